This is an optimization exercise on Yosys and OpenROAD, whose aim is small area, a short achievable clock period and few clock cycles per item, not a production implementation.
RTL that was checked went through simulation tests only; none was proved equivalent to the original.
Runs are listed by start time; runs that overlapped did not see each other's results, and the first one shown may already differ from the original design.
The series may have gaps, and a smaller design here may also do less where the tests do not look.
For runs 2, 3, 5, 10, 12 to 14 and 16, only the layout was checked, not whether the RTL still works.

File: run.sh
#!/bin/bash
# synth_recipe.tcl (not shown) runs the flow's synth.tcl, then flattens the netlist and writes it again
# the make line also repeats each setting of config.mk as NAME=value (left out here)
make -C /OpenROAD-flow-scripts/flow DESIGN_CONFIG=/design/flow/config.mk WORK_HOME=/design/flow/orfs CLKGATE_MAP_FILE= SYNTH_SCRIPT=/design/flow/synth_recipe.tcl finish
File: config.mk
export PLATFORM = sky130hd
export DESIGN_NAME = accumulator_pingpong_bank
export DESIGN_NICKNAME = accumulator_pingpong_bank
export VERILOG_FILES = /design/flow/design.v
export SDC_FILE = /design/flow/constraint.sdc
export NUM_CORES = 4
export LEC_CHECK = 0
export CAP_MARGIN = 20
export CORE_MARGIN = 2
export CORE_UTILIZATION = 40
export SETUP_SLACK_MARGIN = 0.3
export SLEW_MARGIN = 20
File: constraint.sdc
create_clock -name core_clock -period 7.0 [get_ports {clk_i}]
set_input_delay 1.4000 -clock core_clock [delete_from_list [all_inputs] [get_ports {clk_i}]]
set_output_delay 1.4000 -clock core_clock [all_outputs]
set_load 0.01 [all_outputs]
File: design.v
`default_nettype none
module accumulator_pingpong_bank #(
  parameter int ROWS      = 4,
  parameter int COLS      = 4,
  parameter int IN_WIDTH  = 16,
  parameter int ACC_WIDTH = 32,
  parameter int SATURATE  = 1
) (
  input  logic                                     clk_i,
  input  logic                                     reset_n_i,
  input  logic                                     in_valid_i,
  output logic                                     in_ready_o,
  input  logic                                     in_last_i,
  input  logic [ROWS-1:0][COLS-1:0][IN_WIDTH-1:0]  in_data_i,
  output logic                                     out_valid_o,
  input  logic                                     out_ready_i,
  output logic [COLS-1:0][ACC_WIDTH-1:0]           out_data_o,
  output logic [$clog2(ROWS)-1:0]                  out_row_o,
  output logic                                     out_last_o,
  output logic                                     out_overflow_o
);
  localparam int ROW_W = $clog2(ROWS);
  localparam logic [ROW_W-1:0] LAST_ROW = ROW_W'(ROWS - 1);
  logic [1:0][ROWS-1:0][COLS-1:0][ACC_WIDTH-1:0] bank_q;
  logic [1:0][ROWS-1:0][COLS-1:0][ACC_WIDTH-1:0] bank_d;
  logic [1:0]           full_q, full_d;
  logic [1:0]           ovf_q, ovf_d;
  logic                 fill_sel_q, fill_sel_d;
  logic                 drain_sel_q, drain_sel_d;
  logic                 first_q, first_d;
  logic [ROW_W-1:0]     row_cnt_q, row_cnt_d;
  logic                 accept;
  logic                 drain_hs;
  logic                 any_ovf;
  logic [ACC_WIDTH:0]   elem;
  function automatic logic [ACC_WIDTH:0] acc_add(input logic [ACC_WIDTH-1:0] acc,
                                                  input logic [IN_WIDTH-1:0]  din);
    logic [ACC_WIDTH-1:0] ext;
    logic [ACC_WIDTH:0]   sum;
    logic                 ovf;
    logic [ACC_WIDTH-1:0] res;
    ext = ACC_WIDTH'($signed(din));
    sum = {acc[ACC_WIDTH-1], acc} + {ext[ACC_WIDTH-1], ext};
    ovf = sum[ACC_WIDTH] ^ sum[ACC_WIDTH-1];
    res = sum[ACC_WIDTH-1:0];
    if (ovf && (SATURATE != 0)) begin
      res = sum[ACC_WIDTH] ? {1'b1, {(ACC_WIDTH-1){1'b0}}} : {1'b0, {(ACC_WIDTH-1){1'b1}}};
    end
    acc_add = {ovf, res};
  endfunction
  assign in_ready_o     = !full_q[fill_sel_q];
  assign out_valid_o    = full_q[drain_sel_q];
  assign out_row_o      = row_cnt_q;
  assign out_last_o     = (row_cnt_q == LAST_ROW);
  assign out_overflow_o = ovf_q[drain_sel_q];
  assign accept   = in_valid_i && in_ready_o;
  assign drain_hs = out_valid_o && out_ready_i;
  for (genvar c = 0; c < COLS; c++) begin : g_out
    assign out_data_o[c] = bank_q[drain_sel_q][row_cnt_q][c];
  end
  always_comb begin
    bank_d      = bank_q;
    full_d      = full_q;
    ovf_d       = ovf_q;
    fill_sel_d  = fill_sel_q;
    drain_sel_d = drain_sel_q;
    first_d     = first_q;
    row_cnt_d   = row_cnt_q;
    any_ovf     = 1'b0;
    elem        = '0;
    if (accept) begin
      for (int r = 0; r < ROWS; r++) begin
        for (int c = 0; c < COLS; c++) begin
          elem = acc_add(bank_q[fill_sel_q][r][c], in_data_i[r][c]);
          if (first_q) begin
            bank_d[fill_sel_q][r][c] = ACC_WIDTH'($signed(in_data_i[r][c]));
          end else begin
            bank_d[fill_sel_q][r][c] = elem[ACC_WIDTH-1:0];
            any_ovf = any_ovf | elem[ACC_WIDTH];
          end
        end
      end
      ovf_d[fill_sel_q] = first_q ? 1'b0 : (ovf_q[fill_sel_q] | any_ovf);
      first_d = in_last_i;
      if (in_last_i) begin
        full_d[fill_sel_q] = 1'b1;
        fill_sel_d         = ~fill_sel_q;
      end
    end
    if (drain_hs) begin
      if (row_cnt_q == LAST_ROW) begin
        row_cnt_d           = '0;
        full_d[drain_sel_q] = 1'b0;
        drain_sel_d         = ~drain_sel_q;
      end else begin
        row_cnt_d = row_cnt_q + 1'b1;
      end
    end
  end
  always_ff @(posedge clk_i) begin
    if (!reset_n_i) begin
      for (int b = 0; b < 2; b++) begin
        for (int r = 0; r < ROWS; r++) begin
          for (int c = 0; c < COLS; c++) begin
            bank_q[b][r][c] <= '0;
          end
        end
      end
      full_q      <= '0;
      ovf_q       <= '0;
      fill_sel_q  <= 1'b0;
      drain_sel_q <= 1'b0;
      first_q     <= 1'b1;
      row_cnt_q   <= '0;
    end else begin
      bank_q      <= bank_d;
      full_q      <= full_d;
      ovf_q       <= ovf_d;
      fill_sel_q  <= fill_sel_d;
      drain_sel_q <= drain_sel_d;
      first_q     <= first_d;
      row_cnt_q   <= row_cnt_d;
    end
  end
endmodule
`default_nettype wire
==> results.json, run 1 <==
{
  "grt_first_pass_wirelength_um": 468000,
  "setup_viol": 0,
  "dieWidth_um": 447,
  "startpoint": "fill_sel_q$_SDFFE_PN0P_",
  "min_period_over_period": 0.947,
  "fin_tns_setup_ns": 0,
  "grt_pass1_vias": 71900,
  "hp-class": "flop to flop",
  "maxCapViolations": 0,
  "die_area_mm2": 0.200,
  "hold_viol_final": 0,
  "crit_path_max_incr_delay_ns": 0.56,
  "seq_area_frac_synth": 0.263,
  "die_h_um": 447,
  "slew_violations": 0,
  "max_freq_mhz": 151,
  "synthesis.area_mm2": 0.0786,
  "crit_slowest_cell": "a211oi_1",
  "syn_inst": 9280,
  "async_reset_ff_frac": 0,
  "drive_gt1_frac": 0.159,
  "drt-met1-wl_um": 135000,
  "synthTopCellsByCount": "1,033 x dfxtp_1, 958 x a21oi_1, 882 x nand2_1, 769 x o21ai_0, 698 x nor2_1",
  "cp.required_ns": 7.68,
  "slew_headroom": 0.240,
  "dp_hpwl_um": 235000,
  "io_buffer_count": 394,
  "cp_data_arrival_time_ns": 7.31,
  "synth_cell_types": 98,
  "synth.most_common_cell": "dfxtp_1",
  "synth-seq-cells": 1033,
  "numClockSinks": 1033,
  "clk_latency_ns": 0.81,
  "viasPerCell": 6.18,
  "synth_edf_count": 0,
  "std_cell_rows": 162,
  "numCtsBuffers": 134,
  "dr.first_iter.drc_count": 7308,
  "synth.avg_cell_area_um2": 8.47,
  "nets": 10300,
  "area_delta_synth_final_pct": 15.6,
  "synth-main-ff-cell": "dfxtp_1",
  "path_max_fanout": 30,
  "grtUsageTotal": 0.307,
  "wl_per_cell_um": 26.0,
  "tightestPinTransition_ns": 1.14,
  "reg2reg_setup_slack_ns": 0.37,
  "crit_path_frequent_cell": "buf_4",
  "drt-pass1-iter-count": 6,
  "vias": 75800,
  "clk_path_buf_depth": 3,
  "wl_met2_um": 143000,
  "path_cells": "buf_12 -> buf_4 -> mux2_2 -> ha_1 -> a21o_1 -> a21o_1 -> a211o_1 -> a211o_1 -> a211oi_1 -> nor4_1 -> buf_4 -> a211oi_1 -> or2_2 -> ha_1 -> nor4_2 -> buf_4 -> and3_1 -> or3b_2 -> a221oi_1 -> buf_4 -> nand4b_1 -> a32o_1",
  "synth-warning-count": 1,
  "coreArea_mm2": 0.195,
  "r2r_cells": 22,
  "yosysTopAreaCell": "dfxtp_1",
  "outcome": "timing/DRC/antenna clean",
  "root_buffer": "clkbuf_16",
  "tritoncts": "done",
  "synth_top_area_share": 0.263,
  "worst_clock_skew_ns": 0.0400,
  "ys_top_cells_by_area": "dfxtp_1 26%, mux2_2 9.0%, ha_1 8.3%",
  "rsz0062_at_grt": "yes",
  "nFillCells": 18700,
  "htreeDepth": 4,
  "overflow": 0,
  "start_util": 0.403,
  "cp-start-kind": "flop",
  "top_layer_used": "met5",
  "antenna_found_initial": 28,
  "cts.clk_slew.worst_paths_ns": 0.06,
  "io_pins": 395,
  "critPathCaptureType": "flop",
  "dr_wl_met3_um": 23100,
  "worstReg2RegStart": "fill_sel_q$_SDFFE_PN0P_",
  "period_minus_slack_ns": 6.63,
  "gp_congestion": 0.984,
  "crit_type": "flop to flop",
  "drcViolationCount": 0,
  "wl_um": 318000,
  "ant_nets": 0,
  "grt_max_degree": 187,
  "cts_hold_buf": 0
}
## layout by cell type (no fill, tap or decap), types with 54 or more instances in the layout
| cell | synthesis | layout |
|---|---|---|
| nor2b_1 | 67 | 67 |
| o21bai_1 | 66 | 66 |
| dfxtp_1 | 1033 | 1029 |
| and2_1 | 88 | 87 |
| o21a_1 | 140 | 140 |
| a2bb2oi_1 | 63 | 63 |
| nand2_1 | 882 | 879 |
| mux4_2 | 256 | 256 |
| buf_4 | 3 | 258 |
| a211oi_1 | 178 | 178 |
| or3_1 | 70 | 70 |
| xnor2_1 | 279 | 277 |
| o31ai_1 | 55 | 54 |
| a22o_1 | 84 | 84 |
| nor3_1 | 114 | 112 |
| clkbuf_16 | 0 | 139 |
| a21oi_1 | 958 | 956 |
| mux2_2 | 630 | 630 |
| nand3_1 | 183 | 182 |
| and3_1 | 57 | 56 |
| a22oi_1 | 63 | 63 |
| o211ai_1 | 69 | 69 |
| nor2_1 | 698 | 692 |
| clkdlybuf4s50_1 | 0 | 392 |
| nand2b_1 | 108 | 108 |
| a21o_1 | 251 | 251 |
| o21ai_0 | 769 | 766 |
| ha_1 | 523 | 521 |
| xor2_1 | 147 | 147 |
| inv_1 | 182 | 180 |
| a31oi_1 | 87 | 86 |
## final cells by class
class / count / area [um^2] / share of cell area
Antenna cell: 19 / 47.5 / 0.000523
Clock buffer: 192 / 3970 / 0.0436
Clock inverter: 54 / 599 / 0.00659
Inverter: 183 / 709 / 0.00780
Multi-Input combinational cell: 7481 / 55200 / 0.607
Sequential cell: 1033 / 20700 / 0.228
Tap cell: 2624 / 3280 / 0.0361
Timing Repair Buffer: 679 / 6410 / 0.0705
## cell families (layout without fill, tap and decap cells)
logic type / count (synthesis) / after routing / synth area share
XOR/XNOR: 429 / 429 / 0.0481
adder cells (fa/ha/maj): 581 / 581 / 0.0926
other: 0 / 19 / 0
AND/OR/NAND/NOR: 2387 / 2387 / 0.136
AO/OA/AOI/OAI: 3156 / 3156 / 0.254
flip-flops: 1033 / 1033 / 0.263
buffers and inverters: 766 / 1108 / 0.0372
multiplexers: 928 / 928 / 0.169
## critical path: cells and delay by family, from the launching register on
kind	cells	cell delay (ns)
AO/OA/AOI/OAI	8	2.42
adder cells (fa/ha/maj)	2	0.68
buffers and inverters	5	1.25
flip-flops	1	0.37
multiplexers	1	0.40
AND/OR/NAND/NOR	6	1.35
## how the worst min path moves through the flow
stage	startpoint	endpoint	slack (ns)	depth (start not counted)
2_1_floorplan	flop	flop	0.44	2
3_3_place_gp	flop	flop	0.45	2
3_5_place_dp	flop	flop	0.46	2
4_1_cts	flop	flop	0.47	2
5_1_grt	flop	flop	0.49	2
6_report	flop	flop	0.47	2
## stage by stage
| step | hold WS, ns | util | area (um^2) | instances | worst slack, ns |
|---|---|---|---|---|---|
| 3_3_place_gp | 0.450 | 0.442 | 86200 | 12000 | -0.547 |
| 6_report | 0.466 | 0.466 | 90900 | 12300 | 0.373 |
| 3_5_place_dp | 0.456 | 0.442 | 86300 | 12000 | -0.547 |
| 5_1_grt | 0.490 | 0.466 | 90900 | 12300 | 0.194 |
| 4_1_cts | 0.466 | 0.465 | 90800 | 12200 | 0.321 |
| 2_1_floorplan | 0.436 | - | 78600 | 9280 | 0.523 |
## routing by layer
layer / track usage / up-vias
met5: 0 / -
met4: 0.151 / 10
met3: 0.0398 / 576
met2: 0.486 / 3157
met1: 0.410 / 37100
li1: - / 35000
## what timing repair did
item	CTS	global route
setup buffers	0	0
endpoints found under the setup margin	1	46
resized for setup	1	16
hold endpoints to repair	0	0
pin swaps	0	2
Testbench counts, summed over its fixed seeds: cycles 6,902, beats 6,772.
Power of run 1 is not shown: the default activity estimate is doubtful for this run.
==> run 2: changes to the inputs <==
==> design.v (replaced) <==
`default_nettype none
module accumulator_pingpong_bank #(
  parameter int ROWS      = 4,
  parameter int COLS      = 4,
  parameter int IN_WIDTH  = 16,
  parameter int ACC_WIDTH = 32,
  parameter int SATURATE  = 1
) (
  input  logic                                     clk_i,
  input  logic                                     reset_n_i,
  input  logic                                     in_valid_i,
  output logic                                     in_ready_o,
  input  logic                                     in_last_i,
  input  logic [ROWS-1:0][COLS-1:0][IN_WIDTH-1:0]  in_data_i,
  output logic                                     out_valid_o,
  input  logic                                     out_ready_i,
  output logic [COLS-1:0][ACC_WIDTH-1:0]           out_data_o,
  output logic [$clog2(ROWS)-1:0]                  out_row_o,
  output logic                                     out_last_o,
  output logic                                     out_overflow_o
);
  localparam int ROW_W = $clog2(ROWS);
  localparam logic [ROW_W-1:0] LAST_ROW = ROW_W'(ROWS - 1);
  localparam int HW = ACC_WIDTH - IN_WIDTH;    
  logic [ROWS-1:0][COLS-1:0][ACC_WIDTH-1:0] acc_q;
  logic             full_q;     
  logic             start_q;    
  logic             ovf_q;
  logic [ROW_W-1:0] row_q;
  logic accept, drain_hs, any_ovf;
  logic [ROWS*COLS-1:0] ovf_e;
  assign in_ready_o     = !full_q;
  assign accept         = in_valid_i && !full_q;
  assign out_valid_o    = full_q;
  assign drain_hs       = full_q && out_ready_i;
  assign out_row_o      = row_q;
  assign out_last_o     = (row_q == LAST_ROW);
  assign out_overflow_o = ovf_q;
  for (genvar c = 0; c < COLS; c++) begin : g_out
    assign out_data_o[c] = acc_q[row_q][c];
  end
  for (genvar r = 0; r < ROWS; r++) begin : g_r
    for (genvar c = 0; c < COLS; c++) begin : g_c
      logic [IN_WIDTH-1:0] d, lo_a, lo_s;
      logic [HW-1:0]       hi_a, hi_x, hi_n;
      logic                cy, sg, mv, lim, sat;
      assign d    = accept ? in_data_i[r][c] : '0;
      assign lo_a = start_q ? '0 : acc_q[r][c][IN_WIDTH-1:0];
      assign hi_a = start_q ? '0 : acc_q[r][c][ACC_WIDTH-1:IN_WIDTH];
      assign {cy, lo_s} = {1'b0, lo_a} + {1'b0, d};
      assign sg   = d[IN_WIDTH-1];
      assign mv   = cy ^ sg;                         
      assign hi_x = hi_a ^ {HW{sg}};
      assign lim  = (hi_x == {1'b0, {(HW-1){1'b1}}});  
      assign hi_n = (hi_x + 1'b1) ^ {HW{sg}};
      assign sat  = mv && lim;
      assign ovf_e[r*COLS+c] = sat;
      always_ff @(posedge clk_i) begin
        acc_q[r][c][ACC_WIDTH-1:IN_WIDTH] <= (mv && !lim) ? hi_n : hi_a;
        acc_q[r][c][IN_WIDTH-1:0]         <= sat ? {IN_WIDTH{~sg}} : lo_s;
      end
    end
  end
  assign any_ovf = |ovf_e;
  always_ff @(posedge clk_i) begin
    if (!reset_n_i) begin
      full_q  <= 1'b0;
      start_q <= 1'b1;
      ovf_q   <= 1'b0;
      row_q   <= '0;
    end else begin
      if (accept) begin
        ovf_q   <= !start_q && (ovf_q || any_ovf);
        start_q <= 1'b0;
        full_q  <= in_last_i;
      end
      if (drain_hs) begin
        row_q <= row_q + 1'b1;
        if (row_q == LAST_ROW) begin
          full_q  <= 1'b0;
          start_q <= 1'b1;
        end
      end
    end
  end
endmodule
`default_nettype wire
--- a/config.mk
+++ b/config.mk
@@ -6,7 +6,8 @@
 export NUM_CORES = 4
 export LEC_CHECK = 0
+export ABC_CLOCK_PERIOD_IN_PS = 2500
 export CAP_MARGIN = 20
 export CORE_MARGIN = 2
-export CORE_UTILIZATION = 40
-export SETUP_SLACK_MARGIN = 0.3
+export CORE_UTILIZATION = 45
+export SETUP_SLACK_MARGIN = 4.5
 export SLEW_MARGIN = 20
==> results.json, run 2 <==
{
  "outcome": "timing/DRC/antenna clean",
  "drive_gt1_frac": 0.292,
  "wl_per_cell_um": 23.0,
  "placed_cell_area_mm2": 0.0484,
  "tightestPinTransition_ns": 0.736,
  "drcViolationCount": 0,
  "min_from": "acc_q[282]$_DFF_P_",
  "layout_common_cells": "512 x dfxtp_1, 363 x nor2b_1, 351 x buf_6, 306 x xnor2_1, 305 x nand2_1",
  "max_freq_mhz": 221,
  "drt-pass1-iter-count": 5,
  "io_pins": 395,
  "synth_cell_types": 118,
  "dpl_worst_slack_ns": 0.835,
  "maxCapViolations": 0,
  "postLayoutSetupSlackWorst_ns": 2.48,
  "antenna_found_initial": 11,
  "slew_violations": 0,
  "root_buffer": "clkbuf_16",
  "cts_hold_buf": 0,
  "r2r_cells": 13,
  "grt_max_degree": 132,
  "min_period_over_period": 0.646,
  "grt_first_pass_wirelength_um": 245000,
  "tritoncts": "done",
  "grtUsageTotal": 0.321,
  "dieWidth_um": 312,
  "synthTopCellsByCount": "517 x dfxtp_1, 481 x o21ai_0, 373 x nor2b_1, 372 x nand2_1, 331 x xnor2_1",
  "synth-warning-count": 1,
  "period_minus_slack_ns": 4.52,
  "hold_viol_final": 0,
  "hp-class": "flop to flop",
  "yosysTopAreaCell": "dfxtp_1",
  "async_reset_ff_frac": 0,
  "viasPerCell": 5.97,
  "worst_clock_skew_ns": 0.0260,
  "overflow": 0,
  "crit_type": "input port to flop",
  "slew_headroom": 0.509,
  "reg2reg_setup_slack_ns": 2.84,
  "ys_top_cells_by_area": "dfxtp_1 24%, ha_1 8.0%, xnor2_1 6.8%",
  "cp-start-kind": "input port",
  "synth.avg_cell_area_um2": 8.16,
  "vias": 43400,
  "area_delta_synth_final_pct": 42.7,
  "worstReg2RegStart": "start_q$_SDFF_PN1_",
  "whs_path_depth": 2,
  "wl_um": 167000,
  "setup_viol": 0,
  "fin_area_mm2": 0.0608,
  "clk_path_buf_depth": 3,
  "path_max_fanout": 17,
  "ant_nets": 0,
  "std_cell_rows": 112,
  "synth-main-ff-cell": "dfxtp_1",
  "largest_reg_flops": 512,
  "final_common_cell": "dfxtp_1",
  "critPathCaptureType": "flop",
  "dp_hpwl_um": 107000,
  "die_h_um": 312,
  "synth_edf_count": 0,
  "min_to": "acc_q[282]$_DFF_P_",
  "numClockSinks": 517,
  "synth.most_common_cell": "dfxtp_1",
  "fin_tns_setup_ns": 0,
  "htreeDepth": 3,
  "clk_latency_ns": 0.63,
  "cp.required_ns": 7.50,
  "seq_area_frac_synth": 0.243,
  "synth_top_area_share": 0.243,
  "dr.first_iter.drc_count": 3108,
  "io_buffer_count": 394,
  "top_register": "acc_q",
  "coreArea_mm2": 0.0936,
  "largestRegisters": "acc_q: 512 flops, row_q: 2 flops",
  "cp_data_arrival_time_ns": 5.02,
  "numCtsBuffers": 68,
  "nets": 6519,
  "rsz0062_at_grt": "yes",
  "grt_pass1_vias": 41400,
  "syn_inst": 5225,
  "hold_slack_ns": 0.508,
  "start_util": 0.455,
  "cts.clk_slew.worst_paths_ns": 0.06,
  "gp_congestion": 0.935,
  "synth-seq-cells": 517,
  "synthesis.area_mm2": 0.0426,
  "r2r-end": "acc_q[239]$_DFF_P_",
  "startpoint": "in_valid_i",
  "die_area_mm2": 0.0972
}
-- run 2: worst max path at each step --
stage,endpoint,cells after the start,slack [ns]
after floorplan,ovf_q$_SDFFE_PN0N_,18,2.09
after global placement,ovf_q$_SDFFE_PN0N_,17,0.88
after detailed placement,acc_q[345]$_DFF_P_,15,0.83
after CTS,ovf_q$_SDFFE_PN0N_,17,2.57
after global routing,ovf_q$_SDFFE_PN0N_,20,2.40
final,ovf_q$_SDFFE_PN0N_,20,2.48
-- run 2: worst max-delay path, stage by stage --
cell and delay, ns:
buf_12 0.11, nor2b_4 0.13, buf_12 0.15, buf_16 0.15, buf_6 0.12, and2_4 0.13, ha_4 0.16, fa_2 0.39
a21o_1 0.18, a21oi_2 0.18, o211ai_1 0.20, nand4bb_1 0.22, nand4_1 0.12, buf_6 0.15, buf_6 0.12, nand4_1 0.10
buf_4 0.33, nand4_1 0.32, nor3_1 0.23, a21oi_1 0.09
-- run 2: logic make-up after synthesis --
family                     count (synthesis)  synth area share
AOI/OAI and AO/OA                       1377             0.206
xor gates and xnor gates                 438            0.0902
and+or+nand+nor                         2015             0.258
adders and majority gates                289            0.0877
muxes                                    149            0.0730
buffers and inverters                    440            0.0421
DFF                                      517             0.243
-- run 2: through the flow --
stage / std cells / util
6_report: 7273 / 0.650
5_1_grt: 7268 / 0.650
4_1_cts: 7109 / 0.612
3_5_place_dp: 6617 / 0.517
3_3_place_gp: 6617 / 0.517
2_1_floorplan: 5225 / -
-- run 2: layer usage --
metal,vias to the layer above,part of all wire,GRT usage
li1,20400,-,-
met1,21000,0.39,0.392
met2,1508,0.49,0.555
met3,406,0.060,0.0433
met4,10,0.059,0.154
met5,-,0.00034,0
-- run 2: layout make-up --
type                            count  area (um^2)
Multi-Input combinational cell   4275        35200
Antenna cell                        5         12.5
Timing Repair Buffer              968        11000
Sequential cell                   517        10400
Timing Repair inverter              2         16.3
Clock inverter                     13         66.3
Inverter                          137          579
Clock buffer                      102         1980
Tap cell                         1254         1570
Fill cell                        7686        32800
-- run 2: timing repair --
| action | 4_1_cts | 5_1_grt |
|---|---|---|
| pin swaps | 286 | 225 |
| endpoints found under the hold margin | 0 | 0 |
| cloned | 38 | 7 |
| setup buffers | 339 | 152 |
| resized for setup | 1353 | 573 |
| endpoints found under the setup margin | 648 | 647 |
Power of run 2 is not shown: the default activity estimate is doubtful for this run.
==> run 3: changes to the inputs <==
==> design.v (replaced) <==
`default_nettype none
module accumulator_pingpong_bank #(
  parameter int ROWS      = 4,
  parameter int COLS      = 4,
  parameter int IN_WIDTH  = 16,
  parameter int ACC_WIDTH = 32,
  parameter int SATURATE  = 1
) (
  input  logic                                     clk_i,
  input  logic                                     reset_n_i,
  input  logic                                     in_valid_i,
  output logic                                     in_ready_o,
  input  logic                                     in_last_i,
  input  logic [ROWS-1:0][COLS-1:0][IN_WIDTH-1:0]  in_data_i,
  output logic                                     out_valid_o,
  input  logic                                     out_ready_i,
  output logic [COLS-1:0][ACC_WIDTH-1:0]           out_data_o,
  output logic [$clog2(ROWS)-1:0]                  out_row_o,
  output logic                                     out_last_o,
  output logic                                     out_overflow_o
);
  localparam int ROW_W = $clog2(ROWS);
  localparam logic [ROW_W-1:0] LAST_ROW = ROW_W'(ROWS - 1);
  localparam int HW = ACC_WIDTH - IN_WIDTH;    
  logic [ROWS-1:0][COLS-1:0][ACC_WIDTH-1:0] acc_q;
  logic [ROWS-1:0][COLS-1:0][IN_WIDTH-1:0]  beat_q;   
  logic             beat_last_q;   
  logic             full_q;        
  logic             flush_q;       
  logic             ovf_q;
  logic [ROW_W-1:0] row_q;
  logic accept, shift, any_ovf;
  logic [ROWS*COLS-1:0] ovf_e;
  assign in_ready_o     = !full_q && !beat_last_q;
  assign accept         = reset_n_i && in_valid_i && in_ready_o;
  assign out_valid_o    = full_q && !flush_q;
  assign shift          = full_q && (out_ready_i || flush_q);
  assign out_row_o      = row_q;
  assign out_last_o     = (row_q == LAST_ROW);
  assign out_overflow_o = ovf_q;
  assign out_data_o     = acc_q[0];
  always_ff @(posedge clk_i) begin
    beat_q      <= accept ? in_data_i : '0;
    beat_last_q <= accept && in_last_i;
  end
  for (genvar r = 0; r < ROWS; r++) begin : g_r
    for (genvar c = 0; c < COLS; c++) begin : g_c
      logic [IN_WIDTH-1:0]  d, lo_s;
      logic [HW-1:0]        hi_a, hi_x, hi_n;
      logic [ACC_WIDTH-1:0] sum, below;
      logic                 cy, sg, mv, lim, sat;
      assign d    = beat_q[r][c];
      assign hi_a = acc_q[r][c][ACC_WIDTH-1:IN_WIDTH];
      assign {cy, lo_s} = {1'b0, acc_q[r][c][IN_WIDTH-1:0]} + {1'b0, d};
      assign sg   = d[IN_WIDTH-1];
      assign mv   = cy ^ sg;                           
      assign hi_x = hi_a ^ {HW{sg}};
      assign lim  = (hi_x == {1'b0, {(HW-1){1'b1}}});  
      assign hi_n = (hi_x + 1'b1) ^ {HW{sg}};
      assign sat  = mv && lim;
      assign ovf_e[r*COLS+c] = sat;
      assign sum  = {(mv && !lim) ? hi_n : hi_a, sat ? {IN_WIDTH{~sg}} : lo_s};
      if (r == ROWS - 1) begin : g_bot
        assign below = '0;
      end else begin : g_mid
        assign below = acc_q[r+1][c];
      end
      always_ff @(posedge clk_i) begin
        acc_q[r][c] <= shift ? below : sum;
      end
    end
  end
  assign any_ovf = |ovf_e;
  always_ff @(posedge clk_i) begin
    if (!reset_n_i) begin
      full_q  <= 1'b1;
      flush_q <= 1'b1;
      ovf_q   <= 1'b0;
      row_q   <= '0;
    end else begin
      if (!full_q) begin
        ovf_q  <= ovf_q || any_ovf;
        full_q <= beat_last_q;
      end
      if (shift) begin
        row_q <= row_q + 1'b1;
        if (row_q == LAST_ROW) begin
          full_q  <= 1'b0;
          flush_q <= 1'b0;
          ovf_q   <= 1'b0;
        end
      end
    end
  end
endmodule
`default_nettype wire
--- a/config.mk
+++ b/config.mk
@@ -6,5 +6,4 @@
 export NUM_CORES = 4
 export LEC_CHECK = 0
-export ABC_CLOCK_PERIOD_IN_PS = 2500
 export CAP_MARGIN = 20
 export CORE_MARGIN = 2
==> results.json, run 3 <==
{
  "outcome": "timing/DRC/antenna clean",
  "synth_top_area_share": 0.261,
  "start_util": 0.454,
  "coreArea_mm2": 0.0984,
  "clk_path_buf_depth": 3,
  "io_pins": 395,
  "cts.clk_slew.worst_paths_ns": 0.06,
  "grt_pass1_vias": 36200,
  "io_buffer_count": 394,
  "drive_gt1_frac": 0.219,
  "synth_cell_types": 99,
  "die_h_um": 319,
  "area_delta_synth_final_pct": 31.8,
  "cp-start-kind": "flop",
  "synth_edf_count": 192,
  "synth_comb_area_leader": "simple AND/OR/NAND/NOR gates",
  "critPathCaptureType": "flop",
  "whs_path_depth": 2,
  "viasPerCell": 5.31,
  "htreeDepth": 3,
  "dr.first_iter.drc_count": 2348,
  "synth.most_common_cell": "nor2_1",
  "cp_data_arrival_time_ns": 3.69,
  "synth_fa_ha_area_frac": 0.0836,
  "synthesis.area_mm2": 0.0447,
  "tightestPinTransition_ns": 0.890,
  "min_from": "flush_q$_SDFFE_PN1P_",
  "ys_top_cells_by_area": "dfxtp_1 26%, edfxtp_1 13%, ha_1 7.6%",
  "final_common_cell": "nor2_1",
  "hp-class": "flop to flop",
  "max_freq_mhz": 319,
  "hold_viol_final": 0,
  "busiest_layer": "met2",
  "nets": 6283,
  "slew_headroom": 0.407,
  "synth_xor_area_frac": 0.104,
  "grtUsageTotal": 0.242,
  "largestRegisters": "acc_q: 512 flops, beat_q: 256 flops, row_q: 2 flops",
  "worstReg2RegStart": "beat_q[64]$_SDFF_PN0_",
  "crit_path_max_incr_delay_ns": 0.39,
  "met1_usage": 0.328,
  "synth_compound_area_frac": 0.161,
  "synth-simple-area-share": 0.211,
  "largest_reg_flops": 512,
  "syn_inst": 5228,
  "multiInputGateArea_mm2": 0.0283,
  "wl_per_cell_um": 18.2,
  "ff_latch_area_mm2": 0.0176,
  "drt-pass1-iter-count": 7,
  "async_reset_ff_frac": 0,
  "synth-warning-count": 1,
  "rsz0062_at_grt": "yes",
  "gp_congestion": 0.875,
  "overflow": 0,
  "synthMuxAreaShare": 0.00417,
  "setup_viol": 0,
  "grt_first_pass_wirelength_um": 199000,
  "vias": 37700,
  "gr-usage-met3": 0.0363,
  "root_buffer": "clkbuf_16",
  "reg2reg_setup_slack_ns": 3.87,
  "synthTopCellsByCount": "666 x nor2_1, 582 x dfxtp_1, 545 x nand2_1, 515 x a21oi_1, 313 x o21ai_0",
  "min_period_over_period": 0.448,
  "synth-main-ff-cell": "dfxtp_1",
  "synth.avg_cell_area_um2": 8.55,
  "maxCapViolations": 0,
  "crit_slowest_cell": "o41a_1",
  "period_minus_slack_ns": 3.13,
  "layout_common_cells": "646 x nor2_1, 506 x nand2_1, 476 x dfxtp_1, 357 x a21oi_1, 287 x xnor2_1",
  "crit_type": "flop to flop",
  "cp.required_ns": 7.55,
  "antenna_found_initial": 4,
  "worst_clock_skew_ns": 0.0187,
  "top_register": "acc_q",
  "yosysTopAreaCell": "dfxtp_1",
  "grt_max_degree": 164,
  "fin_tns_setup_ns": 0,
  "numCtsBuffers": 92,
  "numClockSinks": 774,
  "ant_nets": 0,
  "path_max_fanout": 8,
  "std_cell_rows": 115,
  "r2r_cells": 13,
  "wl_um": 129000,
  "nFillCells": 8579,
  "die_area_mm2": 0.102,
  "clk_latency_ns": 0.68,
  "drcViolationCount": 0,
  "path_cells": "ha_4 -> fa_2 -> a211oi_2 -> nor2_2 -> o41ai_2 -> o21ai_1 -> o41a_1 -> a31oi_4 -> mux2i_4 -> buf_6 -> nand2_4 -> nand2_1 -> a21oi_1",
  "r2r-end": "acc_q[137]$_DFF_P_",
  "seq_area_frac_synth": 0.390,
  "synth-seq-cells": 774,
  "dp_hpwl_um": 81200,
  "min_to": "flush_q$_SDFFE_PN1P_",
  "met2_usage": 0.400,
  "dieWidth_um": 319,
  "tritoncts": "done",
  "slew_violations": 0
}
## run 3: changes by cell type in the layout (fill, tap and decap cells not counted), sizes merged, moves of 66 or more
cell,previous run,this run
o21ai,491,322
a21oi,308,516
nor2b,373,49
nand3,140,74
nand4,92,25
nor2,297,666
edfxtp,0,192
mux4,128,0
buf,697,479
inv,137,69
nand2,373,551
xor2,106,226
## run 3: cells by family after synthesis
logic type / after synthesis
simple gates: 1985
compound gates: 1214
flops: 774
xor+xnor: 528
buf+inv: 420
fa+ha+maj: 289
mux: 18
## run 3: worst max path at each step
stage                                startpoint                    to  slack [ns]  cells after the start
after floorplan              acc_q[128]$_DFF_P_  acc_q[144]$_DFFE_PP_        4.11                     10
after global placement    beat_q[63]$_SDFF_PN0_      ovf_q$_SDFF_PN0_        2.99                     10
after detailed placement  beat_q[63]$_SDFF_PN0_      ovf_q$_SDFF_PN0_        2.93                     10
after CTS                 beat_q[64]$_SDFF_PN0_  acc_q[144]$_DFFE_PP_        3.85                     12
after global routing      beat_q[64]$_SDFF_PN0_    acc_q[133]$_DFF_P_        3.75                     13
final                     beat_q[64]$_SDFF_PN0_    acc_q[137]$_DFF_P_        3.87                     13
## run 3: metal layers
layer / routed length, um / part of all wire
met1: 60100 / 0.47
met2: 60200 / 0.47
met3: 5810 / 0.045
met4: 3140 / 0.024
met5: 0 / 0
## run 3: through the flow
| stage | area, um^2 | setup WS (ns) | util | hold slack [ns] | instances |
|---|---|---|---|---|---|
| global route | 58900 | 3.75 | 0.599 | 0.503 | 7101 |
| floorplan | 46300 | 4.11 | - | 0.447 | 5228 |
| global placement | 49800 | 2.99 | 0.506 | 0.469 | 6580 |
| detailed placement | 49800 | 2.93 | 0.506 | 0.477 | 6580 |
| finish | 58900 | 3.87 | 0.599 | 0.473 | 7101 |
| CTS | 57000 | 3.85 | 0.579 | 0.487 | 7001 |
## run 3: worst max-delay path, delay by kind of cell, from the launching register on
kind,cells,cell delay [ns]
AOI/OAI and AO/OA,6,1.39
adders and majority gates,2,0.52
buffers and inverters,1,0.14
DFF,1,0.36
muxes,1,0.33
and+or+nand+nor,3,0.27
## run 3: what timing repair did
action / 4_1_cts / 5_1_grt
endpoints found under the hold margin: 0 / 0
gates cloned: 27 / 8
gates resized for setup: 1109 / 239
endpoints found under the setup margin: 963 / 729
hold buffers: 0 / 0
pin swaps: 155 / 104
setup buffers: 221 / 90
## run 3: cell type report
| type | count | share of cell area |
|---|---|---|
| antenna | 2 | 0.0000850 |
| clock buffer | 127 | 0.0477 |
| clock inverter | 46 | 0.00837 |
| inverter | 67 | 0.00459 |
| multi-input combinational | 4049 | 0.480 |
| sequential | 774 | 0.299 |
| tap | 1287 | 0.0273 |
| timing repair buffer | 749 | 0.133 |
Power of run 3 is not shown: the default activity estimate is doubtful for this run.
==> run 4: changes to the inputs <==
--- a/design.v
+++ b/design.v
@@ -46,19 +46,29 @@
   for (genvar r = 0; r < ROWS; r++) begin : g_r
     for (genvar c = 0; c < COLS; c++) begin : g_c
-      logic [IN_WIDTH-1:0]  d, lo_s;
-      logic [HW-1:0]        hi_a, hi_x, hi_n;
-      logic [ACC_WIDTH-1:0] sum, below;
-      logic                 cy, sg, mv, lim, sat;
+      logic [IN_WIDTH-1:0]  d, lo_a, lo_s, lo_n;
+      logic [HW-1:0]        hi_a, ones, zeros, tog, hi_n;
+      logic [ACC_WIDTH-1:0] below;
+      logic                 cy, sg, top_up, top_dn, up, dn, satp, satn;
       assign d    = beat_q[r][c];
+      assign lo_a = acc_q[r][c][IN_WIDTH-1:0];
       assign hi_a = acc_q[r][c][ACC_WIDTH-1:IN_WIDTH];
-      assign {cy, lo_s} = {1'b0, acc_q[r][c][IN_WIDTH-1:0]} + {1'b0, d};
+      assign {cy, lo_s} = {1'b0, lo_a} + {1'b0, d};
       assign sg   = d[IN_WIDTH-1];
-      assign mv   = cy ^ sg;                           
-      assign hi_x = hi_a ^ {HW{sg}};
-      assign lim  = (hi_x == {1'b0, {(HW-1){1'b1}}});  
-      assign hi_n = (hi_x + 1'b1) ^ {HW{sg}};
-      assign sat  = mv && lim;
-      assign ovf_e[r*COLS+c] = sat;
-      assign sum  = {(mv && !lim) ? hi_n : hi_a, sat ? {IN_WIDTH{~sg}} : lo_s};
+      assign ones[0]  = 1'b1;
+      assign zeros[0] = 1'b1;
+      for (genvar i = 1; i < HW; i++) begin : g_pre
+        assign ones[i]  = &hi_a[i-1:0];
+        assign zeros[i] = ~|hi_a[i-1:0];
+      end
+      assign top_up = !hi_a[HW-1] && ones[HW-1];    
+      assign top_dn = hi_a[HW-1] && zeros[HW-1];    
+      assign up   = cy && !sg;
+      assign dn   = !cy && sg;
+      assign satp = up && top_up;
+      assign satn = dn && top_dn;
+      assign tog  = ({HW{up && !top_up}} & ones) | ({HW{dn && !top_dn}} & zeros);
+      assign hi_n = hi_a ^ tog;
+      assign lo_n = (lo_s | {IN_WIDTH{satp}}) & ~{IN_WIDTH{satn}};
+      assign ovf_e[r*COLS+c] = satp || satn;
       if (r == ROWS - 1) begin : g_bot
         assign below = '0;
@@ -67,5 +77,5 @@
       end
       always_ff @(posedge clk_i) begin
-        acc_q[r][c] <= shift ? below : sum;
+        acc_q[r][c] <= shift ? below : {hi_n, lo_n};
       end
     end
==> results.json, run 4 <==
{
  "gp_congestion": 0.887,
  "die_h_um": 311,
  "dieWidth_um": 311,
  "synth.most_common_cell": "dfxtp_1",
  "min_to": "acc_q[2]$_DFF_P_",
  "largest_reg_flops": 512,
  "tightestPinTransition_ns": 0.876,
  "wl_per_cell_um": 19.5,
  "nFillCells": 7534,
  "drcViolationCount": 0,
  "min_period_over_period": 0.453,
  "hp-class": "flop to flop",
  "slew_headroom": 0.409,
  "grt_pass1_vias": 37100,
  "ant_nets": 0,
  "start_util": 0.454,
  "yosysTopAreaCell": "dfxtp_1",
  "reg2reg_setup_slack_ns": 3.83,
  "std_cell_rows": 112,
  "synth.avg_cell_area_um2": 8.29,
  "cp_data_arrival_time_ns": 3.66,
  "crit_type": "flop to flop",
  "async_reset_ff_frac": 0,
  "path_cells": "ha_4 -> fa_2 -> nand3_4 -> a2111oi_4 -> nor3_2 -> a211oi_2 -> o31a_1 -> buf_4 -> nor2_4 -> nor3_4 -> buf_12 -> or3_1 -> nor2_2 -> a211oi_1",
  "setup_viol": 0,
  "placed_cells": 6393,
  "synth-main-ff-cell": "dfxtp_1",
  "tritoncts": "done",
  "maxCapViolations": 0,
  "grt_first_pass_wirelength_um": 206000,
  "root_buffer": "clkbuf_16",
  "htreeDepth": 3,
  "nets": 6216,
  "final_common_cell": "dfxtp_1",
  "antenna_found_initial": 20,
  "worstReg2RegStart": "acc_q[224]$_DFF_P_",
  "path_max_fanout": 7,
  "dr.first_iter.drc_count": 2527,
  "timing.critical_path.buf_inv": 2,
  "overflow": 0,
  "largestRegisters": "acc_q: 512 flops, beat_q: 256 flops, row_q: 2 flops",
  "wl_um": 137000,
  "min_from": "acc_q[130]$_DFF_P_",
  "clk_latency_ns": 0.67,
  "cts_hold_buf": 0,
  "synth_cell_types": 97,
  "synth-warning-count": 1,
  "numCtsBuffers": 89,
  "seq_area_frac_synth": 0.366,
  "io_pins": 395,
  "synth-seq-cells": 774,
  "die_area_mm2": 0.0965,
  "top_register": "acc_q",
  "numClockSinks": 774,
  "critPathCaptureType": "flop",
  "cp-start-kind": "flop",
  "instances_no_fill": 7017,
  "outcome": "timing/DRC/antenna clean",
  "fin_tns_setup_ns": 0,
  "slew_violations": 0,
  "syn_inst": 5100,
  "vias": 38600,
  "whs_path_depth": 2,
  "io_buffer_count": 394,
  "coreArea_mm2": 0.0932,
  "synth_top_area_share": 0.366,
  "r2r_cells": 14,
  "crit_slowest_cell": "or3_1",
  "cts.clk_slew.worst_paths_ns": 0.07,
  "period_minus_slack_ns": 3.17,
  "path_delay_family": "simple AND/OR/NAND/NOR gates",
  "grtUsageTotal": 0.264,
  "worst_clock_skew_ns": 0.0281,
  "layout_common_cells": "582 x dfxtp_1, 430 x nand2_1, 323 x nor2_1, 308 x o21ai_1, 278 x and2_1",
  "hold_viol_final": 0,
  "viasPerCell": 5.50,
  "multiInputGateArea_mm2": 0.0305,
  "dp_hpwl_um": 85600,
  "ff_latch_area_mm2": 0.0160,
  "drt-pass1-iter-count": 5,
  "r2r-end": "ovf_q$_SDFF_PN0_",
  "synth_edf_count": 0,
  "area_delta_synth_final_pct": 43.0,
  "clk_path_buf_depth": 3,
  "grt_max_degree": 102,
  "max_freq_mhz": 315,
  "hold_slack_ns": 0.440,
  "ys_top_cells_by_area": "dfxtp_1 37%, ha_1 7.6%, o21ai_0 6.7%",
  "rsz0062_at_grt": "yes",
  "cp.required_ns": 7.49,
  "drive_gt1_frac": 0.316,
  "crit_path_max_incr_delay_ns": 0.43,
  "synthesis.area_mm2": 0.0423,
  "synthTopCellsByCount": "774 x dfxtp_1, 567 x o21ai_0, 476 x nand2_1, 379 x nor2_1, 372 x a21oi_1"
}
run 4: cell types whose count changed after synthesis, moves of 42 or more:
cell and delta:
dfxtp_1 +192, clkbuf_1 +44, nor3_1 +42, o21ai_0 +254, nor2_1 -287, a21oi_1 -143, edfxtp_1 -192, nand2_1 -69
run 4: layout make-up:
type                            count  area share
Antenna cell                        7    0.000290
Sequential cell                   774       0.264
Tap cell                         1254      0.0259
Inverter                           97     0.00606
Clock inverter                     50      0.0121
Clock buffer                      115      0.0416
Multi-Input combinational cell   3869       0.505
Timing Repair Buffer              851       0.145
run 4: how the worst max path moves through the flow:
stage / startpoint / end / slack (ns) / depth (start not counted)
2_1_floorplan: acc_q[448]$_SDFF_PP0_ / acc_q[474]$_SDFF_PP0_ / 4.01 / 11
3_3_place_gp: out_ready_i / acc_q[30]$_DFF_P_ / 2.89 / 6
3_5_place_dp: out_ready_i / acc_q[128]$_DFF_P_ / 2.87 / 6
4_1_cts: acc_q[209]$_DFF_P_ / ovf_q$_SDFF_PN0_ / 3.84 / 11
5_1_grt: acc_q[224]$_DFF_P_ / ovf_q$_SDFF_PN0_ / 3.71 / 14
6_report: acc_q[224]$_DFF_P_ / ovf_q$_SDFF_PN0_ / 3.83 / 14
run 4: logic make-up (layout without fill, tap and decap cells):
group                    Yosys count  after routing  synth area share
AND/OR/NAND/NOR                 1737           1745             0.206
AO/OA/AOI/OAI                   1362           1363             0.188
flip-flops                       774            774             0.366
buffers and inverters            466           1113            0.0537
XOR/XNOR                         452            452            0.0936
adder cells (fa/ha/maj)          273            273            0.0836
multiplexers                      36             36           0.00852
other                              0              7                 0
run 4: worst min-delay path: cells and delay by family (launching register included):
| family | cells | cell delay (ns) |
|---|---|---|
| AO/OA/AOI/OAI | 1 | 0.05 |
| AND/OR/NAND/NOR | 1 | 0.06 |
| flip-flops | 1 | 0.31 |
run 4: metal layers:
metal	wire, um	track usage	up-vias
li1	-	-	19100
met1	60900	0.349	18300
met2	63900	0.433	975
met3	7990	0.0552	256
met4	4250	0.0763	16
met5	109	0	-
run 4: what timing repair did:
item,CTS,global route
resized for setup,1606,581
setup endpoints to repair,835,837
setup buffers,306,118
cloned,21,7
pin swaps,355,326
run 4: per-stage QoR:
stage | setup slack (ns) | util | cell area (um^2)
after floorplan | 4.01 | - | 44300
after global placement | 2.89 | 0.513 | 47800
after detailed placement | 2.87 | 0.513 | 47800
after CTS | 3.84 | 0.612 | 57000
after global routing | 3.71 | 0.649 | 60500
final | 3.83 | 0.649 | 60500
Testbench counts for the RTL of run 4, summed over its fixed seeds: cycles 9,667, beats 6,772.
Power of run 4 is not shown: the default activity estimate is doubtful for this run.
==> run 5: changes to the inputs <==
--- a/design.v
+++ b/design.v
@@ -46,12 +46,12 @@
   for (genvar r = 0; r < ROWS; r++) begin : g_r
     for (genvar c = 0; c < COLS; c++) begin : g_c
-      logic [IN_WIDTH-1:0]  d, lo_a, lo_s, lo_n;
-      logic [HW-1:0]        hi_a, ones, zeros, tog, hi_n;
-      logic [ACC_WIDTH-1:0] below;
+      logic [IN_WIDTH-1:0]  d, lo_a, lo_s;
+      logic [HW-1:0]        hi_a, ones, zeros;
+      logic [ACC_WIDTH-1:0] below, nxt;
       logic                 cy, sg, top_up, top_dn, up, dn, satp, satn;
       assign d    = beat_q[r][c];
       assign lo_a = acc_q[r][c][IN_WIDTH-1:0];
       assign hi_a = acc_q[r][c][ACC_WIDTH-1:IN_WIDTH];
-      assign {cy, lo_s} = {1'b0, lo_a} + {1'b0, d};
+      accpp_add #(.W(IN_WIDTH)) u_add (.a(lo_a), .b(d), .s(lo_s), .co(cy));
       assign sg   = d[IN_WIDTH-1];
       assign ones[0]  = 1'b1;
@@ -67,8 +67,5 @@
       assign satp = up && top_up;
       assign satn = dn && top_dn;
-      assign tog  = ({HW{up && !top_up}} & ones) | ({HW{dn && !top_dn}} & zeros);
-      assign hi_n = hi_a ^ tog;
-      assign lo_n = (lo_s | {IN_WIDTH{satp}}) & ~{IN_WIDTH{satn}};
-      assign ovf_e[r*COLS+c] = satp || satn;
+      accpp_mux u_sat (.s(cy), .a(sg && top_dn), .b(!sg && top_up), .y(ovf_e[r*COLS+c]));
       if (r == ROWS - 1) begin : g_bot
         assign below = '0;
@@ -76,10 +73,32 @@
         assign below = acc_q[r+1][c];
       end
+      for (genvar i = 0; i < IN_WIDTH; i++) begin : g_lo
+        accpp_lo_bit u_b (.s(lo_s[i]), .satp(satp), .satn(satn), .shift(shift),
+                          .below(below[i]), .y(nxt[i]));
+      end
+      for (genvar i = 0; i < HW; i++) begin : g_hi
+        logic t, x;
+        accpp_tog u_t (.up(up && !top_up), .ones(ones[i]), .dn(dn && !top_dn), .zeros(zeros[i]), .t(t));
+        accpp_xor u_x (.a(hi_a[i]), .b(t), .y(x));
+        accpp_mux u_m (.s(shift), .a(x), .b(below[IN_WIDTH+i]), .y(nxt[IN_WIDTH+i]));
+      end
       always_ff @(posedge clk_i) begin
-        acc_q[r][c] <= shift ? below : {hi_n, lo_n};
+        acc_q[r][c] <= nxt;
       end
     end
   end
-  assign any_ovf = |ovf_e;
+  logic [7:0] ovf_n1;
+  logic [3:0] ovf_o2;
+  logic [1:0] ovf_n3;
+  for (genvar k = 0; k < 8; k++) begin : g_ovf1
+    accpp_nor2 u_o (.a(ovf_e[2*k]), .b(ovf_e[2*k+1]), .y(ovf_n1[k]));
+  end
+  for (genvar k = 0; k < 4; k++) begin : g_ovf2
+    accpp_nand2 u_o (.a(ovf_n1[2*k]), .b(ovf_n1[2*k+1]), .y(ovf_o2[k]));
+  end
+  for (genvar k = 0; k < 2; k++) begin : g_ovf3
+    accpp_nor2 u_o (.a(ovf_o2[2*k]), .b(ovf_o2[2*k+1]), .y(ovf_n3[k]));
+  end
+  accpp_nand2 u_ovf (.a(ovf_n3[0]), .b(ovf_n3[1]), .y(any_ovf));
   always_ff @(posedge clk_i) begin
     if (!reset_n_i) begin
@@ -104,3 +123,66 @@
   end
 endmodule
+module accpp_add #(
+  parameter int W = 16
+) (
+  input  logic [W-1:0] a,
+  input  logic [W-1:0] b,
+  output logic [W-1:0] s,
+  output logic         co
+);
+  localparam int L = $clog2(W);
+  logic [L:0][W-1:0] g, p;
+  for (genvar i = 0; i < W; i++) begin : g_in
+    accpp_ha u_ha (.a(a[i]), .b(b[i]), .g(g[0][i]), .p(p[0][i]));
+  end
+  for (genvar l = 0; l < L; l++) begin : g_lvl
+    for (genvar i = 0; i < W; i++) begin : g_bit
+      localparam int J = ((i >> l) << l) - 1;
+      if (((i >> l) & 1) == 0) begin : g_pass
+        assign g[l+1][i] = g[l][i];
+        assign p[l+1][i] = p[l][i];
+      end else if ((i >> (l + 1)) == 0) begin : g_gray
+        accpp_gray u_c (.gh(g[l][i]), .ph(p[l][i]), .gl(g[l][J]), .go(g[l+1][i]));
+        assign p[l+1][i] = 1'b0;
+      end else begin : g_black
+        accpp_black u_c (.gh(g[l][i]), .ph(p[l][i]), .gl(g[l][J]), .pl(p[l][J]),
+                         .go(g[l+1][i]), .po(p[l+1][i]));
+      end
+    end
+  end
+  assign s[0] = p[0][0];
+  for (genvar i = 1; i < W; i++) begin : g_sum
+    accpp_xor u_x (.a(p[0][i]), .b(g[L][i-1]), .y(s[i]));
+  end
+  assign co = g[L][W-1];
+endmodule
+module accpp_ha (input logic a, b, output logic g, p);
+  assign g = a & b;
+  assign p = a ^ b;
+endmodule
+module accpp_gray (input logic gh, ph, gl, output logic go);
+  assign go = gh | (ph & gl);
+endmodule
+module accpp_black (input logic gh, ph, gl, pl, output logic go, po);
+  assign go = gh | (ph & gl);
+  assign po = ph & pl;
+endmodule
+module accpp_xor (input logic a, b, output logic y);
+  assign y = a ^ b;
+endmodule
+module accpp_lo_bit (input logic s, satp, satn, shift, below, output logic y);
+  assign y = shift ? below : ((s || satp) && !satn);
+endmodule
+module accpp_nor2 (input logic a, b, output logic y);
+  assign y = !(a || b);
+endmodule
+module accpp_nand2 (input logic a, b, output logic y);
+  assign y = !(a && b);
+endmodule
+module accpp_tog (input logic up, ones, dn, zeros, output logic t);
+  assign t = (up && ones) || (dn && zeros);
+endmodule
+module accpp_mux (input logic s, a, b, output logic y);
+  assign y = s ? b : a;
+endmodule
 `default_nettype wire
--- a/config.mk
+++ b/config.mk
@@ -11,2 +11,4 @@
 export SETUP_SLACK_MARGIN = 4.5
 export SLEW_MARGIN = 20
+export SYNTH_HIERARCHICAL = 1
+export SYNTH_MINIMUM_KEEP_SIZE = 0
==> results.json, run 5 <==
{
  "outcome": "timing/DRC/antenna clean",
  "cts.clk_slew.worst_paths_ns": 0.06,
  "synthTopCellsByCount": "774 x dfxtp_1, 624 x and2_1, 513 x a21o_1, 496 x xor2_1, 390 x nor2_1",
  "coreArea_mm2": 0.102,
  "reg2reg_setup_slack_ns": 4.30,
  "synth_edf_count": 0,
  "nFillCells": 8671,
  "wl_um": 131000,
  "io_buffer_count": 394,
  "drt-pass1-iter-count": 5,
  "maxCapViolations": 0,
  "dpl_worst_slack_ns": 3.35,
  "final_common_cell": "and2_1",
  "numClockSinks": 774,
  "std_cell_rows": 117,
  "ant_nets": 0,
  "tightestPinTransition_ns": 0.941,
  "root_buffer": "clkbuf_16",
  "synthesis.area_mm2": 0.0463,
  "clk_latency_ns": 0.67,
  "overflow": 0,
  "path_cells": "ha_4 -> a21o_1 -> a21o_1 -> a21o_4 -> a21o_4 -> mux2_4 -> nor2_4 -> nand2_1 -> nor2_1 -> nand2_2 -> nor2b_1 -> o21ai_1 -> a21oi_1",
  "critPathCaptureType": "flop",
  "ys_top_cells_by_area": "dfxtp_1 33%, xor2_1 9.4%, mux2_4 8.8%",
  "min_to": "acc_q[13]$_DFF_P_",
  "area_delta_synth_final_pct": 34.1,
  "cp.required_ns": 7.54,
  "grt_max_degree": 160,
  "start_util": 0.455,
  "cts_hold_buf": 0,
  "path_delay_family": "compound AO/OA/AOI/OAI gates",
  "timing.critical_path.buf_inv": 0,
  "whs_path_depth": 2,
  "min_period_over_period": 0.385,
  "r2r-end": "ovf_q$_SDFF_PN0_",
  "crit_slowest_cell": "dfxtp_4",
  "io_pins": 395,
  "die_h_um": 325,
  "layout_common_cells": "605 x and2_1, 495 x xor2_1, 491 x dfxtp_1, 480 x a21o_1, 376 x nor2_1",
  "numCtsBuffers": 92,
  "grtUsageTotal": 0.231,
  "wl_per_cell_um": 18.4,
  "synth-main-ff-cell": "dfxtp_1",
  "multiInputGateArea_mm2": 0.0336,
  "tritoncts": "done",
  "slew_violations": 0,
  "synth_top_area_share": 0.334,
  "crit_path_max_incr_delay_ns": 0.35,
  "drive_gt1_frac": 0.268,
  "antenna_found_initial": 14,
  "dp_hpwl_um": 82400,
  "synth-seq-cells": 774,
  "ff_latch_area_mm2": 0.0161,
  "drcViolationCount": 0,
  "path_max_fanout": 4,
  "die_area_mm2": 0.106,
  "worst_clock_skew_ns": 0.0280,
  "setup_viol": 0,
  "seq_area_frac_synth": 0.334,
  "synth.most_common_cell": "dfxtp_1",
  "gp_congestion": 0.835,
  "yosysTopAreaCell": "dfxtp_1",
  "nets": 6165,
  "max_freq_mhz": 371,
  "hp-class": "flop to flop",
  "synth.avg_cell_area_um2": 9.56,
  "clk_path_buf_depth": 3,
  "met2_usage": 0.378,
  "top_register": "acc_q",
  "busiest_layer": "met2",
  "worstReg2RegStart": "acc_q[225]$_DFF_P_",
  "dieWidth_um": 325,
  "vias": 37500,
  "postLayoutSetupSlackWorst_ns": 4.30,
  "synth_cell_types": 40,
  "fin_tns_setup_ns": 0,
  "cp-start-kind": "flop",
  "largest_reg_flops": 512,
  "dr.first_iter.drc_count": 2246,
  "rsz0062_at_grt": "yes",
  "synth-warning-count": 7,
  "htreeDepth": 3,
  "async_reset_ff_frac": 0,
  "r2r_cells": 13,
  "cp_data_arrival_time_ns": 3.24,
  "viasPerCell": 5.28,
  "grt_pass1_vias": 35800,
  "hold_viol_final": 0,
  "slew_headroom": 0.373,
  "met1_usage": 0.310,
  "min_from": "acc_q[141]$_DFF_P_",
  "period_minus_slack_ns": 2.70,
  "grt_first_pass_wirelength_um": 199000,
  "crit_type": "flop to flop",
  "largestRegisters": "acc_q: 512 flops, beat_q: 256 flops, row_q: 2 flops",
  "gr-usage-met3": 0.0369,
  "syn_inst": 4849
}
==> run 5: cell types whose count changed after synthesis, sizes merged, moves of 180 or more <==
cell	previous run	this run
nand2	477	297
a22o	3	256
and2	285	625
clkbuf	226	25
a21oi	373	12
mux2	0	272
o31ai	22	256
xor2	191	496
xnor2	261	1
o21ai	583	1
a21o	62	513
==> run 5: kinds of logic after synthesis <==
group	share of synthesized area
DFF	0.334
adders and majority gates	0.0694
AOI/OAI and AO/OA	0.175
and+or+nand+nor	0.206
buffers and inverters	0.0330
muxes	0.0884
other	0.000162
xor gates and xnor gates	0.0939
==> run 5: cell type report <==
type | count | area share
repair buffers | 705 | 0.116
diodes | 6 | 0.000242
multi-input cells | 3994 | 0.540
clock buffers | 135 | 0.0441
clock inverters | 35 | 0.00741
inverters | 80 | 0.00483
well taps | 1368 | 0.0276
flip-flops and latches | 774 | 0.260
==> run 5: Yosys stat by module (local to each module, per instance), a selection <==
module,area (um^2),cells inside,flops+latches
accpp_tog,8.76,1,0
accpp_nand2,3.75,1,0
accpp_mux,15.0,1,0
accpp_xor,8.76,1,0
accpp_black,13.8,2,0
accpp_lo_bit,15.0,3,0
accpp_gray,7.51,1,0
accumulator_pingpong_bank,22900,1986,774
accpp_ha,12.5,1,0
accpp_nor2,3.75,1,0
==> run 5: metrics by stage <==
step	instance area [um^2]	instances	util	hold slack [ns]
2_1_floorplan	46900	5007	-	0.432
3_3_place_gp	51700	6633	0.508	0.441
3_5_place_dp	51800	6633	0.508	0.449
4_1_cts	59200	7032	0.581	0.443
5_1_grt	62100	7096	0.610	0.477
6_report	62100	7097	0.610	0.458
==> run 5: routing by layer <==
layer / routed length [um] / share of wire
met1: 60600 / 0.46
met2: 60700 / 0.46
met3: 5700 / 0.044
met4: 3750 / 0.029
met5: 23 / 0.00018
==> run 5: worst max-delay path by stage <==
stage / start / end / cells past startpoint
after CTS: full_q$_SDFF_PN1_ / out_valid_o / 2
after detailed placement: out_ready_i / acc_q[54]$_DFF_P_ / 5
final: acc_q[225]$_DFF_P_ / ovf_q$_SDFF_PN0_ / 13
after floorplan: out_ready_i / acc_q[112]$_DFF_P_ / 2
after global placement: out_ready_i / acc_q[55]$_DFF_P_ / 5
after global routing: row_q[1]$_SDFFE_PN0P_ / out_last_o / 2
==> run 5: worst min-delay path: stages, from the launching register on <==
cell	delay, ns
dfxtp_1	0.31
nand2_1	0.06
o31ai_1	0.05
==> run 5: repair_timing <==
action / 4_1_cts / 5_1_grt
resized for setup: 1253 / 365
pin swaps: 284 / 341
setup buffers: 192 / 54
setup endpoints to repair: 854 / 727
cloned: 37 / 5
Power of run 5 is not shown: the default activity estimate is doubtful for this run.
==> run 6: changes to the inputs <==
--- a/design.v
+++ b/design.v
@@ -30,5 +30,5 @@
   logic             ovf_q;
   logic [ROW_W-1:0] row_q;
-  logic accept, shift, any_ovf;
+  logic accept, shift, ovf_d;
   logic [ROWS*COLS-1:0] ovf_e;
   assign in_ready_o     = !full_q && !beat_last_q;
@@ -41,4 +41,5 @@
   assign out_data_o     = acc_q[0];
   always_ff @(posedge clk_i) begin
+    ovf_q       <= ovf_d;
     beat_q      <= accept ? in_data_i : '0;
     beat_last_q <= accept && in_last_i;
@@ -48,5 +49,5 @@
       logic [IN_WIDTH-1:0]  d, lo_a, lo_s;
       logic [HW-1:0]        hi_a, ones, zeros;
-      logic [ACC_WIDTH-1:0] below, nxt;
+      logic [ACC_WIDTH-1:0] nxt;
       logic                 cy, sg, top_up, top_dn, up, dn, satp, satn;
       assign d    = beat_q[r][c];
@@ -68,12 +69,11 @@
       assign satn = dn && top_dn;
       accpp_mux u_sat (.s(cy), .a(sg && top_dn), .b(!sg && top_up), .y(ovf_e[r*COLS+c]));
-      if (r == ROWS - 1) begin : g_bot
-        assign below = '0;
-      end else begin : g_mid
-        assign below = acc_q[r+1][c];
-      end
       for (genvar i = 0; i < IN_WIDTH; i++) begin : g_lo
-        accpp_lo_bit u_b (.s(lo_s[i]), .satp(satp), .satn(satn), .shift(shift),
-                          .below(below[i]), .y(nxt[i]));
+        if (r == ROWS - 1) begin : g_bot
+          accpp_lo_bit0 u_b (.s(lo_s[i]), .satp(satp), .satn(satn), .shift(shift), .y(nxt[i]));
+        end else begin : g_mid
+          accpp_lo_bit u_b (.s(lo_s[i]), .satp(satp), .satn(satn), .shift(shift),
+                            .below(acc_q[r+1][c][i]), .y(nxt[i]));
+        end
       end
       for (genvar i = 0; i < HW; i++) begin : g_hi
@@ -81,5 +81,9 @@
         accpp_tog u_t (.up(up && !top_up), .ones(ones[i]), .dn(dn && !top_dn), .zeros(zeros[i]), .t(t));
         accpp_xor u_x (.a(hi_a[i]), .b(t), .y(x));
-        accpp_mux u_m (.s(shift), .a(x), .b(below[IN_WIDTH+i]), .y(nxt[IN_WIDTH+i]));
+        if (r == ROWS - 1) begin : g_bot
+          accpp_andn u_m (.a(x), .b(shift), .y(nxt[IN_WIDTH+i]));
+        end else begin : g_mid
+          accpp_mux u_m (.s(shift), .a(x), .b(acc_q[r+1][c][IN_WIDTH+i]), .y(nxt[IN_WIDTH+i]));
+        end
       end
       always_ff @(posedge clk_i) begin
@@ -100,14 +104,13 @@
     accpp_nor2 u_o (.a(ovf_o2[2*k]), .b(ovf_o2[2*k+1]), .y(ovf_n3[k]));
   end
-  accpp_nand2 u_ovf (.a(ovf_n3[0]), .b(ovf_n3[1]), .y(any_ovf));
+  accpp_nand3 u_ovf (.a(ovf_n3[0]), .b(ovf_n3[1]), .c(!(ovf_q && !(shift && row_q == LAST_ROW))),
+                     .y(ovf_d));
   always_ff @(posedge clk_i) begin
     if (!reset_n_i) begin
       full_q  <= 1'b1;
       flush_q <= 1'b1;
-      ovf_q   <= 1'b0;
       row_q   <= '0;
     end else begin
       if (!full_q) begin
-        ovf_q  <= ovf_q || any_ovf;
         full_q <= beat_last_q;
       end
@@ -117,5 +120,4 @@
           full_q  <= 1'b0;
           flush_q <= 1'b0;
-          ovf_q   <= 1'b0;
         end
       end
@@ -134,5 +136,6 @@
   logic [L:0][W-1:0] g, p;
   for (genvar i = 0; i < W; i++) begin : g_in
-    accpp_ha u_ha (.a(a[i]), .b(b[i]), .g(g[0][i]), .p(p[0][i]));
+    accpp_and u_g (.a(a[i]), .b(b[i]), .y(g[0][i]));
+    accpp_xor u_p (.a(a[i]), .b(b[i]), .y(p[0][i]));
   end
   for (genvar l = 0; l < L; l++) begin : g_lvl
@@ -157,8 +160,4 @@
   assign co = g[L][W-1];
 endmodule
-module accpp_ha (input logic a, b, output logic g, p);
-  assign g = a & b;
-  assign p = a ^ b;
-endmodule
 module accpp_gray (input logic gh, ph, gl, output logic go);
   assign go = gh | (ph & gl);
@@ -167,4 +166,7 @@
   assign go = gh | (ph & gl);
   assign po = ph & pl;
+endmodule
+module accpp_and (input logic a, b, output logic y);
+  assign y = a & b;
 endmodule
 module accpp_xor (input logic a, b, output logic y);
@@ -176,4 +178,13 @@
 module accpp_nor2 (input logic a, b, output logic y);
   assign y = !(a || b);
+endmodule
+module accpp_nand3 (input logic a, b, c, output logic y);
+  assign y = !(a && b && c);
+endmodule
+module accpp_andn (input logic a, b, output logic y);
+  assign y = a && !b;
+endmodule
+module accpp_lo_bit0 (input logic s, satp, satn, shift, output logic y);
+  assign y = !shift && (s || satp) && !satn;
 endmodule
 module accpp_nand2 (input logic a, b, output logic y);
==> results.json, run 6 <==
{
  "die_h_um": 326,
  "crit_slowest_cell": "dfxtp_4",
  "cts_hold_buf": 0,
  "vias": 37400,
  "antenna_found_initial": 15,
  "setup_viol": 0,
  "hp-class": "flop to flop",
  "path_max_fanout": 4,
  "io_pins": 395,
  "root_buffer": "clkbuf_16",
  "top_register": "acc_q",
  "maxCapViolations": 0,
  "fin_area_mm2": 0.0601,
  "min_from": "acc_q[128]$_DFF_P_",
  "numClockSinks": 774,
  "gp_congestion": 0.823,
  "dr_wl_met3_um": 6070,
  "synth-warning-count": 7,
  "drt-pass1-iter-count": 5,
  "top_layer_used": "met5",
  "slew_headroom": 0.456,
  "final_common_cell": "and2_1",
  "seq_area_frac_synth": 0.332,
  "placed_cell_area_mm2": 0.0518,
  "tritoncts": "done",
  "die_area_mm2": 0.106,
  "r2r_cells": 12,
  "largestRegisters": "acc_q: 512 flops, beat_q: 256 flops, row_q: 2 flops",
  "critPathCaptureType": "primary output",
  "max_freq_mhz": 366,
  "largest_reg_flops": 512,
  "multiInputGateArea_mm2": 0.0316,
  "ant_nets": 0,
  "io_buffer_count": 394,
  "hold_viol_final": 0,
  "cts.clk_slew.worst_paths_ns": 0.05,
  "cp.required_ns": 5.60,
  "syn_inst": 5041,
  "r2r-end": "acc_q[62]$_DFF_P_",
  "htreeDepth": 3,
  "reg2reg_setup_slack_ns": 4.28,
  "slew_violations": 0,
  "nFillCells": 9107,
  "clk_latency_ns": 0.68,
  "crit_path_max_incr_delay_ns": 0.37,
  "start_util": 0.453,
  "nets": 5987,
  "synth-main-ff-cell": "dfxtp_1",
  "dp_hpwl_um": 83200,
  "viasPerCell": 5.22,
  "path_cells": "nor2_4 -> buf_6",
  "wl_um": 128000,
  "async_reset_ff_frac": 0,
  "min_to": "acc_q[0]$_DFF_P_",
  "synth-seq-cells": 774,
  "crit_type": "flop to primary output",
  "wl_met2_um": 61600,
  "dr.first_iter.drc_count": 2182,
  "synth_cell_types": 40,
  "cp-start-kind": "flop",
  "ff_latch_area_mm2": 0.0160,
  "tightestPinTransition_ns": 0.816,
  "synth_edf_count": 0,
  "area_delta_synth_final_pct": 28.6,
  "synth_top_area_share": 0.332,
  "wl_per_cell_um": 17.8,
  "dieWidth_um": 326,
  "numCtsBuffers": 92,
  "whs_path_depth": 2,
  "period_minus_slack_ns": 2.73,
  "cp_data_arrival_time_ns": 1.33,
  "worstReg2RegStart": "acc_q[41]$_DFF_P_",
  "clk_path_buf_depth": 3,
  "std_cell_rows": 118,
  "yosysTopAreaCell": "dfxtp_1",
  "drcViolationCount": 0,
  "rsz0062_at_grt": "yes",
  "startpoint": "full_q$_SDFF_PN1_",
  "synth.avg_cell_area_um2": 9.27,
  "grt_first_pass_wirelength_um": 198000,
  "grt_max_degree": 96,
  "outcome": "timing/DRC/antenna clean",
  "grt_pass1_vias": 36400,
  "min_period_over_period": 0.391,
  "drive_gt1_frac": 0.244,
  "worst_clock_skew_ns": 0.0212,
  "ys_top_cells_by_area": "dfxtp_1 33%, xor2_1 14%, and2_1 12%",
  "synthesis.area_mm2": 0.0467,
  "layout_common_cells": "851 x and2_1, 652 x xor2_1, 571 x dfxtp_1, 474 x a21o_1, 382 x nor2_1",
  "grtUsageTotal": 0.228,
  "coreArea_mm2": 0.103,
  "overflow": 0,
  "synth.most_common_cell": "and2_1",
  "synthTopCellsByCount": "881 x and2_1, 774 x dfxtp_1, 752 x xor2_1, 512 x a21o_1, 391 x nor2_1",
  "drt-met1-wl_um": 56600
}
==> run 6: metal layers <==
| layer | global-route usage | vias to the layer above |
|---|---|---|
| met5 | 0 | - |
| met4 | 0.0607 | 14 |
| met3 | 0.0378 | 212 |
| met2 | 0.398 | 754 |
| met1 | 0.291 | 17700 |
| li1 | - | 18700 |
==> run 6: kinds of logic after synthesis <==
| logic type | share of synthesized area |
|---|---|
| AOI/OAI and AO/OA | 0.163 |
| xor gates and xnor gates | 0.141 |
| adders and majority gates | 0.000268 |
| buffers and inverters | 0.0320 |
| DFF | 0.332 |
| muxes | 0.0670 |
| other | 0.0000802 |
| and+or+nand+nor | 0.265 |
==> run 6: layout make-up <==
cell class | instances | area share
Multi-Input combinational cell | 4049 | 0.526
Sequential cell | 774 | 0.266
Timing Repair Buffer | 728 | 0.124
Clock buffer | 131 | 0.0435
Tap cell | 1380 | 0.0287
Clock inverter | 25 | 0.00643
Inverter | 80 | 0.00500
Antenna cell | 4 | 0.000167
==> run 6: through the flow <==
step / TNS, ns / cells / util / worst slack (ns) / hold slack [ns]
2_1_floorplan: -479.90 / 5072 / - / -1.14 / 0.447
3_3_place_gp: 0 / 6712 / 0.502 / 3.16 / 0.448
3_5_place_dp: 0 / 6712 / 0.502 / 3.11 / 0.447
4_1_cts: 0 / 7086 / 0.564 / 4.19 / 0.470
5_1_grt: 0 / 7167 / 0.582 / 4.20 / 0.484
6_report: 0 / 7171 / 0.582 / 4.27 / 0.470
==> run 6: worst max-delay path by stage <==
stage | end | slack, ns | depth (start not counted)
global route | in_ready_o | 4.20 | 2
floorplan | acc_q[112]$_DFF_P_ | -1.14 | 2
CTS | in_ready_o | 4.19 | 2
detailed placement | acc_q[119]$_DFF_P_ | 3.11 | 4
finish | in_ready_o | 4.27 | 2
global placement | acc_q[118]$_DFF_P_ | 3.16 | 4
==> run 6: modules after synthesis (local to each module, per instance), a selection <==
module,area [um^2],flip-flops and latches
accpp_tog,8.76,0
accumulator_pingpong_bank,22800,774
accpp_lo_bit0,13.8,0
accpp_nand3,5.00,0
accpp_black,13.8,0
accpp_xor,8.76,0
accpp_lo_bit,15.0,0
accpp_andn,13.8,0
accpp_nand2,3.75,0
==> run 6: timing repair <==
| item | CTS | global route |
|---|---|---|
| pin swaps | 163 | 276 |
| gates resized for setup | 1145 | 276 |
| setup buffers | 193 | 72 |
| gates cloned | 25 | 9 |
| setup endpoints to repair | 903 | 505 |
==> run 6: critical path: cells and delay by family (launching register included) <==
family	cells	cell delay (ns)
flip-flops	1	0.37
AND/OR/NAND/NOR	1	0.16
buffers and inverters	1	0.14
Testbench counts for the RTL of run 6, summed over its fixed seeds: cycles 9,667, beats 6,772.
Power of run 6 is not shown: the default activity estimate is doubtful for this run.
==> run 7: changes to the inputs <==
--- a/config.mk
+++ b/config.mk
@@ -9,4 +9,5 @@
 export CORE_MARGIN = 2
 export CORE_UTILIZATION = 45
+export CTS_BUF_LIST = sky130_fd_sc_hd__clkbuf_8
 export SETUP_SLACK_MARGIN = 4.5
 export SLEW_MARGIN = 20
==> results.json, run 7 <==
{
  "outcome": "timing/DRC/antenna clean",
  "drcViolationCount": 0,
  "worst_clock_skew_ns": 0.0289,
  "crit_path_max_incr_delay_ns": 0.34,
  "grt_pass1_vias": 35700,
  "die_h_um": 326,
  "syn_inst": 5041,
  "path_max_fanout": 2,
  "synth-seq-cells": 774,
  "yosysTopAreaCell": "dfxtp_1",
  "die_area_mm2": 0.106,
  "synth_edf_count": 0,
  "synth.avg_cell_area_um2": 9.27,
  "ff_latch_area_mm2": 0.0160,
  "min_period_over_period": 0.410,
  "io_buffer_count": 394,
  "numClockSinks": 774,
  "dr.first_iter.drc_count": 2184,
  "crit_slowest_cell": "dfxtp_2",
  "viasPerCell": 5.17,
  "io_pins": 395,
  "hp-class": "flop to flop",
  "dpl_worst_slack_ns": 3.11,
  "layout_common_cells": "858 x and2_1, 654 x xor2_1, 584 x dfxtp_1, 473 x a21o_1, 383 x nor2_1",
  "period_minus_slack_ns": 2.87,
  "seq_area_frac_synth": 0.332,
  "dr_wl_met3_um": 6280,
  "maxCapViolations": 0,
  "multiInputGateArea_mm2": 0.0316,
  "nFillCells": 9141,
  "postLayoutSetupSlackWorst_ns": 4.13,
  "synthTopCellsByCount": "881 x and2_1, 774 x dfxtp_1, 752 x xor2_1, 512 x a21o_1, 391 x nor2_1",
  "wl_per_cell_um": 17.5,
  "wl_met2_um": 60300,
  "std_cell_rows": 118,
  "top_register": "acc_q",
  "clk_latency_ns": 0.81,
  "setup_viol": 0,
  "cp.required_ns": 5.60,
  "cp-start-kind": "flop",
  "slew_headroom": 0.441,
  "overflow": 0,
  "htreeDepth": 4,
  "dieWidth_um": 326,
  "fin_area_mm2": 0.0597,
  "dp_hpwl_um": 83200,
  "coreArea_mm2": 0.103,
  "critPathCaptureType": "primary output",
  "ant_nets": 0,
  "grt_first_pass_wirelength_um": 189000,
  "start_util": 0.453,
  "drt-met1-wl_um": 57100,
  "crit_type": "flop to primary output",
  "path_cells": "nor2_4 -> buf_6",
  "area_delta_synth_final_pct": 27.8,
  "root_buffer": "clkbuf_8",
  "grt_max_degree": 163,
  "placed_cell_area_mm2": 0.0518,
  "final_common_cell": "and2_1",
  "tightestPinTransition_ns": 0.838,
  "slew_violations": 0,
  "numCtsBuffers": 148,
  "hold_viol_final": 0,
  "drt-pass1-iter-count": 5,
  "largestRegisters": "acc_q: 512 flops, beat_q: 256 flops, row_q: 2 flops",
  "synth-main-ff-cell": "dfxtp_1",
  "synth_cell_types": 40,
  "cp_data_arrival_time_ns": 1.47,
  "nets": 6022,
  "max_freq_mhz": 348,
  "tritoncts": "done",
  "top_layer_used": "met5",
  "rsz0062_at_grt": "yes",
  "antenna_found_initial": 16,
  "drive_gt1_frac": 0.246,
  "synthesis.area_mm2": 0.0467,
  "synth-warning-count": 7,
  "synth.most_common_cell": "and2_1",
  "clk_path_buf_depth": 3,
  "gp_congestion": 0.823,
  "ys_top_cells_by_area": "dfxtp_1 33%, xor2_1 14%, and2_1 12%",
  "wl_um": 127000,
  "cts.clk_slew.worst_paths_ns": 0.06,
  "async_reset_ff_frac": 0,
  "grtUsageTotal": 0.217,
  "vias": 37500,
  "hold_slack_ns": 0.464,
  "synth_top_area_share": 0.332,
  "largest_reg_flops": 512
}
-- run 7: cell count changes in the layout (fill, tap and decap cells not counted), sizes merged, moves of 2 or more --
cell	delta
inv	+49
buf	-30
bufinv	-7
clkinvlp	+2
diode	+5
bufbuf	-4
clkinv	-4
dlygate4sd2	-2
clkbuf	+70
a21o	+2
-- run 7: worst max-delay path, delay by kind of cell, from the launching register on --
kind	cells	cell delay (ns)
buf+inv	1	0.14
simple gates	1	0.18
flops	1	0.34
-- run 7: per-stage QoR --
stage	cells	setup TNS, ns	util
2_1_floorplan	5072	-479.90	-
3_3_place_gp	6712	0	0.502
3_5_place_dp	6712	0	0.502
4_1_cts	7074	0	0.548
5_1_grt	7247	0	0.578
6_report	7255	0	0.579
-- run 7: logic make-up after synthesis --
logic type	share of synthesized area
simple gates	0.265
compound gates	0.163
flops	0.332
xor+xnor	0.141
mux	0.0670
fa+ha+maj	0.000268
other cells	0.0000802
buf+inv	0.0320
-- run 7: final timing paths --
kind | cells past startpoint | end | start | slack [ns]
hold reg to reg | 2 | ovf_q$_DFF_P_ | ovf_q$_DFF_P_ | 0.46
setup reg to reg | 12 | acc_q[60]$_DFF_P_ | acc_q[38]$_DFF_P_ | 4.34
setup / recovery | 2 | in_ready_o | beat_last_q$_DFF_P_ | 4.13
hold / removal | 2 | ovf_q$_DFF_P_ | ovf_q$_DFF_P_ | 0.46
-- run 7: metal layers --
metal	GRT usage	vias to the layer above
met2	0.366	728
met4	0.0704	14
met1	0.275	17700
li1	-	18800
met5	0	-
met3	0.0446	213
-- run 7: repair_timing --
action / CTS / global route
setup endpoints to repair: 746 / 650
hold buffers: 0 / 0
resized for setup: 984 / 381
pin swaps: 12 / 350
cloned: 2 / 30
setup buffers: 104 / 142
-- run 7: area by class of cell --
type                       instances  share of cell area
tap                             1380              0.0289
sequential                       774               0.268
clock inverter                    65             0.00580
inverter                          80             0.00503
timing repair buffer             704               0.119
clock buffer                     191              0.0440
multi-input combinational       4052               0.529
antenna                            9            0.000377
-- run 7: per-module statistics from Yosys, one instance, submodules excluded, excerpt --
module	cell area (um^2)	times used	cells inside	flip-flops and latches
accumulator_pingpong_bank	22800	1	1986	774
accpp_lo_bit	15.0	192	3	0
accpp_mux	15.0	208	1	0
accpp_andn	13.8	64	1	0
accpp_black	13.8	272	2	0
accpp_lo_bit0	13.8	64	2	0
accpp_tog	8.76	256	1	0
accpp_xor	8.76	752	1	0
accpp_gray	7.51	240	1	0
accpp_and	6.26	256	1	0
accpp_nand3	5.00	1	1	0
accpp_nand2	3.75	4	1	0
accpp_nor2	3.75	10	1	0
Power of run 7 is not shown: the default activity estimate is doubtful for this run.
==> run 8: changes to the inputs <==
==> flow/run.sh (new file) <==
#!/bin/bash
# Standard layout, but the port buffers are the smallest buffer cell.
set -e
export BUFFER_PORTS_ARGS="-buffer_cell sky130_fd_sc_hd__buf_1"
bash standard.sh > standard.log 2>&1
==> standard.sh (new file) <==
#!/bin/bash
# synth_recipe.tcl (not shown) runs the flow's synth.tcl, then flattens the netlist and writes it again
# the make line also repeats each setting of config.mk as NAME=value (left out here)
make -C /OpenROAD-flow-scripts/flow DESIGN_CONFIG=/design/flow/config.mk WORK_HOME=/design/flow/orfs CLKGATE_MAP_FILE= SYNTH_SCRIPT=/design/flow/synth_recipe.tcl "${@:-finish}"
--- a/config.mk
+++ b/config.mk
@@ -9,5 +9,4 @@
 export CORE_MARGIN = 2
 export CORE_UTILIZATION = 45
-export CTS_BUF_LIST = sky130_fd_sc_hd__clkbuf_8
 export SETUP_SLACK_MARGIN = 4.5
 export SLEW_MARGIN = 20
removed: run.sh
==> results.json, run 8 <==
{
  "viasPerCell": 5.20,
  "grt_pass1_vias": 35800,
  "dieWidth_um": 326,
  "std_cell_rows": 118,
  "synth-warning-count": 7,
  "rsz0062_at_grt": "yes",
  "synth.most_common_cell": "and2_1",
  "maxCapViolations": 0,
  "period_minus_slack_ns": 2.76,
  "root_buffer": "clkbuf_16",
  "crit_type": "flop to primary output",
  "syn_inst": 5041,
  "min_period_over_period": 0.394,
  "coreArea_mm2": 0.103,
  "dr.first_iter.drc_count": 2029,
  "critPathCaptureType": "primary output",
  "synth_cell_types": 40,
  "slew_headroom": 0.426,
  "top_register": "acc_q",
  "gp_congestion": 0.830,
  "hp-class": "flop to flop",
  "overflow": 0,
  "slew_violations": 0,
  "area_delta_synth_final_pct": 22.4,
  "wl_met2_um": 58500,
  "die_h_um": 326,
  "synth_top_area_share": 0.332,
  "cp.required_ns": 5.60,
  "path_cells": "nor2_4 -> buf_6",
  "grt_max_degree": 148,
  "max_freq_mhz": 362,
  "postLayoutSetupSlackWorst_ns": 4.24,
  "yosysTopAreaCell": "dfxtp_1",
  "cts.clk_slew.worst_paths_ns": 0.06,
  "cp-start-kind": "flop",
  "critical_path_cell_count": 2,
  "drt-met1-wl_um": 56400,
  "die_area_mm2": 0.106,
  "whs_path_depth": 2,
  "grt_first_pass_wirelength_um": 194000,
  "start_util": 0.453,
  "numClockSinks": 774,
  "outcome": "timing/DRC/antenna clean",
  "async_reset_ff_frac": 0,
  "worst_clock_skew_ns": 0.0255,
  "dp_hpwl_um": 83000,
  "ff_latch_area_mm2": 0.0160,
  "ant_nets": 0,
  "timing.critical_path.buf_inv": 1,
  "clk_path_buf_depth": 3,
  "top_layer_used": "met5",
  "final_common_cell": "and2_1",
  "placed_cells": 6716,
  "wl_per_cell_um": 17.4,
  "ys_top_cells_by_area": "dfxtp_1 33%, xor2_1 14%, and2_1 12%",
  "io_pins": 395,
  "synth-main-ff-cell": "dfxtp_1",
  "largestRegisters": "acc_q: 512 flops, beat_q: 256 flops, row_q: 2 flops",
  "grtUsageTotal": 0.222,
  "dr_wl_met3_um": 5650,
  "multiInputGateArea_mm2": 0.0313,
  "crit_slowest_cell": "dfxtp_4",
  "synthTopCellsByCount": "881 x and2_1, 774 x dfxtp_1, 752 x xor2_1, 512 x a21o_1, 391 x nor2_1",
  "antenna_found_initial": 12,
  "wl_um": 124000,
  "nFillCells": 9321,
  "synth.avg_cell_area_um2": 9.27,
  "crit_path_max_incr_delay_ns": 0.36,
  "dpl_worst_slack_ns": 3.54,
  "drt-pass1-iter-count": 7,
  "vias": 37000,
  "clk_latency_ns": 0.66,
  "seq_area_frac_synth": 0.332,
  "synth-seq-cells": 774,
  "nets": 5922,
  "numCtsBuffers": 90,
  "setup_viol": 0,
  "tritoncts": "done",
  "r2r_cells": 11,
  "drive_gt1_frac": 0.228,
  "path_delay_family": "flip-flops",
  "largest_reg_flops": 512,
  "hold_viol_final": 0,
  "htreeDepth": 3,
  "tightestPinTransition_ns": 0.862,
  "layout_common_cells": "863 x and2_1, 667 x xor2_1, 576 x dfxtp_1, 484 x a21o_1, 388 x nor2_1",
  "path_max_fanout": 3,
  "io_buffer_count": 394,
  "drcViolationCount": 0,
  "cp_data_arrival_time_ns": 1.36,
  "synth_edf_count": 0,
  "synthesis.area_mm2": 0.0467,
  "instances_no_fill": 7115
}
==> run 8: what timing repair did <==
item,4_1_cts,5_1_grt
gates cloned,24,3
endpoints found under the setup margin,706,558
pin swaps,108,120
resized for setup,702,197
setup buffers,164,41
hold buffers,0,0
==> run 8: metrics by stage <==
step	TNS, ns	util	hold slack, ns	instance area, um^2
after floorplan	-479.90	-	0.447	46900
after global placement	0	0.478	0.450	49300
after detailed placement	0	0.478	0.448	49300
after CTS	0	0.542	0.464	55900
after global routing	0	0.554	0.490	57200
final	0	0.554	0.472	57200
==> run 8: layout make-up <==
cell class / count / area share
antenna: 6 / 0.000263
multi-input combinational: 4049 / 0.547
timing repair buffer: 665 / 0.0887
tap: 1380 / 0.0302
sequential: 774 / 0.279
clock inverter: 28 / 0.00328
clock buffer: 133 / 0.0463
inverter: 80 / 0.00525
==> run 8: cell families after synthesis <==
logic type,after synthesis,synth area share
AO/OA/AOI/OAI,974,0.163
XOR/XNOR,753,0.141
adder cells (fa/ha/maj),1,0.000268
buffers and inverters,254,0.0320
flip-flops,774,0.332
multiplexers,209,0.0670
other,1,0.0000802
AND/OR/NAND/NOR,2075,0.265
==> run 8: path summary, 6_finish.rpt <==
| path | from | endpoint | slack [ns] |
|---|---|---|---|
| worst max-delay path | full_q$_SDFF_PN1_ | in_ready_o | 4.24 |
| worst min-delay path | acc_q[134]$_DFF_P_ | acc_q[6]$_DFF_P_ | 0.47 |
| worst max register to register | beat_q[81]$_SDFF_PN0_ | acc_q[180]$_DFF_P_ | 4.37 |
| worst min register to register | acc_q[134]$_DFF_P_ | acc_q[6]$_DFF_P_ | 0.47 |
==> run 8: routing by layer <==
| layer | vias up | track usage |
|---|---|---|
| li1 | 18600 | - |
| met1 | 17500 | 0.293 |
| met2 | 738 | 0.380 |
| met3 | 185 | 0.0315 |
| met4 | 2 | 0.0580 |
| met5 | - | 0 |
==> run 8: Yosys stat by module (local to each module, per instance), excerpt <==
module | cells | area [um^2] | flip-flops and latches
accpp_nor2 | 1 | 3.75 | 0
accpp_xor | 1 | 8.76 | 0
accpp_nand2 | 1 | 3.75 | 0
accpp_black | 2 | 13.8 | 0
accpp_mux | 1 | 15.0 | 0
accpp_tog | 1 | 8.76 | 0
accpp_gray | 1 | 7.51 | 0
==> run 8: worst min-delay path, cell delays in order (launching register included) <==
cell,delay (ns)
dfxtp_1,0.32
nand2_1,0.06
o31ai_1,0.05
Power of run 8 is not shown: the default activity estimate is doubtful for this run.
==> run 9: changes to the inputs <==
==> run.sh (new file) <==
#!/bin/bash
# synth_recipe.tcl (not shown) runs the flow's synth.tcl, then flattens the netlist and writes it again
# the make line also repeats each setting of config.mk as NAME=value (left out here)
make -C /OpenROAD-flow-scripts/flow DESIGN_CONFIG=/design/flow/config.mk WORK_HOME=/design/flow/orfs CLKGATE_MAP_FILE= SYNTH_SCRIPT=/design/flow/synth_recipe.tcl finish
--- a/config.mk
+++ b/config.mk
@@ -8,5 +8,5 @@
 export CAP_MARGIN = 20
 export CORE_MARGIN = 2
-export CORE_UTILIZATION = 45
+export CORE_UTILIZATION = 60
 export SETUP_SLACK_MARGIN = 4.5
 export SLEW_MARGIN = 20
removed: flow/run.sh
removed: standard.sh
==> results.json, run 9 <==
{
  "outcome": "timing/DRC/antenna clean",
  "worstReg2RegStart": "beat_q[17]$_SDFF_PN0_",
  "crit_slowest_cell": "dfxtp_4",
  "numCtsBuffers": 85,
  "ant_nets": 0,
  "cp.required_ns": 5.60,
  "busiest_layer": "met2",
  "worst_clock_skew_ns": 0.0214,
  "tightestPinTransition_ns": 0.778,
  "layout_common_cells": "848 x and2_1, 623 x xor2_1, 563 x dfxtp_1, 479 x a21o_1, 382 x nor2_1",
  "met1_usage": 0.364,
  "reg2reg_setup_slack_ns": 4.38,
  "path_cells": "ha_4 -> buf_6",
  "synthesis.area_mm2": 0.0467,
  "htreeDepth": 3,
  "start_util": 0.604,
  "synth-warning-count": 7,
  "slew_headroom": 0.481,
  "setup_viol": 0,
  "crit_type": "flop to primary output",
  "tritoncts": "done",
  "crit_path_max_incr_delay_ns": 0.38,
  "slew_violations": 0,
  "grt_pass1_vias": 37100,
  "whs_path_depth": 2,
  "ff_latch_area_mm2": 0.0160,
  "coreArea_mm2": 0.0773,
  "yosysTopAreaCell": "dfxtp_1",
  "top_register": "acc_q",
  "root_buffer": "clkbuf_16",
  "dp_hpwl_um": 78600,
  "dr.first_iter.drc_count": 2282,
  "synth.most_common_cell": "and2_1",
  "grtUsageTotal": 0.293,
  "cp_data_arrival_time_ns": 1.32,
  "hp-class": "flop to flop",
  "maxCapViolations": 0,
  "cts_hold_buf": 0,
  "clk_path_buf_depth": 3,
  "vias": 38200,
  "synthTopCellsByCount": "881 x and2_1, 774 x dfxtp_1, 752 x xor2_1, 512 x a21o_1, 391 x nor2_1",
  "nets": 5983,
  "timing.critical_path.buf_inv": 1,
  "drcViolationCount": 0,
  "synth.avg_cell_area_um2": 9.27,
  "viasPerCell": 5.59,
  "largestRegisters": "acc_q: 512 flops, beat_q: 256 flops, row_q: 2 flops",
  "io_pins": 395,
  "drive_gt1_frac": 0.251,
  "synth_edf_count": 0,
  "drt-pass1-iter-count": 5,
  "final_common_cell": "and2_1",
  "synth_top_area_share": 0.332,
  "grt_first_pass_wirelength_um": 194000,
  "path_max_fanout": 2,
  "synth-main-ff-cell": "dfxtp_1",
  "cp-start-kind": "flop",
  "min_period_over_period": 0.389,
  "area_delta_synth_final_pct": 27.8,
  "min_from": "acc_q[197]$_DFF_P_",
  "antenna_found_initial": 9,
  "multiInputGateArea_mm2": 0.0319,
  "die_area_mm2": 0.0801,
  "io_buffer_count": 394,
  "overflow": 0,
  "synth_cell_types": 40,
  "hold_viol_final": 0,
  "wl_per_cell_um": 18.3,
  "die_h_um": 283,
  "min_to": "acc_q[69]$_DFF_P_",
  "r2r_cells": 12,
  "seq_area_frac_synth": 0.332,
  "fin_tns_setup_ns": 0,
  "critPathCaptureType": "primary output",
  "cts.clk_slew.worst_paths_ns": 0.06,
  "numClockSinks": 774,
  "gp_congestion": 0.845,
  "rsz0062_at_grt": "yes",
  "hold_slack_ns": 0.468,
  "r2r-end": "acc_q[53]$_DFF_P_",
  "grt_max_degree": 125,
  "largest_reg_flops": 512,
  "wl_um": 125000,
  "std_cell_rows": 102,
  "period_minus_slack_ns": 2.72,
  "syn_inst": 5041,
  "met2_usage": 0.515,
  "clk_latency_ns": 0.64,
  "gr-usage-met3": 0.0373,
  "synth-seq-cells": 774,
  "async_reset_ff_frac": 0,
  "dieWidth_um": 283,
  "path_delay_family": "flip-flops",
  "max_freq_mhz": 368,
  "nFillCells": 5434,
  "ys_top_cells_by_area": "dfxtp_1 33%, xor2_1 14%, and2_1 12%"
}
[run 9: cell counts after synthesis]
No cell type changed its count.
[run 9: cell type report]
cell class	instances	area share
Antenna cell	4	0.000168
Clock buffer	118	0.0409
Clock inverter	32	0.00777
Inverter	80	0.00503
Multi-Input combinational cell	4055	0.534
Sequential cell	774	0.267
Tap cell	1040	0.0218
Timing Repair Buffer	725	0.123
[run 9: layer usage]
layer,routed length [um],share of wire
met2,61600,0.49
met5,34,0.00027
met4,4740,0.038
met1,53400,0.43
met3,5440,0.043
[run 9: worst max-delay path by stage]
stage,startpoint,to,slack [ns],cells past startpoint
after floorplan,out_ready_i,acc_q[112]$_DFF_P_,-1.14,2
after global placement,reset_n_i,beat_q[11]$_SDFF_PN0_,3.06,4
after detailed placement,reset_n_i,beat_q[77]$_SDFF_PN0_,2.97,4
after CTS,row_q[0]$_SDFFE_PN0P_,out_last_o,4.20,2
after global routing,row_q[1]$_SDFFE_PN0P_,out_last_o,4.25,2
final,row_q[1]$_SDFFE_PN0P_,out_last_o,4.28,2
[run 9: logic make-up (layout without fill, tap and decap cells)]
logic type	after synthesis	after routing	share of synthesized area
AND/OR/NAND/NOR	2075	2083	0.265
other	1	36	0.0000802
XOR/XNOR	753	753	0.141
AO/OA/AOI/OAI	974	977	0.163
adder cells (fa/ha/maj)	1	1	0.000268
flip-flops	774	774	0.332
multiplexers	209	209	0.0670
buffers and inverters	254	955	0.0320
[run 9: worst min-delay path: stages, from the launching register on]
cell,delay [ns]
dfxtp_1,0.32
nand2_1,0.06
o31ai_1,0.06
[run 9: metrics by stage]
stage / utilization / std cells / cell area [um^2] / worst slack [ns]
CTS: 0.744 / 6738 / 57600 / 4.20
global route: 0.772 / 6826 / 59700 / 4.25
global placement: 0.663 / 6375 / 51300 / 3.06
finish: 0.772 / 6828 / 59700 / 4.28
floorplan: - / 5072 / 46900 / -1.14
detailed placement: 0.664 / 6379 / 51400 / 2.97
[run 9: per-module statistics from Yosys (local to each module, per instance), a selection]
module	flops+latches	times used	cell area, um^2
accumulator_pingpong_bank	774	1	22800
accpp_lo_bit	0	192	15.0
accpp_mux	0	208	15.0
accpp_black	0	272	13.8
accpp_andn	0	64	13.8
accpp_lo_bit0	0	64	13.8
accpp_tog	0	256	8.76
accpp_gray	0	240	7.51
accpp_nand2	0	4	3.75
[run 9: what timing repair did]
action / in CTS / in global routing
setup buffers: 179 / 78
endpoints found under the setup margin: 905 / 650
cloned: 30 / 8
gates resized for setup: 1139 / 333
pin swaps: 226 / 224
Power of run 9 is not shown: the default activity estimate is doubtful for this run.
==> run 10: changes to the inputs <==
--- a/design.v
+++ b/design.v
@@ -30,12 +30,15 @@
   logic             ovf_q;
   logic [ROW_W-1:0] row_q;
+  logic             in_ready_q, out_valid_q, out_last_q;   
+  logic             full_d, flush_d, beat_last_d;
+  logic [ROW_W-1:0] row_d;
   logic accept, shift, ovf_d;
   logic [ROWS*COLS-1:0] ovf_e;
-  assign in_ready_o     = !full_q && !beat_last_q;
+  assign in_ready_o     = in_ready_q;     
   assign accept         = reset_n_i && in_valid_i && in_ready_o;
-  assign out_valid_o    = full_q && !flush_q;
+  assign out_valid_o    = out_valid_q;    
   assign shift          = full_q && (out_ready_i || flush_q);
   assign out_row_o      = row_q;
-  assign out_last_o     = (row_q == LAST_ROW);
+  assign out_last_o     = out_last_q;     
   assign out_overflow_o = ovf_q;
   assign out_data_o     = acc_q[0];
@@ -43,5 +46,5 @@
     ovf_q       <= ovf_d;
     beat_q      <= accept ? in_data_i : '0;
-    beat_last_q <= accept && in_last_i;
+    beat_last_q <= beat_last_d;
   end
   for (genvar r = 0; r < ROWS; r++) begin : g_r
@@ -107,19 +110,30 @@
                      .y(ovf_d));
   always_ff @(posedge clk_i) begin
+    full_q      <= full_d;
+    flush_q     <= flush_d;
+    row_q       <= row_d;
+    in_ready_q  <= !full_d && !beat_last_d;
+    out_valid_q <= full_d && !flush_d;
+    out_last_q  <= (row_d == LAST_ROW);
+  end
+  always_comb begin
+    beat_last_d = accept && in_last_i;
+    full_d      = full_q;
+    flush_d     = flush_q;
+    row_d       = row_q;
+    if (!full_q) begin
+      full_d = beat_last_q;
+    end
+    if (shift) begin
+      row_d = row_q + 1'b1;
+      if (row_q == LAST_ROW) begin
+        full_d  = 1'b0;
+        flush_d = 1'b0;
+      end
+    end
     if (!reset_n_i) begin
-      full_q  <= 1'b1;
-      flush_q <= 1'b1;
-      row_q   <= '0;
-    end else begin
-      if (!full_q) begin
-        full_q <= beat_last_q;
-      end
-      if (shift) begin
-        row_q <= row_q + 1'b1;
-        if (row_q == LAST_ROW) begin
-          full_q  <= 1'b0;
-          flush_q <= 1'b0;
-        end
-      end
+      full_d  = 1'b1;
+      flush_d = 1'b1;
+      row_d   = '0;
     end
   end
--- a/config.mk
+++ b/config.mk
@@ -8,5 +8,5 @@
 export CAP_MARGIN = 20
 export CORE_MARGIN = 2
-export CORE_UTILIZATION = 60
+export CORE_UTILIZATION = 45
 export SETUP_SLACK_MARGIN = 4.5
 export SLEW_MARGIN = 20
==> results.json, run 10 <==
{
  "path_max_fanout": 6,
  "drt-pass1-iter-count": 6,
  "clk_latency_ns": 0.67,
  "cts.clk_slew.worst_paths_ns": 0.06,
  "tightestPinTransition_ns": 0.802,
  "multiInputGateArea_mm2": 0.0320,
  "worstReg2RegStart": "beat_q[149]$_SDFF_PN0_",
  "grt_pass1_vias": 36300,
  "coreArea_mm2": 0.103,
  "synth_edf_count": 0,
  "drive_gt1_frac": 0.266,
  "ff_latch_area_mm2": 0.0161,
  "crit_path_max_incr_delay_ns": 0.37,
  "async_reset_ff_frac": 0,
  "syn_inst": 5053,
  "start_util": 0.453,
  "min_period_over_period": 0.374,
  "min_from": "acc_q[131]$_DFF_P_",
  "layout_common_cells": "839 x and2_1, 607 x xor2_1, 527 x dfxtp_1, 478 x a21o_1, 382 x nor2_1",
  "ys_top_cells_by_area": "dfxtp_1 33%, xor2_1 14%, and2_1 12%",
  "cp_data_arrival_time_ns": 3.17,
  "hp-class": "flop to flop",
  "dr.first_iter.drc_count": 1914,
  "antenna_found_initial": 15,
  "critPathCaptureType": "flop",
  "dp_hpwl_um": 81700,
  "yosysTopAreaCell": "dfxtp_1",
  "period_minus_slack_ns": 2.62,
  "top_register": "acc_q",
  "rsz0062_at_grt": "yes",
  "vias": 37200,
  "overflow": 0,
  "slew_violations": 0,
  "hold_viol_final": 0,
  "io_buffer_count": 394,
  "root_buffer": "clkbuf_16",
  "grt_max_degree": 130,
  "synth_cell_types": 42,
  "nets": 6007,
  "cp.required_ns": 7.55,
  "synth.avg_cell_area_um2": 9.27,
  "path_delay_family": "compound AO/OA/AOI/OAI gates",
  "crit_slowest_cell": "dfxtp_4",
  "tritoncts": "done",
  "htreeDepth": 3,
  "seq_area_frac_synth": 0.332,
  "cp-start-kind": "flop",
  "drcViolationCount": 0,
  "synth.most_common_cell": "and2_1",
  "clk_path_buf_depth": 3,
  "maxCapViolations": 0,
  "final_common_cell": "and2_1",
  "wl_per_cell_um": 17.6,
  "grt_first_pass_wirelength_um": 194000,
  "nFillCells": 8985,
  "die_h_um": 327,
  "viasPerCell": 5.17,
  "std_cell_rows": 118,
  "synthesis.area_mm2": 0.0468,
  "synth_top_area_share": 0.332,
  "numClockSinks": 777,
  "synth-main-ff-cell": "dfxtp_1",
  "outcome": "timing/DRC/antenna clean",
  "instances_no_fill": 7205,
  "placed_cells": 6723,
  "crit_type": "flop to flop",
  "wl_um": 127000,
  "synth-warning-count": 7,
  "path_cells": "xor2_4 -> a21o_1 -> a21o_1 -> a21o_4 -> a21o_4 -> buf_12 -> nand2b_4 -> a21oi_4 -> buf_6 -> a22o_1 -> xor2_1 -> mux2_4",
  "synth-seq-cells": 777,
  "timing.critical_path.buf_inv": 2,
  "startpoint": "beat_q[149]$_SDFF_PN0_",
  "die_area_mm2": 0.107,
  "dieWidth_um": 327,
  "setup_viol": 0,
  "io_pins": 395,
  "numCtsBuffers": 91,
  "cts_hold_buf": 0,
  "largest_reg_flops": 512,
  "worst_clock_skew_ns": 0.0262,
  "gp_congestion": 0.828,
  "area_delta_synth_final_pct": 30.4,
  "grtUsageTotal": 0.224,
  "fin_tns_setup_ns": 0,
  "synthTopCellsByCount": "882 x and2_1, 777 x dfxtp_1, 752 x xor2_1, 512 x a21o_1, 395 x nor2_1",
  "max_freq_mhz": 382,
  "largestRegisters": "acc_q: 512 flops, beat_q: 256 flops, row_q: 2 flops",
  "slew_headroom": 0.465,
  "ant_nets": 0
}
run 10: logic make-up after synthesis:
logic type	share of synthesized area
other	0.0000801
AND/OR/NAND/NOR	0.265
adder cells (fa/ha/maj)	0.000267
multiplexers	0.0667
AO/OA/AOI/OAI	0.163
flip-flops	0.332
buffers and inverters	0.0320
XOR/XNOR	0.141
run 10: metrics by stage:
step           cell area (um^2)  hold WS [ns]   util  setup slack, ns
4_1_cts                   58900         0.473  0.570             4.34
3_3_place_gp              51800         0.462  0.501             2.56
5_1_grt                   61100         0.490  0.591             4.29
6_report                  61100         0.473  0.591             4.38
3_5_place_dp              51900         0.470  0.502             2.49
2_1_floorplan             47000         0.454      -            -6.90
run 10: modules after synthesis (local to each module, per instance), a selection:
module / cells / area [um^2] / flip-flops and latches
accpp_lo_bit0: 2 / 13.8 / 0
accpp_lo_bit: 3 / 15.0 / 0
accpp_nand3: 1 / 5.00 / 0
accpp_mux: 1 / 15.0 / 0
accpp_gray: 1 / 7.51 / 0
accpp_andn: 1 / 13.8 / 0
accpp_tog: 1 / 8.76 / 0
accpp_black: 2 / 13.8 / 0
run 10: timing repair:
action                     4_1_cts  5_1_grt
setup buffers                  205       63
setup endpoints to repair      839      576
resized for setup             1184      344
cloned                          27       14
pin swaps                      196      218
run 10: layer usage:
| layer | global-route usage | routed length, um |
|---|---|---|
| met4 | 0.0832 | 3820 |
| met3 | 0.0485 | 6600 |
| met5 | 0 | 131 |
| met1 | 0.272 | 54900 |
| met2 | 0.385 | 61500 |
run 10: area by class of cell:
class                   count  area share
inverters                  81     0.00504
clock buffers             129      0.0438
well taps                1380      0.0283
diodes                      8    0.000328
repair buffers            739       0.127
flip-flops and latches    777       0.264
multi-input cells        4055       0.524
clock inverters            36     0.00748
run 10: worst register-to-register path, cell delays in order (launching register included):
cell	delay, ns
dfxtp_4	0.37
xor2_4	0.19
a21o_1	0.21
a21o_1	0.19
a21o_4	0.20
a21o_4	0.23
buf_12	0.12
nand2b_4	0.07
a21oi_4	0.05
buf_6	0.16
a22o_1	0.24
xor2_1	0.18
mux2_4	0.29
run 10: final timing paths:
kind	end	slack, ns	cells after the start
setup / recovery	acc_q[313]$_DFF_P_	4.38	12
hold / removal	acc_q[3]$_DFF_P_	0.47	2
setup reg to reg	acc_q[313]$_DFF_P_	4.38	12
hold reg to reg	acc_q[3]$_DFF_P_	0.47	2
Power of run 10 is not shown: the default activity estimate is doubtful for this run.
==> run 11: changes to the inputs <==
--- a/design.v
+++ b/design.v
@@ -45,5 +45,4 @@
   always_ff @(posedge clk_i) begin
     ovf_q       <= ovf_d;
-    beat_q      <= accept ? in_data_i : '0;
     beat_last_q <= beat_last_d;
   end
@@ -53,8 +52,14 @@
       logic [HW-1:0]        hi_a, ones, zeros;
       logic [ACC_WIDTH-1:0] nxt;
-      logic                 cy, sg, top_up, top_dn, up, dn, satp, satn;
+      logic                 sh, cy, sg, top_up, top_dn, up, dn, satp, satn;
       assign d    = beat_q[r][c];
       assign lo_a = acc_q[r][c][IN_WIDTH-1:0];
       assign hi_a = acc_q[r][c][ACC_WIDTH-1:IN_WIDTH];
+      logic tk;
+      accpp_take u_tk (.rst_n(reset_n_i), .valid(in_valid_i), .ready(in_ready_q), .y(tk));
+      always_ff @(posedge clk_i) begin
+        beat_q[r][c] <= tk ? in_data_i[r][c] : '0;
+      end
+      accpp_shift u_sh (.full(full_q), .ready(out_ready_i), .flush(flush_q), .y(sh));
       accpp_add #(.W(IN_WIDTH)) u_add (.a(lo_a), .b(d), .s(lo_s), .co(cy));
       assign sg   = d[IN_WIDTH-1];
@@ -74,7 +79,7 @@
       for (genvar i = 0; i < IN_WIDTH; i++) begin : g_lo
         if (r == ROWS - 1) begin : g_bot
-          accpp_lo_bit0 u_b (.s(lo_s[i]), .satp(satp), .satn(satn), .shift(shift), .y(nxt[i]));
+          accpp_lo_bit0 u_b (.s(lo_s[i]), .satp(satp), .satn(satn), .shift(sh), .y(nxt[i]));
         end else begin : g_mid
-          accpp_lo_bit u_b (.s(lo_s[i]), .satp(satp), .satn(satn), .shift(shift),
+          accpp_lo_bit u_b (.s(lo_s[i]), .satp(satp), .satn(satn), .shift(sh),
                             .below(acc_q[r+1][c][i]), .y(nxt[i]));
         end
@@ -85,7 +90,7 @@
         accpp_xor u_x (.a(hi_a[i]), .b(t), .y(x));
         if (r == ROWS - 1) begin : g_bot
-          accpp_andn u_m (.a(x), .b(shift), .y(nxt[IN_WIDTH+i]));
+          accpp_andn u_m (.a(x), .b(sh), .y(nxt[IN_WIDTH+i]));
         end else begin : g_mid
-          accpp_mux u_m (.s(shift), .a(x), .b(acc_q[r+1][c][IN_WIDTH+i]), .y(nxt[IN_WIDTH+i]));
+          accpp_mux u_m (.s(sh), .a(x), .b(acc_q[r+1][c][IN_WIDTH+i]), .y(nxt[IN_WIDTH+i]));
         end
       end
@@ -193,4 +198,10 @@
   assign y = !(a || b);
 endmodule
+module accpp_take (input logic rst_n, valid, ready, output logic y);
+  assign y = rst_n && valid && ready;
+endmodule
+module accpp_shift (input logic full, ready, flush, output logic y);
+  assign y = full && (ready || flush);
+endmodule
 module accpp_nand3 (input logic a, b, c, output logic y);
   assign y = !(a && b && c);
==> flow/run.sh (new file) <==
#!/bin/bash
# Standard layout, but the port buffers are the smallest buffer cell.
set -e
export BUFFER_PORTS_ARGS="-buffer_cell sky130_fd_sc_hd__buf_1"
bash standard.sh > standard.log 2>&1
==> standard.sh (new file) <==
#!/bin/bash
# synth_recipe.tcl (not shown) runs the flow's synth.tcl, then flattens the netlist and writes it again
# the make line also repeats each setting of config.mk as NAME=value (left out here)
make -C /OpenROAD-flow-scripts/flow DESIGN_CONFIG=/design/flow/config.mk WORK_HOME=/design/flow/orfs CLKGATE_MAP_FILE= SYNTH_SCRIPT=/design/flow/synth_recipe.tcl "${@:-finish}"
removed: run.sh
==> results.json, run 11 <==
{
  "outcome": "timing/DRC/antenna clean",
  "r2r_cells": 12,
  "rsz0062_at_grt": "yes",
  "grt_pass1_vias": 36300,
  "path_max_fanout": 8,
  "r2r-end": "acc_q[20]$_DFF_P_",
  "synth_edf_count": 0,
  "path_cells": "buf_4 -> and2_1 -> a21o_1 -> a21o_1 -> a21o_4 -> a21o_4 -> buf_6 -> nor3b_4 -> clkbuf_16 -> a22o_1 -> xor2_1 -> mux2_4",
  "worstReg2RegStart": "acc_q[6]$_DFF_P_",
  "synthTopCellsByCount": "881 x and2_1, 777 x dfxtp_1, 752 x xor2_1, 512 x a21o_1, 395 x nor2_1",
  "period_minus_slack_ns": 2.67,
  "drt-pass1-iter-count": 8,
  "vias": 37700,
  "largestRegisters": "acc_q: 512 flops, beat_q: 256 flops, row_q: 2 flops",
  "hold_viol_final": 0,
  "ys_top_cells_by_area": "dfxtp_1 33%, xor2_1 14%, and2_1 12%",
  "final_core_util": 0.577,
  "wl_um": 127000,
  "numClockSinks": 777,
  "setup_viol": 0,
  "max_freq_mhz": 375,
  "synth-warning-count": 7,
  "synthesis.area_mm2": 0.0470,
  "gp_congestion": 0.820,
  "final_common_cell": "and2_1",
  "grt_max_degree": 49,
  "synth_top_area_share": 0.331,
  "synth-main-ff-cell": "dfxtp_1",
  "overflow": 0,
  "nFillCells": 9108,
  "critPathCaptureType": "flop",
  "die_area_mm2": 0.107,
  "maxCapViolations": 0,
  "drcViolationCount": 0,
  "cts_hold_buf": 0,
  "synth-seq-cells": 777,
  "cp_data_arrival_time_ns": 3.21,
  "synth_cell_types": 44,
  "io_pins": 395,
  "crit_slowest_cell": "nor3b_4",
  "whs_path_depth": 2,
  "cp-start-kind": "flop",
  "root_buffer": "clkbuf_16",
  "wl_per_cell_um": 17.5,
  "met1_usage": 0.305,
  "die_h_um": 327,
  "hp-class": "flop to flop",
  "htreeDepth": 3,
  "syn_inst": 5070,
  "min_period_over_period": 0.381,
  "crit_type": "flop to flop",
  "tritoncts": "done",
  "seq_area_frac_synth": 0.331,
  "dp_hpwl_um": 85400,
  "largest_reg_flops": 512,
  "synth.most_common_cell": "and2_1",
  "met2_usage": 0.364,
  "min_from": "acc_q[352]$_DFF_P_",
  "crit_path_max_incr_delay_ns": 0.34,
  "numCtsBuffers": 92,
  "antenna_found_initial": 8,
  "path_delay_family": "compound AO/OA/AOI/OAI gates",
  "layout_common_cells": "836 x and2_1, 627 x xor2_1, 550 x dfxtp_1, 467 x a21o_1, 378 x nor2_1",
  "area_delta_synth_final_pct": 27.1,
  "dieWidth_um": 327,
  "fin_tns_setup_ns": 0,
  "async_reset_ff_frac": 0,
  "coreArea_mm2": 0.103,
  "grtUsageTotal": 0.223,
  "clk_latency_ns": 0.67,
  "critical_path_cell_count": 12,
  "worst_clock_skew_ns": 0.0244,
  "tightestPinTransition_ns": 0.787,
  "ant_nets": 0,
  "clk_path_buf_depth": 3,
  "synth.avg_cell_area_um2": 9.27,
  "drive_gt1_frac": 0.262,
  "viasPerCell": 5.21,
  "reg2reg_setup_slack_ns": 4.33,
  "min_to": "acc_q[224]$_DFF_P_",
  "timing.critical_path.buf_inv": 3,
  "startpoint": "acc_q[6]$_DFF_P_",
  "slew_violations": 0,
  "gr-usage-met3": 0.0290,
  "start_util": 0.454,
  "io_buffer_count": 394,
  "std_cell_rows": 118,
  "busiest_layer": "met2",
  "grt_first_pass_wirelength_um": 195000,
  "top_register": "acc_q",
  "cts.clk_slew.worst_paths_ns": 0.07,
  "cp.required_ns": 7.55,
  "nets": 6028,
  "dr.first_iter.drc_count": 1993,
  "slew_headroom": 0.475,
  "yosysTopAreaCell": "dfxtp_1"
}
run 11: kinds of logic after synthesis:
family          after synthesis  synth area share
compound gates              997             0.165
xor+xnor                    753             0.140
fa+ha+maj                     1          0.000266
buf+inv                     241            0.0308
flops                       777             0.331
mux                         208            0.0664
other cells                   1         0.0000798
simple gates               2092             0.266
run 11: final cells by class:
| cell class | count | area [um^2] | area share |
|---|---|---|---|
| Inverter | 80 | 300 | 0.00503 |
| Multi-Input combinational cell | 4088 | 32500 | 0.544 |
| Timing Repair Buffer | 727 | 5890 | 0.0986 |
| Antenna cell | 8 | 20.0 | 0.000335 |
| Clock buffer | 129 | 2700 | 0.0451 |
| Clock inverter | 35 | 566 | 0.00947 |
| Tap cell | 1380 | 1730 | 0.0289 |
| Sequential cell | 777 | 16000 | 0.268 |
run 11: Yosys stat by module, one instance, submodules excluded, a selection:
module / cells / copies in the design
accpp_nor2: 1 / 10
accpp_tog: 1 / 256
accpp_mux: 1 / 208
accumulator_pingpong_bank: 1983 / 1
accpp_lo_bit0: 2 / 64
accpp_and: 1 / 256
accpp_shift: 1 / 16
accpp_nand2: 1 / 4
accpp_andn: 1 / 64
accpp_lo_bit: 3 / 192
accpp_black: 2 / 272
accpp_xor: 1 / 752
accpp_take: 1 / 16
accpp_nand3: 1 / 1
run 11: stage by stage:
stage,setup slack [ns],std cells,cell area (um^2),hold WS (ns)
after floorplan,4.47,5101,47500,0.454
after global placement,3.81,6726,49700,0.467
after detailed placement,3.80,6727,49700,0.469
after CTS,4.32,7123,57500,0.470
after global routing,4.28,7219,59700,0.488
final,4.33,7224,59700,0.461
run 11: what timing repair did:
| action | CTS | global route |
|---|---|---|
| resized for setup | 708 | 303 |
| endpoints found under the setup margin | 647 | 540 |
| pin swaps | 81 | 301 |
| setup buffers | 218 | 86 |
| cloned | 14 | 7 |
run 11: metal layers:
metal	routed length (um)	vias up
met5	0	-
met4	3530	0
met3	4760	189
met2	58600	715
met1	59900	17900
li1	-	18900
run 11: worst register-to-register path, delay by kind of cell, from the launching register on:
kind / cells / cell delay [ns]
muxes: 1 / 0.26
DFF: 1 / 0.33
and+or+nand+nor: 2 / 0.51
AOI/OAI and AO/OA: 5 / 0.90
buffers and inverters: 3 / 0.49
xor gates and xnor gates: 1 / 0.07
run 11: worst max path at each step:
stage                                    end  slack, ns
after CTS                         in_ready_o       4.32
after global routing       acc_q[20]$_DFF_P_       4.28
final                      acc_q[20]$_DFF_P_       4.33
after global placement     acc_q[50]$_DFF_P_       3.81
after detailed placement    acc_q[3]$_DFF_P_       3.80
after floorplan           acc_q[156]$_DFF_P_       4.47
Testbench counts for the RTL of run 11, summed over its fixed seeds: cycles 9,667, beats 6,772.
Power of run 11 is not shown: the default activity estimate is doubtful for this run.
==> run 12: changes to the inputs <==
--- a/design.v
+++ b/design.v
@@ -45,4 +45,5 @@
   always_ff @(posedge clk_i) begin
     ovf_q       <= ovf_d;
+    beat_q      <= accept ? in_data_i : '0;
     beat_last_q <= beat_last_d;
   end
@@ -52,14 +53,8 @@
       logic [HW-1:0]        hi_a, ones, zeros;
       logic [ACC_WIDTH-1:0] nxt;
-      logic                 sh, cy, sg, top_up, top_dn, up, dn, satp, satn;
+      logic                 cy, sg, top_up, top_dn, up, dn, satp, satn;
       assign d    = beat_q[r][c];
       assign lo_a = acc_q[r][c][IN_WIDTH-1:0];
       assign hi_a = acc_q[r][c][ACC_WIDTH-1:IN_WIDTH];
-      logic tk;
-      accpp_take u_tk (.rst_n(reset_n_i), .valid(in_valid_i), .ready(in_ready_q), .y(tk));
-      always_ff @(posedge clk_i) begin
-        beat_q[r][c] <= tk ? in_data_i[r][c] : '0;
-      end
-      accpp_shift u_sh (.full(full_q), .ready(out_ready_i), .flush(flush_q), .y(sh));
       accpp_add #(.W(IN_WIDTH)) u_add (.a(lo_a), .b(d), .s(lo_s), .co(cy));
       assign sg   = d[IN_WIDTH-1];
@@ -79,7 +74,7 @@
       for (genvar i = 0; i < IN_WIDTH; i++) begin : g_lo
         if (r == ROWS - 1) begin : g_bot
-          accpp_lo_bit0 u_b (.s(lo_s[i]), .satp(satp), .satn(satn), .shift(sh), .y(nxt[i]));
+          accpp_lo_bit0 u_b (.s(lo_s[i]), .satp(satp), .satn(satn), .shift(shift), .y(nxt[i]));
         end else begin : g_mid
-          accpp_lo_bit u_b (.s(lo_s[i]), .satp(satp), .satn(satn), .shift(sh),
+          accpp_lo_bit u_b (.s(lo_s[i]), .satp(satp), .satn(satn), .shift(shift),
                             .below(acc_q[r+1][c][i]), .y(nxt[i]));
         end
@@ -90,7 +85,7 @@
         accpp_xor u_x (.a(hi_a[i]), .b(t), .y(x));
         if (r == ROWS - 1) begin : g_bot
-          accpp_andn u_m (.a(x), .b(sh), .y(nxt[IN_WIDTH+i]));
+          accpp_andn u_m (.a(x), .b(shift), .y(nxt[IN_WIDTH+i]));
         end else begin : g_mid
-          accpp_mux u_m (.s(sh), .a(x), .b(acc_q[r+1][c][IN_WIDTH+i]), .y(nxt[IN_WIDTH+i]));
+          accpp_mux u_m (.s(shift), .a(x), .b(acc_q[r+1][c][IN_WIDTH+i]), .y(nxt[IN_WIDTH+i]));
         end
       end
@@ -198,10 +193,4 @@
   assign y = !(a || b);
 endmodule
-module accpp_take (input logic rst_n, valid, ready, output logic y);
-  assign y = rst_n && valid && ready;
-endmodule
-module accpp_shift (input logic full, ready, flush, output logic y);
-  assign y = full && (ready || flush);
-endmodule
 module accpp_nand3 (input logic a, b, c, output logic y);
   assign y = !(a && b && c);
==> run.sh (new file) <==
#!/bin/bash
# synth_recipe.tcl (not shown) runs the flow's synth.tcl, then flattens the netlist and writes it again
# the make line also repeats each setting of config.mk as NAME=value (left out here)
make -C /OpenROAD-flow-scripts/flow DESIGN_CONFIG=/design/flow/config.mk WORK_HOME=/design/flow/orfs CLKGATE_MAP_FILE= SYNTH_SCRIPT=/design/flow/synth_recipe.tcl finish
--- a/config.mk
+++ b/config.mk
@@ -9,5 +9,5 @@
 export CORE_MARGIN = 2
 export CORE_UTILIZATION = 45
-export SETUP_SLACK_MARGIN = 4.5
+export SETUP_SLACK_MARGIN = 4.2
 export SLEW_MARGIN = 20
 export SYNTH_HIERARCHICAL = 1
removed: flow/run.sh
removed: standard.sh
==> results.json, run 12 <==
{
  "dp_hpwl_um": 81700,
  "min_period_over_period": 0.398,
  "synth-simple-area-share": 0.265,
  "path_cells": "dlygate4sd2_1",
  "hold_slack_ns": 0.473,
  "setup_viol": 0,
  "ant_nets": 0,
  "grt_first_pass_wirelength_um": 185000,
  "largest_reg_flops": 512,
  "numCtsBuffers": 91,
  "wl_um": 117000,
  "slew_headroom": 0.395,
  "max_freq_mhz": 359,
  "vias": 35800,
  "overflow": 0,
  "period_minus_slack_ns": 2.79,
  "drcViolationCount": 0,
  "htreeDepth": 3,
  "synth-seq-cells": 777,
  "cp-start-kind": "flop",
  "synthMuxAreaShare": 0.0667,
  "top_register": "acc_q",
  "io_pins": 395,
  "cp_data_arrival_time_ns": 1.39,
  "antenna_found_initial": 13,
  "maxCapViolations": 0,
  "dieWidth_um": 327,
  "die_h_um": 327,
  "synth_edf_count": 0,
  "synth_compound_area_frac": 0.163,
  "grtUsageTotal": 0.211,
  "dr.first_iter.drc_count": 1958,
  "final_common_cell": "and2_1",
  "async_reset_ff_frac": 0,
  "die_area_mm2": 0.107,
  "path_max_fanout": 4,
  "synth-main-ff-cell": "dfxtp_1",
  "layout_common_cells": "882 x and2_1, 735 x xor2_1, 720 x dfxtp_1, 485 x a21o_1, 386 x nor2_1",
  "gp_congestion": 0.828,
  "synth_xor_area_frac": 0.141,
  "drt-pass1-iter-count": 6,
  "rsz0062_at_grt": "yes",
  "grt_max_degree": 130,
  "synth-warning-count": 7,
  "area_delta_synth_final_pct": 20.0,
  "clk_latency_ns": 0.67,
  "std_cell_rows": 118,
  "critPathCaptureType": "primary output",
  "synth_cell_types": 42,
  "yosysTopAreaCell": "dfxtp_1",
  "tritoncts": "done",
  "hold_viol_final": 0,
  "coreArea_mm2": 0.103,
  "viasPerCell": 5.17,
  "synth.most_common_cell": "and2_1",
  "syn_inst": 5053,
  "hp-class": "flop to flop",
  "cts_hold_buf": 0,
  "crit_type": "flop to primary output",
  "synth_top_area_share": 0.332,
  "io_buffer_count": 394,
  "drive_gt1_frac": 0.137,
  "worst_clock_skew_ns": 0.0267,
  "synth.avg_cell_area_um2": 9.27,
  "timing.critical_path.buf_inv": 1,
  "start_util": 0.453,
  "nets": 5735,
  "numClockSinks": 777,
  "outcome": "timing/DRC/antenna clean",
  "grt_pass1_vias": 34800,
  "tightestPinTransition_ns": 0.908,
  "crit_path_max_incr_delay_ns": 0.43,
  "wl_per_cell_um": 16.9,
  "synth_fa_ha_area_frac": 0.000267,
  "clk_path_buf_depth": 3,
  "synth_comb_area_leader": "simple AND/OR/NAND/NOR gates",
  "largestRegisters": "acc_q: 512 flops, beat_q: 256 flops, row_q: 2 flops",
  "ys_top_cells_by_area": "dfxtp_1 33%, xor2_1 14%, and2_1 12%",
  "seq_area_frac_synth": 0.332,
  "root_buffer": "clkbuf_16",
  "slew_violations": 0,
  "synthTopCellsByCount": "882 x and2_1, 777 x dfxtp_1, 752 x xor2_1, 512 x a21o_1, 395 x nor2_1",
  "cp.required_ns": 5.60,
  "crit_slowest_cell": "dfxtp_1",
  "cts.clk_slew.worst_paths_ns": 0.06,
  "synthesis.area_mm2": 0.0468,
  "path_delay_family": "flip-flops"
}
[run 12: routing by layer]
metal	share of wire	track usage	up-vias	wire, um
met5	0.0011	0	-	128
met4	0.028	0.0713	18	3300
met3	0.053	0.0444	173	6200
met2	0.47	0.361	604	55400
met1	0.45	0.264	16700	52300
li1	-	-	18300	-
[run 12: layout make-up]
type,count,area [um^2]
multi-input combinational,4054,30600
clock buffer,129,2670
tap,1380,1730
antenna,4,10.0
timing repair buffer,468,4810
clock inverter,36,457
sequential,777,15700
inverter,81,308
fill,9505,47100
[run 12: metrics by stage]
step           TNS [ns]  setup slack, ns  cell area (um^2)  instances  utilization
2_1_floorplan  -3195.24            -6.90             47000       5084            -
3_3_place_gp          0             2.56             51800       6723        0.501
3_5_place_dp          0             2.49             51900       6723        0.502
4_1_cts               0             3.94             55600       6913        0.538
5_1_grt               0             4.14             56200       6926        0.544
6_report              0             4.21             56200       6929        0.544
[run 12: cell families after synthesis]
| kind of cell | Yosys count |
|---|---|
| AND/OR/NAND/NOR | 2078 |
| AO/OA/AOI/OAI | 980 |
| flip-flops | 777 |
| XOR/XNOR | 753 |
| buffers and inverters | 255 |
| multiplexers | 208 |
| adder cells (fa/ha/maj) | 1 |
| other | 1 |
[run 12: path summary, 6_finish.rpt]
path / from / to / slack (ns) / cells past startpoint
max: in_ready_q$_DFF_P_ / in_ready_o / 4.21 / 1
min: acc_q[166]$_DFF_P_ / acc_q[38]$_DFF_P_ / 0.47 / 2
max reg2reg: acc_q[145]$_DFF_P_ / acc_q[152]$_DFF_P_ / 4.31 / 7
min reg2reg: acc_q[166]$_DFF_P_ / acc_q[38]$_DFF_P_ / 0.47 / 2
[run 12: modules after synthesis (local to each module, per instance), excerpt]
module / area [um^2] / flip-flops and latches / copies in the design
accpp_lo_bit: 15.0 / 0 / 192
accpp_mux: 15.0 / 0 / 208
accpp_black: 13.8 / 0 / 272
accpp_andn: 13.8 / 0 / 64
accpp_lo_bit0: 13.8 / 0 / 64
accpp_tog: 8.76 / 0 / 256
accpp_gray: 7.51 / 0 / 240
accpp_and: 6.26 / 0 / 256
accpp_nand3: 5.00 / 0 / 1
accpp_nor2: 3.75 / 0 / 10
[run 12: what timing repair did]
| item | CTS | global route |
|---|---|---|
| endpoints found under the setup margin | 683 | 417 |
| gates resized for setup | 344 | 94 |
| setup buffers | 21 | 8 |
| gates cloned | 4 | 4 |
| hold endpoints to repair | 0 | 0 |
| pin swaps | 6 | 2 |
Power of run 12 is not shown: the default activity estimate is doubtful for this run.
==> run 13: changes to the inputs <==
--- a/config.mk
+++ b/config.mk
@@ -9,5 +9,5 @@
 export CORE_MARGIN = 2
 export CORE_UTILIZATION = 45
-export SETUP_SLACK_MARGIN = 4.2
+export SETUP_SLACK_MARGIN = 4.0
 export SLEW_MARGIN = 20
 export SYNTH_HIERARCHICAL = 1
==> results.json, run 13 <==
{
  "outcome": "timing/DRC/antenna clean",
  "reg2reg_setup_slack_ns": 4.16,
  "worstReg2RegStart": "acc_q[227]$_DFF_P_",
  "placed_cells": 6723,
  "start_util": 0.453,
  "rsz0062_at_grt": "yes",
  "r2r-end": "ovf_q$_DFF_P_",
  "synthTopCellsByCount": "882 x and2_1, 777 x dfxtp_1, 752 x xor2_1, 512 x a21o_1, 395 x nor2_1",
  "maxCapViolations": 0,
  "antenna_found_initial": 13,
  "hp-class": "flop to flop",
  "io_pins": 395,
  "largestRegisters": "acc_q: 512 flops, beat_q: 256 flops, row_q: 2 flops",
  "period_minus_slack_ns": 3.05,
  "async_reset_ff_frac": 0,
  "whs_path_depth": 2,
  "synth.avg_cell_area_um2": 9.27,
  "io_buffer_count": 394,
  "vias": 35600,
  "grt_pass1_vias": 34400,
  "cts_hold_buf": 0,
  "slew_violations": 0,
  "std_cell_rows": 118,
  "critPathCaptureType": "primary output",
  "worst_clock_skew_ns": 0.0278,
  "min_period_over_period": 0.436,
  "root_buffer": "clkbuf_16",
  "timing.critical_path.buf_inv": 1,
  "wl_per_cell_um": 16.6,
  "layout_common_cells": "882 x and2_1, 752 x xor2_1, 737 x dfxtp_1, 495 x a21o_1, 387 x nor2_1",
  "postLayoutSetupSlackWorst_ns": 3.95,
  "clk_latency_ns": 0.67,
  "min_from": "acc_q[166]$_DFF_P_",
  "nets": 5718,
  "ff_latch_area_mm2": 0.0156,
  "gp_congestion": 0.828,
  "area_delta_synth_final_pct": 18.5,
  "instances_no_fill": 6913,
  "synth-seq-cells": 777,
  "die_area_mm2": 0.107,
  "drt-pass1-iter-count": 6,
  "slew_headroom": 0.263,
  "clk_path_buf_depth": 3,
  "numClockSinks": 777,
  "die_h_um": 327,
  "cts.clk_slew.worst_paths_ns": 0.06,
  "tritoncts": "done",
  "synth_top_area_share": 0.332,
  "synthesis.area_mm2": 0.0468,
  "multiInputGateArea_mm2": 0.0302,
  "largest_reg_flops": 512,
  "wl_um": 115000,
  "drive_gt1_frac": 0.119,
  "ant_nets": 0,
  "syn_inst": 5053,
  "dieWidth_um": 327,
  "crit_slowest_cell": "clkdlybuf4s50_1",
  "dr.first_iter.drc_count": 1745,
  "synth_edf_count": 0,
  "top_register": "acc_q",
  "synth_cell_types": 42,
  "path_delay_family": "buffers and inverters",
  "dpl_worst_slack_ns": 2.49,
  "coreArea_mm2": 0.103,
  "max_freq_mhz": 328,
  "synth-main-ff-cell": "dfxtp_1",
  "tightestPinTransition_ns": 1.11,
  "seq_area_frac_synth": 0.332,
  "r2r_cells": 10,
  "viasPerCell": 5.14,
  "path_cells": "clkdlybuf4s50_1",
  "hold_viol_final": 0,
  "crit_type": "flop to primary output",
  "crit_path_max_incr_delay_ns": 0.57,
  "fin_tns_setup_ns": 0,
  "cp-start-kind": "flop",
  "nFillCells": 9591,
  "synth-warning-count": 7,
  "synth.most_common_cell": "and2_1",
  "ys_top_cells_by_area": "dfxtp_1 33%, xor2_1 14%, and2_1 12%",
  "cp_data_arrival_time_ns": 1.65,
  "drcViolationCount": 0,
  "final_common_cell": "and2_1",
  "overflow": 0,
  "setup_viol": 0,
  "min_to": "acc_q[38]$_DFF_P_",
  "htreeDepth": 3,
  "numCtsBuffers": 91,
  "yosysTopAreaCell": "dfxtp_1",
  "path_max_fanout": 3,
  "grt_first_pass_wirelength_um": 183000,
  "cp.required_ns": 5.60,
  "grtUsageTotal": 0.208,
  "dp_hpwl_um": 81700,
  "grt_max_degree": 130
}
## run 13: cell types whose count changed in the layout (fill, tap and decap cells not counted), moves of 16 or more
cell,change
a21o_4,-17
clkdlybuf4s15_1,-19
clkdlybuf4s15_2,-16
dfxtp_1,+17
dlygate4sd2_1,+44
xor2_1,+17
xor2_2,-17
## run 13: Yosys stat by module, one instance, submodules excluded, a selection
module | times used | flip-flops and latches
accpp_and | 256 | 0
accpp_xor | 752 | 0
accpp_black | 272 | 0
accpp_nand2 | 4 | 0
accumulator_pingpong_bank | 1 | 777
accpp_tog | 256 | 0
accpp_lo_bit | 192 | 0
accpp_nand3 | 1 | 0
accpp_lo_bit0 | 64 | 0
accpp_mux | 208 | 0
## run 13: worst max-delay path by stage
stage,to,cells past startpoint,from,slack [ns]
after floorplan,acc_q[112]$_DFF_P_,3,out_ready_i,-6.90
after global placement,acc_q[380]$_DFF_P_,6,out_ready_i,2.56
after detailed placement,acc_q[377]$_DFF_P_,6,out_ready_i,2.49
after CTS,acc_q[208]$_DFF_P_,10,acc_q[194]$_DFF_P_,3.94
after global routing,in_ready_o,1,in_ready_q$_DFF_P_,3.90
final,in_ready_o,1,in_ready_q$_DFF_P_,3.95
## run 13: per-layer routing
layer	up-vias	track usage	wire length (um)
met5	-	0	128
met4	18	0.0721	3260
met3	169	0.0427	5880
met2	597	0.352	53900
met1	16500	0.263	51700
li1	18300	-	-
## run 13: repair_timing
action	CTS	global route
endpoints found under the setup margin	440	320
setup buffers	8	10
pin swaps	1	5
resized for setup	210	34
cloned	1	1
## run 13: worst min-delay path, delay by kind of cell, from the launching register on
family	cells	cell delay, ns
compound gates	1	0.05
flops	1	0.33
simple gates	1	0.06
## run 13: kinds of logic (layout without fill, tap and decap cells)
family                   Yosys count  after routing  share of synthesized area
XOR/XNOR                         753            753                      0.141
multiplexers                     208            208                     0.0667
adder cells (fa/ha/maj)            1              1                   0.000267
flip-flops                       777            777                      0.332
AND/OR/NAND/NOR                 2078           2079                      0.265
AO/OA/AOI/OAI                    980            980                      0.163
buffers and inverters            255            698                     0.0320
other                              1             37                  0.0000801
## run 13: through the flow
| step | cell area, um^2 | utilization | hold slack (ns) |
|---|---|---|---|
| 6_report | 55500 | 0.537 | 0.474 |
| 5_1_grt | 55500 | 0.537 | 0.498 |
| 4_1_cts | 55200 | 0.534 | 0.478 |
| 3_5_place_dp | 51900 | 0.502 | 0.470 |
| 3_3_place_gp | 51800 | 0.501 | 0.462 |
| 2_1_floorplan | 47000 | - | 0.454 |
## run 13: cell type report
| class | count | area share |
|---|---|---|
| Multi-Input combinational cell | 4053 | 0.544 |
| Sequential cell | 777 | 0.282 |
| Timing Repair Buffer | 452 | 0.0808 |
| Clock buffer | 129 | 0.0482 |
| Tap cell | 1380 | 0.0311 |
| Clock inverter | 36 | 0.00823 |
| Inverter | 81 | 0.00555 |
| Antenna cell | 5 | 0.000226 |
Power of run 13 is not shown: the default activity estimate is doubtful for this run.
==> run 14: changes to the inputs <==
--- a/config.mk
+++ b/config.mk
@@ -9,5 +9,5 @@
 export CORE_MARGIN = 2
 export CORE_UTILIZATION = 45
-export SETUP_SLACK_MARGIN = 4.0
+export SETUP_SLACK_MARGIN = 3.7
 export SLEW_MARGIN = 20
 export SYNTH_HIERARCHICAL = 1
==> results.json, run 14 <==
{
  "synth-main-ff-cell": "dfxtp_1",
  "synthMuxAreaShare": 0.0667,
  "cp_data_arrival_time_ns": 1.86,
  "coreArea_mm2": 0.103,
  "io_pins": 395,
  "startpoint": "acc_q[62]$_DFF_P_",
  "crit_path_max_incr_delay_ns": 0.76,
  "r2r-end": "acc_q[24]$_DFF_P_",
  "slew_violations": 0,
  "critPathCaptureType": "primary output",
  "path_cells": "clkdlybuf4s50_1",
  "area_delta_synth_final_pct": 17.9,
  "vias": 35500,
  "start_util": 0.453,
  "ff_latch_area_mm2": 0.0156,
  "rsz0062_at_grt": "no",
  "min_from": "acc_q[169]$_DFF_P_",
  "path_delay_family": "buffers and inverters",
  "min_to": "acc_q[41]$_DFF_P_",
  "worstReg2RegStart": "beat_q[1]$_SDFF_PN0_",
  "largest_reg_flops": 512,
  "htreeDepth": 3,
  "hold_viol_final": 0,
  "timing.critical_path.buf_inv": 1,
  "antenna_found_initial": 14,
  "wl_um": 114000,
  "io_buffer_count": 394,
  "synth_edf_count": 0,
  "nets": 5706,
  "die_h_um": 327,
  "period_minus_slack_ns": 3.26,
  "cp-start-kind": "flop",
  "viasPerCell": 5.14,
  "max_freq_mhz": 307,
  "hp-class": "flop to flop",
  "drive_gt1_frac": 0.105,
  "grt_pass1_vias": 34400,
  "worst_clock_skew_ns": 0.0281,
  "synth-seq-cells": 777,
  "layout_common_cells": "882 x and2_1, 777 x dfxtp_1, 752 x xor2_1, 512 x a21o_1, 393 x clkdlybuf4s50_1",
  "outcome": "timing/DRC/antenna clean",
  "slew_headroom": 0.264,
  "dieWidth_um": 327,
  "final_common_cell": "and2_1",
  "numCtsBuffers": 91,
  "grtUsageTotal": 0.208,
  "top_register": "acc_q",
  "grt_first_pass_wirelength_um": 182000,
  "largestRegisters": "acc_q: 512 flops, beat_q: 256 flops, row_q: 2 flops",
  "crit_slowest_cell": "clkdlybuf4s50_1",
  "placed_cell_area_mm2": 0.0519,
  "clk_latency_ns": 0.67,
  "synthesis.area_mm2": 0.0468,
  "root_buffer": "clkbuf_16",
  "fin_area_mm2": 0.0552,
  "instances_no_fill": 6901,
  "yosysTopAreaCell": "dfxtp_1",
  "reg2reg_setup_slack_ns": 3.95,
  "min_period_over_period": 0.466,
  "path_max_fanout": 6,
  "cts.clk_slew.worst_paths_ns": 0.06,
  "syn_inst": 5053,
  "synth_compound_area_frac": 0.163,
  "synth_cell_types": 42,
  "ys_top_cells_by_area": "dfxtp_1 33%, xor2_1 14%, and2_1 12%",
  "drcViolationCount": 0,
  "seq_area_frac_synth": 0.332,
  "maxCapViolations": 0,
  "grt_max_degree": 130,
  "gp_congestion": 0.828,
  "synthTopCellsByCount": "882 x and2_1, 777 x dfxtp_1, 752 x xor2_1, 512 x a21o_1, 395 x nor2_1",
  "synth-warning-count": 7,
  "r2r_cells": 9,
  "std_cell_rows": 118,
  "dr.first_iter.drc_count": 1774,
  "synth.most_common_cell": "and2_1",
  "synth_top_area_share": 0.332,
  "whs_path_depth": 2,
  "hold_slack_ns": 0.478,
  "cts_hold_buf": 0,
  "numClockSinks": 777,
  "nFillCells": 9569,
  "multiInputGateArea_mm2": 0.0301,
  "dp_hpwl_um": 81700,
  "cp.required_ns": 5.60,
  "ant_nets": 0,
  "synth_comb_area_leader": "simple AND/OR/NAND/NOR gates",
  "fin_tns_setup_ns": 0,
  "synth_fa_ha_area_frac": 0.000267,
  "synth-simple-area-share": 0.265,
  "wl_per_cell_um": 16.5,
  "placed_cells": 6723,
  "synth_xor_area_frac": 0.141,
  "clk_path_buf_depth": 3,
  "setup_viol": 0,
  "crit_type": "flop to primary output",
  "async_reset_ff_frac": 0,
  "overflow": 0,
  "synth.avg_cell_area_um2": 9.27,
  "drt-pass1-iter-count": 7,
  "die_area_mm2": 0.107,
  "tightestPinTransition_ns": 1.10,
  "tritoncts": "done"
}
-- run 14: cell count changes in the layout (fill, tap and decap cells not counted), sizes merged --
cell	previous run	this run
clkdlybuf4s15	3	0
and3	66	65
buf	57	45
dlygate4sd2	128	1
clkdlybuf4s50	263	393
clkbuf	129	130
-- run 14: worst max path at each step --
stage | to | cells past startpoint
2_1_floorplan | acc_q[112]$_DFF_P_ | 3
3_3_place_gp | acc_q[380]$_DFF_P_ | 6
3_5_place_dp | acc_q[377]$_DFF_P_ | 6
4_1_cts | out_data_o[62] | 1
5_1_grt | out_data_o[56] | 1
6_report | out_data_o[62] | 1
-- run 14: through the flow --
stage | utilization | worst slack [ns]
2_1_floorplan | - | -6.90
6_report | 0.534 | 3.74
4_1_cts | 0.533 | 3.70
3_5_place_dp | 0.502 | 2.49
3_3_place_gp | 0.501 | 2.56
5_1_grt | 0.534 | 3.70
-- run 14: cell families (layout without fill, tap and decap cells) --
family,after synthesis,after routing
AOI/OAI and AO/OA,980,980
xor gates and xnor gates,753,753
adders and majority gates,1,1
buffers and inverters,255,687
DFF,777,777
muxes,208,208
other,1,37
and+or+nand+nor,2078,2078
-- run 14: Yosys stat by module, one instance, submodules excluded, a selection --
module | area [um^2] | flops+latches | times used | cells
accpp_black | 13.8 | 0 | 272 | 2
accpp_tog | 8.76 | 0 | 256 | 1
accpp_mux | 15.0 | 0 | 208 | 1
accpp_xor | 8.76 | 0 | 752 | 1
accpp_lo_bit | 15.0 | 0 | 192 | 3
accpp_lo_bit0 | 13.8 | 0 | 64 | 2
accpp_nor2 | 3.75 | 0 | 10 | 1
accpp_nand3 | 5.00 | 0 | 1 | 1
accpp_gray | 7.51 | 0 | 240 | 1
accpp_andn | 13.8 | 0 | 64 | 1
accpp_nand2 | 3.75 | 0 | 4 | 1
-- run 14: routing by layer --
layer	GRT usage	routed length, um	up-vias	share of wire
met4	0.0694	3210	18	0.028
met1	0.261	51500	16400	0.45
met3	0.0437	5860	167	0.051
li1	-	-	18300	-
met2	0.353	53400	582	0.47
met5	0	128	-	0.0011
-- run 14: area by class of cell --
class	count	share of cell area
Inverter	81	0.00557
Sequential cell	777	0.282
Tap cell	1380	0.0313
Clock buffer	129	0.0484
Timing Repair Buffer	441	0.0797
Clock inverter	36	0.00827
Antenna cell	5	0.000227
Multi-Input combinational cell	4052	0.545
-- run 14: what timing repair did --
| action | in CTS | in global routing |
|---|---|---|
| setup buffers | 0 | 7 |
| endpoints found under the setup margin | 145 | 229 |
| gates cloned | 1 | 0 |
| gates resized for setup | 9 | 15 |
| endpoints found under the hold margin | 0 | 0 |
Power of run 14 is not shown: the default activity estimate is doubtful for this run.
==> run 15: changes to the inputs <==
--- a/design.v
+++ b/design.v
@@ -45,5 +45,4 @@
   always_ff @(posedge clk_i) begin
     ovf_q       <= ovf_d;
-    beat_q      <= accept ? in_data_i : '0;
     beat_last_q <= beat_last_d;
   end
@@ -53,8 +52,14 @@
       logic [HW-1:0]        hi_a, ones, zeros;
       logic [ACC_WIDTH-1:0] nxt;
-      logic                 cy, sg, top_up, top_dn, up, dn, satp, satn;
+      logic                 sh, cy, sg, top_up, top_dn, up, dn, satp, satn;
       assign d    = beat_q[r][c];
       assign lo_a = acc_q[r][c][IN_WIDTH-1:0];
       assign hi_a = acc_q[r][c][ACC_WIDTH-1:IN_WIDTH];
+      logic tk;
+      accpp_take u_tk (.rst_n(reset_n_i), .valid(in_valid_i), .ready(in_ready_q), .y(tk));
+      always_ff @(posedge clk_i) begin
+        beat_q[r][c] <= tk ? in_data_i[r][c] : '0;
+      end
+      accpp_shift u_sh (.full(full_q), .ready(out_ready_i), .flush(flush_q), .y(sh));
       accpp_add #(.W(IN_WIDTH)) u_add (.a(lo_a), .b(d), .s(lo_s), .co(cy));
       assign sg   = d[IN_WIDTH-1];
@@ -74,7 +79,7 @@
       for (genvar i = 0; i < IN_WIDTH; i++) begin : g_lo
         if (r == ROWS - 1) begin : g_bot
-          accpp_lo_bit0 u_b (.s(lo_s[i]), .satp(satp), .satn(satn), .shift(shift), .y(nxt[i]));
+          accpp_lo_bit0 u_b (.s(lo_s[i]), .satp(satp), .satn(satn), .shift(sh), .y(nxt[i]));
         end else begin : g_mid
-          accpp_lo_bit u_b (.s(lo_s[i]), .satp(satp), .satn(satn), .shift(shift),
+          accpp_lo_bit u_b (.s(lo_s[i]), .satp(satp), .satn(satn), .shift(sh),
                             .below(acc_q[r+1][c][i]), .y(nxt[i]));
         end
@@ -85,7 +90,7 @@
         accpp_xor u_x (.a(hi_a[i]), .b(t), .y(x));
         if (r == ROWS - 1) begin : g_bot
-          accpp_andn u_m (.a(x), .b(shift), .y(nxt[IN_WIDTH+i]));
+          accpp_andn u_m (.a(x), .b(sh), .y(nxt[IN_WIDTH+i]));
         end else begin : g_mid
-          accpp_mux u_m (.s(shift), .a(x), .b(acc_q[r+1][c][IN_WIDTH+i]), .y(nxt[IN_WIDTH+i]));
+          accpp_mux u_m (.s(sh), .a(x), .b(acc_q[r+1][c][IN_WIDTH+i]), .y(nxt[IN_WIDTH+i]));
         end
       end
@@ -193,4 +198,10 @@
   assign y = !(a || b);
 endmodule
+module accpp_take (input logic rst_n, valid, ready, output logic y);
+  assign y = rst_n && valid && ready;
+endmodule
+module accpp_shift (input logic full, ready, flush, output logic y);
+  assign y = full && (ready || flush);
+endmodule
 module accpp_nand3 (input logic a, b, c, output logic y);
   assign y = !(a && b && c);
==> flow/run.sh (new file) <==
#!/bin/bash
# Standard layout, but the port buffers are the smallest buffer cell.
set -e
export BUFFER_PORTS_ARGS="-buffer_cell sky130_fd_sc_hd__buf_1"
bash standard.sh > standard.log 2>&1
==> standard.sh (new file) <==
#!/bin/bash
# synth_recipe.tcl (not shown) runs the flow's synth.tcl, then flattens the netlist and writes it again
# the make line also repeats each setting of config.mk as NAME=value (left out here)
make -C /OpenROAD-flow-scripts/flow DESIGN_CONFIG=/design/flow/config.mk WORK_HOME=/design/flow/orfs CLKGATE_MAP_FILE= SYNTH_SCRIPT=/design/flow/synth_recipe.tcl "${@:-finish}"
--- a/config.mk
+++ b/config.mk
@@ -9,5 +9,5 @@
 export CORE_MARGIN = 2
 export CORE_UTILIZATION = 45
-export SETUP_SLACK_MARGIN = 3.7
+export SETUP_SLACK_MARGIN = 4.2
 export SLEW_MARGIN = 20
 export SYNTH_HIERARCHICAL = 1
removed: run.sh
==> results.json, run 15 <==
{
  "grt_first_pass_wirelength_um": 190000,
  "cp_data_arrival_time_ns": 1.33,
  "timing.critical_path.buf_inv": 1,
  "largest_reg_flops": 512,
  "cts_hold_buf": 0,
  "fin_tns_setup_ns": 0,
  "grtUsageTotal": 0.216,
  "synth_edf_count": 0,
  "cts.clk_slew.worst_paths_ns": 0.06,
  "synth-main-ff-cell": "dfxtp_1",
  "min_to": "acc_q[271]$_DFF_P_",
  "drive_gt1_frac": 0.134,
  "gp_congestion": 0.889,
  "numCtsBuffers": 94,
  "synth-seq-cells": 777,
  "synth_cell_types": 44,
  "synth-warning-count": 7,
  "cp.required_ns": 5.60,
  "top_register": "acc_q",
  "synthTopCellsByCount": "881 x and2_1, 777 x dfxtp_1, 752 x xor2_1, 512 x a21o_1, 395 x nor2_1",
  "final_common_cell": "and2_1",
  "io_pins": 395,
  "hold_viol_final": 0,
  "nets": 5762,
  "wl_per_cell_um": 17.1,
  "min_from": "acc_q[399]$_DFF_P_",
  "drt-pass1-iter-count": 7,
  "tightestPinTransition_ns": 0.977,
  "syn_inst": 5070,
  "r2r-end": "acc_q[368]$_DFF_P_",
  "vias": 36400,
  "dieWidth_um": 327,
  "maxCapViolations": 0,
  "synth_top_area_share": 0.331,
  "largestRegisters": "acc_q: 512 flops, beat_q: 256 flops, row_q: 2 flops",
  "tritoncts": "done",
  "viasPerCell": 5.22,
  "max_freq_mhz": 367,
  "path_max_fanout": 10,
  "antenna_found_initial": 8,
  "rsz0062_at_grt": "no",
  "synth.most_common_cell": "and2_1",
  "crit_slowest_cell": "dfxtp_2",
  "seq_area_frac_synth": 0.331,
  "synth.avg_cell_area_um2": 9.27,
  "cp-start-kind": "flop",
  "dp_hpwl_um": 86300,
  "period_minus_slack_ns": 2.73,
  "area_delta_synth_final_pct": 15.5,
  "die_h_um": 327,
  "path_delay_family": "flip-flops",
  "worst_clock_skew_ns": 0.0157,
  "grt_max_degree": 49,
  "root_buffer": "clkbuf_16",
  "ant_nets": 0,
  "path_cells": "clkbuf_4",
  "yosysTopAreaCell": "dfxtp_1",
  "std_cell_rows": 118,
  "r2r_cells": 11,
  "dr.first_iter.drc_count": 1935,
  "slew_violations": 0,
  "htreeDepth": 3,
  "crit_path_max_incr_delay_ns": 0.42,
  "numClockSinks": 777,
  "overflow": 0,
  "die_area_mm2": 0.107,
  "worstReg2RegStart": "beat_q[177]$_SDFF_PN0_",
  "coreArea_mm2": 0.103,
  "drcViolationCount": 0,
  "critPathCaptureType": "primary output",
  "setup_viol": 0,
  "clk_path_buf_depth": 3,
  "async_reset_ff_frac": 0,
  "io_buffer_count": 394,
  "crit_type": "flop to primary output",
  "reg2reg_setup_slack_ns": 4.30,
  "synthesis.area_mm2": 0.0470,
  "ys_top_cells_by_area": "dfxtp_1 33%, xor2_1 14%, and2_1 12%",
  "whs_path_depth": 2,
  "start_util": 0.454,
  "min_period_over_period": 0.390,
  "hold_slack_ns": 0.476,
  "clk_latency_ns": 0.67,
  "slew_headroom": 0.348,
  "outcome": "timing/DRC/antenna clean",
  "grt_pass1_vias": 35200,
  "wl_um": 119000,
  "layout_common_cells": "881 x and2_1, 749 x dfxtp_1, 746 x xor2_1, 477 x a21o_1, 382 x nor2_1",
  "hp-class": "flop to flop"
}
==> run 15: cell count changes in the layout (fill, tap and decap cells not counted), sizes merged, moves of 2 or more <==
| cell | change |
|---|---|
| and3 | +15 |
| buf | +415 |
| bufinv | +10 |
| clkbuf | +4 |
| clkdlybuf4s50 | -393 |
| clkinv | -6 |
| clkinvlp | +3 |
| diode | -4 |
| inv | +2 |
| o21a | +16 |
==> run 15: per-stage QoR <==
stage               instance area (um^2)  worst slack, ns   util  std cells
floorplan                          47200             4.20      -       5101
global placement                   49600             3.50  0.479       6754
detailed placement                 49600             3.71  0.479       6754
CTS                                53800             4.20  0.520       6950
global route                       54300             4.20  0.524       6960
finish                             54300             4.27  0.524       6961
==> run 15: final cells by class <==
cell class | count | area (um^2)
inverters | 80 | 300
fillers | 9638 | 49200
well taps | 1380 | 1730
diodes | 1 | 2.50
repair buffers | 464 | 2310
multi-input cells | 4083 | 30800
clock inverters | 46 | 744
flip-flops and latches | 777 | 15600
clock buffers | 130 | 2790
==> run 15: worst max-delay path by stage <==
stage,cells past startpoint,start,end
2_1_floorplan,10,acc_q[97]$_DFF_P_,acc_q[120]$_DFF_P_
3_3_place_gp,10,acc_q[257]$_DFF_P_,acc_q[280]$_DFF_P_
3_5_place_dp,3,reset_n_i,beat_q[15]$_SDFF_PN0_
4_1_cts,1,acc_q[20]$_DFF_P_,out_data_o[20]
5_1_grt,11,beat_q[145]$_SDFF_PN0_,acc_q[308]$_DFF_P_
6_report,1,acc_q[60]$_DFF_P_,out_data_o[60]
==> run 15: repair_timing <==
item | 4_1_cts | 5_1_grt
gates cloned | 0 | 0
gates resized for setup | 100 | 71
pin swaps | 13 | 7
setup buffers | 20 | 10
endpoints found under the setup margin | 373 | 392
==> run 15: Yosys stat by module, one instance, submodules excluded, excerpt <==
module,cells,times used
accpp_and,1,256
accpp_andn,1,64
accpp_black,2,272
accpp_gray,1,240
accpp_lo_bit,3,192
accpp_lo_bit0,2,64
accpp_mux,1,208
accpp_nand2,1,4
accpp_nand3,1,1
accpp_nor2,1,10
accpp_shift,1,16
accpp_take,1,16
accpp_tog,1,256
accpp_xor,1,752
accumulator_pingpong_bank,1983,1
==> run 15: cell families (layout without fill, tap and decap cells) <==
| group | count (synthesis) | count (layout) | synth area share |
|---|---|---|---|
| xor+xnor | 753 | 753 | 0.140 |
| flops | 777 | 777 | 0.331 |
| simple gates | 2092 | 2092 | 0.266 |
| compound gates | 997 | 997 | 0.165 |
| mux | 208 | 208 | 0.0664 |
| fa+ha+maj | 1 | 1 | 0.000266 |
| buf+inv | 241 | 720 | 0.0308 |
| other cells | 1 | 33 | 0.0000798 |
==> run 15: metal layers <==
layer  routed length, um  global-route usage  vias to the layer above  part of all wire
li1                    -                   -                    18500                 -
met1               55900               0.288                    17000              0.47
met2               53800               0.354                      686              0.45
met3                5290              0.0360                      191             0.044
met4                4000              0.0730                       10             0.034
met5                  69                   0                        -           0.00058
==> run 15: tightest hold or removal path, stage by stage, from the launching register on <==
cell and delay, ns:
dfxtp_1 0.33, nand2_1 0.06, o31ai_1 0.05
Testbench counts for the RTL of run 15, summed over its fixed seeds: cycles 9,667, beats 6,772.
Power of run 15 is not shown: the default activity estimate is doubtful for this run.
==> run 16: changes to the inputs <==
--- a/design.v
+++ b/design.v
@@ -45,4 +45,5 @@
   always_ff @(posedge clk_i) begin
     ovf_q       <= ovf_d;
+    beat_q      <= accept ? in_data_i : '0;
     beat_last_q <= beat_last_d;
   end
@@ -52,14 +53,8 @@
       logic [HW-1:0]        hi_a, ones, zeros;
       logic [ACC_WIDTH-1:0] nxt;
-      logic                 sh, cy, sg, top_up, top_dn, up, dn, satp, satn;
+      logic                 cy, sg, top_up, top_dn, up, dn, satp, satn;
       assign d    = beat_q[r][c];
       assign lo_a = acc_q[r][c][IN_WIDTH-1:0];
       assign hi_a = acc_q[r][c][ACC_WIDTH-1:IN_WIDTH];
-      logic tk;
-      accpp_take u_tk (.rst_n(reset_n_i), .valid(in_valid_i), .ready(in_ready_q), .y(tk));
-      always_ff @(posedge clk_i) begin
-        beat_q[r][c] <= tk ? in_data_i[r][c] : '0;
-      end
-      accpp_shift u_sh (.full(full_q), .ready(out_ready_i), .flush(flush_q), .y(sh));
       accpp_add #(.W(IN_WIDTH)) u_add (.a(lo_a), .b(d), .s(lo_s), .co(cy));
       assign sg   = d[IN_WIDTH-1];
@@ -79,7 +74,7 @@
       for (genvar i = 0; i < IN_WIDTH; i++) begin : g_lo
         if (r == ROWS - 1) begin : g_bot
-          accpp_lo_bit0 u_b (.s(lo_s[i]), .satp(satp), .satn(satn), .shift(sh), .y(nxt[i]));
+          accpp_lo_bit0 u_b (.s(lo_s[i]), .satp(satp), .satn(satn), .shift(shift), .y(nxt[i]));
         end else begin : g_mid
-          accpp_lo_bit u_b (.s(lo_s[i]), .satp(satp), .satn(satn), .shift(sh),
+          accpp_lo_bit u_b (.s(lo_s[i]), .satp(satp), .satn(satn), .shift(shift),
                             .below(acc_q[r+1][c][i]), .y(nxt[i]));
         end
@@ -90,7 +85,7 @@
         accpp_xor u_x (.a(hi_a[i]), .b(t), .y(x));
         if (r == ROWS - 1) begin : g_bot
-          accpp_andn u_m (.a(x), .b(sh), .y(nxt[IN_WIDTH+i]));
+          accpp_andn u_m (.a(x), .b(shift), .y(nxt[IN_WIDTH+i]));
         end else begin : g_mid
-          accpp_mux u_m (.s(sh), .a(x), .b(acc_q[r+1][c][IN_WIDTH+i]), .y(nxt[IN_WIDTH+i]));
+          accpp_mux u_m (.s(shift), .a(x), .b(acc_q[r+1][c][IN_WIDTH+i]), .y(nxt[IN_WIDTH+i]));
         end
       end
@@ -198,10 +193,4 @@
   assign y = !(a || b);
 endmodule
-module accpp_take (input logic rst_n, valid, ready, output logic y);
-  assign y = rst_n && valid && ready;
-endmodule
-module accpp_shift (input logic full, ready, flush, output logic y);
-  assign y = full && (ready || flush);
-endmodule
 module accpp_nand3 (input logic a, b, c, output logic y);
   assign y = !(a && b && c);
==> results.json, run 16 <==
{
  "reg2reg_setup_slack_ns": 4.27,
  "io_buffer_count": 394,
  "viasPerCell": 5.18,
  "worstReg2RegStart": "beat_q[129]$_SDFF_PN0_",
  "final_common_cell": "and2_1",
  "slew_violations": 0,
  "final_core_util": 0.520,
  "vias": 35900,
  "area_delta_synth_final_pct": 14.8,
  "cts_hold_buf": 0,
  "tightestPinTransition_ns": 0.909,
  "dieWidth_um": 327,
  "io_pins": 395,
  "drt-met1-wl_um": 52600,
  "drcViolationCount": 0,
  "start_util": 0.453,
  "grt_pass1_vias": 34400,
  "path_max_fanout": 8,
  "dp_hpwl_um": 82200,
  "gp_congestion": 0.862,
  "largest_reg_flops": 512,
  "min_from": "acc_q[175]$_DFF_P_",
  "drt-pass1-iter-count": 5,
  "numCtsBuffers": 93,
  "wl_met2_um": 54700,
  "cp.required_ns": 5.60,
  "synthesis.area_mm2": 0.0468,
  "layout_common_cells": "882 x and2_1, 751 x dfxtp_1, 738 x xor2_1, 486 x a21o_1, 386 x nor2_1",
  "rsz0062_at_grt": "yes",
  "root_buffer": "clkbuf_16",
  "slew_headroom": 0.394,
  "async_reset_ff_frac": 0,
  "std_cell_rows": 118,
  "antenna_found_initial": 11,
  "synth-warning-count": 7,
  "htreeDepth": 3,
  "outcome": "timing/DRC/antenna clean",
  "drive_gt1_frac": 0.130,
  "top_register": "acc_q",
  "crit_slowest_cell": "dfxtp_1",
  "path_cells": "buf_1",
  "period_minus_slack_ns": 2.74,
  "crit_path_max_incr_delay_ns": 0.48,
  "clk_path_buf_depth": 3,
  "yosysTopAreaCell": "dfxtp_1",
  "cp_data_arrival_time_ns": 1.34,
  "r2r_cells": 10,
  "critPathCaptureType": "primary output",
  "ant_nets": 0,
  "maxCapViolations": 0,
  "dr.first_iter.drc_count": 1948,
  "dr_wl_met3_um": 4970,
  "crit_type": "flop to primary output",
  "r2r-end": "acc_q[274]$_DFF_P_",
  "wl_per_cell_um": 16.6,
  "die_h_um": 327,
  "setup_viol": 0,
  "overflow": 0,
  "synth-seq-cells": 777,
  "wl_um": 115000,
  "synth_top_area_share": 0.332,
  "synth-main-ff-cell": "dfxtp_1",
  "synth_edf_count": 0,
  "seq_area_frac_synth": 0.332,
  "path_delay_family": "flip-flops",
  "max_freq_mhz": 366,
  "top_layer_used": "met5",
  "nets": 5741,
  "ys_top_cells_by_area": "dfxtp_1 33%, xor2_1 14%, and2_1 12%",
  "worst_clock_skew_ns": 0.0168,
  "hp-class": "flop to flop",
  "synthTopCellsByCount": "882 x and2_1, 777 x dfxtp_1, 752 x xor2_1, 512 x a21o_1, 395 x nor2_1",
  "hold_slack_ns": 0.471,
  "whs_path_depth": 2,
  "synth.most_common_cell": "and2_1",
  "grtUsageTotal": 0.206,
  "min_to": "acc_q[47]$_DFF_P_",
  "tritoncts": "done",
  "grt_first_pass_wirelength_um": 181000,
  "cp-start-kind": "flop",
  "coreArea_mm2": 0.103,
  "cts.clk_slew.worst_paths_ns": 0.06,
  "clk_latency_ns": 0.67,
  "syn_inst": 5053,
  "die_area_mm2": 0.107,
  "grt_max_degree": 153,
  "hold_viol_final": 0,
  "min_period_over_period": 0.391,
  "numClockSinks": 777,
  "timing.critical_path.buf_inv": 1,
  "largestRegisters": "acc_q: 512 flops, beat_q: 256 flops, row_q: 2 flops",
  "synth.avg_cell_area_um2": 9.27,
  "synth_cell_types": 42
}
[run 16: cell types whose count changed in the layout (fill, tap and decap cells not counted), moves of 7 or more]
cell and delta:
a21o_1 +9, and3_1 -16, buf_4 +7, xor2_2 +8, o21a_2 -14, nor3b_1 +7, bufinv_16 -9, nor3b_4 -8
a21o_4 -11, clkbuf_1 +7, xor2_1 -8
[run 16: routing by layer]
metal / track usage / vias up
li1: - / 18300
met1: 0.264 / 16800
met2: 0.354 / 628
met3: 0.0325 / 148
met4: 0.0603 / 8
met5: 0 / -
[run 16: cells by family (layout without fill, tap and decap cells)]
group / Yosys count / count (layout) / share of synthesized area
xor+xnor: 753 / 753 / 0.141
flops: 777 / 777 / 0.332
mux: 208 / 208 / 0.0667
compound gates: 980 / 980 / 0.163
buf+inv: 255 / 725 / 0.0320
other cells: 1 / 35 / 0.0000801
simple gates: 2078 / 2079 / 0.265
fa+ha+maj: 1 / 1 / 0.000267
[run 16: per-module statistics from Yosys (local to each module, per instance), excerpt]
module / flip-flops and latches / times used / cell area [um^2]
accpp_nand2: 0 / 4 / 3.75
accpp_mux: 0 / 208 / 15.0
accpp_tog: 0 / 256 / 8.76
accpp_andn: 0 / 64 / 13.8
accpp_nand3: 0 / 1 / 5.00
accpp_and: 0 / 256 / 6.26
accpp_black: 0 / 272 / 13.8
accpp_lo_bit: 0 / 192 / 15.0
accumulator_pingpong_bank: 777 / 1 / 22900
accpp_gray: 0 / 240 / 7.51
accpp_lo_bit0: 0 / 64 / 13.8
accpp_nor2: 0 / 10 / 3.75
accpp_xor: 0 / 752 / 8.76
[run 16: repair_timing]
action	4_1_cts	5_1_grt
cloned	1	3
pin swaps	6	2
endpoints found under the setup margin	504	364
setup buffers	27	7
resized for setup	88	65
[run 16: how the worst max path moves through the flow]
stage	to	from	slack, ns	cells past startpoint
floorplan	acc_q[112]$_DFF_P_	out_ready_i	-6.90	3
CTS	out_data_o[89]	acc_q[89]$_DFF_P_	4.20	1
detailed placement	acc_q[104]$_DFF_P_	out_ready_i	3.01	6
global placement	acc_q[239]$_DFF_P_	out_ready_i	3.07	6
finish	out_data_o[29]	acc_q[29]$_DFF_P_	4.26	1
global route	ovf_q$_DFF_P_	acc_q[65]$_DFF_P_	4.12	10
[run 16: cell type report]
class	count	area, um^2
sequential	777	15600
clock inverter	35	498
timing repair buffer	472	2370
multi-input combinational	4053	30500
fill	9713	49600
tap	1380	1730
antenna	3	7.51
timing repair inverter	1	7.51
clock buffer	136	2770
inverter	81	308
[run 16: through the flow]
step,cell area [um^2],setup WS (ns),instances,TNS [ns]
5_1_grt,53800,4.12,6936,0
3_5_place_dp,49400,3.01,6726,0
3_3_place_gp,49400,3.07,6726,0
2_1_floorplan,47000,-6.90,5084,-3195.24
6_report,53800,4.26,6938,0
4_1_cts,53400,4.20,6925,0
[run 16: worst reg2reg max path: cells and delay by family, from the launching register on]
family / cells / cell delay (ns)
xor gates and xnor gates: 2 / 0.25
AOI/OAI and AO/OA: 5 / 1.17
DFF: 1 / 0.33
buffers and inverters: 1 / 0.28
and+or+nand+nor: 1 / 0.31
muxes: 1 / 0.27
Power of run 16 is not shown: the default activity estimate is doubtful for this run.
==> run 17: changes to the inputs <==
--- a/design.v
+++ b/design.v
@@ -45,5 +45,4 @@
   always_ff @(posedge clk_i) begin
     ovf_q       <= ovf_d;
-    beat_q      <= accept ? in_data_i : '0;
     beat_last_q <= beat_last_d;
   end
@@ -53,8 +52,14 @@
       logic [HW-1:0]        hi_a, ones, zeros;
       logic [ACC_WIDTH-1:0] nxt;
-      logic                 cy, sg, top_up, top_dn, up, dn, satp, satn;
+      logic                 sh, cy, sg, top_up, top_dn, up, dn, satp, satn;
       assign d    = beat_q[r][c];
       assign lo_a = acc_q[r][c][IN_WIDTH-1:0];
       assign hi_a = acc_q[r][c][ACC_WIDTH-1:IN_WIDTH];
+      logic tk;
+      accpp_take u_tk (.rst_n(reset_n_i), .valid(in_valid_i), .ready(in_ready_q), .y(tk));
+      always_ff @(posedge clk_i) begin
+        beat_q[r][c] <= tk ? in_data_i[r][c] : '0;
+      end
+      accpp_shift u_sh (.full(full_q), .ready(out_ready_i), .flush(flush_q), .y(sh));
       accpp_add #(.W(IN_WIDTH)) u_add (.a(lo_a), .b(d), .s(lo_s), .co(cy));
       assign sg   = d[IN_WIDTH-1];
@@ -74,7 +79,7 @@
       for (genvar i = 0; i < IN_WIDTH; i++) begin : g_lo
         if (r == ROWS - 1) begin : g_bot
-          accpp_lo_bit0 u_b (.s(lo_s[i]), .satp(satp), .satn(satn), .shift(shift), .y(nxt[i]));
+          accpp_lo_bit0 u_b (.s(lo_s[i]), .satp(satp), .satn(satn), .shift(sh), .y(nxt[i]));
         end else begin : g_mid
-          accpp_lo_bit u_b (.s(lo_s[i]), .satp(satp), .satn(satn), .shift(shift),
+          accpp_lo_bit u_b (.s(lo_s[i]), .satp(satp), .satn(satn), .shift(sh),
                             .below(acc_q[r+1][c][i]), .y(nxt[i]));
         end
@@ -85,7 +90,7 @@
         accpp_xor u_x (.a(hi_a[i]), .b(t), .y(x));
         if (r == ROWS - 1) begin : g_bot
-          accpp_andn u_m (.a(x), .b(shift), .y(nxt[IN_WIDTH+i]));
+          accpp_andn u_m (.a(x), .b(sh), .y(nxt[IN_WIDTH+i]));
         end else begin : g_mid
-          accpp_mux u_m (.s(shift), .a(x), .b(acc_q[r+1][c][IN_WIDTH+i]), .y(nxt[IN_WIDTH+i]));
+          accpp_mux u_m (.s(sh), .a(x), .b(acc_q[r+1][c][IN_WIDTH+i]), .y(nxt[IN_WIDTH+i]));
         end
       end
@@ -193,4 +198,10 @@
   assign y = !(a || b);
 endmodule
+module accpp_take (input logic rst_n, valid, ready, output logic y);
+  assign y = rst_n && valid && ready;
+endmodule
+module accpp_shift (input logic full, ready, flush, output logic y);
+  assign y = full && (ready || flush);
+endmodule
 module accpp_nand3 (input logic a, b, c, output logic y);
   assign y = !(a && b && c);
--- a/config.mk
+++ b/config.mk
@@ -9,5 +9,5 @@
 export CORE_MARGIN = 2
 export CORE_UTILIZATION = 45
-export SETUP_SLACK_MARGIN = 4.2
+export SETUP_SLACK_MARGIN = 4.3
 export SLEW_MARGIN = 20
 export SYNTH_HIERARCHICAL = 1
==> results.json, run 17 <==
{
  "outcome": "timing/DRC/antenna clean",
  "grt_pass1_vias": 34900,
  "gp_congestion": 0.918,
  "vias": 36200,
  "largestRegisters": "acc_q: 512 flops, beat_q: 256 flops, row_q: 2 flops",
  "cp-start-kind": "flop",
  "grt_first_pass_wirelength_um": 188000,
  "layout_common_cells": "880 x and2_1, 732 x xor2_1, 711 x dfxtp_1, 472 x a21o_1, 379 x nor2_1",
  "die_h_um": 327,
  "wl_um": 118000,
  "synth.most_common_cell": "and2_1",
  "root_buffer": "clkbuf_16",
  "crit_slowest_cell": "dfxtp_1",
  "coreArea_mm2": 0.103,
  "tritoncts": "done",
  "synth-warning-count": 7,
  "final_common_cell": "and2_1",
  "nets": 5767,
  "start_util": 0.454,
  "critPathCaptureType": "primary output",
  "path_cells": "buf_2",
  "path_delay_family": "flip-flops",
  "slew_headroom": 0.453,
  "largest_reg_flops": 512,
  "top_register": "acc_q",
  "ff_latch_area_mm2": 0.0157,
  "setup_viol": 0,
  "synth-main-ff-cell": "dfxtp_1",
  "synth_edf_count": 0,
  "multiInputGateArea_mm2": 0.0312,
  "drive_gt1_frac": 0.151,
  "viasPerCell": 5.21,
  "hp-class": "flop to flop",
  "io_pins": 395,
  "synth-seq-cells": 777,
  "seq_area_frac_synth": 0.331,
  "crit_type": "flop to primary output",
  "numClockSinks": 777,
  "htreeDepth": 3,
  "yosysTopAreaCell": "dfxtp_1",
  "worst_clock_skew_ns": 0.0171,
  "min_period_over_period": 0.378,
  "maxCapViolations": 0,
  "antenna_found_initial": 4,
  "period_minus_slack_ns": 2.65,
  "dp_hpwl_um": 85300,
  "grtUsageTotal": 0.214,
  "cts_hold_buf": 0,
  "fin_tns_setup_ns": 0,
  "synth.avg_cell_area_um2": 9.27,
  "area_delta_synth_final_pct": 16.0,
  "clk_latency_ns": 0.65,
  "cp_data_arrival_time_ns": 1.25,
  "path_max_fanout": 4,
  "crit_path_max_incr_delay_ns": 0.39,
  "synth_top_area_share": 0.331,
  "io_buffer_count": 394,
  "std_cell_rows": 118,
  "hold_viol_final": 0,
  "cp.required_ns": 5.60,
  "async_reset_ff_frac": 0,
  "drcViolationCount": 0,
  "dr.first_iter.drc_count": 1841,
  "ys_top_cells_by_area": "dfxtp_1 33%, xor2_1 14%, and2_1 12%",
  "grt_max_degree": 49,
  "timing.critical_path.buf_inv": 1,
  "synthTopCellsByCount": "881 x and2_1, 777 x dfxtp_1, 752 x xor2_1, 512 x a21o_1, 395 x nor2_1",
  "overflow": 0,
  "dieWidth_um": 327,
  "cts.clk_slew.worst_paths_ns": 0.06,
  "nFillCells": 9691,
  "clk_path_buf_depth": 3,
  "synth_cell_types": 44,
  "syn_inst": 5070,
  "drt-pass1-iter-count": 5,
  "ant_nets": 0,
  "wl_per_cell_um": 17.0,
  "slew_violations": 0,
  "numCtsBuffers": 92,
  "max_freq_mhz": 378,
  "synthesis.area_mm2": 0.0470,
  "rsz0062_at_grt": "no",
  "die_area_mm2": 0.107,
  "tightestPinTransition_ns": 0.821
}
run 17: final cells by class:
| class | count | share of cell area |
|---|---|---|
| Clock buffer | 140 | 0.0509 |
| Tap cell | 1380 | 0.0317 |
| Inverter | 80 | 0.00551 |
| Multi-Input combinational cell | 4084 | 0.572 |
| Timing Repair Buffer | 470 | 0.0470 |
| Clock inverter | 20 | 0.00494 |
| Antenna cell | 6 | 0.000275 |
| Sequential cell | 777 | 0.287 |
run 17: stage by stage:
stage	utilization	setup WS, ns	hold slack [ns]	cell area [um^2]	instances
after floorplan	-	4.31	0.454	47300	5101
after global placement	0.478	3.67	0.463	49500	6733
after detailed placement	0.478	3.70	0.471	49500	6733
after CTS	0.520	4.30	0.471	53800	6935
after global routing	0.527	4.29	0.497	54500	6952
final	0.527	4.35	0.473	54500	6957
run 17: path summary, 6_finish.rpt:
check	start	to	slack, ns	cells after the start
setup / recovery	acc_q[51]$_DFF_P_	out_data_o[51]	4.35	1
hold / removal	acc_q[289]$_DFF_P_	acc_q[161]$_DFF_P_	0.47	2
setup reg to reg	acc_q[33]$_DFF_P_	acc_q[49]$_DFF_P_	4.37	11
hold reg to reg	acc_q[289]$_DFF_P_	acc_q[161]$_DFF_P_	0.47	2
run 17: Yosys stat by module, one instance, submodules excluded, a selection:
module	flops+latches	area (um^2)	cells
accpp_and	0	6.26	1
accpp_andn	0	13.8	1
accpp_black	0	13.8	2
accpp_gray	0	7.51	1
accpp_lo_bit	0	15.0	3
accpp_lo_bit0	0	13.8	2
accpp_mux	0	15.0	1
accpp_nand2	0	3.75	1
accpp_nand3	0	5.00	1
accpp_nor2	0	3.75	1
accpp_shift	0	7.51	1
accpp_take	0	6.26	1
accpp_tog	0	8.76	1
accpp_xor	0	8.76	1
accumulator_pingpong_bank	777	22900	1983
run 17: routing by layer:
layer | part of all wire | vias to the layer above | routed length, um | track usage
met3 | 0.043 | 176 | 5080 | 0.0337
met4 | 0.029 | 0 | 3410 | 0.0664
met5 | 0 | - | 0 | 0
met2 | 0.46 | 618 | 54200 | 0.357
met1 | 0.47 | 17000 | 55700 | 0.283
li1 | - | 18500 | - | -
run 17: worst reg2reg max path, stage by stage, from the launching register on:
cell,delay (ns)
dfxtp_1,0.34
xor2_1,0.17
a21o_1,0.23
a21o_1,0.23
a21o_4,0.26
a21o_4,0.25
nand2b_4,0.10
a21oi_4,0.04
buf_4,0.20
a22o_1,0.25
xor2_1,0.18
mux2_4,0.27
run 17: repair_timing:
action,CTS,global route
setup buffers,42,14
pin swaps,17,12
resized for setup,210,109
endpoints found under the setup margin,495,389
gates cloned,0,2
run 17: cells by family after synthesis:
logic type               count (synthesis)  synth area share
flip-flops                             777             0.331
buffers and inverters                  241            0.0308
AND/OR/NAND/NOR                       2092             0.266
multiplexers                           208            0.0664
adder cells (fa/ha/maj)                  1          0.000266
XOR/XNOR                               753             0.140
other                                    1         0.0000798
AO/OA/AOI/OAI                          997             0.165
Testbench counts for the RTL of run 17, summed over its fixed seeds: cycles 9,667, beats 6,772.
Power of run 17 is not shown: the default activity estimate is doubtful for this run.
==> run 18: changes to the inputs <==
--- a/config.mk
+++ b/config.mk
@@ -9,5 +9,7 @@
 export CORE_MARGIN = 2
 export CORE_UTILIZATION = 45
-export SETUP_SLACK_MARGIN = 4.3
+export CTS_CLUSTER_DIAMETER = 80
+export CTS_CLUSTER_SIZE = 30
+export SETUP_SLACK_MARGIN = 4.2
 export SLEW_MARGIN = 20
 export SYNTH_HIERARCHICAL = 1
==> results.json, run 18 <==
{
  "cts.clk_slew.worst_paths_ns": 0.12,
  "std_cell_rows": 118,
  "whs_path_depth": 2,
  "synth.most_common_cell": "and2_1",
  "crit_path_max_incr_delay_ns": 0.38,
  "synth-main-ff-cell": "dfxtp_1",
  "die_area_mm2": 0.107,
  "path_cells": "buf_1",
  "grt_pass1_vias": 34600,
  "met2_usage": 0.350,
  "met1_usage": 0.287,
  "tritoncts": "done",
  "tightestPinTransition_ns": 0.974,
  "max_freq_mhz": 364,
  "startpoint": "acc_q[2]$_DFF_P_",
  "dp_hpwl_um": 86300,
  "cp-start-kind": "flop",
  "busiest_layer": "met2",
  "reg2reg_setup_slack_ns": 4.32,
  "layout_common_cells": "881 x and2_1, 745 x xor2_1, 745 x dfxtp_1, 478 x a21o_1, 381 x nor2_1",
  "async_reset_ff_frac": 0,
  "synth.avg_cell_area_um2": 9.27,
  "synth-seq-cells": 777,
  "numClockSinks": 777,
  "hp-class": "flop to flop",
  "period_minus_slack_ns": 2.75,
  "crit_type": "flop to primary output",
  "synth_cell_types": 44,
  "gr-usage-met3": 0.0266,
  "yosysTopAreaCell": "dfxtp_1",
  "synthTopCellsByCount": "881 x and2_1, 777 x dfxtp_1, 752 x xor2_1, 512 x a21o_1, 395 x nor2_1",
  "ys_top_cells_by_area": "dfxtp_1 33%, xor2_1 14%, and2_1 12%",
  "syn_inst": 5070,
  "fin_tns_setup_ns": 0,
  "crit_end": "out_data_o[2]",
  "timing.critical_path.buf_inv": 1,
  "top_register": "acc_q",
  "ant_nets": 0,
  "final_common_cell": "and2_1",
  "io_buffer_count": 394,
  "outcome": "timing/DRC/antenna clean",
  "critPathCaptureType": "primary output",
  "viasPerCell": 5.22,
  "hold_viol_final": 0,
  "r2r-end": "acc_q[148]$_DFF_P_",
  "vias": 35900,
  "numCtsBuffers": 47,
  "coreArea_mm2": 0.103,
  "nets": 5715,
  "maxCapViolations": 0,
  "min_period_over_period": 0.392,
  "drcViolationCount": 0,
  "synth_edf_count": 0,
  "drt-pass1-iter-count": 7,
  "area_delta_synth_final_pct": 11.7,
  "antenna_found_initial": 7,
  "overflow": 0,
  "path_delay_family": "flip-flops",
  "crit_slowest_cell": "dfxtp_1",
  "drive_gt1_frac": 0.122,
  "slew_violations": 0,
  "critical_path_cell_count": 1,
  "clk_latency_ns": 0.68,
  "synth-warning-count": 7,
  "die_h_um": 327,
  "largest_reg_flops": 512,
  "grtUsageTotal": 0.212,
  "grt_first_pass_wirelength_um": 187000,
  "largestRegisters": "acc_q: 512 flops, beat_q: 256 flops, row_q: 2 flops",
  "rsz0062_at_grt": "yes",
  "slew_headroom": 0.351,
  "cp_data_arrival_time_ns": 1.35,
  "worstReg2RegStart": "beat_q[65]$_SDFF_PN0_",
  "htreeDepth": 2,
  "path_max_fanout": 3,
  "clk_path_buf_depth": 3,
  "root_buffer": "clkbuf_16",
  "worst_clock_skew_ns": 0.0263,
  "dr.first_iter.drc_count": 1931,
  "synth_top_area_share": 0.331,
  "dieWidth_um": 327,
  "wl_per_cell_um": 17.1,
  "wl_um": 117000,
  "gp_congestion": 0.889,
  "setup_viol": 0,
  "cp.required_ns": 5.60,
  "synthesis.area_mm2": 0.0470,
  "seq_area_frac_synth": 0.331,
  "r2r_cells": 11,
  "cts_hold_buf": 0,
  "start_util": 0.454,
  "grt_max_degree": 49,
  "io_pins": 395
}
-- run 18: cell counts after synthesis --
No cell type changed its count.
-- run 18: worst min path at each step --
stage | to | slack, ns | startpoint
4_1_cts | acc_q[5]$_DFF_P_ | 0.48 | acc_q[133]$_DFF_P_
3_5_place_dp | acc_q[7]$_DFF_P_ | 0.47 | acc_q[135]$_DFF_P_
2_1_floorplan | acc_q[100]$_DFF_P_ | 0.45 | acc_q[228]$_DFF_P_
5_1_grt | acc_q[77]$_DFF_P_ | 0.51 | acc_q[205]$_DFF_P_
3_3_place_gp | acc_q[74]$_DFF_P_ | 0.47 | acc_q[202]$_DFF_P_
6_report | acc_q[357]$_DFF_P_ | 0.47 | acc_q[485]$_DFF_P_
-- run 18: area by class of cell --
type | instances | area, um^2
flip-flops and latches | 777 | 15600
well taps | 1380 | 1730
repair buffers | 464 | 2300
diodes | 3 | 7.51
inverters | 80 | 300
multi-input cells | 4083 | 30800
clock buffers | 50 | 1230
fillers | 9837 | 51000
clock inverters | 37 | 519
-- run 18: stage by stage --
step / utilization / hold slack [ns] / setup WS (ns) / cell area [um^2] / std cells
5_1_grt: 0.507 / 0.509 / 4.18 / 52500 / 6871
6_report: 0.507 / 0.469 / 4.25 / 52500 / 6874
4_1_cts: 0.503 / 0.480 / 4.19 / 52000 / 6864
3_3_place_gp: 0.479 / 0.468 / 3.50 / 49600 / 6754
3_5_place_dp: 0.479 / 0.470 / 3.71 / 49600 / 6754
2_1_floorplan: - / 0.454 / 4.20 / 47200 / 5101
-- run 18: per-module statistics from Yosys, one instance, submodules excluded, excerpt --
module                     flip-flops and latches  area [um^2]  cells  copies in the design
accumulator_pingpong_bank                     777        22900   1983                     1
accpp_andn                                      0         13.8      1                    64
accpp_take                                      0         6.26      1                    16
accpp_nor2                                      0         3.75      1                    10
accpp_xor                                       0         8.76      1                   752
accpp_tog                                       0         8.76      1                   256
accpp_lo_bit                                    0         15.0      3                   192
accpp_nand2                                     0         3.75      1                     4
accpp_and                                       0         6.26      1                   256
accpp_lo_bit0                                   0         13.8      2                    64
accpp_mux                                       0         15.0      1                   208
accpp_gray                                      0         7.51      1                   240
-- run 18: cell families after synthesis --
kind of cell	synth area share
simple gates	0.266
compound gates	0.165
flops	0.331
xor+xnor	0.140
buf+inv	0.0308
mux	0.0664
fa+ha+maj	0.000266
other cells	0.0000798
-- run 18: metal layers --
layer  up-vias  share of wire
met5         -        0.00054
met4         8          0.032
met3       150          0.037
met2       511           0.45
met1     16900           0.48
li1      18300              -
-- run 18: timing repair --
action / CTS / global route
setup buffers: 23 / 6
gates resized for setup: 103 / 76
cloned: 0 / 1
pin swaps: 12 / 6
setup endpoints to repair: 380 / 368
Power of run 18 is not shown: the default activity estimate is doubtful for this run.
==> run 19: changes to the inputs <==
--- a/config.mk
+++ b/config.mk
@@ -9,7 +9,7 @@
 export CORE_MARGIN = 2
 export CORE_UTILIZATION = 45
-export CTS_CLUSTER_DIAMETER = 80
-export CTS_CLUSTER_SIZE = 30
-export SETUP_SLACK_MARGIN = 4.2
+export CTS_CLUSTER_DIAMETER = 70
+export CTS_CLUSTER_SIZE = 25
+export SETUP_SLACK_MARGIN = 4.3
 export SLEW_MARGIN = 20
 export SYNTH_HIERARCHICAL = 1
==> results.json, run 19 <==
{
  "outcome": "timing/DRC/antenna clean",
  "setup_viol": 0,
  "path_delay_family": "compound AO/OA/AOI/OAI gates",
  "drcViolationCount": 0,
  "synth_fa_ha_area_frac": 0.000266,
  "max_freq_mhz": 378,
  "cp.required_ns": 7.53,
  "grtUsageTotal": 0.213,
  "drive_gt1_frac": 0.151,
  "vias": 36100,
  "synth.avg_cell_area_um2": 9.27,
  "crit_type": "flop to flop",
  "path_max_fanout": 16,
  "yosysTopAreaCell": "dfxtp_1",
  "io_pins": 395,
  "final_common_cell": "and2_1",
  "fin_tns_setup_ns": 0,
  "synth_top_area_share": 0.331,
  "synth.most_common_cell": "and2_1",
  "path_cells": "and2_1 -> a21o_1 -> a21o_1 -> a21o_4 -> a21o_4 -> nand2b_4 -> a21oi_4 -> buf_12 -> a22o_1 -> xor2_1 -> mux2_4",
  "hold_viol_final": 0,
  "synth-warning-count": 7,
  "io_buffer_count": 394,
  "area_delta_synth_final_pct": 14.8,
  "ys_top_cells_by_area": "dfxtp_1 33%, xor2_1 14%, and2_1 12%",
  "start_util": 0.454,
  "grt_first_pass_wirelength_um": 186000,
  "die_h_um": 327,
  "synth-simple-area-share": 0.266,
  "largest_reg_flops": 512,
  "critPathCaptureType": "flop",
  "ant_nets": 0,
  "async_reset_ff_frac": 0,
  "tightestPinTransition_ns": 0.828,
  "cp_data_arrival_time_ns": 3.17,
  "crit_path_max_incr_delay_ns": 0.36,
  "nets": 5760,
  "largestRegisters": "acc_q: 512 flops, beat_q: 256 flops, row_q: 2 flops",
  "hold_slack_ns": 0.480,
  "grt_max_degree": 49,
  "dr.first_iter.drc_count": 2011,
  "crit_slowest_cell": "dfxtp_1",
  "cts.clk_slew.worst_paths_ns": 0.08,
  "clk_path_buf_depth": 3,
  "overflow": 0,
  "tritoncts": "done",
  "rsz0062_at_grt": "yes",
  "syn_inst": 5070,
  "synth_comb_area_leader": "simple AND/OR/NAND/NOR gates",
  "grt_pass1_vias": 34700,
  "synth_compound_area_frac": 0.165,
  "hp-class": "flop to flop",
  "numClockSinks": 777,
  "root_buffer": "clkbuf_16",
  "wl_per_cell_um": 17.0,
  "cp-start-kind": "flop",
  "synth-seq-cells": 777,
  "synth_edf_count": 0,
  "synth_cell_types": 44,
  "synth_xor_area_frac": 0.140,
  "wl_um": 118000,
  "htreeDepth": 3,
  "min_period_over_period": 0.378,
  "synth-main-ff-cell": "dfxtp_1",
  "timing.critical_path.buf_inv": 1,
  "std_cell_rows": 118,
  "final_core_util": 0.521,
  "numCtsBuffers": 67,
  "drt-pass1-iter-count": 5,
  "seq_area_frac_synth": 0.331,
  "gp_congestion": 0.918,
  "nFillCells": 9768,
  "viasPerCell": 5.20,
  "die_area_mm2": 0.107,
  "slew_violations": 0,
  "worst_clock_skew_ns": 0.0285,
  "antenna_found_initial": 4,
  "coreArea_mm2": 0.103,
  "dp_hpwl_um": 85300,
  "dieWidth_um": 327,
  "layout_common_cells": "880 x and2_1, 729 x xor2_1, 704 x dfxtp_1, 470 x a21o_1, 378 x nor2_1",
  "synthTopCellsByCount": "881 x and2_1, 777 x dfxtp_1, 752 x xor2_1, 512 x a21o_1, 395 x nor2_1",
  "synthMuxAreaShare": 0.0664,
  "slew_headroom": 0.448,
  "maxCapViolations": 0,
  "clk_latency_ns": 0.65,
  "synthesis.area_mm2": 0.0470,
  "period_minus_slack_ns": 2.64,
  "top_register": "acc_q"
}
[run 19: cell count changes in the layout (fill, tap and decap cells not counted), moves of 9 or more]
| cell | delta |
|---|---|
| a21o_4 | +11 |
| buf_1 | -27 |
| buf_2 | +9 |
| buf_4 | +29 |
| clkbuf_16 | +25 |
| dfxtp_1 | -41 |
| dfxtp_2 | +26 |
| dfxtp_4 | +15 |
| xor2_1 | -16 |
| xor2_2 | +16 |
[run 19: path summary, 6_finish.rpt]
kind	startpoint	to	slack, ns	cells after the start
setup reg to reg	acc_q[160]$_DFF_P_	acc_q[180]$_DFF_P_	4.36	11
hold / removal	acc_q[398]$_DFF_P_	acc_q[270]$_DFF_P_	0.48	2
hold reg to reg	acc_q[398]$_DFF_P_	acc_q[270]$_DFF_P_	0.48	2
setup / recovery	acc_q[160]$_DFF_P_	acc_q[180]$_DFF_P_	4.36	11
[run 19: final cells by class]
| class | count | area (um^2) | area share |
|---|---|---|---|
| diodes | 6 | 15.0 | 0.000278 |
| inverters | 80 | 300 | 0.00557 |
| well taps | 1380 | 1730 | 0.0320 |
| clock buffers | 77 | 1820 | 0.0337 |
| multi-input cells | 4083 | 31200 | 0.579 |
| clock inverters | 45 | 529 | 0.00981 |
| flip-flops and latches | 777 | 15700 | 0.291 |
| repair buffers | 489 | 2630 | 0.0488 |
[run 19: metal layers]
layer  GRT usage  wire length, um  share of wire
met4      0.0619             3080          0.026
met2       0.358            54600           0.46
met5           0                0              0
met1       0.281            55500           0.47
met3      0.0313             4970          0.042
[run 19: cell families after synthesis]
group | Yosys count
compound gates | 997
xor+xnor | 753
fa+ha+maj | 1
buf+inv | 241
flops | 777
mux | 208
other cells | 1
simple gates | 2092
[run 19: tightest hold or removal path: cells and delay by family, from the launching register on]
| kind | cells | cell delay [ns] |
|---|---|---|
| AOI/OAI and AO/OA | 1 | 0.05 |
| DFF | 1 | 0.33 |
| and+or+nand+nor | 1 | 0.06 |
[run 19: modules after synthesis (local to each module, per instance), a selection]
| module | cells inside | times used | area [um^2] | flops+latches |
|---|---|---|---|---|
| accumulator_pingpong_bank | 1983 | 1 | 22900 | 777 |
| accpp_nor2 | 1 | 10 | 3.75 | 0 |
| accpp_black | 2 | 272 | 13.8 | 0 |
| accpp_tog | 1 | 256 | 8.76 | 0 |
| accpp_lo_bit | 3 | 192 | 15.0 | 0 |
| accpp_take | 1 | 16 | 6.26 | 0 |
| accpp_lo_bit0 | 2 | 64 | 13.8 | 0 |
[run 19: timing repair]
| action | in CTS | in global routing |
|---|---|---|
| setup buffers | 48 | 25 |
| gates resized for setup | 196 | 125 |
| endpoints found under the setup margin | 490 | 375 |
| endpoints found under the hold margin | 0 | 0 |
| hold buffers | 0 | 0 |
| cloned | 0 | 3 |
| pin swaps | 17 | 20 |
[run 19: stage by stage]
stage,worst slack (ns),std cells,instance area [um^2]
floorplan,4.31,5101,47300
global placement,3.67,6733,49500
detailed placement,3.70,6733,49500
CTS,4.25,6903,53000
global route,4.29,6932,53900
finish,4.36,6937,53900
Power of run 19 is not shown: the default activity estimate is doubtful for this run.
==> run 20: changes to the inputs <==
--- a/config.mk
+++ b/config.mk
@@ -9,6 +9,6 @@
 export CORE_MARGIN = 2
 export CORE_UTILIZATION = 45
-export CTS_CLUSTER_DIAMETER = 70
-export CTS_CLUSTER_SIZE = 25
+export CTS_CLUSTER_DIAMETER = 80
+export CTS_CLUSTER_SIZE = 30
 export SETUP_SLACK_MARGIN = 4.3
 export SLEW_MARGIN = 20
==> results.json, run 20 <==
{
  "whs_path_depth": 2,
  "dp_hpwl_um": 85300,
  "cp-start-kind": "flop",
  "cp.required_ns": 5.60,
  "period_minus_slack_ns": 2.65,
  "synth-main-ff-cell": "dfxtp_1",
  "synth-warning-count": 7,
  "setup_viol": 0,
  "numCtsBuffers": 47,
  "dieWidth_um": 327,
  "multiInputGateArea_mm2": 0.0312,
  "path_cells": "buf_2",
  "min_to": "acc_q[161]$_DFF_P_",
  "gp_congestion": 0.918,
  "viasPerCell": 5.22,
  "tightestPinTransition_ns": 0.797,
  "critPathCaptureType": "primary output",
  "reg2reg_setup_slack_ns": 4.37,
  "numClockSinks": 777,
  "grtUsageTotal": 0.211,
  "std_cell_rows": 118,
  "synth_edf_count": 0,
  "syn_inst": 5070,
  "worst_clock_skew_ns": 0.0409,
  "root_buffer": "clkbuf_16",
  "drcViolationCount": 0,
  "synthTopCellsByCount": "881 x and2_1, 777 x dfxtp_1, 752 x xor2_1, 512 x a21o_1, 395 x nor2_1",
  "start_util": 0.454,
  "grt_first_pass_wirelength_um": 185000,
  "maxCapViolations": 0,
  "overflow": 0,
  "largestRegisters": "acc_q: 512 flops, beat_q: 256 flops, row_q: 2 flops",
  "hold_viol_final": 0,
  "vias": 36000,
  "ff_latch_area_mm2": 0.0157,
  "grt_max_degree": 49,
  "timing.critical_path.buf_inv": 1,
  "async_reset_ff_frac": 0,
  "slew_headroom": 0.464,
  "fin_tns_setup_ns": 0,
  "critical_path_cell_count": 1,
  "synth-seq-cells": 777,
  "drive_gt1_frac": 0.150,
  "synth_top_area_share": 0.331,
  "synth.avg_cell_area_um2": 9.27,
  "r2r_cells": 11,
  "largest_reg_flops": 512,
  "cts.clk_slew.worst_paths_ns": 0.10,
  "cp_data_arrival_time_ns": 1.25,
  "layout_common_cells": "880 x and2_1, 732 x xor2_1, 691 x dfxtp_1, 470 x a21o_1, 379 x nor2_1",
  "clk_latency_ns": 0.68,
  "nFillCells": 9808,
  "synthesis.area_mm2": 0.0470,
  "clk_path_buf_depth": 3,
  "outcome": "timing/DRC/antenna clean",
  "synth_cell_types": 44,
  "cts_hold_buf": 0,
  "antenna_found_initial": 4,
  "nets": 5739,
  "crit_path_max_incr_delay_ns": 0.41,
  "ys_top_cells_by_area": "dfxtp_1 33%, xor2_1 14%, and2_1 12%",
  "r2r-end": "acc_q[380]$_DFF_P_",
  "coreArea_mm2": 0.103,
  "seq_area_frac_synth": 0.331,
  "crit_type": "flop to primary output",
  "drt-pass1-iter-count": 5,
  "path_delay_family": "flip-flops",
  "final_common_cell": "and2_1",
  "slew_violations": 0,
  "die_area_mm2": 0.107,
  "dr.first_iter.drc_count": 2052,
  "placed_cell_area_mm2": 0.0495,
  "ant_nets": 0,
  "grt_pass1_vias": 34300,
  "tritoncts": "done",
  "yosysTopAreaCell": "dfxtp_1",
  "final_core_util": 0.516,
  "min_from": "acc_q[289]$_DFF_P_",
  "wl_um": 118000,
  "io_buffer_count": 394,
  "crit_slowest_cell": "dfxtp_1",
  "rsz0062_at_grt": "no",
  "path_max_fanout": 4,
  "top_register": "acc_q",
  "worstReg2RegStart": "acc_q[355]$_DFF_P_",
  "synth.most_common_cell": "and2_1",
  "htreeDepth": 2,
  "io_pins": 395,
  "area_delta_synth_final_pct": 13.6,
  "die_h_um": 327,
  "wl_per_cell_um": 17.0,
  "max_freq_mhz": 377,
  "hp-class": "flop to flop",
  "min_period_over_period": 0.379,
  "fin_area_mm2": 0.0534,
  "hold_slack_ns": 0.477
}
==> run 20: changes by cell type in the layout (fill, tap and decap cells not counted), sizes merged <==
cell      change
buf           +7
bufinv        -2
clkbuf       -35
clkinv        +1
clkinvlp      -4
diode         +1
inv           -3
==> run 20: layer usage <==
layer	global-route usage	vias to the layer above	wire, um
met4	0.0648	0	3250
met3	0.0255	141	4530
li1	-	18400	-
met1	0.282	16900	55700
met5	0	-	0
met2	0.355	571	54000
==> run 20: modules after synthesis, one instance, submodules excluded, excerpt <==
module	area [um^2]	times used	cells	flops+latches
accumulator_pingpong_bank	22900	1	1983	777
accpp_mux	15.0	208	1	0
accpp_lo_bit	15.0	192	3	0
accpp_andn	13.8	64	1	0
accpp_lo_bit0	13.8	64	2	0
accpp_black	13.8	272	2	0
accpp_tog	8.76	256	1	0
accpp_take	6.26	16	1	0
accpp_nand2	3.75	4	1	0
==> run 20: logic make-up after synthesis <==
logic type                 count (synthesis)  synth area share
and+or+nand+nor                         2092             0.266
AOI/OAI and AO/OA                        997             0.165
DFF                                      777             0.331
xor gates and xnor gates                 753             0.140
buffers and inverters                    241            0.0308
muxes                                    208            0.0664
adders and majority gates                  1          0.000266
other                                      1         0.0000798
==> run 20: how the worst max path moves through the flow <==
stage | from | endpoint | slack [ns]
floorplan | acc_q[385]$_DFF_P_ | acc_q[408]$_DFF_P_ | 4.31
CTS | acc_q[355]$_DFF_P_ | acc_q[376]$_DFF_P_ | 4.28
global route | beat_q[76]$_SDFF_PN0_ | acc_q[157]$_DFF_P_ | 4.29
finish | acc_q[51]$_DFF_P_ | out_data_o[51] | 4.35
detailed placement | out_ready_i | acc_q[90]$_DFF_P_ | 3.70
global placement | acc_q[385]$_DFF_P_ | acc_q[401]$_DFF_P_ | 3.67
==> run 20: layout make-up <==
type,instances,area share
Multi-Input combinational cell,4083,0.584
Sequential cell,777,0.295
Timing Repair Buffer,488,0.0503
Tap cell,1380,0.0323
Clock buffer,50,0.0232
Clock inverter,37,0.00918
Inverter,80,0.00562
Antenna cell,7,0.000328
==> run 20: metrics by stage <==
step / instances / setup WS (ns)
floorplan: 5101 / 4.31
global placement: 6733 / 3.67
detailed placement: 6733 / 3.70
CTS: 6867 / 4.28
global route: 6896 / 4.29
finish: 6902 / 4.35
==> run 20: timing repair <==
action	CTS	global route
endpoints found under the setup margin	507	383
gates resized for setup	252	107
pin swaps	17	17
cloned	0	3
endpoints found under the hold margin	0	0
setup buffers	47	25
Power of run 20 is not shown: the default activity estimate is doubtful for this run.
==> run 21: changes to the inputs <==
--- a/config.mk
+++ b/config.mk
@@ -8,5 +8,5 @@
 export CAP_MARGIN = 20
 export CORE_MARGIN = 2
-export CORE_UTILIZATION = 45
+export CORE_UTILIZATION = 60
 export CTS_CLUSTER_DIAMETER = 80
 export CTS_CLUSTER_SIZE = 30
==> results.json, run 21 <==
{
  "outcome": "timing/DRC/antenna clean",
  "synth.most_common_cell": "and2_1",
  "cp_data_arrival_time_ns": 1.26,
  "numClockSinks": 777,
  "crit_path_max_incr_delay_ns": 0.37,
  "reg2reg_setup_slack_ns": 4.35,
  "crit_type": "flop to primary output",
  "path_max_fanout": 3,
  "crit_slowest_cell": "dfxtp_1",
  "top_register": "acc_q",
  "startpoint": "acc_q[4]$_DFF_P_",
  "synthesis.area_mm2": 0.0470,
  "synth.avg_cell_area_um2": 9.27,
  "std_cell_rows": 102,
  "clk_latency_ns": 0.63,
  "vias": 36200,
  "min_to": "acc_q[173]$_DFF_P_",
  "syn_inst": 5070,
  "busiest_layer": "met2",
  "io_pins": 395,
  "slew_violations": 0,
  "drcViolationCount": 0,
  "area_delta_synth_final_pct": 11.7,
  "tightestPinTransition_ns": 1.08,
  "clk_path_buf_depth": 3,
  "nets": 5723,
  "final_common_cell": "and2_1",
  "synth-seq-cells": 777,
  "hp-class": "flop to flop",
  "timing.critical_path.buf_inv": 1,
  "grtUsageTotal": 0.267,
  "viasPerCell": 5.53,
  "path_cells": "buf_1",
  "synth_cell_types": 44,
  "start_util": 0.607,
  "cp-start-kind": "flop",
  "grt_pass1_vias": 34200,
  "largestRegisters": "acc_q: 512 flops, beat_q: 256 flops, row_q: 2 flops",
  "max_freq_mhz": 376,
  "ys_top_cells_by_area": "dfxtp_1 33%, xor2_1 14%, and2_1 12%",
  "async_reset_ff_frac": 0,
  "whs_path_depth": 2,
  "io_buffer_count": 394,
  "seq_area_frac_synth": 0.331,
  "synth-warning-count": 7,
  "grt_max_degree": 49,
  "layout_common_cells": "881 x and2_1, 739 x xor2_1, 720 x dfxtp_1, 470 x a21o_1, 379 x nor2_1",
  "met1_usage": 0.359,
  "fin_tns_setup_ns": 0,
  "critPathCaptureType": "primary output",
  "maxCapViolations": 0,
  "die_area_mm2": 0.0806,
  "dr.first_iter.drc_count": 1841,
  "cp.required_ns": 5.60,
  "period_minus_slack_ns": 2.66,
  "ant_nets": 0,
  "largest_reg_flops": 512,
  "wl_um": 113000,
  "worst_clock_skew_ns": 0.0338,
  "cts.clk_slew.worst_paths_ns": 0.11,
  "drive_gt1_frac": 0.134,
  "drt-pass1-iter-count": 7,
  "r2r_cells": 11,
  "min_period_over_period": 0.380,
  "rsz0062_at_grt": "no",
  "root_buffer": "clkbuf_16",
  "numCtsBuffers": 41,
  "path_delay_family": "flip-flops",
  "worstReg2RegStart": "acc_q[260]$_DFF_P_",
  "dp_hpwl_um": 81300,
  "antenna_found_initial": 2,
  "setup_viol": 0,
  "slew_headroom": 0.277,
  "met2_usage": 0.450,
  "min_from": "acc_q[301]$_DFF_P_",
  "synth-main-ff-cell": "dfxtp_1",
  "tritoncts": "done",
  "synth_edf_count": 0,
  "synth_top_area_share": 0.331,
  "r2r-end": "acc_q[281]$_DFF_P_",
  "dieWidth_um": 284,
  "yosysTopAreaCell": "dfxtp_1",
  "coreArea_mm2": 0.0775,
  "gp_congestion": 0.850,
  "htreeDepth": 2,
  "wl_per_cell_um": 17.2,
  "die_h_um": 284,
  "hold_slack_ns": 0.473,
  "nFillCells": 6464,
  "hold_viol_final": 0,
  "gr-usage-met3": 0.0373,
  "overflow": 0,
  "cts_hold_buf": 0,
  "grt_first_pass_wirelength_um": 178000,
  "synthTopCellsByCount": "881 x and2_1, 777 x dfxtp_1, 752 x xor2_1, 512 x a21o_1, 395 x nor2_1"
}
## run 21: cell counts after synthesis
Identical to the previous run, type by type.
## run 21: Yosys stat by module (local to each module, per instance), excerpt
module / cells inside / times used / area, um^2
accumulator_pingpong_bank: 1983 / 1 / 22900
accpp_lo_bit: 3 / 192 / 15.0
accpp_lo_bit0: 2 / 64 / 13.8
accpp_andn: 1 / 64 / 13.8
accpp_black: 2 / 272 / 13.8
accpp_tog: 1 / 256 / 8.76
accpp_gray: 1 / 240 / 7.51
accpp_shift: 1 / 16 / 7.51
accpp_take: 1 / 16 / 6.26
accpp_and: 1 / 256 / 6.26
accpp_nand3: 1 / 1 / 5.00
accpp_nand2: 1 / 4 / 3.75
accpp_nor2: 1 / 10 / 3.75
## run 21: how the worst max path moves through the flow
stage	to	slack, ns	cells after the start
3_5_place_dp	acc_q[129]$_DFF_P_	3.72	5
6_report	out_data_o[4]	4.34	1
3_3_place_gp	acc_q[129]$_DFF_P_	3.74	5
2_1_floorplan	acc_q[408]$_DFF_P_	4.31	10
4_1_cts	acc_q[304]$_DFF_P_	4.27	11
5_1_grt	acc_q[372]$_DFF_P_	4.29	11
## run 21: cell families after synthesis
| family | Yosys count | share of synthesized area |
|---|---|---|
| simple gates | 2092 | 0.266 |
| fa+ha+maj | 1 | 0.000266 |
| compound gates | 997 | 0.165 |
| other cells | 1 | 0.0000798 |
| flops | 777 | 0.331 |
| xor+xnor | 753 | 0.140 |
| mux | 208 | 0.0664 |
| buf+inv | 241 | 0.0308 |
## run 21: final cells by class
class                           count  area, um^2  area share
Tap cell                         1040        1300      0.0248
Inverter                           80         300     0.00572
Clock buffer                       47        1120      0.0213
Sequential cell                   777       15700       0.298
Antenna cell                        3        7.51    0.000143
Clock inverter                     28         422     0.00803
Timing Repair Buffer              477        2550      0.0486
Multi-Input combinational cell   4084       31200       0.593
## run 21: metrics by stage
step / instances / setup WS (ns) / utilization / area [um^2]
final: 6536 / 4.34 / 0.678 / 52500
after floorplan: 5101 / 4.31 / - / 47300
after detailed placement: 6388 / 3.72 / 0.633 / 49000
after global placement: 6387 / 3.74 / 0.633 / 49000
after global routing: 6533 / 4.29 / 0.678 / 52500
after CTS: 6511 / 4.27 / 0.668 / 51700
## run 21: routing by layer
layer | vias up | routed length, um
met4 | 2 | 2730
met2 | 579 | 52400
li1 | 18400 | -
met3 | 128 | 5430
met5 | - | 8
met1 | 17100 | 52100
## run 21: timing repair
item	4_1_cts	5_1_grt
setup endpoints to repair	505	413
resized for setup	148	114
cloned	0	3
hold endpoints to repair	0	0
setup buffers	48	17
pin swaps	18	13
Power of run 21 is not shown: the default activity estimate is doubtful for this run.
==> run 22: changes to the inputs <==
--- a/config.mk
+++ b/config.mk
@@ -8,5 +8,5 @@
 export CAP_MARGIN = 20
 export CORE_MARGIN = 2
-export CORE_UTILIZATION = 60
+export CORE_UTILIZATION = 45
 export CTS_CLUSTER_DIAMETER = 80
 export CTS_CLUSTER_SIZE = 30
@@ -15,2 +15,3 @@
 export SYNTH_HIERARCHICAL = 1
 export SYNTH_MINIMUM_KEEP_SIZE = 0
+export TNS_END_PERCENT = 20
==> results.json, run 22 <==
{
  "gp_congestion": 0.854,
  "slew_headroom": 0.298,
  "vias": 36000,
  "synthesis.area_mm2": 0.0470,
  "std_cell_rows": 118,
  "numCtsBuffers": 47,
  "grt_pass1_vias": 34200,
  "postLayoutSetupSlackWorst_ns": 4.14,
  "synth_compound_area_frac": 0.165,
  "yosysTopAreaCell": "dfxtp_1",
  "tightestPinTransition_ns": 1.05,
  "cp_data_arrival_time_ns": 1.46,
  "layout_common_cells": "880 x and2_1, 772 x dfxtp_1, 747 x xor2_1, 480 x a21o_1, 384 x buf_1",
  "multiInputGateArea_mm2": 0.0307,
  "cp-start-kind": "flop",
  "synth_xor_area_frac": 0.140,
  "rsz0062_at_grt": "yes",
  "start_util": 0.454,
  "synth-main-ff-cell": "dfxtp_1",
  "synth.most_common_cell": "and2_1",
  "ys_top_cells_by_area": "dfxtp_1 33%, xor2_1 14%, and2_1 12%",
  "drcViolationCount": 0,
  "synth_top_area_share": 0.331,
  "grt_first_pass_wirelength_um": 187000,
  "nFillCells": 9843,
  "htreeDepth": 2,
  "slew_violations": 0,
  "hp-class": "flop to flop",
  "period_minus_slack_ns": 2.86,
  "critPathCaptureType": "primary output",
  "coreArea_mm2": 0.103,
  "synth-seq-cells": 777,
  "synth.avg_cell_area_um2": 9.27,
  "drive_gt1_frac": 0.114,
  "fin_tns_setup_ns": 0,
  "top_register": "acc_q",
  "root_buffer": "clkbuf_16",
  "hold_viol_final": 0,
  "die_area_mm2": 0.107,
  "synthMuxAreaShare": 0.0664,
  "dp_hpwl_um": 86400,
  "outcome": "timing/DRC/antenna clean",
  "die_h_um": 327,
  "grtUsageTotal": 0.213,
  "synth-warning-count": 7,
  "viasPerCell": 5.24,
  "io_buffer_count": 394,
  "synthTopCellsByCount": "881 x and2_1, 777 x dfxtp_1, 752 x xor2_1, 512 x a21o_1, 395 x nor2_1",
  "largestRegisters": "acc_q: 512 flops, beat_q: 256 flops, row_q: 2 flops",
  "seq_area_frac_synth": 0.331,
  "dr.first_iter.drc_count": 1926,
  "path_max_fanout": 19,
  "wl_per_cell_um": 17.2,
  "reg2reg_setup_slack_ns": 4.26,
  "synth_edf_count": 0,
  "dpl_worst_slack_ns": 3.61,
  "drt-pass1-iter-count": 5,
  "numClockSinks": 777,
  "tritoncts": "done",
  "cts.clk_slew.worst_paths_ns": 0.11,
  "cp.required_ns": 5.60,
  "worst_clock_skew_ns": 0.0366,
  "crit_type": "flop to primary output",
  "largest_reg_flops": 512,
  "area_delta_synth_final_pct": 11.2,
  "dieWidth_um": 327,
  "wl_um": 118000,
  "synth_comb_area_leader": "simple AND/OR/NAND/NOR gates",
  "clk_latency_ns": 0.66,
  "antenna_found_initial": 5,
  "grt_max_degree": 49,
  "synth_fa_ha_area_frac": 0.000266,
  "io_pins": 395,
  "ant_nets": 0,
  "setup_viol": 0,
  "synth-simple-area-share": 0.266,
  "ff_latch_area_mm2": 0.0156,
  "clk_path_buf_depth": 3,
  "nets": 5721,
  "async_reset_ff_frac": 0,
  "min_period_over_period": 0.408,
  "synth_cell_types": 44,
  "maxCapViolations": 0,
  "syn_inst": 5070,
  "max_freq_mhz": 350,
  "overflow": 0,
  "final_common_cell": "and2_1"
}
run 22: Yosys stat by module (local to each module, per instance), a selection:
module         flops+latches  copies in the design
accpp_gray                 0                   240
accpp_xor                  0                   752
accpp_take                 0                    16
accpp_mux                  0                   208
accpp_nand2                0                     4
accpp_shift                0                    16
accpp_nor2                 0                    10
accpp_nand3                0                     1
accpp_lo_bit0              0                    64
accpp_and                  0                   256
accpp_tog                  0                   256
accpp_lo_bit               0                   192
run 22: final timing paths:
path                               from            endpoint  cells past startpoint
setup reg to reg  beat_q[97]$_SDFF_PN0_  acc_q[222]$_DFF_P_                     11
setup / recovery     in_ready_q$_DFF_P_          in_ready_o                      2
hold / removal       acc_q[450]$_DFF_P_  acc_q[322]$_DFF_P_                      2
hold reg to reg      acc_q[450]$_DFF_P_  acc_q[322]$_DFF_P_                      2
run 22: metrics by stage:
| stage | area (um^2) | hold slack [ns] | cells | util |
|---|---|---|---|---|
| 2_1_floorplan | 47100 | 0.454 | 5101 | - |
| 3_3_place_gp | 49600 | 0.469 | 6758 | 0.479 |
| 3_5_place_dp | 49600 | 0.470 | 6758 | 0.479 |
| 4_1_cts | 51800 | 0.475 | 6861 | 0.500 |
| 5_1_grt | 52300 | 0.509 | 6877 | 0.505 |
| 6_report | 52300 | 0.470 | 6880 | 0.505 |
run 22: worst max-delay path, cell delays in order, from the launching register on:
cell     delay [ns]
dfxtp_1        0.35
buf_8          0.25
buf_1          0.18
run 22: cells by family (layout without fill, tap and decap cells):
kind of cell	after synthesis	count (layout)
AOI/OAI and AO/OA	997	997
xor gates and xnor gates	753	753
adders and majority gates	1	1
buffers and inverters	241	637
DFF	777	777
muxes	208	208
other	1	35
and+or+nand+nor	2092	2092
run 22: layout make-up:
type	instances	area share
multi-input cells	4083	0.587
flip-flops and latches	777	0.298
repair buffers	470	0.0422
well taps	1380	0.0330
clock buffers	51	0.0238
clock inverters	36	0.00989
inverters	80	0.00574
diodes	3	0.000144
run 22: per-layer routing:
metal,vias to the layer above,wire (um),track usage
met4,8,3280,0.0645
met1,17000,56600,0.288
li1,18400,-,-
met2,578,53800,0.353
met5,-,51,0
met3,125,4800,0.0276
run 22: repair_timing:
action                                  4_1_cts  5_1_grt
cloned                                        0        4
hold buffers                                  0        0
setup buffers                                16       12
resized for setup                            49       77
endpoints found under the setup margin      520      529
pin swaps                                     5        6
endpoints found under the hold margin         0        0
Power of run 22 is not shown: the default activity estimate is doubtful for this run.
==> run 23: changes to the inputs <==
--- a/config.mk
+++ b/config.mk
@@ -11,7 +11,6 @@
 export CTS_CLUSTER_DIAMETER = 80
 export CTS_CLUSTER_SIZE = 30
-export SETUP_SLACK_MARGIN = 4.3
+export SETUP_SLACK_MARGIN = 4.4
 export SLEW_MARGIN = 20
 export SYNTH_HIERARCHICAL = 1
 export SYNTH_MINIMUM_KEEP_SIZE = 0
-export TNS_END_PERCENT = 20
==> results.json, run 23 <==
{
  "min_from": "acc_q[327]$_DFF_P_",
  "drt-met1-wl_um": 56800,
  "crit_type": "flop to primary output",
  "io_buffer_count": 394,
  "wl_per_cell_um": 17.0,
  "r2r_cells": 12,
  "hold_viol_final": 0,
  "crit_path_max_incr_delay_ns": 0.34,
  "worst_clock_skew_ns": 0.0285,
  "grt_pass1_vias": 34800,
  "top_layer_used": "met5",
  "whs_path_depth": 2,
  "clk_path_buf_depth": 3,
  "cp-start-kind": "flop",
  "nFillCells": 9459,
  "slew_violations": 0,
  "top_register": "acc_q",
  "clk_latency_ns": 0.68,
  "wl_met2_um": 55000,
  "reg2reg_setup_slack_ns": 4.39,
  "critPathCaptureType": "primary output",
  "cp.required_ns": 5.60,
  "largest_reg_flops": 512,
  "start_util": 0.454,
  "drive_gt1_frac": 0.215,
  "root_buffer": "clkbuf_16",
  "grtUsageTotal": 0.215,
  "vias": 36600,
  "startpoint": "acc_q[99]$_DFF_P_",
  "syn_inst": 5070,
  "dp_hpwl_um": 85100,
  "drt-pass1-iter-count": 7,
  "min_period_over_period": 0.378,
  "min_to": "acc_q[199]$_DFF_P_",
  "dr.first_iter.drc_count": 1996,
  "area_delta_synth_final_pct": 19.5,
  "synth-main-ff-cell": "dfxtp_1",
  "ys_top_cells_by_area": "dfxtp_1 33%, xor2_1 14%, and2_1 12%",
  "outcome": "timing/DRC/antenna clean",
  "numCtsBuffers": 48,
  "dr_wl_met3_um": 5140,
  "grt_first_pass_wirelength_um": 188000,
  "synth-seq-cells": 777,
  "hp-class": "flop to flop",
  "synthTopCellsByCount": "881 x and2_1, 777 x dfxtp_1, 752 x xor2_1, 512 x a21o_1, 395 x nor2_1",
  "layout_common_cells": "872 x and2_1, 704 x xor2_1, 592 x dfxtp_1, 474 x a21o_1, 374 x nor2_1",
  "path_delay_family": "flip-flops",
  "die_area_mm2": 0.107,
  "yosysTopAreaCell": "dfxtp_1",
  "std_cell_rows": 118,
  "synth_top_area_share": 0.331,
  "antenna_found_initial": 7,
  "multiInputGateArea_mm2": 0.0316,
  "coreArea_mm2": 0.103,
  "gp_congestion": 0.828,
  "dieWidth_um": 327,
  "path_max_fanout": 3,
  "viasPerCell": 5.18,
  "synth.most_common_cell": "and2_1",
  "htreeDepth": 2,
  "synth_edf_count": 0,
  "slew_headroom": 0.403,
  "ff_latch_area_mm2": 0.0160,
  "worstReg2RegStart": "acc_q[98]$_DFF_P_",
  "cp_data_arrival_time_ns": 1.25,
  "setup_viol": 0,
  "ant_nets": 0,
  "tritoncts": "done",
  "async_reset_ff_frac": 0,
  "final_common_cell": "and2_1",
  "largestRegisters": "acc_q: 512 flops, beat_q: 256 flops, row_q: 2 flops",
  "maxCapViolations": 0,
  "drcViolationCount": 0,
  "synthesis.area_mm2": 0.0470,
  "period_minus_slack_ns": 2.65,
  "die_h_um": 327,
  "fin_tns_setup_ns": 0,
  "tightestPinTransition_ns": 0.896,
  "cts.clk_slew.worst_paths_ns": 0.11,
  "r2r-end": "acc_q[124]$_DFF_P_",
  "path_cells": "buf_4 -> buf_6",
  "numClockSinks": 777,
  "crit_slowest_cell": "dfxtp_2",
  "synth_cell_types": 44,
  "rsz0062_at_grt": "yes",
  "timing.critical_path.buf_inv": 2,
  "seq_area_frac_synth": 0.331,
  "max_freq_mhz": 378,
  "synth-warning-count": 7,
  "final_core_util": 0.543,
  "io_pins": 395,
  "synth.avg_cell_area_um2": 9.27,
  "nets": 5908,
  "grt_max_degree": 49,
  "overflow": 0,
  "wl_um": 120000
}
run 23: cell counts after synthesis:
No cell type changed its count.
run 23: worst register-to-register path: stages, from the launching register on:
cell and delay [ns]:
dfxtp_2 0.35, buf_6 0.12, xor2_4 0.14, and2_4 0.15, a21o_1 0.21, a21o_4 0.26
a21o_4 0.25, nand2b_4 0.10, a21oi_4 0.05, buf_12 0.19, a22o_1 0.24, xor2_1 0.16
mux2_4 0.27
run 23: kinds of logic after synthesis:
family,after synthesis,share of synthesized area
AOI/OAI and AO/OA,997,0.165
xor gates and xnor gates,753,0.140
adders and majority gates,1,0.000266
buffers and inverters,241,0.0308
DFF,777,0.331
muxes,208,0.0664
other,1,0.0000798
and+or+nand+nor,2092,0.266
run 23: how the worst max path moves through the flow:
stage                               endpoint  cells past startpoint
after detailed placement   acc_q[85]$_DFF_P_                      4
after CTS                      out_data_o[1]                      1
after global routing          out_data_o[99]                      2
after global placement    acc_q[337]$_DFF_P_                      4
final                         out_data_o[99]                      2
after floorplan           acc_q[120]$_DFF_P_                      9
run 23: repair_timing:
item / CTS / global route
gates resized for setup: 614 / 148
hold buffers: 0 / 0
endpoints found under the setup margin: 642 / 326
setup buffers: 148 / 87
cloned: 0 / 12
pin swaps: 31 / 171
run 23: modules after synthesis (local to each module, per instance), excerpt:
module | cells | times used | flops+latches | cell area [um^2]
accumulator_pingpong_bank | 1983 | 1 | 777 | 22900
accpp_mux | 1 | 208 | 0 | 15.0
accpp_lo_bit | 3 | 192 | 0 | 15.0
accpp_gray | 1 | 240 | 0 | 7.51
accpp_and | 1 | 256 | 0 | 6.26
accpp_nand3 | 1 | 1 | 0 | 5.00
accpp_nor2 | 1 | 10 | 0 | 3.75
run 23: cell type report:
type | count | area share
antenna | 4 | 0.000178
clock buffer | 52 | 0.0222
clock inverter | 38 | 0.00895
inverter | 80 | 0.00535
multi-input combinational | 4083 | 0.562
sequential | 777 | 0.284
tap | 1380 | 0.0307
timing repair buffer | 656 | 0.0867
run 23: per-stage QoR:
step | std cells | cell area (um^2) | setup WS (ns) | hold WS [ns]
6_report | 7070 | 56200 | 4.35 | 0.467
4_1_cts | 6967 | 54500 | 4.32 | 0.479
2_1_floorplan | 5101 | 47300 | 4.40 | 0.454
5_1_grt | 7067 | 56200 | 4.30 | 0.499
3_3_place_gp | 6727 | 49400 | 3.74 | 0.468
3_5_place_dp | 6729 | 49500 | 3.72 | 0.472
run 23: layer usage:
layer	GRT usage	vias up
li1	-	18700
met1	0.292	17300
met2	0.352	549
met3	0.0335	142
met4	0.0629	8
met5	0	-
Power of run 23 is not shown: the default activity estimate is doubtful for this run.

[separate check: timing with driven ports]
In the flow no input, the clock included, has a driving cell. The finished layouts below were timed again as built, in two steps. Step 1 (the two cells are an assumption about what drives the block):
set clk [get_ports {clk_i}]
set_driving_cell -lib_cell sky130_fd_sc_hd__clkbuf_16 $clk
set_driving_cell -lib_cell sky130_fd_sc_hd__buf_2 [delete_from_list [all_inputs] $clk]
Step 2, shift: input delay + t, output delay - t, t = (earliest + latest rising clock arrival at the registers) / 2. This alone moves slack from input paths to output paths. Three values: no drivers, after step 1, after step 2; two values: the first two.
run	t (ns)	setup slack, ns	clock arrival spread, ns
run 1	0.871	0.373 / 0.373 / -0.377	0.042 / 0.042
run 2	0.687	2.481 / 2.503 / 1.816	0.026 / 0.026
run 3	0.730	3.866 / 3.866 / 3.866	0.028 / 0.028
run 4	0.726	3.826 / 3.826 / 3.281	0.029 / 0.029
run 5	0.730	4.303 / 4.230 / 3.769	0.029 / 0.029
run 6	0.736	4.266 / 4.195 / 3.722	0.024 / 0.024
run 7	0.867	4.129 / 4.060 / 3.676	0.029 / 0.029
run 8	0.715	4.240 / 4.169 / 3.576	0.028 / 0.028
run 9	0.708	4.279 / 4.206 / 3.805	0.024 / 0.025
run 10	0.730	4.381 / 4.319 / 3.798	0.027 / 0.027
run 11	0.726	4.334 / 4.313 / 3.880	0.027 / 0.027
run 12	0.724	4.214 / 4.142 / 3.567	0.027 / 0.027
run 13	0.724	3.951 / 3.881 / 3.365	0.028 / 0.028
run 14	0.725	3.740 / 3.668 / 3.291	0.028 / 0.028
run 15	0.722	4.272 / 4.208 / 3.728	0.016 / 0.016
run 16	0.734	4.264 / 4.193 / 3.664	0.018 / 0.017
run 17	0.713	4.353 / 4.286 / 3.797	0.017 / 0.018
run 18	0.726	4.254 / 4.190 / 3.682	0.041 / 0.042
run 19	0.702	4.357 / 4.294 / 3.813	0.029 / 0.029
run 20	0.725	4.346 / 4.276 / 3.828	0.048 / 0.048
run 21	0.682	4.342 / 4.272 / 3.721	0.037 / 0.036
run 22	0.710	4.144 / 4.077 / 3.629	0.037 / 0.036
run 23	0.732	4.354 / 4.285 / 3.820	0.039 / 0.039
Met with ideal ports but missed after step 2: setup timing in run 1. The setup slack of run 1, which loses most, moves by 0.000 ns with the drivers and by -0.750 ns with both steps.
